This design comes from an exercise in tuning for small area, a short achievable clock period and few clock cycles per item on the open sky130 flow, not from production work. Function was checked by simulation only, so behaviour that the tests miss may differ from the original. The runs stand in the order in which they began. Some may have run side by side, so a run need not build on the results above it, and the first need not be the original design. Some runs may be left out. An edit can pass the tests and still lose a function that they never use. Power is estimated from default activity; no workload was simulated.

==> design.v <==
`timescale 1ns/10ps
module unit_dispatch (
	input  wire                    s_a,
	input  wire                    s_b,
	input  wire                    s_c,
	input  wire [32-1:0] a,
	input  wire [32-1:0] nb,
	input  wire [32-1:0] c,
	output wire [32-1:0] y
);
	assign y = ({32{s_a}} & a) | ({32{s_b}} & ~nb) | ({32{s_c}} & c);
endmodule
`timescale 1ns/10ps
module add_sub_unit (
	input  wire [32-1:0] a,
	input  wire [32-1:0] b,
	input  wire                    ci,
	output wire [32-1:0] s,
	output wire                    co
);
	wire [31:0] g0, t0;    
	wire [31:0] g1, t1;    
	wire [31:0] g2, t2;    
	wire [31:0] g3, t3;    
	wire [31:0] g4, t4;    
	wire [31:0] g5, t5;    
	wire [31:0] p;
	genvar i;
	calc_nmaj3 u_g0 (.a(a[0]), .b(b[0]), .c(ci), .y(g0[0]));
	calc_nor2  u_t0 (.a(a[0]), .b(b[0]), .y(t0[0]));
	calc_xor2  u_p0 (.a(a[0]), .b(b[0]), .y(p[0]));
	generate
		for (i = 1; i < 32; i = i + 1) begin : g_bit
			calc_nand2 u_g (.a(a[i]), .b(b[i]), .y(g0[i]));
			calc_nor2  u_t (.a(a[i]), .b(b[i]), .y(t0[i]));
			calc_xor2  u_p (.a(a[i]), .b(b[i]), .y(p[i]));
		end
	endgenerate
	calc_inv   u_g1_0 (.a(g0[0]), .y(g1[0]));
	assign t1[0] = 1'b0;
	calc_oai21 u_g1_1 (.a1(t0[1]), .a2(g0[0]), .b(g0[1]), .y(g1[1]));
	assign t1[1] = 1'b0;
	calc_oai21 u_g1_2 (.a1(t0[2]), .a2(g0[1]), .b(g0[2]), .y(g1[2]));
	calc_nor2  u_t1_2 (.a(t0[2]), .b(t0[1]), .y(t1[2]));
	calc_oai21 u_g1_3 (.a1(t0[3]), .a2(g0[2]), .b(g0[3]), .y(g1[3]));
	calc_nor2  u_t1_3 (.a(t0[3]), .b(t0[2]), .y(t1[3]));
	calc_oai21 u_g1_4 (.a1(t0[4]), .a2(g0[3]), .b(g0[4]), .y(g1[4]));
	calc_nor2  u_t1_4 (.a(t0[4]), .b(t0[3]), .y(t1[4]));
	calc_oai21 u_g1_5 (.a1(t0[5]), .a2(g0[4]), .b(g0[5]), .y(g1[5]));
	calc_nor2  u_t1_5 (.a(t0[5]), .b(t0[4]), .y(t1[5]));
	calc_oai21 u_g1_6 (.a1(t0[6]), .a2(g0[5]), .b(g0[6]), .y(g1[6]));
	calc_nor2  u_t1_6 (.a(t0[6]), .b(t0[5]), .y(t1[6]));
	calc_oai21 u_g1_7 (.a1(t0[7]), .a2(g0[6]), .b(g0[7]), .y(g1[7]));
	calc_nor2  u_t1_7 (.a(t0[7]), .b(t0[6]), .y(t1[7]));
	calc_oai21 u_g1_8 (.a1(t0[8]), .a2(g0[7]), .b(g0[8]), .y(g1[8]));
	calc_nor2  u_t1_8 (.a(t0[8]), .b(t0[7]), .y(t1[8]));
	calc_oai21 u_g1_9 (.a1(t0[9]), .a2(g0[8]), .b(g0[9]), .y(g1[9]));
	calc_nor2  u_t1_9 (.a(t0[9]), .b(t0[8]), .y(t1[9]));
	calc_oai21 u_g1_10 (.a1(t0[10]), .a2(g0[9]), .b(g0[10]), .y(g1[10]));
	calc_nor2  u_t1_10 (.a(t0[10]), .b(t0[9]), .y(t1[10]));
	calc_oai21 u_g1_11 (.a1(t0[11]), .a2(g0[10]), .b(g0[11]), .y(g1[11]));
	calc_nor2  u_t1_11 (.a(t0[11]), .b(t0[10]), .y(t1[11]));
	calc_oai21 u_g1_12 (.a1(t0[12]), .a2(g0[11]), .b(g0[12]), .y(g1[12]));
	calc_nor2  u_t1_12 (.a(t0[12]), .b(t0[11]), .y(t1[12]));
	calc_oai21 u_g1_13 (.a1(t0[13]), .a2(g0[12]), .b(g0[13]), .y(g1[13]));
	calc_nor2  u_t1_13 (.a(t0[13]), .b(t0[12]), .y(t1[13]));
	calc_oai21 u_g1_14 (.a1(t0[14]), .a2(g0[13]), .b(g0[14]), .y(g1[14]));
	calc_nor2  u_t1_14 (.a(t0[14]), .b(t0[13]), .y(t1[14]));
	calc_oai21 u_g1_15 (.a1(t0[15]), .a2(g0[14]), .b(g0[15]), .y(g1[15]));
	calc_nor2  u_t1_15 (.a(t0[15]), .b(t0[14]), .y(t1[15]));
	calc_oai21 u_g1_16 (.a1(t0[16]), .a2(g0[15]), .b(g0[16]), .y(g1[16]));
	calc_nor2  u_t1_16 (.a(t0[16]), .b(t0[15]), .y(t1[16]));
	calc_oai21 u_g1_17 (.a1(t0[17]), .a2(g0[16]), .b(g0[17]), .y(g1[17]));
	calc_nor2  u_t1_17 (.a(t0[17]), .b(t0[16]), .y(t1[17]));
	calc_oai21 u_g1_18 (.a1(t0[18]), .a2(g0[17]), .b(g0[18]), .y(g1[18]));
	calc_nor2  u_t1_18 (.a(t0[18]), .b(t0[17]), .y(t1[18]));
	calc_oai21 u_g1_19 (.a1(t0[19]), .a2(g0[18]), .b(g0[19]), .y(g1[19]));
	calc_nor2  u_t1_19 (.a(t0[19]), .b(t0[18]), .y(t1[19]));
	calc_oai21 u_g1_20 (.a1(t0[20]), .a2(g0[19]), .b(g0[20]), .y(g1[20]));
	calc_nor2  u_t1_20 (.a(t0[20]), .b(t0[19]), .y(t1[20]));
	calc_oai21 u_g1_21 (.a1(t0[21]), .a2(g0[20]), .b(g0[21]), .y(g1[21]));
	calc_nor2  u_t1_21 (.a(t0[21]), .b(t0[20]), .y(t1[21]));
	calc_oai21 u_g1_22 (.a1(t0[22]), .a2(g0[21]), .b(g0[22]), .y(g1[22]));
	calc_nor2  u_t1_22 (.a(t0[22]), .b(t0[21]), .y(t1[22]));
	calc_oai21 u_g1_23 (.a1(t0[23]), .a2(g0[22]), .b(g0[23]), .y(g1[23]));
	calc_nor2  u_t1_23 (.a(t0[23]), .b(t0[22]), .y(t1[23]));
	calc_oai21 u_g1_24 (.a1(t0[24]), .a2(g0[23]), .b(g0[24]), .y(g1[24]));
	calc_nor2  u_t1_24 (.a(t0[24]), .b(t0[23]), .y(t1[24]));
	calc_oai21 u_g1_25 (.a1(t0[25]), .a2(g0[24]), .b(g0[25]), .y(g1[25]));
	calc_nor2  u_t1_25 (.a(t0[25]), .b(t0[24]), .y(t1[25]));
	calc_oai21 u_g1_26 (.a1(t0[26]), .a2(g0[25]), .b(g0[26]), .y(g1[26]));
	calc_nor2  u_t1_26 (.a(t0[26]), .b(t0[25]), .y(t1[26]));
	calc_oai21 u_g1_27 (.a1(t0[27]), .a2(g0[26]), .b(g0[27]), .y(g1[27]));
	calc_nor2  u_t1_27 (.a(t0[27]), .b(t0[26]), .y(t1[27]));
	calc_oai21 u_g1_28 (.a1(t0[28]), .a2(g0[27]), .b(g0[28]), .y(g1[28]));
	calc_nor2  u_t1_28 (.a(t0[28]), .b(t0[27]), .y(t1[28]));
	calc_oai21 u_g1_29 (.a1(t0[29]), .a2(g0[28]), .b(g0[29]), .y(g1[29]));
	calc_nor2  u_t1_29 (.a(t0[29]), .b(t0[28]), .y(t1[29]));
	calc_oai21 u_g1_30 (.a1(t0[30]), .a2(g0[29]), .b(g0[30]), .y(g1[30]));
	calc_nor2  u_t1_30 (.a(t0[30]), .b(t0[29]), .y(t1[30]));
	calc_oai21 u_g1_31 (.a1(t0[31]), .a2(g0[30]), .b(g0[31]), .y(g1[31]));
	calc_nor2  u_t1_31 (.a(t0[31]), .b(t0[30]), .y(t1[31]));
	calc_inv   u_g2_0 (.a(g1[0]), .y(g2[0]));
	assign t2[0] = 1'b1;
	calc_inv   u_g2_1 (.a(g1[1]), .y(g2[1]));
	assign t2[1] = 1'b1;
	calc_aoi21 u_g2_2 (.a1(t1[2]), .a2(g1[0]), .b(g1[2]), .y(g2[2]));
	assign t2[2] = 1'b1;
	calc_aoi21 u_g2_3 (.a1(t1[3]), .a2(g1[1]), .b(g1[3]), .y(g2[3]));
	assign t2[3] = 1'b1;
	calc_aoi21 u_g2_4 (.a1(t1[4]), .a2(g1[2]), .b(g1[4]), .y(g2[4]));
	calc_nand2 u_t2_4 (.a(t1[4]), .b(t1[2]), .y(t2[4]));
	calc_aoi21 u_g2_5 (.a1(t1[5]), .a2(g1[3]), .b(g1[5]), .y(g2[5]));
	calc_nand2 u_t2_5 (.a(t1[5]), .b(t1[3]), .y(t2[5]));
	calc_aoi21 u_g2_6 (.a1(t1[6]), .a2(g1[4]), .b(g1[6]), .y(g2[6]));
	calc_nand2 u_t2_6 (.a(t1[6]), .b(t1[4]), .y(t2[6]));
	calc_aoi21 u_g2_7 (.a1(t1[7]), .a2(g1[5]), .b(g1[7]), .y(g2[7]));
	calc_nand2 u_t2_7 (.a(t1[7]), .b(t1[5]), .y(t2[7]));
	calc_aoi21 u_g2_8 (.a1(t1[8]), .a2(g1[6]), .b(g1[8]), .y(g2[8]));
	calc_nand2 u_t2_8 (.a(t1[8]), .b(t1[6]), .y(t2[8]));
	calc_aoi21 u_g2_9 (.a1(t1[9]), .a2(g1[7]), .b(g1[9]), .y(g2[9]));
	calc_nand2 u_t2_9 (.a(t1[9]), .b(t1[7]), .y(t2[9]));
	calc_aoi21 u_g2_10 (.a1(t1[10]), .a2(g1[8]), .b(g1[10]), .y(g2[10]));
	calc_nand2 u_t2_10 (.a(t1[10]), .b(t1[8]), .y(t2[10]));
	calc_aoi21 u_g2_11 (.a1(t1[11]), .a2(g1[9]), .b(g1[11]), .y(g2[11]));
	calc_nand2 u_t2_11 (.a(t1[11]), .b(t1[9]), .y(t2[11]));
	calc_aoi21 u_g2_12 (.a1(t1[12]), .a2(g1[10]), .b(g1[12]), .y(g2[12]));
	calc_nand2 u_t2_12 (.a(t1[12]), .b(t1[10]), .y(t2[12]));
	calc_aoi21 u_g2_13 (.a1(t1[13]), .a2(g1[11]), .b(g1[13]), .y(g2[13]));
	calc_nand2 u_t2_13 (.a(t1[13]), .b(t1[11]), .y(t2[13]));
	calc_aoi21 u_g2_14 (.a1(t1[14]), .a2(g1[12]), .b(g1[14]), .y(g2[14]));
	calc_nand2 u_t2_14 (.a(t1[14]), .b(t1[12]), .y(t2[14]));
	calc_aoi21 u_g2_15 (.a1(t1[15]), .a2(g1[13]), .b(g1[15]), .y(g2[15]));
	calc_nand2 u_t2_15 (.a(t1[15]), .b(t1[13]), .y(t2[15]));
	calc_aoi21 u_g2_16 (.a1(t1[16]), .a2(g1[14]), .b(g1[16]), .y(g2[16]));
	calc_nand2 u_t2_16 (.a(t1[16]), .b(t1[14]), .y(t2[16]));
	calc_aoi21 u_g2_17 (.a1(t1[17]), .a2(g1[15]), .b(g1[17]), .y(g2[17]));
	calc_nand2 u_t2_17 (.a(t1[17]), .b(t1[15]), .y(t2[17]));
	calc_aoi21 u_g2_18 (.a1(t1[18]), .a2(g1[16]), .b(g1[18]), .y(g2[18]));
	calc_nand2 u_t2_18 (.a(t1[18]), .b(t1[16]), .y(t2[18]));
	calc_aoi21 u_g2_19 (.a1(t1[19]), .a2(g1[17]), .b(g1[19]), .y(g2[19]));
	calc_nand2 u_t2_19 (.a(t1[19]), .b(t1[17]), .y(t2[19]));
	calc_aoi21 u_g2_20 (.a1(t1[20]), .a2(g1[18]), .b(g1[20]), .y(g2[20]));
	calc_nand2 u_t2_20 (.a(t1[20]), .b(t1[18]), .y(t2[20]));
	calc_aoi21 u_g2_21 (.a1(t1[21]), .a2(g1[19]), .b(g1[21]), .y(g2[21]));
	calc_nand2 u_t2_21 (.a(t1[21]), .b(t1[19]), .y(t2[21]));
	calc_aoi21 u_g2_22 (.a1(t1[22]), .a2(g1[20]), .b(g1[22]), .y(g2[22]));
	calc_nand2 u_t2_22 (.a(t1[22]), .b(t1[20]), .y(t2[22]));
	calc_aoi21 u_g2_23 (.a1(t1[23]), .a2(g1[21]), .b(g1[23]), .y(g2[23]));
	calc_nand2 u_t2_23 (.a(t1[23]), .b(t1[21]), .y(t2[23]));
	calc_aoi21 u_g2_24 (.a1(t1[24]), .a2(g1[22]), .b(g1[24]), .y(g2[24]));
	calc_nand2 u_t2_24 (.a(t1[24]), .b(t1[22]), .y(t2[24]));
	calc_aoi21 u_g2_25 (.a1(t1[25]), .a2(g1[23]), .b(g1[25]), .y(g2[25]));
	calc_nand2 u_t2_25 (.a(t1[25]), .b(t1[23]), .y(t2[25]));
	calc_aoi21 u_g2_26 (.a1(t1[26]), .a2(g1[24]), .b(g1[26]), .y(g2[26]));
	calc_nand2 u_t2_26 (.a(t1[26]), .b(t1[24]), .y(t2[26]));
	calc_aoi21 u_g2_27 (.a1(t1[27]), .a2(g1[25]), .b(g1[27]), .y(g2[27]));
	calc_nand2 u_t2_27 (.a(t1[27]), .b(t1[25]), .y(t2[27]));
	calc_aoi21 u_g2_28 (.a1(t1[28]), .a2(g1[26]), .b(g1[28]), .y(g2[28]));
	calc_nand2 u_t2_28 (.a(t1[28]), .b(t1[26]), .y(t2[28]));
	calc_aoi21 u_g2_29 (.a1(t1[29]), .a2(g1[27]), .b(g1[29]), .y(g2[29]));
	calc_nand2 u_t2_29 (.a(t1[29]), .b(t1[27]), .y(t2[29]));
	calc_aoi21 u_g2_30 (.a1(t1[30]), .a2(g1[28]), .b(g1[30]), .y(g2[30]));
	calc_nand2 u_t2_30 (.a(t1[30]), .b(t1[28]), .y(t2[30]));
	calc_aoi21 u_g2_31 (.a1(t1[31]), .a2(g1[29]), .b(g1[31]), .y(g2[31]));
	calc_nand2 u_t2_31 (.a(t1[31]), .b(t1[29]), .y(t2[31]));
	calc_inv   u_g3_0 (.a(g2[0]), .y(g3[0]));
	assign t3[0] = 1'b0;
	calc_inv   u_g3_1 (.a(g2[1]), .y(g3[1]));
	assign t3[1] = 1'b0;
	calc_inv   u_g3_2 (.a(g2[2]), .y(g3[2]));
	assign t3[2] = 1'b0;
	calc_inv   u_g3_3 (.a(g2[3]), .y(g3[3]));
	assign t3[3] = 1'b0;
	calc_oai21 u_g3_4 (.a1(t2[4]), .a2(g2[0]), .b(g2[4]), .y(g3[4]));
	assign t3[4] = 1'b0;
	calc_oai21 u_g3_5 (.a1(t2[5]), .a2(g2[1]), .b(g2[5]), .y(g3[5]));
	assign t3[5] = 1'b0;
	calc_oai21 u_g3_6 (.a1(t2[6]), .a2(g2[2]), .b(g2[6]), .y(g3[6]));
	assign t3[6] = 1'b0;
	calc_oai21 u_g3_7 (.a1(t2[7]), .a2(g2[3]), .b(g2[7]), .y(g3[7]));
	assign t3[7] = 1'b0;
	calc_oai21 u_g3_8 (.a1(t2[8]), .a2(g2[4]), .b(g2[8]), .y(g3[8]));
	calc_nor2  u_t3_8 (.a(t2[8]), .b(t2[4]), .y(t3[8]));
	calc_oai21 u_g3_9 (.a1(t2[9]), .a2(g2[5]), .b(g2[9]), .y(g3[9]));
	calc_nor2  u_t3_9 (.a(t2[9]), .b(t2[5]), .y(t3[9]));
	calc_oai21 u_g3_10 (.a1(t2[10]), .a2(g2[6]), .b(g2[10]), .y(g3[10]));
	calc_nor2  u_t3_10 (.a(t2[10]), .b(t2[6]), .y(t3[10]));
	calc_oai21 u_g3_11 (.a1(t2[11]), .a2(g2[7]), .b(g2[11]), .y(g3[11]));
	calc_nor2  u_t3_11 (.a(t2[11]), .b(t2[7]), .y(t3[11]));
	calc_oai21 u_g3_12 (.a1(t2[12]), .a2(g2[8]), .b(g2[12]), .y(g3[12]));
	calc_nor2  u_t3_12 (.a(t2[12]), .b(t2[8]), .y(t3[12]));
	calc_oai21 u_g3_13 (.a1(t2[13]), .a2(g2[9]), .b(g2[13]), .y(g3[13]));
	calc_nor2  u_t3_13 (.a(t2[13]), .b(t2[9]), .y(t3[13]));
	calc_oai21 u_g3_14 (.a1(t2[14]), .a2(g2[10]), .b(g2[14]), .y(g3[14]));
	calc_nor2  u_t3_14 (.a(t2[14]), .b(t2[10]), .y(t3[14]));
	calc_oai21 u_g3_15 (.a1(t2[15]), .a2(g2[11]), .b(g2[15]), .y(g3[15]));
	calc_nor2  u_t3_15 (.a(t2[15]), .b(t2[11]), .y(t3[15]));
	calc_oai21 u_g3_16 (.a1(t2[16]), .a2(g2[12]), .b(g2[16]), .y(g3[16]));
	calc_nor2  u_t3_16 (.a(t2[16]), .b(t2[12]), .y(t3[16]));
	calc_oai21 u_g3_17 (.a1(t2[17]), .a2(g2[13]), .b(g2[17]), .y(g3[17]));
	calc_nor2  u_t3_17 (.a(t2[17]), .b(t2[13]), .y(t3[17]));
	calc_oai21 u_g3_18 (.a1(t2[18]), .a2(g2[14]), .b(g2[18]), .y(g3[18]));
	calc_nor2  u_t3_18 (.a(t2[18]), .b(t2[14]), .y(t3[18]));
	calc_oai21 u_g3_19 (.a1(t2[19]), .a2(g2[15]), .b(g2[19]), .y(g3[19]));
	calc_nor2  u_t3_19 (.a(t2[19]), .b(t2[15]), .y(t3[19]));
	calc_oai21 u_g3_20 (.a1(t2[20]), .a2(g2[16]), .b(g2[20]), .y(g3[20]));
	calc_nor2  u_t3_20 (.a(t2[20]), .b(t2[16]), .y(t3[20]));
	calc_oai21 u_g3_21 (.a1(t2[21]), .a2(g2[17]), .b(g2[21]), .y(g3[21]));
	calc_nor2  u_t3_21 (.a(t2[21]), .b(t2[17]), .y(t3[21]));
	calc_oai21 u_g3_22 (.a1(t2[22]), .a2(g2[18]), .b(g2[22]), .y(g3[22]));
	calc_nor2  u_t3_22 (.a(t2[22]), .b(t2[18]), .y(t3[22]));
	calc_oai21 u_g3_23 (.a1(t2[23]), .a2(g2[19]), .b(g2[23]), .y(g3[23]));
	calc_nor2  u_t3_23 (.a(t2[23]), .b(t2[19]), .y(t3[23]));
	calc_oai21 u_g3_24 (.a1(t2[24]), .a2(g2[20]), .b(g2[24]), .y(g3[24]));
	calc_nor2  u_t3_24 (.a(t2[24]), .b(t2[20]), .y(t3[24]));
	calc_oai21 u_g3_25 (.a1(t2[25]), .a2(g2[21]), .b(g2[25]), .y(g3[25]));
	calc_nor2  u_t3_25 (.a(t2[25]), .b(t2[21]), .y(t3[25]));
	calc_oai21 u_g3_26 (.a1(t2[26]), .a2(g2[22]), .b(g2[26]), .y(g3[26]));
	calc_nor2  u_t3_26 (.a(t2[26]), .b(t2[22]), .y(t3[26]));
	calc_oai21 u_g3_27 (.a1(t2[27]), .a2(g2[23]), .b(g2[27]), .y(g3[27]));
	calc_nor2  u_t3_27 (.a(t2[27]), .b(t2[23]), .y(t3[27]));
	calc_oai21 u_g3_28 (.a1(t2[28]), .a2(g2[24]), .b(g2[28]), .y(g3[28]));
	calc_nor2  u_t3_28 (.a(t2[28]), .b(t2[24]), .y(t3[28]));
	calc_oai21 u_g3_29 (.a1(t2[29]), .a2(g2[25]), .b(g2[29]), .y(g3[29]));
	calc_nor2  u_t3_29 (.a(t2[29]), .b(t2[25]), .y(t3[29]));
	calc_oai21 u_g3_30 (.a1(t2[30]), .a2(g2[26]), .b(g2[30]), .y(g3[30]));
	calc_nor2  u_t3_30 (.a(t2[30]), .b(t2[26]), .y(t3[30]));
	calc_oai21 u_g3_31 (.a1(t2[31]), .a2(g2[27]), .b(g2[31]), .y(g3[31]));
	calc_nor2  u_t3_31 (.a(t2[31]), .b(t2[27]), .y(t3[31]));
	calc_inv   u_g4_0 (.a(g3[0]), .y(g4[0]));
	assign t4[0] = 1'b1;
	calc_inv   u_g4_1 (.a(g3[1]), .y(g4[1]));
	assign t4[1] = 1'b1;
	calc_inv   u_g4_2 (.a(g3[2]), .y(g4[2]));
	assign t4[2] = 1'b1;
	calc_inv   u_g4_3 (.a(g3[3]), .y(g4[3]));
	assign t4[3] = 1'b1;
	calc_inv   u_g4_4 (.a(g3[4]), .y(g4[4]));
	assign t4[4] = 1'b1;
	calc_inv   u_g4_5 (.a(g3[5]), .y(g4[5]));
	assign t4[5] = 1'b1;
	calc_inv   u_g4_6 (.a(g3[6]), .y(g4[6]));
	assign t4[6] = 1'b1;
	calc_inv   u_g4_7 (.a(g3[7]), .y(g4[7]));
	assign t4[7] = 1'b1;
	calc_aoi21 u_g4_8 (.a1(t3[8]), .a2(g3[0]), .b(g3[8]), .y(g4[8]));
	assign t4[8] = 1'b1;
	calc_aoi21 u_g4_9 (.a1(t3[9]), .a2(g3[1]), .b(g3[9]), .y(g4[9]));
	assign t4[9] = 1'b1;
	calc_aoi21 u_g4_10 (.a1(t3[10]), .a2(g3[2]), .b(g3[10]), .y(g4[10]));
	assign t4[10] = 1'b1;
	calc_aoi21 u_g4_11 (.a1(t3[11]), .a2(g3[3]), .b(g3[11]), .y(g4[11]));
	assign t4[11] = 1'b1;
	calc_aoi21 u_g4_12 (.a1(t3[12]), .a2(g3[4]), .b(g3[12]), .y(g4[12]));
	assign t4[12] = 1'b1;
	calc_aoi21 u_g4_13 (.a1(t3[13]), .a2(g3[5]), .b(g3[13]), .y(g4[13]));
	assign t4[13] = 1'b1;
	calc_aoi21 u_g4_14 (.a1(t3[14]), .a2(g3[6]), .b(g3[14]), .y(g4[14]));
	assign t4[14] = 1'b1;
	calc_aoi21 u_g4_15 (.a1(t3[15]), .a2(g3[7]), .b(g3[15]), .y(g4[15]));
	assign t4[15] = 1'b1;
	calc_aoi21 u_g4_16 (.a1(t3[16]), .a2(g3[8]), .b(g3[16]), .y(g4[16]));
	calc_nand2 u_t4_16 (.a(t3[16]), .b(t3[8]), .y(t4[16]));
	calc_aoi21 u_g4_17 (.a1(t3[17]), .a2(g3[9]), .b(g3[17]), .y(g4[17]));
	calc_nand2 u_t4_17 (.a(t3[17]), .b(t3[9]), .y(t4[17]));
	calc_aoi21 u_g4_18 (.a1(t3[18]), .a2(g3[10]), .b(g3[18]), .y(g4[18]));
	calc_nand2 u_t4_18 (.a(t3[18]), .b(t3[10]), .y(t4[18]));
	calc_aoi21 u_g4_19 (.a1(t3[19]), .a2(g3[11]), .b(g3[19]), .y(g4[19]));
	calc_nand2 u_t4_19 (.a(t3[19]), .b(t3[11]), .y(t4[19]));
	calc_aoi21 u_g4_20 (.a1(t3[20]), .a2(g3[12]), .b(g3[20]), .y(g4[20]));
	calc_nand2 u_t4_20 (.a(t3[20]), .b(t3[12]), .y(t4[20]));
	calc_aoi21 u_g4_21 (.a1(t3[21]), .a2(g3[13]), .b(g3[21]), .y(g4[21]));
	calc_nand2 u_t4_21 (.a(t3[21]), .b(t3[13]), .y(t4[21]));
	calc_aoi21 u_g4_22 (.a1(t3[22]), .a2(g3[14]), .b(g3[22]), .y(g4[22]));
	calc_nand2 u_t4_22 (.a(t3[22]), .b(t3[14]), .y(t4[22]));
	calc_aoi21 u_g4_23 (.a1(t3[23]), .a2(g3[15]), .b(g3[23]), .y(g4[23]));
	calc_nand2 u_t4_23 (.a(t3[23]), .b(t3[15]), .y(t4[23]));
	calc_aoi21 u_g4_24 (.a1(t3[24]), .a2(g3[16]), .b(g3[24]), .y(g4[24]));
	calc_nand2 u_t4_24 (.a(t3[24]), .b(t3[16]), .y(t4[24]));
	calc_aoi21 u_g4_25 (.a1(t3[25]), .a2(g3[17]), .b(g3[25]), .y(g4[25]));
	calc_nand2 u_t4_25 (.a(t3[25]), .b(t3[17]), .y(t4[25]));
	calc_aoi21 u_g4_26 (.a1(t3[26]), .a2(g3[18]), .b(g3[26]), .y(g4[26]));
	calc_nand2 u_t4_26 (.a(t3[26]), .b(t3[18]), .y(t4[26]));
	calc_aoi21 u_g4_27 (.a1(t3[27]), .a2(g3[19]), .b(g3[27]), .y(g4[27]));
	calc_nand2 u_t4_27 (.a(t3[27]), .b(t3[19]), .y(t4[27]));
	calc_aoi21 u_g4_28 (.a1(t3[28]), .a2(g3[20]), .b(g3[28]), .y(g4[28]));
	calc_nand2 u_t4_28 (.a(t3[28]), .b(t3[20]), .y(t4[28]));
	calc_aoi21 u_g4_29 (.a1(t3[29]), .a2(g3[21]), .b(g3[29]), .y(g4[29]));
	calc_nand2 u_t4_29 (.a(t3[29]), .b(t3[21]), .y(t4[29]));
	calc_aoi21 u_g4_30 (.a1(t3[30]), .a2(g3[22]), .b(g3[30]), .y(g4[30]));
	calc_nand2 u_t4_30 (.a(t3[30]), .b(t3[22]), .y(t4[30]));
	calc_aoi21 u_g4_31 (.a1(t3[31]), .a2(g3[23]), .b(g3[31]), .y(g4[31]));
	calc_nand2 u_t4_31 (.a(t3[31]), .b(t3[23]), .y(t4[31]));
	calc_inv   u_g5_0 (.a(g4[0]), .y(g5[0]));
	assign t5[0] = 1'b0;
	calc_inv   u_g5_1 (.a(g4[1]), .y(g5[1]));
	assign t5[1] = 1'b0;
	calc_inv   u_g5_2 (.a(g4[2]), .y(g5[2]));
	assign t5[2] = 1'b0;
	calc_inv   u_g5_3 (.a(g4[3]), .y(g5[3]));
	assign t5[3] = 1'b0;
	calc_inv   u_g5_4 (.a(g4[4]), .y(g5[4]));
	assign t5[4] = 1'b0;
	calc_inv   u_g5_5 (.a(g4[5]), .y(g5[5]));
	assign t5[5] = 1'b0;
	calc_inv   u_g5_6 (.a(g4[6]), .y(g5[6]));
	assign t5[6] = 1'b0;
	calc_inv   u_g5_7 (.a(g4[7]), .y(g5[7]));
	assign t5[7] = 1'b0;
	calc_inv   u_g5_8 (.a(g4[8]), .y(g5[8]));
	assign t5[8] = 1'b0;
	calc_inv   u_g5_9 (.a(g4[9]), .y(g5[9]));
	assign t5[9] = 1'b0;
	calc_inv   u_g5_10 (.a(g4[10]), .y(g5[10]));
	assign t5[10] = 1'b0;
	calc_inv   u_g5_11 (.a(g4[11]), .y(g5[11]));
	assign t5[11] = 1'b0;
	calc_inv   u_g5_12 (.a(g4[12]), .y(g5[12]));
	assign t5[12] = 1'b0;
	calc_inv   u_g5_13 (.a(g4[13]), .y(g5[13]));
	assign t5[13] = 1'b0;
	calc_inv   u_g5_14 (.a(g4[14]), .y(g5[14]));
	assign t5[14] = 1'b0;
	calc_inv   u_g5_15 (.a(g4[15]), .y(g5[15]));
	assign t5[15] = 1'b0;
	calc_oai21 u_g5_16 (.a1(t4[16]), .a2(g4[0]), .b(g4[16]), .y(g5[16]));
	assign t5[16] = 1'b0;
	calc_oai21 u_g5_17 (.a1(t4[17]), .a2(g4[1]), .b(g4[17]), .y(g5[17]));
	assign t5[17] = 1'b0;
	calc_oai21 u_g5_18 (.a1(t4[18]), .a2(g4[2]), .b(g4[18]), .y(g5[18]));
	assign t5[18] = 1'b0;
	calc_oai21 u_g5_19 (.a1(t4[19]), .a2(g4[3]), .b(g4[19]), .y(g5[19]));
	assign t5[19] = 1'b0;
	calc_oai21 u_g5_20 (.a1(t4[20]), .a2(g4[4]), .b(g4[20]), .y(g5[20]));
	assign t5[20] = 1'b0;
	calc_oai21 u_g5_21 (.a1(t4[21]), .a2(g4[5]), .b(g4[21]), .y(g5[21]));
	assign t5[21] = 1'b0;
	calc_oai21 u_g5_22 (.a1(t4[22]), .a2(g4[6]), .b(g4[22]), .y(g5[22]));
	assign t5[22] = 1'b0;
	calc_oai21 u_g5_23 (.a1(t4[23]), .a2(g4[7]), .b(g4[23]), .y(g5[23]));
	assign t5[23] = 1'b0;
	calc_oai21 u_g5_24 (.a1(t4[24]), .a2(g4[8]), .b(g4[24]), .y(g5[24]));
	assign t5[24] = 1'b0;
	calc_oai21 u_g5_25 (.a1(t4[25]), .a2(g4[9]), .b(g4[25]), .y(g5[25]));
	assign t5[25] = 1'b0;
	calc_oai21 u_g5_26 (.a1(t4[26]), .a2(g4[10]), .b(g4[26]), .y(g5[26]));
	assign t5[26] = 1'b0;
	calc_oai21 u_g5_27 (.a1(t4[27]), .a2(g4[11]), .b(g4[27]), .y(g5[27]));
	assign t5[27] = 1'b0;
	calc_oai21 u_g5_28 (.a1(t4[28]), .a2(g4[12]), .b(g4[28]), .y(g5[28]));
	assign t5[28] = 1'b0;
	calc_oai21 u_g5_29 (.a1(t4[29]), .a2(g4[13]), .b(g4[29]), .y(g5[29]));
	assign t5[29] = 1'b0;
	calc_oai21 u_g5_30 (.a1(t4[30]), .a2(g4[14]), .b(g4[30]), .y(g5[30]));
	assign t5[30] = 1'b0;
	calc_oai21 u_g5_31 (.a1(t4[31]), .a2(g4[15]), .b(g4[31]), .y(g5[31]));
	assign t5[31] = 1'b0;
	calc_xor2 u_s0 (.a(p[0]), .b(ci), .y(s[0]));
	generate
		for (i = 1; i < 32; i = i + 1) begin : g_sum
			calc_xor2 u_s (.a(p[i]), .b(g5[i-1]), .y(s[i]));
		end
	endgenerate
	assign co = g5[31];
endmodule
module calc_inv (input wire a, output wire y);
	assign y = ~a;
endmodule
module calc_nand2 (input wire a, input wire b, output wire y);
	assign y = ~(a & b);
endmodule
module calc_nmaj3 (input wire a, input wire b, input wire c, output wire y);
	assign y = ~((a & b) | (a & c) | (b & c));
endmodule
module calc_nor2 (input wire a, input wire b, output wire y);
	assign y = ~(a | b);
endmodule
module calc_xor2 (input wire a, input wire b, output wire y);
	assign y = a ^ b;
endmodule
module calc_aoi21 (input wire a1, input wire a2, input wire b, output wire y);
	assign y = ~((a1 & a2) | b);
endmodule
module calc_oai21 (input wire a1, input wire a2, input wire b, output wire y);
	assign y = ~((a1 | a2) & b);
endmodule
`timescale 1ns/10ps
module shift_unit (
	input  wire [32-1:0]  a,
	input  wire [5-1:0] n,
	output wire [32-1:0]  ny
);
	wire [31:0] x0;    
	wire [31:0] x1;    
	wire [31:0] x2;    
	wire [31:0] x3;    
	wire [31:0] x4;    
	wire [31:0] x5;    
	assign x0 = a;
	calc_orn   u_m0_0 (.s(n[0]), .a(x0[0]), .y(x1[0]));
	calc_mux2i u_m0_1 (.a(x0[1]), .b(x0[0]), .s(n[0]), .y(x1[1]));
	calc_mux2i u_m0_2 (.a(x0[2]), .b(x0[1]), .s(n[0]), .y(x1[2]));
	calc_mux2i u_m0_3 (.a(x0[3]), .b(x0[2]), .s(n[0]), .y(x1[3]));
	calc_mux2i u_m0_4 (.a(x0[4]), .b(x0[3]), .s(n[0]), .y(x1[4]));
	calc_mux2i u_m0_5 (.a(x0[5]), .b(x0[4]), .s(n[0]), .y(x1[5]));
	calc_mux2i u_m0_6 (.a(x0[6]), .b(x0[5]), .s(n[0]), .y(x1[6]));
	calc_mux2i u_m0_7 (.a(x0[7]), .b(x0[6]), .s(n[0]), .y(x1[7]));
	calc_mux2i u_m0_8 (.a(x0[8]), .b(x0[7]), .s(n[0]), .y(x1[8]));
	calc_mux2i u_m0_9 (.a(x0[9]), .b(x0[8]), .s(n[0]), .y(x1[9]));
	calc_mux2i u_m0_10 (.a(x0[10]), .b(x0[9]), .s(n[0]), .y(x1[10]));
	calc_mux2i u_m0_11 (.a(x0[11]), .b(x0[10]), .s(n[0]), .y(x1[11]));
	calc_mux2i u_m0_12 (.a(x0[12]), .b(x0[11]), .s(n[0]), .y(x1[12]));
	calc_mux2i u_m0_13 (.a(x0[13]), .b(x0[12]), .s(n[0]), .y(x1[13]));
	calc_mux2i u_m0_14 (.a(x0[14]), .b(x0[13]), .s(n[0]), .y(x1[14]));
	calc_mux2i u_m0_15 (.a(x0[15]), .b(x0[14]), .s(n[0]), .y(x1[15]));
	calc_mux2i u_m0_16 (.a(x0[16]), .b(x0[15]), .s(n[0]), .y(x1[16]));
	calc_mux2i u_m0_17 (.a(x0[17]), .b(x0[16]), .s(n[0]), .y(x1[17]));
	calc_mux2i u_m0_18 (.a(x0[18]), .b(x0[17]), .s(n[0]), .y(x1[18]));
	calc_mux2i u_m0_19 (.a(x0[19]), .b(x0[18]), .s(n[0]), .y(x1[19]));
	calc_mux2i u_m0_20 (.a(x0[20]), .b(x0[19]), .s(n[0]), .y(x1[20]));
	calc_mux2i u_m0_21 (.a(x0[21]), .b(x0[20]), .s(n[0]), .y(x1[21]));
	calc_mux2i u_m0_22 (.a(x0[22]), .b(x0[21]), .s(n[0]), .y(x1[22]));
	calc_mux2i u_m0_23 (.a(x0[23]), .b(x0[22]), .s(n[0]), .y(x1[23]));
	calc_mux2i u_m0_24 (.a(x0[24]), .b(x0[23]), .s(n[0]), .y(x1[24]));
	calc_mux2i u_m0_25 (.a(x0[25]), .b(x0[24]), .s(n[0]), .y(x1[25]));
	calc_mux2i u_m0_26 (.a(x0[26]), .b(x0[25]), .s(n[0]), .y(x1[26]));
	calc_mux2i u_m0_27 (.a(x0[27]), .b(x0[26]), .s(n[0]), .y(x1[27]));
	calc_mux2i u_m0_28 (.a(x0[28]), .b(x0[27]), .s(n[0]), .y(x1[28]));
	calc_mux2i u_m0_29 (.a(x0[29]), .b(x0[28]), .s(n[0]), .y(x1[29]));
	calc_mux2i u_m0_30 (.a(x0[30]), .b(x0[29]), .s(n[0]), .y(x1[30]));
	calc_mux2i u_m0_31 (.a(x0[31]), .b(x0[30]), .s(n[0]), .y(x1[31]));
	calc_nor2  u_m1_0 (.a(n[1]), .b(x1[0]), .y(x2[0]));
	calc_nor2  u_m1_1 (.a(n[1]), .b(x1[1]), .y(x2[1]));
	calc_mux2i u_m1_2 (.a(x1[2]), .b(x1[0]), .s(n[1]), .y(x2[2]));
	calc_mux2i u_m1_3 (.a(x1[3]), .b(x1[1]), .s(n[1]), .y(x2[3]));
	calc_mux2i u_m1_4 (.a(x1[4]), .b(x1[2]), .s(n[1]), .y(x2[4]));
	calc_mux2i u_m1_5 (.a(x1[5]), .b(x1[3]), .s(n[1]), .y(x2[5]));
	calc_mux2i u_m1_6 (.a(x1[6]), .b(x1[4]), .s(n[1]), .y(x2[6]));
	calc_mux2i u_m1_7 (.a(x1[7]), .b(x1[5]), .s(n[1]), .y(x2[7]));
	calc_mux2i u_m1_8 (.a(x1[8]), .b(x1[6]), .s(n[1]), .y(x2[8]));
	calc_mux2i u_m1_9 (.a(x1[9]), .b(x1[7]), .s(n[1]), .y(x2[9]));
	calc_mux2i u_m1_10 (.a(x1[10]), .b(x1[8]), .s(n[1]), .y(x2[10]));
	calc_mux2i u_m1_11 (.a(x1[11]), .b(x1[9]), .s(n[1]), .y(x2[11]));
	calc_mux2i u_m1_12 (.a(x1[12]), .b(x1[10]), .s(n[1]), .y(x2[12]));
	calc_mux2i u_m1_13 (.a(x1[13]), .b(x1[11]), .s(n[1]), .y(x2[13]));
	calc_mux2i u_m1_14 (.a(x1[14]), .b(x1[12]), .s(n[1]), .y(x2[14]));
	calc_mux2i u_m1_15 (.a(x1[15]), .b(x1[13]), .s(n[1]), .y(x2[15]));
	calc_mux2i u_m1_16 (.a(x1[16]), .b(x1[14]), .s(n[1]), .y(x2[16]));
	calc_mux2i u_m1_17 (.a(x1[17]), .b(x1[15]), .s(n[1]), .y(x2[17]));
	calc_mux2i u_m1_18 (.a(x1[18]), .b(x1[16]), .s(n[1]), .y(x2[18]));
	calc_mux2i u_m1_19 (.a(x1[19]), .b(x1[17]), .s(n[1]), .y(x2[19]));
	calc_mux2i u_m1_20 (.a(x1[20]), .b(x1[18]), .s(n[1]), .y(x2[20]));
	calc_mux2i u_m1_21 (.a(x1[21]), .b(x1[19]), .s(n[1]), .y(x2[21]));
	calc_mux2i u_m1_22 (.a(x1[22]), .b(x1[20]), .s(n[1]), .y(x2[22]));
	calc_mux2i u_m1_23 (.a(x1[23]), .b(x1[21]), .s(n[1]), .y(x2[23]));
	calc_mux2i u_m1_24 (.a(x1[24]), .b(x1[22]), .s(n[1]), .y(x2[24]));
	calc_mux2i u_m1_25 (.a(x1[25]), .b(x1[23]), .s(n[1]), .y(x2[25]));
	calc_mux2i u_m1_26 (.a(x1[26]), .b(x1[24]), .s(n[1]), .y(x2[26]));
	calc_mux2i u_m1_27 (.a(x1[27]), .b(x1[25]), .s(n[1]), .y(x2[27]));
	calc_mux2i u_m1_28 (.a(x1[28]), .b(x1[26]), .s(n[1]), .y(x2[28]));
	calc_mux2i u_m1_29 (.a(x1[29]), .b(x1[27]), .s(n[1]), .y(x2[29]));
	calc_mux2i u_m1_30 (.a(x1[30]), .b(x1[28]), .s(n[1]), .y(x2[30]));
	calc_mux2i u_m1_31 (.a(x1[31]), .b(x1[29]), .s(n[1]), .y(x2[31]));
	calc_orn   u_m2_0 (.s(n[2]), .a(x2[0]), .y(x3[0]));
	calc_orn   u_m2_1 (.s(n[2]), .a(x2[1]), .y(x3[1]));
	calc_orn   u_m2_2 (.s(n[2]), .a(x2[2]), .y(x3[2]));
	calc_orn   u_m2_3 (.s(n[2]), .a(x2[3]), .y(x3[3]));
	calc_mux2i u_m2_4 (.a(x2[4]), .b(x2[0]), .s(n[2]), .y(x3[4]));
	calc_mux2i u_m2_5 (.a(x2[5]), .b(x2[1]), .s(n[2]), .y(x3[5]));
	calc_mux2i u_m2_6 (.a(x2[6]), .b(x2[2]), .s(n[2]), .y(x3[6]));
	calc_mux2i u_m2_7 (.a(x2[7]), .b(x2[3]), .s(n[2]), .y(x3[7]));
	calc_mux2i u_m2_8 (.a(x2[8]), .b(x2[4]), .s(n[2]), .y(x3[8]));
	calc_mux2i u_m2_9 (.a(x2[9]), .b(x2[5]), .s(n[2]), .y(x3[9]));
	calc_mux2i u_m2_10 (.a(x2[10]), .b(x2[6]), .s(n[2]), .y(x3[10]));
	calc_mux2i u_m2_11 (.a(x2[11]), .b(x2[7]), .s(n[2]), .y(x3[11]));
	calc_mux2i u_m2_12 (.a(x2[12]), .b(x2[8]), .s(n[2]), .y(x3[12]));
	calc_mux2i u_m2_13 (.a(x2[13]), .b(x2[9]), .s(n[2]), .y(x3[13]));
	calc_mux2i u_m2_14 (.a(x2[14]), .b(x2[10]), .s(n[2]), .y(x3[14]));
	calc_mux2i u_m2_15 (.a(x2[15]), .b(x2[11]), .s(n[2]), .y(x3[15]));
	calc_mux2i u_m2_16 (.a(x2[16]), .b(x2[12]), .s(n[2]), .y(x3[16]));
	calc_mux2i u_m2_17 (.a(x2[17]), .b(x2[13]), .s(n[2]), .y(x3[17]));
	calc_mux2i u_m2_18 (.a(x2[18]), .b(x2[14]), .s(n[2]), .y(x3[18]));
	calc_mux2i u_m2_19 (.a(x2[19]), .b(x2[15]), .s(n[2]), .y(x3[19]));
	calc_mux2i u_m2_20 (.a(x2[20]), .b(x2[16]), .s(n[2]), .y(x3[20]));
	calc_mux2i u_m2_21 (.a(x2[21]), .b(x2[17]), .s(n[2]), .y(x3[21]));
	calc_mux2i u_m2_22 (.a(x2[22]), .b(x2[18]), .s(n[2]), .y(x3[22]));
	calc_mux2i u_m2_23 (.a(x2[23]), .b(x2[19]), .s(n[2]), .y(x3[23]));
	calc_mux2i u_m2_24 (.a(x2[24]), .b(x2[20]), .s(n[2]), .y(x3[24]));
	calc_mux2i u_m2_25 (.a(x2[25]), .b(x2[21]), .s(n[2]), .y(x3[25]));
	calc_mux2i u_m2_26 (.a(x2[26]), .b(x2[22]), .s(n[2]), .y(x3[26]));
	calc_mux2i u_m2_27 (.a(x2[27]), .b(x2[23]), .s(n[2]), .y(x3[27]));
	calc_mux2i u_m2_28 (.a(x2[28]), .b(x2[24]), .s(n[2]), .y(x3[28]));
	calc_mux2i u_m2_29 (.a(x2[29]), .b(x2[25]), .s(n[2]), .y(x3[29]));
	calc_mux2i u_m2_30 (.a(x2[30]), .b(x2[26]), .s(n[2]), .y(x3[30]));
	calc_mux2i u_m2_31 (.a(x2[31]), .b(x2[27]), .s(n[2]), .y(x3[31]));
	calc_nor2  u_m3_0 (.a(n[3]), .b(x3[0]), .y(x4[0]));
	calc_nor2  u_m3_1 (.a(n[3]), .b(x3[1]), .y(x4[1]));
	calc_nor2  u_m3_2 (.a(n[3]), .b(x3[2]), .y(x4[2]));
	calc_nor2  u_m3_3 (.a(n[3]), .b(x3[3]), .y(x4[3]));
	calc_nor2  u_m3_4 (.a(n[3]), .b(x3[4]), .y(x4[4]));
	calc_nor2  u_m3_5 (.a(n[3]), .b(x3[5]), .y(x4[5]));
	calc_nor2  u_m3_6 (.a(n[3]), .b(x3[6]), .y(x4[6]));
	calc_nor2  u_m3_7 (.a(n[3]), .b(x3[7]), .y(x4[7]));
	calc_mux2i u_m3_8 (.a(x3[8]), .b(x3[0]), .s(n[3]), .y(x4[8]));
	calc_mux2i u_m3_9 (.a(x3[9]), .b(x3[1]), .s(n[3]), .y(x4[9]));
	calc_mux2i u_m3_10 (.a(x3[10]), .b(x3[2]), .s(n[3]), .y(x4[10]));
	calc_mux2i u_m3_11 (.a(x3[11]), .b(x3[3]), .s(n[3]), .y(x4[11]));
	calc_mux2i u_m3_12 (.a(x3[12]), .b(x3[4]), .s(n[3]), .y(x4[12]));
	calc_mux2i u_m3_13 (.a(x3[13]), .b(x3[5]), .s(n[3]), .y(x4[13]));
	calc_mux2i u_m3_14 (.a(x3[14]), .b(x3[6]), .s(n[3]), .y(x4[14]));
	calc_mux2i u_m3_15 (.a(x3[15]), .b(x3[7]), .s(n[3]), .y(x4[15]));
	calc_mux2i u_m3_16 (.a(x3[16]), .b(x3[8]), .s(n[3]), .y(x4[16]));
	calc_mux2i u_m3_17 (.a(x3[17]), .b(x3[9]), .s(n[3]), .y(x4[17]));
	calc_mux2i u_m3_18 (.a(x3[18]), .b(x3[10]), .s(n[3]), .y(x4[18]));
	calc_mux2i u_m3_19 (.a(x3[19]), .b(x3[11]), .s(n[3]), .y(x4[19]));
	calc_mux2i u_m3_20 (.a(x3[20]), .b(x3[12]), .s(n[3]), .y(x4[20]));
	calc_mux2i u_m3_21 (.a(x3[21]), .b(x3[13]), .s(n[3]), .y(x4[21]));
	calc_mux2i u_m3_22 (.a(x3[22]), .b(x3[14]), .s(n[3]), .y(x4[22]));
	calc_mux2i u_m3_23 (.a(x3[23]), .b(x3[15]), .s(n[3]), .y(x4[23]));
	calc_mux2i u_m3_24 (.a(x3[24]), .b(x3[16]), .s(n[3]), .y(x4[24]));
	calc_mux2i u_m3_25 (.a(x3[25]), .b(x3[17]), .s(n[3]), .y(x4[25]));
	calc_mux2i u_m3_26 (.a(x3[26]), .b(x3[18]), .s(n[3]), .y(x4[26]));
	calc_mux2i u_m3_27 (.a(x3[27]), .b(x3[19]), .s(n[3]), .y(x4[27]));
	calc_mux2i u_m3_28 (.a(x3[28]), .b(x3[20]), .s(n[3]), .y(x4[28]));
	calc_mux2i u_m3_29 (.a(x3[29]), .b(x3[21]), .s(n[3]), .y(x4[29]));
	calc_mux2i u_m3_30 (.a(x3[30]), .b(x3[22]), .s(n[3]), .y(x4[30]));
	calc_mux2i u_m3_31 (.a(x3[31]), .b(x3[23]), .s(n[3]), .y(x4[31]));
	calc_orn   u_m4_0 (.s(n[4]), .a(x4[0]), .y(x5[0]));
	calc_orn   u_m4_1 (.s(n[4]), .a(x4[1]), .y(x5[1]));
	calc_orn   u_m4_2 (.s(n[4]), .a(x4[2]), .y(x5[2]));
	calc_orn   u_m4_3 (.s(n[4]), .a(x4[3]), .y(x5[3]));
	calc_orn   u_m4_4 (.s(n[4]), .a(x4[4]), .y(x5[4]));
	calc_orn   u_m4_5 (.s(n[4]), .a(x4[5]), .y(x5[5]));
	calc_orn   u_m4_6 (.s(n[4]), .a(x4[6]), .y(x5[6]));
	calc_orn   u_m4_7 (.s(n[4]), .a(x4[7]), .y(x5[7]));
	calc_orn   u_m4_8 (.s(n[4]), .a(x4[8]), .y(x5[8]));
	calc_orn   u_m4_9 (.s(n[4]), .a(x4[9]), .y(x5[9]));
	calc_orn   u_m4_10 (.s(n[4]), .a(x4[10]), .y(x5[10]));
	calc_orn   u_m4_11 (.s(n[4]), .a(x4[11]), .y(x5[11]));
	calc_orn   u_m4_12 (.s(n[4]), .a(x4[12]), .y(x5[12]));
	calc_orn   u_m4_13 (.s(n[4]), .a(x4[13]), .y(x5[13]));
	calc_orn   u_m4_14 (.s(n[4]), .a(x4[14]), .y(x5[14]));
	calc_orn   u_m4_15 (.s(n[4]), .a(x4[15]), .y(x5[15]));
	calc_mux2i u_m4_16 (.a(x4[16]), .b(x4[0]), .s(n[4]), .y(x5[16]));
	calc_mux2i u_m4_17 (.a(x4[17]), .b(x4[1]), .s(n[4]), .y(x5[17]));
	calc_mux2i u_m4_18 (.a(x4[18]), .b(x4[2]), .s(n[4]), .y(x5[18]));
	calc_mux2i u_m4_19 (.a(x4[19]), .b(x4[3]), .s(n[4]), .y(x5[19]));
	calc_mux2i u_m4_20 (.a(x4[20]), .b(x4[4]), .s(n[4]), .y(x5[20]));
	calc_mux2i u_m4_21 (.a(x4[21]), .b(x4[5]), .s(n[4]), .y(x5[21]));
	calc_mux2i u_m4_22 (.a(x4[22]), .b(x4[6]), .s(n[4]), .y(x5[22]));
	calc_mux2i u_m4_23 (.a(x4[23]), .b(x4[7]), .s(n[4]), .y(x5[23]));
	calc_mux2i u_m4_24 (.a(x4[24]), .b(x4[8]), .s(n[4]), .y(x5[24]));
	calc_mux2i u_m4_25 (.a(x4[25]), .b(x4[9]), .s(n[4]), .y(x5[25]));
	calc_mux2i u_m4_26 (.a(x4[26]), .b(x4[10]), .s(n[4]), .y(x5[26]));
	calc_mux2i u_m4_27 (.a(x4[27]), .b(x4[11]), .s(n[4]), .y(x5[27]));
	calc_mux2i u_m4_28 (.a(x4[28]), .b(x4[12]), .s(n[4]), .y(x5[28]));
	calc_mux2i u_m4_29 (.a(x4[29]), .b(x4[13]), .s(n[4]), .y(x5[29]));
	calc_mux2i u_m4_30 (.a(x4[30]), .b(x4[14]), .s(n[4]), .y(x5[30]));
	calc_mux2i u_m4_31 (.a(x4[31]), .b(x4[15]), .s(n[4]), .y(x5[31]));
	assign ny = x5;
endmodule
module calc_mux2i (input wire a, input wire b, input wire s, output wire y);
	assign y = ~(s ? b : a);
endmodule
module calc_orn (input wire s, input wire a, output wire y);
	assign y = s | ~a;
endmodule
`timescale 1ns/10ps
module calc_top (
	input  wire                                c_clk,
	input  wire                                rst_n,
	input  wire [4*4-1:0]  in_cmd,
	input  wire [4*32-1:0] in_data,
	output wire [4*2-1:0] out_resp,
	output wire [4*32-1:0] out_data
);
	localparam integer W = 32;
	function automatic [W-1:0] bitrev(input [W-1:0] x);
		integer k;
		for (k = 0; k < W; k = k + 1) bitrev[k] = x[W-1-k];
	endfunction
	genvar i;
	generate
		for (i = 0; i < 4; i = i + 1) begin : g_port
			wire [4-1:0] cmd = in_cmd[i*4 +: 4];
			wire [W-1:0]           din = in_data[i*W +: W];
			reg              op2;      
			reg              k_sub;    
			reg              k_add;    
			reg              k_sh;     
			reg              k_shr;    
			reg  [2-1:0] resp;    
			reg              sel_n;    
			reg              sel_r;    
			reg  [W-1:0]     r;        
			wire [W-1:0]  sum;
			wire          cout;
			add_sub_unit u_add (.a(r), .b(din ^ {W{k_sub}}), .ci(k_sub), .s(sum), .co(cout));
			wire          err = cout ^ k_sub;    
			wire [W-1:0]  nshl;    
			shift_unit u_shift (.a(r), .n(din[5-1:0]), .ny(nshl));
			wire          start = !op2 && (cmd != 4'd0);
			wire [W-1:0]  cap = (cmd == 4'd6) ? bitrev(din) : din;
			wire [W-1:0]  r_nxt;
			unit_dispatch u_mux (.s_a(!op2), .s_b(op2 && k_sh), .s_c(op2 && !k_sh),
				.a(cap), .nb(nshl), .c(sum), .y(r_nxt));
			always @(posedge c_clk or negedge rst_n) begin
				if (!rst_n) begin
					op2   <= 1'b0;
					resp  <= 2'd0;
					sel_n <= 1'b0;
					sel_r <= 1'b0;
				end else begin
					op2   <= start;
					sel_n <= op2 && ((k_add && !err) || (k_sh && !k_shr));
					sel_r <= op2 && k_shr;
					if (!op2)
						resp <= 2'd0;
					else if (k_add)
						resp <= err ? 2'd2 : 2'd1;
					else if (k_sh)
						resp <= 2'd1;
					else
						resp <= 2'd3;
				end
			end
			always @(posedge c_clk) begin
				k_sub <= (cmd == 4'd2);
				k_add <= (cmd == 4'd1) || (cmd == 4'd2);
				k_sh  <= (cmd == 4'd5) || (cmd == 4'd6);
				k_shr <= (cmd == 4'd6);
				r     <= r_nxt;
			end
			assign out_resp[i*2 +: 2] = resp;
			assign out_data[i*W +: W] = ({W{sel_n}} & r) | ({W{sel_r}} & bitrev(r));
		end
	endgenerate
endmodule
==> flow/run.sh <==
#!/bin/bash
# The standard layout, except that the input and output ports get a plain
# buf_2 as their buffer instead of the flow's default delay buffer.
set -euo pipefail
export BUFFER_PORTS_ARGS="-buffer_cell sky130_fd_sc_hd__buf_2"
bash standard.sh > standard.log 2>&1
==> standard.sh <==
#!/bin/bash
# synth_recipe.tcl (not shown) runs the flow's synth.tcl, then flattens the netlist and writes it again
# the make line also repeats each setting of config.mk as NAME=value (left out here)
make -C /OpenROAD-flow-scripts/flow DESIGN_CONFIG=/design/flow/config.mk WORK_HOME=/design/flow/orfs CLKGATE_MAP_FILE= SYNTH_SCRIPT=/design/flow/synth_recipe.tcl "${@:-finish}"
==> config.mk <==
export PLATFORM = sky130hd
export DESIGN_NAME = calc_top
export DESIGN_NICKNAME = calc_top
export VERILOG_FILES = /design/flow/design.v
export SDC_FILE = /design/flow/constraint.sdc
export NUM_CORES = 4
export LEC_CHECK = 0
export CAP_MARGIN = 20
export CORE_MARGIN = 2
export CORE_UTILIZATION = 40
export SETUP_SLACK_MARGIN = 2.2
export SLEW_MARGIN = 20
export SYNTH_HIERARCHICAL = 1
export SYNTH_MINIMUM_KEEP_SIZE = 0
==> constraint.sdc <==
create_clock -name core_clock -period 5.0 [get_ports {c_clk}]
set_input_delay 1.0000 -clock core_clock [delete_from_list [all_inputs] [get_ports {c_clk}]]
set_output_delay 1.0000 -clock core_clock [all_outputs]
set_load 0.01 [all_outputs]
==> key figures, run 1 <==
Global route
  • Antenna violations before repair: 2
  • Wire length of the first global-routing pass: 142.6 mm
  • Total Routing Usage GR: 29.32%
  • Number of global-route vias before repair: 23060
  • Global-route congestion overflow total: 0
  • Largest net degree at the start of global routing: 36

Timing
  • Share of the clock period used by the worst path: 55.63%
  • Unrepaired setup endpoints after global routing: true
  • Clock period minus final worst setup slack: 2.782 ns
  • Hold Violations, Final: 0
  • Final setup fails: 0
  • Pins Over Slew Limit: 0
  • Final sum of negative setup slack: 0 ns
  • Minimum hold slack: 0.4276 ns
  • Slew headroom: 26.46%
  • Layout Skew: 0.02181 ns
  • Slew of the pin with the lowest slew margin: 1.102 ns
  • Maximum clock rate: 0.3595 GHz

Floorplan
  • Vertical die dimension: 252.4 um
  • Count of boundary I/O pins: 282
  • Initial Util: 40.22%
  • Full die area: 0.06371 mm2
  • Core region area: 0.06137 mm2
  • Die outline width: 252.4 um
  • Std cell rows: 91

Finish
  • Layout overhead on the synthesized area: 13.10%
  • Multi-input gate area: 0.02040 mm2
  • Share of layout cells above drive strength 1: 23.39%
  • # fillers: 6296
  • FF/Latch Area: 0.003416 mm2
  • Final #Nets: 3574

Placed design
  • Port buffer count: 281
  • HPWL after detailed placement: 76.53 mm
  • Final GP Congestion: 1.048

Pwr
  • Switching Power: 0.009287 W
  • Leak: 13.05 nW
  • Int Power: 0.006513 W
  • Ratio of total power to cell area: 566.0 mW/mm2
  • Clock power frac: 9.2%
  • Fraction of power consumed by combinational cells: 67.1%
  • Total power draw: 0.01580 W
  • Switching share of power: 58.78%
  • Maximum vdd ir drop: 0.0002528 V
  • Fraction of power consumed by sequential logic: 23.6%

Clocking
  • Level count of the clock H-tree: 4
  • Buffers from clock root to sink, at most: 2
  • Clock-pin slew on the worst setup and hold paths: 0.07 ns
  • Worst-skew pair later-pin latency: 0.51 ns
  • Hold bufs inserted after CTS: 0
  • CTS tree: done
  • Clk sink count: 164
  • Root buffer cell: clkbuf_16
  • CTS Buf Count: 17

Logic synthesis
  • Syn avg cell area: 7.811 um2
  • Number of warnings issued by yosys: 7
  • Leading post-synthesis cells by cell area: mux2i_1, xor2_1, dfxtp_1
  • Post-synthesis cell type with the largest combined area: mux2i_1
  • Proportion of synthesized chip area in sequential cells: 13.71%
  • Netlist area before placement: 0.02468 mm2
  • Share of the synthesized area in the top cell type: 20.92%
  • Syn Inst Count: 3160
  • Flip-flop and latch count after synthesis: 164
  • Yosys cell types: 32

Worst hold path
  • Hold Path Class: reg -> reg
  • Hold Crit Depth: 1

Run status
  • Status: timing/DRC/antenna clean

Route
  • Via-to-Cell Ratio: 5.866
  • Final routed wire length divided by cell count: 22.96 um
  • Number of iterations in the first detailed-routing pass: 9
  • Residual DRC count: 0
  • Antenna violation net count after detailed routing: 0
  • Overall routed net length: 97.17 mm
  • Via count: 24830
  • Number of DRC markers after the initial detailed-route iteration: 2580

Setup path
  • Critical path startpoint category: primary input
  • Critical path endpoint category: flop
  • Critical path class: in -> reg
  • Number of cell instances on the worst register-to-register path: 11
  • Maximum fanout along the worst path: 3
  • Data arrival time of the critical path: 3.20 ns
  • Worst EP required: 5.42 ns

Flow run
  • Max-capacitance violation count: 0
[state kept, by name, indices dropped and copies added, names as in the netlist]
name / cells
g_port.sel_n: 4
g_port.r: 128
g_port.k_add: 4
g_port.sel_r: 4
g_port.op2: 4
g_port.resp: 8
g_port.k_shr: 4
g_port.k_sh: 4
g_port.k_sub: 4
[Yosys cell counts (all sizes together)]
cell and count:
nor3 4, mux2i 516, a22oi 124, nor4b 4
and4bb 4, o21ai 428, nor4 4, nand2 312
dfxtp 144, o211a 4, a21o 4, o32ai 4
nor2 388, xnor2 4, a22o 128, and2 4
mux2 128, inv 140, o211ai 4, buf 52
clkbuf 40, dfrtp 20, nand2b 88, a21oi 220
xor2 388, nor3b 4
[what timing repair did]
item                                    in CTS  in global routing
gates resized for setup                     14                 75
endpoints found under the setup margin     246                 79
pin swaps                                    0                  2
setup buffers                                8                 18
endpoints found under the hold margin        0                  0
[final timing paths]
kind / end / slack (ns) / startpoint
hold / removal: g_port[3].sel_n / 0.43 / g_port[3].k_shr
max in group asynchronous: g_port[2].sel_r / 4.07 / rst_n
setup reg to reg: g_port[2].r[22] / 2.22 / g_port[2].k_sub
min in group asynchronous: g_port[3].sel_n / 0.49 / rst_n
hold reg to reg: g_port[3].sel_n / 0.43 / g_port[3].k_shr
setup / recovery: g_port[2].r[27] / 2.22 / in_data[72]
[modules after synthesis (local to each module, per instance), a selection]
module / cells inside / times used / flip-flops and latches
unit_dispatch: 75 / 4 / 0
calc_nor2: 1 / 380 / 0
calc_orn: 1 / 84 / 0
calc_nand2: 1 / 300 / 0
calc_inv: 1 / 124 / 0
calc_top: 676 / 1 / 164
calc_aoi21: 1 / 216 / 0
calc_xor2: 1 / 256 / 0
calc_oai21: 1 / 300 / 0
calc_nmaj3: 2 / 4 / 0
calc_mux2i: 1 / 516 / 0
[cell families after synthesis]
group	share of synthesized area [%]
buf+inv	4.947
flops	13.71
simple gates	13.63
xor+xnor	13.91
mux	28.53
compound gates	25.28
[through the flow]
stage | instances | util, % | cell area (um2) | setup slack (ns)
2_1_floorplan | 3160 | - | 24680 | 2.509
3_3_place_gp | 4173 | 43.44 | 26660 | 1.448
3_5_place_dp | 4173 | 43.44 | 26660 | 1.433
4_1_cts | 4213 | 44.72 | 27440 | 2.190
5_1_grt | 4231 | 45.48 | 27910 | 2.110
6_report | 4233 | 45.49 | 27920 | 2.218
[critical path, cell delays in order]
cell and delay [ns]:
buf_2 0.11, xor2_1 0.36, nor2_1 0.16, nor2_1 0.27, nand2_1 0.18, nor2_1 0.27, a21oi_2 0.12, o21ai_1 0.21
xor2_1 0.31, a22oi_1 0.11, o21ai_0 0.10
[area by class of cell]
type,instances,share of cell area (%)
Clock inverter,12,0.5020
Timing Repair Buffer,341,7.019
Sequential cell,164,12.24
Antenna cell,2,0.01793
Multi-Input combinational cell,2764,73.09
Clock buffer,20,1.712
Tap cell,790,3.541
Inverter,140,1.882
[cells in the final DEF (no fill, tap or decap), drive strengths merged, types with 20 or more instances in the layout]
master    n
mux2i   516
o21ai   428
xor2    388
nor2    388
buf     341
nand2   312
a21oi   220
inv     145
dfxtp   144
a22o    128
mux2    128
a22oi   124
nand2b   88
clkbuf   20
dfrtp    20
[power groups by stage]
stage / clock network [W] / logic, W / registers [W]
finish: 0.00146 / 0.0106 / 0.00373
global route: 0.00154 / 0.0116 / 0.00376
CTS: 0.00148 / 0.0103 / 0.00365
detailed placement: 0 / 0.0102 / 0.00369
global placement: 0 / 0.0102 / 0.00369
floorplan: 0 / 0.00765 / 0.00271
[layer usage]
layer  global-route usage, %  wire length, um  vias up
met1                   40.06            43540    11820
met3                   3.975             6496      180
met5                       0                0        -
li1                        -                -    11790
met4                   9.484             3065        0
met2                   47.43            44070     1045
Testbench counts, summed over its fixed seeds: cycles 3,208, items 6,400.
==> run 2: changes to the inputs <==
--- a/design.v
+++ b/design.v
@@ -1,14 +1,21 @@
 `timescale 1ns/10ps
 module unit_dispatch (
 	input  wire                    s_a,
+	input  wire                    s_ar,
 	input  wire                    s_b,
 	input  wire                    s_c,
+	input  wire                    s_cn,
 	input  wire [32-1:0] a,
+	input  wire [32-1:0] ar,
 	input  wire [32-1:0] nb,
 	input  wire [32-1:0] c,
-	output wire [32-1:0] y
+	output reg  [32-1:0] y
 );
-	assign y = ({32{s_a}} & a) | ({32{s_b}} & ~nb) | ({32{s_c}} & c);
+	integer k;
+	always @(*)
+		for (k = 0; k < 32; k = k + 1)
+			y[k] = (s_a & a[k]) | (s_ar & ar[32-1-k]) | (s_b & ~nb[k])
+				| (s_c & c[k]) | (s_cn & ~c[k]);
 endmodule
 `timescale 1ns/10ps
 module add_sub_unit (
@@ -595,16 +602,16 @@
 			reg              sel_r;    
 			reg  [W-1:0]     r;        
 			wire [W-1:0]  sum;
-			wire          cout;
-			add_sub_unit u_add (.a(r), .b(din ^ {W{k_sub}}), .ci(k_sub), .s(sum), .co(cout));
-			wire          err = cout ^ k_sub;    
+			wire          err;
+			add_sub_unit u_add (.a(r), .b(din), .ci(1'b0), .s(sum), .co(err));
 			wire [W-1:0]  nshl;    
 			shift_unit u_shift (.a(r), .n(din[5-1:0]), .ny(nshl));
 			wire          start = !op2 && (cmd != 4'd0);
-			wire [W-1:0]  cap = (cmd == 4'd6) ? bitrev(din) : din;
+			wire          cap_r = (cmd == 4'd6);
 			wire [W-1:0]  r_nxt;
-			unit_dispatch u_mux (.s_a(!op2), .s_b(op2 && k_sh), .s_c(op2 && !k_sh),
-				.a(cap), .nb(nshl), .c(sum), .y(r_nxt));
+			unit_dispatch u_mux (.s_a(!op2 && !cap_r), .s_ar(!op2 && cap_r), .s_b(op2 && k_sh),
+				.s_c(op2 && !k_sh && !k_sub), .s_cn(op2 && k_sub),
+				.a(din ^ {W{cmd == 4'd2}}), .ar(din), .nb(nshl), .c(sum), .y(r_nxt));
 			always @(posedge c_clk or negedge rst_n) begin
 				if (!rst_n) begin
 					op2   <= 1'b0;
--- a/config.mk
+++ b/config.mk
@@ -8,7 +8,7 @@
 export CAP_MARGIN = 20
 export CORE_MARGIN = 2
 export CORE_UTILIZATION = 40
-export SETUP_SLACK_MARGIN = 2.2
+export SETUP_SLACK_MARGIN = 2.5
 export SLEW_MARGIN = 20
 export SYNTH_HIERARCHICAL = 1
 export SYNTH_MINIMUM_KEEP_SIZE = 0
==> run 2 against run 1 <==
Non-clock buffer count increased by 21. Synthesized cell count increased by 4.3%. Wire length increased by 2.7%. Global-route usage increased by 0.45 points. Largest cell class unchanged.
==> key figures, run 2 <==
Logic synthesis
  • Fraction of registers with async set or reset after synthesis: 12.20%
  • Proportion of synthesized chip area in sequential cells: 13.61%
  • Syn Inst Count: 3295
  • Post-synthesis cell type with the largest combined area: mux2i_1
  • Top-count cell post-synth: mux2i_1
  • Leading post-synthesis cells by cell area: mux2i_1, xor2_1, dfxtp_1
  • Share of the synthesized area in the top cell type: 25.93%
  • Number of warnings issued by yosys: 8
  • Number of flops mapped to enable cells by yosys: 0
  • Netlist area before placement: 0.02486 mm2
  • Yosys cell types: 34
  • Primary FF master, synth: dfxtp_1
  • Flip-flop and latch count after synthesis: 164
  • Syn avg cell area: 7.546 um2
  • List of most frequent post-synthesis cells: mux2i_1, nand2_1, nor2_1

Placed design
  • Final GP Congestion: 1.049
  • Port buffer count: 281
  • Post-place setup slack: 1.562 ns
  • HPWL after detailed placement: 75.37 mm

Setup path
  • Critical path class: reg -> out
  • Number of cell instances on the worst register-to-register path: 9
  • R2R Path Start: g_port[1].r[14]
  • Critical path endpoint category: primary output
  • Worst EP required: 4.00 ns
  • Critical path startpoint category: flop
  • Data arrival time of the critical path: 1.60 ns
  • Critical path startpoint: g_port[3].sel_r
  • Maximum fanout along the worst path: 13

Timing
  • Final sum of negative setup slack: 0 ns
  • Maximum clock rate: 0.3852 GHz
  • Final WS setup: 2.404 ns
  • Pins Over Slew Limit: 0
  • Slew headroom: 37.34%
  • Hold Violations, Final: 0
  • Final setup fails: 0
  • Unrepaired setup endpoints after global routing: true
  • Layout Skew: 0.01830 ns
  • Share of the clock period used by the worst path: 51.93%
  • Slew of the pin with the lowest slew margin: 0.9379 ns
  • Clock period minus final worst setup slack: 2.596 ns

Finish
  • Flip-flop count of the largest register after layout: 128
  • Registers with the highest flip-flop counts: g_port.r: 128 flops, g_port.resp: 8 flops
  • Share of layout cells above drive strength 1: 23.45%
  • Highest-count cells in the layout ignoring fill and taps: mux2i_1, nand2_1, xor2_1
  • Diodes inserted: 0
  • Final #Nets: 3732
  • Layout overhead on the synthesized area: 15.63%
  • Most common library cell in the layout ignoring fill and taps: mux2i_1
  • Register ranked first by flip-flop count: g_port.r

Clocking
  • Clock-pin slew on the worst setup and hold paths: 0.07 ns
  • CTS tree: done
  • Clk sink count: 164
  • Worst-skew pair later-pin latency: 0.52 ns
  • Buffers from clock root to sink, at most: 2
  • Root buffer cell: clkbuf_16
  • Hold bufs inserted after CTS: 0
  • CTS Buf Count: 17
  • Level count of the clock H-tree: 4

Floorplan
  • Initial Util: 40.36%
  • Count of boundary I/O pins: 282
  • Core region area: 0.06160 mm2
  • Die outline width: 253.3 um
  • Std cell rows: 91
  • Vertical die dimension: 253.3 um
  • Full die area: 0.06417 mm2

Route
  • Number of DRC markers after the initial detailed-route iteration: 2600
  • Via count: 26060
  • Overall routed net length: 99.84 mm
  • Final routed wire length divided by cell count: 22.51 um
  • Antenna violation net count after detailed routing: 0
  • Residual DRC count: 0
  • Number of iterations in the first detailed-routing pass: 7
  • Via-to-Cell Ratio: 5.874

Run status
  • Status: timing/DRC/antenna clean

Global route
  • Global-route congestion overflow total: 0
  • Number of global-route vias before repair: 23870
  • Total Routing Usage GR: 29.77%
  • Antenna violations before repair: 3
  • Largest net degree at the start of global routing: 38
  • Wire length of the first global-routing pass: 146.4 mm

Pwr
  • Total power draw: 0.01647 W
  • Ratio of total power to cell area: 572.9 mW/mm2
  • Maximum vdd ir drop: 0.0003039 V
  • Leak: 13.16 nW

Flow run
  • Max-capacitance violation count: 0

Worst hold path
  • Hold Crit Depth: 1
  • Hold path start: g_port[2].k_shr
  • Hold Path Class: reg -> reg
==> run 2: final cells by class <==
| cell class | count | area [um2] |
|---|---|---|
| repair buffers | 362 | 2355 |
| inverters | 128 | 480.5 |
| well taps | 837 | 1047 |
| multi-input cells | 2913 | 20870 |
| flip-flops and latches | 164 | 3443 |
| clock buffers | 21 | 450.4 |
| clock inverters | 11 | 105.1 |
| fillers | 6342 | 32850 |
==> run 2: per-layer routing <==
metal	track usage [%]	share of wire [%]
met4	10.89	3.4
met2	47.26	45
met5	0	0.046
met3	4.605	7.3
met1	40.52	44
==> run 2: what timing repair did <==
item                       in CTS  in global routing
setup buffers                  12                 28
resized for setup              60                199
pin swaps                       2                 22
gates cloned                    0                  3
setup endpoints to repair     196                209
==> run 2: modules after synthesis, one instance, submodules excluded, excerpt <==
module      times used  area, um2  cells inside
calc_top             1       6691           539
calc_nmaj3           4      12.51             2
calc_mux2i         516      10.01             1
calc_xor2          256      8.758             1
calc_orn            84      6.256             1
calc_oai21         300      5.005             1
calc_nor2          380      3.754             1
calc_inv           124      3.754             1
==> run 2: cell families (layout without fill, tap and decap cells) <==
group / Yosys count / count (layout) / share of synthesized area [%]
xor gates and xnor gates: 388 / 388 / 14.24
buffers and inverters: 229 / 522 / 5.072
AOI/OAI and AO/OA: 792 / 792 / 23.21
other: 1 / 12 / 0.01508
DFF: 164 / 164 / 13.61
and+or+nand+nor: 1077 / 1077 / 17.93
muxes: 644 / 644 / 25.93
==> run 2: report_power, final <==
group	leakage, nW	switching (W)	total [W]	internal [W]
registers	1.45	0.00176	0.00367	0.00191
clock network	0.260	0.000689	0.00139	0.000700
logic	11.5	0.00699	0.0114	0.00441
total	13.2	0.00944	0.0165	0.00703
==> run 2: stage by stage <==
step | hold slack, ns | cells | utilization [%] | cell area, um2
CTS | 0.4593 | 4405 | 45.23 | 27860
global placement | 0.4442 | 4361 | 43.78 | 26970
detailed placement | 0.4435 | 4361 | 43.78 | 26970
finish | 0.4553 | 4436 | 46.67 | 28750
floorplan | 0.4289 | 3306 | - | 24910
global route | 0.4735 | 4436 | 46.67 | 28750
==> run 2: final timing paths <==
kind	end	slack, ns
max	out_data[98]	2.40
min	g_port[2].sel_r	0.46
max reg2reg	g_port[1].r[18]	2.53
min reg2reg	g_port[2].sel_r	0.46
max in group asynchronous	g_port[3].sel_n	4.02
min in group asynchronous	g_port[2].op2	0.50
==> run 2: critical path, stage by stage, from the launching register on <==
cell	delay, ns
dfrtp_4	0.55
buf_12	0.17
a22o_1	0.22
buf_2	0.14
Testbench counts for the RTL of run 2, summed over its fixed seeds: cycles 3,208, items 6,400.
==> run 3: changes to the inputs <==
==> design.v (replaced) <==
`timescale 1ns/10ps
module unit_dispatch (
	input  wire                    s_a,
	input  wire                    s_ar,
	input  wire                    s_b,
	input  wire                    s_c,
	input  wire                    s_cn,
	input  wire [32-1:0] a,
	input  wire [32-1:0] ar,
	input  wire [32-1:0] nb,
	input  wire [32-1:0] c,
	output reg  [32-1:0] y
);
	integer k;
	always @(*)
		for (k = 0; k < 32; k = k + 1)
			y[k] = (s_a & a[k]) | (s_ar & ar[32-1-k]) | (s_b & ~nb[k])
				| (s_c & c[k]) | (s_cn & ~c[k]);
endmodule
`timescale 1ns/10ps
module add_sub_unit (
	input  wire [32-1:0] a,
	input  wire [32-1:0] b,
	input  wire                    ci,
	output wire [32-1:0] s,
	output wire                    co
);
	wire g0_0;
	wire t0_0;
	wire p_0;
	calc_nmaj3 u1 (.a(a[0]), .b(b[0]), .c(ci), .y(g0_0));
	calc_nor2 u2 (.a(a[0]), .b(b[0]), .y(t0_0));
	calc_xor2 u3 (.a(a[0]), .b(b[0]), .y(p_0));
	wire g0_1;
	wire t0_1;
	wire p_1;
	calc_nand2 u4 (.a(a[1]), .b(b[1]), .y(g0_1));
	calc_nor2 u5 (.a(a[1]), .b(b[1]), .y(t0_1));
	calc_xor2 u6 (.a(a[1]), .b(b[1]), .y(p_1));
	wire g0_2;
	wire t0_2;
	wire p_2;
	calc_nand2 u7 (.a(a[2]), .b(b[2]), .y(g0_2));
	calc_nor2 u8 (.a(a[2]), .b(b[2]), .y(t0_2));
	calc_xor2 u9 (.a(a[2]), .b(b[2]), .y(p_2));
	wire g0_3;
	wire t0_3;
	wire p_3;
	calc_nand2 u10 (.a(a[3]), .b(b[3]), .y(g0_3));
	calc_nor2 u11 (.a(a[3]), .b(b[3]), .y(t0_3));
	calc_xor2 u12 (.a(a[3]), .b(b[3]), .y(p_3));
	wire g0_4;
	wire t0_4;
	wire p_4;
	calc_nand2 u13 (.a(a[4]), .b(b[4]), .y(g0_4));
	calc_nor2 u14 (.a(a[4]), .b(b[4]), .y(t0_4));
	calc_xor2 u15 (.a(a[4]), .b(b[4]), .y(p_4));
	wire g0_5;
	wire t0_5;
	wire p_5;
	calc_nand2 u16 (.a(a[5]), .b(b[5]), .y(g0_5));
	calc_nor2 u17 (.a(a[5]), .b(b[5]), .y(t0_5));
	calc_xor2 u18 (.a(a[5]), .b(b[5]), .y(p_5));
	wire g0_6;
	wire t0_6;
	wire p_6;
	calc_nand2 u19 (.a(a[6]), .b(b[6]), .y(g0_6));
	calc_nor2 u20 (.a(a[6]), .b(b[6]), .y(t0_6));
	calc_xor2 u21 (.a(a[6]), .b(b[6]), .y(p_6));
	wire g0_7;
	wire t0_7;
	wire p_7;
	calc_nand2 u22 (.a(a[7]), .b(b[7]), .y(g0_7));
	calc_nor2 u23 (.a(a[7]), .b(b[7]), .y(t0_7));
	calc_xor2 u24 (.a(a[7]), .b(b[7]), .y(p_7));
	wire g0_8;
	wire t0_8;
	wire p_8;
	calc_nand2 u25 (.a(a[8]), .b(b[8]), .y(g0_8));
	calc_nor2 u26 (.a(a[8]), .b(b[8]), .y(t0_8));
	calc_xor2 u27 (.a(a[8]), .b(b[8]), .y(p_8));
	wire g0_9;
	wire t0_9;
	wire p_9;
	calc_nand2 u28 (.a(a[9]), .b(b[9]), .y(g0_9));
	calc_nor2 u29 (.a(a[9]), .b(b[9]), .y(t0_9));
	calc_xor2 u30 (.a(a[9]), .b(b[9]), .y(p_9));
	wire g0_10;
	wire t0_10;
	wire p_10;
	calc_nand2 u31 (.a(a[10]), .b(b[10]), .y(g0_10));
	calc_nor2 u32 (.a(a[10]), .b(b[10]), .y(t0_10));
	calc_xor2 u33 (.a(a[10]), .b(b[10]), .y(p_10));
	wire g0_11;
	wire t0_11;
	wire p_11;
	calc_nand2 u34 (.a(a[11]), .b(b[11]), .y(g0_11));
	calc_nor2 u35 (.a(a[11]), .b(b[11]), .y(t0_11));
	calc_xor2 u36 (.a(a[11]), .b(b[11]), .y(p_11));
	wire g0_12;
	wire t0_12;
	wire p_12;
	calc_nand2 u37 (.a(a[12]), .b(b[12]), .y(g0_12));
	calc_nor2 u38 (.a(a[12]), .b(b[12]), .y(t0_12));
	calc_xor2 u39 (.a(a[12]), .b(b[12]), .y(p_12));
	wire g0_13;
	wire t0_13;
	wire p_13;
	calc_nand2 u40 (.a(a[13]), .b(b[13]), .y(g0_13));
	calc_nor2 u41 (.a(a[13]), .b(b[13]), .y(t0_13));
	calc_xor2 u42 (.a(a[13]), .b(b[13]), .y(p_13));
	wire g0_14;
	wire t0_14;
	wire p_14;
	calc_nand2 u43 (.a(a[14]), .b(b[14]), .y(g0_14));
	calc_nor2 u44 (.a(a[14]), .b(b[14]), .y(t0_14));
	calc_xor2 u45 (.a(a[14]), .b(b[14]), .y(p_14));
	wire g0_15;
	wire t0_15;
	wire p_15;
	calc_nand2 u46 (.a(a[15]), .b(b[15]), .y(g0_15));
	calc_nor2 u47 (.a(a[15]), .b(b[15]), .y(t0_15));
	calc_xor2 u48 (.a(a[15]), .b(b[15]), .y(p_15));
	wire g0_16;
	wire t0_16;
	wire p_16;
	calc_nand2 u49 (.a(a[16]), .b(b[16]), .y(g0_16));
	calc_nor2 u50 (.a(a[16]), .b(b[16]), .y(t0_16));
	calc_xor2 u51 (.a(a[16]), .b(b[16]), .y(p_16));
	wire g0_17;
	wire t0_17;
	wire p_17;
	calc_nand2 u52 (.a(a[17]), .b(b[17]), .y(g0_17));
	calc_nor2 u53 (.a(a[17]), .b(b[17]), .y(t0_17));
	calc_xor2 u54 (.a(a[17]), .b(b[17]), .y(p_17));
	wire g0_18;
	wire t0_18;
	wire p_18;
	calc_nand2 u55 (.a(a[18]), .b(b[18]), .y(g0_18));
	calc_nor2 u56 (.a(a[18]), .b(b[18]), .y(t0_18));
	calc_xor2 u57 (.a(a[18]), .b(b[18]), .y(p_18));
	wire g0_19;
	wire t0_19;
	wire p_19;
	calc_nand2 u58 (.a(a[19]), .b(b[19]), .y(g0_19));
	calc_nor2 u59 (.a(a[19]), .b(b[19]), .y(t0_19));
	calc_xor2 u60 (.a(a[19]), .b(b[19]), .y(p_19));
	wire g0_20;
	wire t0_20;
	wire p_20;
	calc_nand2 u61 (.a(a[20]), .b(b[20]), .y(g0_20));
	calc_nor2 u62 (.a(a[20]), .b(b[20]), .y(t0_20));
	calc_xor2 u63 (.a(a[20]), .b(b[20]), .y(p_20));
	wire g0_21;
	wire t0_21;
	wire p_21;
	calc_nand2 u64 (.a(a[21]), .b(b[21]), .y(g0_21));
	calc_nor2 u65 (.a(a[21]), .b(b[21]), .y(t0_21));
	calc_xor2 u66 (.a(a[21]), .b(b[21]), .y(p_21));
	wire g0_22;
	wire t0_22;
	wire p_22;
	calc_nand2 u67 (.a(a[22]), .b(b[22]), .y(g0_22));
	calc_nor2 u68 (.a(a[22]), .b(b[22]), .y(t0_22));
	calc_xor2 u69 (.a(a[22]), .b(b[22]), .y(p_22));
	wire g0_23;
	wire t0_23;
	wire p_23;
	calc_nand2 u70 (.a(a[23]), .b(b[23]), .y(g0_23));
	calc_nor2 u71 (.a(a[23]), .b(b[23]), .y(t0_23));
	calc_xor2 u72 (.a(a[23]), .b(b[23]), .y(p_23));
	wire g0_24;
	wire t0_24;
	wire p_24;
	calc_nand2 u73 (.a(a[24]), .b(b[24]), .y(g0_24));
	calc_nor2 u74 (.a(a[24]), .b(b[24]), .y(t0_24));
	calc_xor2 u75 (.a(a[24]), .b(b[24]), .y(p_24));
	wire g0_25;
	wire t0_25;
	wire p_25;
	calc_nand2 u76 (.a(a[25]), .b(b[25]), .y(g0_25));
	calc_nor2 u77 (.a(a[25]), .b(b[25]), .y(t0_25));
	calc_xor2 u78 (.a(a[25]), .b(b[25]), .y(p_25));
	wire g0_26;
	wire t0_26;
	wire p_26;
	calc_nand2 u79 (.a(a[26]), .b(b[26]), .y(g0_26));
	calc_nor2 u80 (.a(a[26]), .b(b[26]), .y(t0_26));
	calc_xor2 u81 (.a(a[26]), .b(b[26]), .y(p_26));
	wire g0_27;
	wire t0_27;
	wire p_27;
	calc_nand2 u82 (.a(a[27]), .b(b[27]), .y(g0_27));
	calc_nor2 u83 (.a(a[27]), .b(b[27]), .y(t0_27));
	calc_xor2 u84 (.a(a[27]), .b(b[27]), .y(p_27));
	wire g0_28;
	wire t0_28;
	wire p_28;
	calc_nand2 u85 (.a(a[28]), .b(b[28]), .y(g0_28));
	calc_nor2 u86 (.a(a[28]), .b(b[28]), .y(t0_28));
	calc_xor2 u87 (.a(a[28]), .b(b[28]), .y(p_28));
	wire g0_29;
	wire t0_29;
	wire p_29;
	calc_nand2 u88 (.a(a[29]), .b(b[29]), .y(g0_29));
	calc_nor2 u89 (.a(a[29]), .b(b[29]), .y(t0_29));
	calc_xor2 u90 (.a(a[29]), .b(b[29]), .y(p_29));
	wire g0_30;
	wire t0_30;
	wire p_30;
	calc_nand2 u91 (.a(a[30]), .b(b[30]), .y(g0_30));
	calc_nor2 u92 (.a(a[30]), .b(b[30]), .y(t0_30));
	calc_xor2 u93 (.a(a[30]), .b(b[30]), .y(p_30));
	wire g0_31;
	wire t0_31;
	wire p_31;
	calc_nand2 u94 (.a(a[31]), .b(b[31]), .y(g0_31));
	calc_nor2 u95 (.a(a[31]), .b(b[31]), .y(t0_31));
	calc_xor2 u96 (.a(a[31]), .b(b[31]), .y(p_31));
	wire g1_1;
	calc_oai21 u97 (.a1(t0_1), .a2(g0_0), .b(g0_1), .y(g1_1));
	wire g1_3;
	calc_oai21 u98 (.a1(t0_3), .a2(g0_2), .b(g0_3), .y(g1_3));
	wire t1_3;
	calc_nor2 u99 (.a(t0_3), .b(t0_2), .y(t1_3));
	wire g1_5;
	calc_oai21 u100 (.a1(t0_5), .a2(g0_4), .b(g0_5), .y(g1_5));
	wire t1_5;
	calc_nor2 u101 (.a(t0_5), .b(t0_4), .y(t1_5));
	wire g1_7;
	calc_oai21 u102 (.a1(t0_7), .a2(g0_6), .b(g0_7), .y(g1_7));
	wire t1_7;
	calc_nor2 u103 (.a(t0_7), .b(t0_6), .y(t1_7));
	wire g1_9;
	calc_oai21 u104 (.a1(t0_9), .a2(g0_8), .b(g0_9), .y(g1_9));
	wire t1_9;
	calc_nor2 u105 (.a(t0_9), .b(t0_8), .y(t1_9));
	wire g1_11;
	calc_oai21 u106 (.a1(t0_11), .a2(g0_10), .b(g0_11), .y(g1_11));
	wire t1_11;
	calc_nor2 u107 (.a(t0_11), .b(t0_10), .y(t1_11));
	wire g1_13;
	calc_oai21 u108 (.a1(t0_13), .a2(g0_12), .b(g0_13), .y(g1_13));
	wire t1_13;
	calc_nor2 u109 (.a(t0_13), .b(t0_12), .y(t1_13));
	wire g1_15;
	calc_oai21 u110 (.a1(t0_15), .a2(g0_14), .b(g0_15), .y(g1_15));
	wire t1_15;
	calc_nor2 u111 (.a(t0_15), .b(t0_14), .y(t1_15));
	wire g1_17;
	calc_oai21 u112 (.a1(t0_17), .a2(g0_16), .b(g0_17), .y(g1_17));
	wire t1_17;
	calc_nor2 u113 (.a(t0_17), .b(t0_16), .y(t1_17));
	wire g1_19;
	calc_oai21 u114 (.a1(t0_19), .a2(g0_18), .b(g0_19), .y(g1_19));
	wire t1_19;
	calc_nor2 u115 (.a(t0_19), .b(t0_18), .y(t1_19));
	wire g1_21;
	calc_oai21 u116 (.a1(t0_21), .a2(g0_20), .b(g0_21), .y(g1_21));
	wire t1_21;
	calc_nor2 u117 (.a(t0_21), .b(t0_20), .y(t1_21));
	wire g1_23;
	calc_oai21 u118 (.a1(t0_23), .a2(g0_22), .b(g0_23), .y(g1_23));
	wire t1_23;
	calc_nor2 u119 (.a(t0_23), .b(t0_22), .y(t1_23));
	wire g1_25;
	calc_oai21 u120 (.a1(t0_25), .a2(g0_24), .b(g0_25), .y(g1_25));
	wire t1_25;
	calc_nor2 u121 (.a(t0_25), .b(t0_24), .y(t1_25));
	wire g1_27;
	calc_oai21 u122 (.a1(t0_27), .a2(g0_26), .b(g0_27), .y(g1_27));
	wire t1_27;
	calc_nor2 u123 (.a(t0_27), .b(t0_26), .y(t1_27));
	wire g1_29;
	calc_oai21 u124 (.a1(t0_29), .a2(g0_28), .b(g0_29), .y(g1_29));
	wire t1_29;
	calc_nor2 u125 (.a(t0_29), .b(t0_28), .y(t1_29));
	wire g1_31;
	calc_oai21 u126 (.a1(t0_31), .a2(g0_30), .b(g0_31), .y(g1_31));
	wire t1_31;
	calc_nor2 u127 (.a(t0_31), .b(t0_30), .y(t1_31));
	wire g2_3;
	calc_aoi21 u128 (.a1(t1_3), .a2(g1_1), .b(g1_3), .y(g2_3));
	wire g2_5;
	calc_aoi21 u129 (.a1(t1_5), .a2(g1_3), .b(g1_5), .y(g2_5));
	wire t2_5;
	calc_nand2 u130 (.a(t1_5), .b(t1_3), .y(t2_5));
	wire g2_7;
	calc_aoi21 u131 (.a1(t1_7), .a2(g1_5), .b(g1_7), .y(g2_7));
	wire t2_7;
	calc_nand2 u132 (.a(t1_7), .b(t1_5), .y(t2_7));
	wire g2_9;
	calc_aoi21 u133 (.a1(t1_9), .a2(g1_7), .b(g1_9), .y(g2_9));
	wire t2_9;
	calc_nand2 u134 (.a(t1_9), .b(t1_7), .y(t2_9));
	wire g2_11;
	calc_aoi21 u135 (.a1(t1_11), .a2(g1_9), .b(g1_11), .y(g2_11));
	wire t2_11;
	calc_nand2 u136 (.a(t1_11), .b(t1_9), .y(t2_11));
	wire g2_13;
	calc_aoi21 u137 (.a1(t1_13), .a2(g1_11), .b(g1_13), .y(g2_13));
	wire t2_13;
	calc_nand2 u138 (.a(t1_13), .b(t1_11), .y(t2_13));
	wire g2_15;
	calc_aoi21 u139 (.a1(t1_15), .a2(g1_13), .b(g1_15), .y(g2_15));
	wire t2_15;
	calc_nand2 u140 (.a(t1_15), .b(t1_13), .y(t2_15));
	wire g2_17;
	calc_aoi21 u141 (.a1(t1_17), .a2(g1_15), .b(g1_17), .y(g2_17));
	wire t2_17;
	calc_nand2 u142 (.a(t1_17), .b(t1_15), .y(t2_17));
	wire g2_19;
	calc_aoi21 u143 (.a1(t1_19), .a2(g1_17), .b(g1_19), .y(g2_19));
	wire t2_19;
	calc_nand2 u144 (.a(t1_19), .b(t1_17), .y(t2_19));
	wire g2_21;
	calc_aoi21 u145 (.a1(t1_21), .a2(g1_19), .b(g1_21), .y(g2_21));
	wire t2_21;
	calc_nand2 u146 (.a(t1_21), .b(t1_19), .y(t2_21));
	wire g2_23;
	calc_aoi21 u147 (.a1(t1_23), .a2(g1_21), .b(g1_23), .y(g2_23));
	wire t2_23;
	calc_nand2 u148 (.a(t1_23), .b(t1_21), .y(t2_23));
	wire g2_25;
	calc_aoi21 u149 (.a1(t1_25), .a2(g1_23), .b(g1_25), .y(g2_25));
	wire t2_25;
	calc_nand2 u150 (.a(t1_25), .b(t1_23), .y(t2_25));
	wire g2_27;
	calc_aoi21 u151 (.a1(t1_27), .a2(g1_25), .b(g1_27), .y(g2_27));
	wire t2_27;
	calc_nand2 u152 (.a(t1_27), .b(t1_25), .y(t2_27));
	wire g2_29;
	calc_aoi21 u153 (.a1(t1_29), .a2(g1_27), .b(g1_29), .y(g2_29));
	wire t2_29;
	calc_nand2 u154 (.a(t1_29), .b(t1_27), .y(t2_29));
	wire g2_31;
	calc_aoi21 u155 (.a1(t1_31), .a2(g1_29), .b(g1_31), .y(g2_31));
	wire t2_31;
	calc_nand2 u156 (.a(t1_31), .b(t1_29), .y(t2_31));
	wire g1_i156;
	calc_inv u157 (.a(g1_1), .y(g1_i156));
	wire g3_5;
	calc_oai21 u158 (.a1(t2_5), .a2(g1_i156), .b(g2_5), .y(g3_5));
	wire g3_7;
	calc_oai21 u159 (.a1(t2_7), .a2(g2_3), .b(g2_7), .y(g3_7));
	wire g3_9;
	calc_oai21 u160 (.a1(t2_9), .a2(g2_5), .b(g2_9), .y(g3_9));
	wire t3_9;
	calc_nor2 u161 (.a(t2_9), .b(t2_5), .y(t3_9));
	wire g3_11;
	calc_oai21 u162 (.a1(t2_11), .a2(g2_7), .b(g2_11), .y(g3_11));
	wire t3_11;
	calc_nor2 u163 (.a(t2_11), .b(t2_7), .y(t3_11));
	wire g3_13;
	calc_oai21 u164 (.a1(t2_13), .a2(g2_9), .b(g2_13), .y(g3_13));
	wire t3_13;
	calc_nor2 u165 (.a(t2_13), .b(t2_9), .y(t3_13));
	wire g3_15;
	calc_oai21 u166 (.a1(t2_15), .a2(g2_11), .b(g2_15), .y(g3_15));
	wire t3_15;
	calc_nor2 u167 (.a(t2_15), .b(t2_11), .y(t3_15));
	wire g3_17;
	calc_oai21 u168 (.a1(t2_17), .a2(g2_13), .b(g2_17), .y(g3_17));
	wire t3_17;
	calc_nor2 u169 (.a(t2_17), .b(t2_13), .y(t3_17));
	wire g3_19;
	calc_oai21 u170 (.a1(t2_19), .a2(g2_15), .b(g2_19), .y(g3_19));
	wire t3_19;
	calc_nor2 u171 (.a(t2_19), .b(t2_15), .y(t3_19));
	wire g3_21;
	calc_oai21 u172 (.a1(t2_21), .a2(g2_17), .b(g2_21), .y(g3_21));
	wire t3_21;
	calc_nor2 u173 (.a(t2_21), .b(t2_17), .y(t3_21));
	wire g3_23;
	calc_oai21 u174 (.a1(t2_23), .a2(g2_19), .b(g2_23), .y(g3_23));
	wire t3_23;
	calc_nor2 u175 (.a(t2_23), .b(t2_19), .y(t3_23));
	wire g3_25;
	calc_oai21 u176 (.a1(t2_25), .a2(g2_21), .b(g2_25), .y(g3_25));
	wire t3_25;
	calc_nor2 u177 (.a(t2_25), .b(t2_21), .y(t3_25));
	wire g3_27;
	calc_oai21 u178 (.a1(t2_27), .a2(g2_23), .b(g2_27), .y(g3_27));
	wire t3_27;
	calc_nor2 u179 (.a(t2_27), .b(t2_23), .y(t3_27));
	wire g3_29;
	calc_oai21 u180 (.a1(t2_29), .a2(g2_25), .b(g2_29), .y(g3_29));
	wire t3_29;
	calc_nor2 u181 (.a(t2_29), .b(t2_25), .y(t3_29));
	wire g3_31;
	calc_oai21 u182 (.a1(t2_31), .a2(g2_27), .b(g2_31), .y(g3_31));
	wire t3_31;
	calc_nor2 u183 (.a(t2_31), .b(t2_27), .y(t3_31));
	wire g4_9;
	calc_aoi21 u184 (.a1(t3_9), .a2(g1_1), .b(g3_9), .y(g4_9));
	wire g3_i184;
	calc_inv u185 (.a(g2_3), .y(g3_i184));
	wire g4_11;
	calc_aoi21 u186 (.a1(t3_11), .a2(g3_i184), .b(g3_11), .y(g4_11));
	wire g4_13;
	calc_aoi21 u187 (.a1(t3_13), .a2(g3_5), .b(g3_13), .y(g4_13));
	wire g4_15;
	calc_aoi21 u188 (.a1(t3_15), .a2(g3_7), .b(g3_15), .y(g4_15));
	wire g4_17;
	calc_aoi21 u189 (.a1(t3_17), .a2(g3_9), .b(g3_17), .y(g4_17));
	wire t4_17;
	calc_nand2 u190 (.a(t3_17), .b(t3_9), .y(t4_17));
	wire g4_19;
	calc_aoi21 u191 (.a1(t3_19), .a2(g3_11), .b(g3_19), .y(g4_19));
	wire t4_19;
	calc_nand2 u192 (.a(t3_19), .b(t3_11), .y(t4_19));
	wire g4_21;
	calc_aoi21 u193 (.a1(t3_21), .a2(g3_13), .b(g3_21), .y(g4_21));
	wire t4_21;
	calc_nand2 u194 (.a(t3_21), .b(t3_13), .y(t4_21));
	wire g4_23;
	calc_aoi21 u195 (.a1(t3_23), .a2(g3_15), .b(g3_23), .y(g4_23));
	wire t4_23;
	calc_nand2 u196 (.a(t3_23), .b(t3_15), .y(t4_23));
	wire g4_25;
	calc_aoi21 u197 (.a1(t3_25), .a2(g3_17), .b(g3_25), .y(g4_25));
	wire t4_25;
	calc_nand2 u198 (.a(t3_25), .b(t3_17), .y(t4_25));
	wire g4_27;
	calc_aoi21 u199 (.a1(t3_27), .a2(g3_19), .b(g3_27), .y(g4_27));
	wire t4_27;
	calc_nand2 u200 (.a(t3_27), .b(t3_19), .y(t4_27));
	wire g4_29;
	calc_aoi21 u201 (.a1(t3_29), .a2(g3_21), .b(g3_29), .y(g4_29));
	wire t4_29;
	calc_nand2 u202 (.a(t3_29), .b(t3_21), .y(t4_29));
	wire g4_31;
	calc_aoi21 u203 (.a1(t3_31), .a2(g3_23), .b(g3_31), .y(g4_31));
	wire t4_31;
	calc_nand2 u204 (.a(t3_31), .b(t3_23), .y(t4_31));
	wire g5_17;
	calc_oai21 u205 (.a1(t4_17), .a2(g1_i156), .b(g4_17), .y(g5_17));
	wire g5_19;
	calc_oai21 u206 (.a1(t4_19), .a2(g2_3), .b(g4_19), .y(g5_19));
	wire g5_i206;
	calc_inv u207 (.a(g3_5), .y(g5_i206));
	wire g5_21;
	calc_oai21 u208 (.a1(t4_21), .a2(g5_i206), .b(g4_21), .y(g5_21));
	wire g7_i208;
	calc_inv u209 (.a(g3_7), .y(g7_i208));
	wire g5_23;
	calc_oai21 u210 (.a1(t4_23), .a2(g7_i208), .b(g4_23), .y(g5_23));
	wire g5_25;
	calc_oai21 u211 (.a1(t4_25), .a2(g4_9), .b(g4_25), .y(g5_25));
	wire g5_27;
	calc_oai21 u212 (.a1(t4_27), .a2(g4_11), .b(g4_27), .y(g5_27));
	wire g5_29;
	calc_oai21 u213 (.a1(t4_29), .a2(g4_13), .b(g4_29), .y(g5_29));
	wire g5_31;
	calc_oai21 u214 (.a1(t4_31), .a2(g4_15), .b(g4_31), .y(g5_31));
	wire g6_2;
	calc_oai21 u215 (.a1(t0_2), .a2(g1_i156), .b(g0_2), .y(g6_2));
	wire g6_4;
	calc_oai21 u216 (.a1(t0_4), .a2(g2_3), .b(g0_4), .y(g6_4));
	wire g6_6;
	calc_oai21 u217 (.a1(t0_6), .a2(g5_i206), .b(g0_6), .y(g6_6));
	wire g6_8;
	calc_oai21 u218 (.a1(t0_8), .a2(g7_i208), .b(g0_8), .y(g6_8));
	wire g6_10;
	calc_oai21 u219 (.a1(t0_10), .a2(g4_9), .b(g0_10), .y(g6_10));
	wire g6_12;
	calc_oai21 u220 (.a1(t0_12), .a2(g4_11), .b(g0_12), .y(g6_12));
	wire g6_14;
	calc_oai21 u221 (.a1(t0_14), .a2(g4_13), .b(g0_14), .y(g6_14));
	wire g6_16;
	calc_oai21 u222 (.a1(t0_16), .a2(g4_15), .b(g0_16), .y(g6_16));
	wire g17_i222;
	calc_inv u223 (.a(g5_17), .y(g17_i222));
	wire g6_18;
	calc_oai21 u224 (.a1(t0_18), .a2(g17_i222), .b(g0_18), .y(g6_18));
	wire g19_i224;
	calc_inv u225 (.a(g5_19), .y(g19_i224));
	wire g6_20;
	calc_oai21 u226 (.a1(t0_20), .a2(g19_i224), .b(g0_20), .y(g6_20));
	wire g21_i226;
	calc_inv u227 (.a(g5_21), .y(g21_i226));
	wire g6_22;
	calc_oai21 u228 (.a1(t0_22), .a2(g21_i226), .b(g0_22), .y(g6_22));
	wire g23_i228;
	calc_inv u229 (.a(g5_23), .y(g23_i228));
	wire g6_24;
	calc_oai21 u230 (.a1(t0_24), .a2(g23_i228), .b(g0_24), .y(g6_24));
	wire g25_i230;
	calc_inv u231 (.a(g5_25), .y(g25_i230));
	wire g6_26;
	calc_oai21 u232 (.a1(t0_26), .a2(g25_i230), .b(g0_26), .y(g6_26));
	wire g27_i232;
	calc_inv u233 (.a(g5_27), .y(g27_i232));
	wire g6_28;
	calc_oai21 u234 (.a1(t0_28), .a2(g27_i232), .b(g0_28), .y(g6_28));
	wire g29_i234;
	calc_inv u235 (.a(g5_29), .y(g29_i234));
	wire g6_30;
	calc_oai21 u236 (.a1(t0_30), .a2(g29_i234), .b(g0_30), .y(g6_30));
	calc_xor2 u_s0 (.a(p_0), .b(ci), .y(s[0]));
	calc_xnor2 u237 (.a(p_1), .b(g0_0), .y(s[1]));
	calc_xor2 u238 (.a(p_2), .b(g1_1), .y(s[2]));
	calc_xor2 u239 (.a(p_3), .b(g6_2), .y(s[3]));
	calc_xnor2 u240 (.a(p_4), .b(g2_3), .y(s[4]));
	calc_xor2 u241 (.a(p_5), .b(g6_4), .y(s[5]));
	calc_xor2 u242 (.a(p_6), .b(g3_5), .y(s[6]));
	calc_xor2 u243 (.a(p_7), .b(g6_6), .y(s[7]));
	calc_xor2 u244 (.a(p_8), .b(g3_7), .y(s[8]));
	calc_xor2 u245 (.a(p_9), .b(g6_8), .y(s[9]));
	calc_xnor2 u246 (.a(p_10), .b(g4_9), .y(s[10]));
	calc_xor2 u247 (.a(p_11), .b(g6_10), .y(s[11]));
	calc_xnor2 u248 (.a(p_12), .b(g4_11), .y(s[12]));
	calc_xor2 u249 (.a(p_13), .b(g6_12), .y(s[13]));
	calc_xnor2 u250 (.a(p_14), .b(g4_13), .y(s[14]));
	calc_xor2 u251 (.a(p_15), .b(g6_14), .y(s[15]));
	calc_xnor2 u252 (.a(p_16), .b(g4_15), .y(s[16]));
	calc_xor2 u253 (.a(p_17), .b(g6_16), .y(s[17]));
	calc_xor2 u254 (.a(p_18), .b(g5_17), .y(s[18]));
	calc_xor2 u255 (.a(p_19), .b(g6_18), .y(s[19]));
	calc_xor2 u256 (.a(p_20), .b(g5_19), .y(s[20]));
	calc_xor2 u257 (.a(p_21), .b(g6_20), .y(s[21]));
	calc_xor2 u258 (.a(p_22), .b(g5_21), .y(s[22]));
	calc_xor2 u259 (.a(p_23), .b(g6_22), .y(s[23]));
	calc_xor2 u260 (.a(p_24), .b(g5_23), .y(s[24]));
	calc_xor2 u261 (.a(p_25), .b(g6_24), .y(s[25]));
	calc_xor2 u262 (.a(p_26), .b(g5_25), .y(s[26]));
	calc_xor2 u263 (.a(p_27), .b(g6_26), .y(s[27]));
	calc_xor2 u264 (.a(p_28), .b(g5_27), .y(s[28]));
	calc_xor2 u265 (.a(p_29), .b(g6_28), .y(s[29]));
	calc_xor2 u266 (.a(p_30), .b(g5_29), .y(s[30]));
	calc_xor2 u267 (.a(p_31), .b(g6_30), .y(s[31]));
	assign co = g5_31;
endmodule
module calc_inv (input wire a, output wire y);
	assign y = ~a;
endmodule
module calc_nand2 (input wire a, input wire b, output wire y);
	assign y = ~(a & b);
endmodule
module calc_nmaj3 (input wire a, input wire b, input wire c, output wire y);
	assign y = ~((a & b) | (a & c) | (b & c));
endmodule
module calc_nor2 (input wire a, input wire b, output wire y);
	assign y = ~(a | b);
endmodule
module calc_xor2 (input wire a, input wire b, output wire y);
	assign y = a ^ b;
endmodule
module calc_xnor2 (input wire a, input wire b, output wire y);
	assign y = ~(a ^ b);
endmodule
module calc_aoi21 (input wire a1, input wire a2, input wire b, output wire y);
	assign y = ~((a1 & a2) | b);
endmodule
module calc_oai21 (input wire a1, input wire a2, input wire b, output wire y);
	assign y = ~((a1 | a2) & b);
endmodule
`timescale 1ns/10ps
module shift_unit (
	input  wire [32-1:0]  a,
	input  wire [5-1:0] n,
	output wire [32-1:0]  ny
);
	wire [31:0] x0;    
	wire [31:0] x1;    
	wire [31:0] x2;    
	wire [31:0] x3;    
	wire [31:0] x4;    
	wire [31:0] x5;    
	assign x0 = a;
	calc_orn   u_m0_0 (.s(n[0]), .a(x0[0]), .y(x1[0]));
	calc_mux2i u_m0_1 (.a(x0[1]), .b(x0[0]), .s(n[0]), .y(x1[1]));
	calc_mux2i u_m0_2 (.a(x0[2]), .b(x0[1]), .s(n[0]), .y(x1[2]));
	calc_mux2i u_m0_3 (.a(x0[3]), .b(x0[2]), .s(n[0]), .y(x1[3]));
	calc_mux2i u_m0_4 (.a(x0[4]), .b(x0[3]), .s(n[0]), .y(x1[4]));
	calc_mux2i u_m0_5 (.a(x0[5]), .b(x0[4]), .s(n[0]), .y(x1[5]));
	calc_mux2i u_m0_6 (.a(x0[6]), .b(x0[5]), .s(n[0]), .y(x1[6]));
	calc_mux2i u_m0_7 (.a(x0[7]), .b(x0[6]), .s(n[0]), .y(x1[7]));
	calc_mux2i u_m0_8 (.a(x0[8]), .b(x0[7]), .s(n[0]), .y(x1[8]));
	calc_mux2i u_m0_9 (.a(x0[9]), .b(x0[8]), .s(n[0]), .y(x1[9]));
	calc_mux2i u_m0_10 (.a(x0[10]), .b(x0[9]), .s(n[0]), .y(x1[10]));
	calc_mux2i u_m0_11 (.a(x0[11]), .b(x0[10]), .s(n[0]), .y(x1[11]));
	calc_mux2i u_m0_12 (.a(x0[12]), .b(x0[11]), .s(n[0]), .y(x1[12]));
	calc_mux2i u_m0_13 (.a(x0[13]), .b(x0[12]), .s(n[0]), .y(x1[13]));
	calc_mux2i u_m0_14 (.a(x0[14]), .b(x0[13]), .s(n[0]), .y(x1[14]));
	calc_mux2i u_m0_15 (.a(x0[15]), .b(x0[14]), .s(n[0]), .y(x1[15]));
	calc_mux2i u_m0_16 (.a(x0[16]), .b(x0[15]), .s(n[0]), .y(x1[16]));
	calc_mux2i u_m0_17 (.a(x0[17]), .b(x0[16]), .s(n[0]), .y(x1[17]));
	calc_mux2i u_m0_18 (.a(x0[18]), .b(x0[17]), .s(n[0]), .y(x1[18]));
	calc_mux2i u_m0_19 (.a(x0[19]), .b(x0[18]), .s(n[0]), .y(x1[19]));
	calc_mux2i u_m0_20 (.a(x0[20]), .b(x0[19]), .s(n[0]), .y(x1[20]));
	calc_mux2i u_m0_21 (.a(x0[21]), .b(x0[20]), .s(n[0]), .y(x1[21]));
	calc_mux2i u_m0_22 (.a(x0[22]), .b(x0[21]), .s(n[0]), .y(x1[22]));
	calc_mux2i u_m0_23 (.a(x0[23]), .b(x0[22]), .s(n[0]), .y(x1[23]));
	calc_mux2i u_m0_24 (.a(x0[24]), .b(x0[23]), .s(n[0]), .y(x1[24]));
	calc_mux2i u_m0_25 (.a(x0[25]), .b(x0[24]), .s(n[0]), .y(x1[25]));
	calc_mux2i u_m0_26 (.a(x0[26]), .b(x0[25]), .s(n[0]), .y(x1[26]));
	calc_mux2i u_m0_27 (.a(x0[27]), .b(x0[26]), .s(n[0]), .y(x1[27]));
	calc_mux2i u_m0_28 (.a(x0[28]), .b(x0[27]), .s(n[0]), .y(x1[28]));
	calc_mux2i u_m0_29 (.a(x0[29]), .b(x0[28]), .s(n[0]), .y(x1[29]));
	calc_mux2i u_m0_30 (.a(x0[30]), .b(x0[29]), .s(n[0]), .y(x1[30]));
	calc_mux2i u_m0_31 (.a(x0[31]), .b(x0[30]), .s(n[0]), .y(x1[31]));
	calc_nor2  u_m1_0 (.a(n[1]), .b(x1[0]), .y(x2[0]));
	calc_nor2  u_m1_1 (.a(n[1]), .b(x1[1]), .y(x2[1]));
	calc_mux2i u_m1_2 (.a(x1[2]), .b(x1[0]), .s(n[1]), .y(x2[2]));
	calc_mux2i u_m1_3 (.a(x1[3]), .b(x1[1]), .s(n[1]), .y(x2[3]));
	calc_mux2i u_m1_4 (.a(x1[4]), .b(x1[2]), .s(n[1]), .y(x2[4]));
	calc_mux2i u_m1_5 (.a(x1[5]), .b(x1[3]), .s(n[1]), .y(x2[5]));
	calc_mux2i u_m1_6 (.a(x1[6]), .b(x1[4]), .s(n[1]), .y(x2[6]));
	calc_mux2i u_m1_7 (.a(x1[7]), .b(x1[5]), .s(n[1]), .y(x2[7]));
	calc_mux2i u_m1_8 (.a(x1[8]), .b(x1[6]), .s(n[1]), .y(x2[8]));
	calc_mux2i u_m1_9 (.a(x1[9]), .b(x1[7]), .s(n[1]), .y(x2[9]));
	calc_mux2i u_m1_10 (.a(x1[10]), .b(x1[8]), .s(n[1]), .y(x2[10]));
	calc_mux2i u_m1_11 (.a(x1[11]), .b(x1[9]), .s(n[1]), .y(x2[11]));
	calc_mux2i u_m1_12 (.a(x1[12]), .b(x1[10]), .s(n[1]), .y(x2[12]));
	calc_mux2i u_m1_13 (.a(x1[13]), .b(x1[11]), .s(n[1]), .y(x2[13]));
	calc_mux2i u_m1_14 (.a(x1[14]), .b(x1[12]), .s(n[1]), .y(x2[14]));
	calc_mux2i u_m1_15 (.a(x1[15]), .b(x1[13]), .s(n[1]), .y(x2[15]));
	calc_mux2i u_m1_16 (.a(x1[16]), .b(x1[14]), .s(n[1]), .y(x2[16]));
	calc_mux2i u_m1_17 (.a(x1[17]), .b(x1[15]), .s(n[1]), .y(x2[17]));
	calc_mux2i u_m1_18 (.a(x1[18]), .b(x1[16]), .s(n[1]), .y(x2[18]));
	calc_mux2i u_m1_19 (.a(x1[19]), .b(x1[17]), .s(n[1]), .y(x2[19]));
	calc_mux2i u_m1_20 (.a(x1[20]), .b(x1[18]), .s(n[1]), .y(x2[20]));
	calc_mux2i u_m1_21 (.a(x1[21]), .b(x1[19]), .s(n[1]), .y(x2[21]));
	calc_mux2i u_m1_22 (.a(x1[22]), .b(x1[20]), .s(n[1]), .y(x2[22]));
	calc_mux2i u_m1_23 (.a(x1[23]), .b(x1[21]), .s(n[1]), .y(x2[23]));
	calc_mux2i u_m1_24 (.a(x1[24]), .b(x1[22]), .s(n[1]), .y(x2[24]));
	calc_mux2i u_m1_25 (.a(x1[25]), .b(x1[23]), .s(n[1]), .y(x2[25]));
	calc_mux2i u_m1_26 (.a(x1[26]), .b(x1[24]), .s(n[1]), .y(x2[26]));
	calc_mux2i u_m1_27 (.a(x1[27]), .b(x1[25]), .s(n[1]), .y(x2[27]));
	calc_mux2i u_m1_28 (.a(x1[28]), .b(x1[26]), .s(n[1]), .y(x2[28]));
	calc_mux2i u_m1_29 (.a(x1[29]), .b(x1[27]), .s(n[1]), .y(x2[29]));
	calc_mux2i u_m1_30 (.a(x1[30]), .b(x1[28]), .s(n[1]), .y(x2[30]));
	calc_mux2i u_m1_31 (.a(x1[31]), .b(x1[29]), .s(n[1]), .y(x2[31]));
	calc_orn   u_m2_0 (.s(n[2]), .a(x2[0]), .y(x3[0]));
	calc_orn   u_m2_1 (.s(n[2]), .a(x2[1]), .y(x3[1]));
	calc_orn   u_m2_2 (.s(n[2]), .a(x2[2]), .y(x3[2]));
	calc_orn   u_m2_3 (.s(n[2]), .a(x2[3]), .y(x3[3]));
	calc_mux2i u_m2_4 (.a(x2[4]), .b(x2[0]), .s(n[2]), .y(x3[4]));
	calc_mux2i u_m2_5 (.a(x2[5]), .b(x2[1]), .s(n[2]), .y(x3[5]));
	calc_mux2i u_m2_6 (.a(x2[6]), .b(x2[2]), .s(n[2]), .y(x3[6]));
	calc_mux2i u_m2_7 (.a(x2[7]), .b(x2[3]), .s(n[2]), .y(x3[7]));
	calc_mux2i u_m2_8 (.a(x2[8]), .b(x2[4]), .s(n[2]), .y(x3[8]));
	calc_mux2i u_m2_9 (.a(x2[9]), .b(x2[5]), .s(n[2]), .y(x3[9]));
	calc_mux2i u_m2_10 (.a(x2[10]), .b(x2[6]), .s(n[2]), .y(x3[10]));
	calc_mux2i u_m2_11 (.a(x2[11]), .b(x2[7]), .s(n[2]), .y(x3[11]));
	calc_mux2i u_m2_12 (.a(x2[12]), .b(x2[8]), .s(n[2]), .y(x3[12]));
	calc_mux2i u_m2_13 (.a(x2[13]), .b(x2[9]), .s(n[2]), .y(x3[13]));
	calc_mux2i u_m2_14 (.a(x2[14]), .b(x2[10]), .s(n[2]), .y(x3[14]));
	calc_mux2i u_m2_15 (.a(x2[15]), .b(x2[11]), .s(n[2]), .y(x3[15]));
	calc_mux2i u_m2_16 (.a(x2[16]), .b(x2[12]), .s(n[2]), .y(x3[16]));
	calc_mux2i u_m2_17 (.a(x2[17]), .b(x2[13]), .s(n[2]), .y(x3[17]));
	calc_mux2i u_m2_18 (.a(x2[18]), .b(x2[14]), .s(n[2]), .y(x3[18]));
	calc_mux2i u_m2_19 (.a(x2[19]), .b(x2[15]), .s(n[2]), .y(x3[19]));
	calc_mux2i u_m2_20 (.a(x2[20]), .b(x2[16]), .s(n[2]), .y(x3[20]));
	calc_mux2i u_m2_21 (.a(x2[21]), .b(x2[17]), .s(n[2]), .y(x3[21]));
	calc_mux2i u_m2_22 (.a(x2[22]), .b(x2[18]), .s(n[2]), .y(x3[22]));
	calc_mux2i u_m2_23 (.a(x2[23]), .b(x2[19]), .s(n[2]), .y(x3[23]));
	calc_mux2i u_m2_24 (.a(x2[24]), .b(x2[20]), .s(n[2]), .y(x3[24]));
	calc_mux2i u_m2_25 (.a(x2[25]), .b(x2[21]), .s(n[2]), .y(x3[25]));
	calc_mux2i u_m2_26 (.a(x2[26]), .b(x2[22]), .s(n[2]), .y(x3[26]));
	calc_mux2i u_m2_27 (.a(x2[27]), .b(x2[23]), .s(n[2]), .y(x3[27]));
	calc_mux2i u_m2_28 (.a(x2[28]), .b(x2[24]), .s(n[2]), .y(x3[28]));
	calc_mux2i u_m2_29 (.a(x2[29]), .b(x2[25]), .s(n[2]), .y(x3[29]));
	calc_mux2i u_m2_30 (.a(x2[30]), .b(x2[26]), .s(n[2]), .y(x3[30]));
	calc_mux2i u_m2_31 (.a(x2[31]), .b(x2[27]), .s(n[2]), .y(x3[31]));
	calc_nor2  u_m3_0 (.a(n[3]), .b(x3[0]), .y(x4[0]));
	calc_nor2  u_m3_1 (.a(n[3]), .b(x3[1]), .y(x4[1]));
	calc_nor2  u_m3_2 (.a(n[3]), .b(x3[2]), .y(x4[2]));
	calc_nor2  u_m3_3 (.a(n[3]), .b(x3[3]), .y(x4[3]));
	calc_nor2  u_m3_4 (.a(n[3]), .b(x3[4]), .y(x4[4]));
	calc_nor2  u_m3_5 (.a(n[3]), .b(x3[5]), .y(x4[5]));
	calc_nor2  u_m3_6 (.a(n[3]), .b(x3[6]), .y(x4[6]));
	calc_nor2  u_m3_7 (.a(n[3]), .b(x3[7]), .y(x4[7]));
	calc_mux2i u_m3_8 (.a(x3[8]), .b(x3[0]), .s(n[3]), .y(x4[8]));
	calc_mux2i u_m3_9 (.a(x3[9]), .b(x3[1]), .s(n[3]), .y(x4[9]));
	calc_mux2i u_m3_10 (.a(x3[10]), .b(x3[2]), .s(n[3]), .y(x4[10]));
	calc_mux2i u_m3_11 (.a(x3[11]), .b(x3[3]), .s(n[3]), .y(x4[11]));
	calc_mux2i u_m3_12 (.a(x3[12]), .b(x3[4]), .s(n[3]), .y(x4[12]));
	calc_mux2i u_m3_13 (.a(x3[13]), .b(x3[5]), .s(n[3]), .y(x4[13]));
	calc_mux2i u_m3_14 (.a(x3[14]), .b(x3[6]), .s(n[3]), .y(x4[14]));
	calc_mux2i u_m3_15 (.a(x3[15]), .b(x3[7]), .s(n[3]), .y(x4[15]));
	calc_mux2i u_m3_16 (.a(x3[16]), .b(x3[8]), .s(n[3]), .y(x4[16]));
	calc_mux2i u_m3_17 (.a(x3[17]), .b(x3[9]), .s(n[3]), .y(x4[17]));
	calc_mux2i u_m3_18 (.a(x3[18]), .b(x3[10]), .s(n[3]), .y(x4[18]));
	calc_mux2i u_m3_19 (.a(x3[19]), .b(x3[11]), .s(n[3]), .y(x4[19]));
	calc_mux2i u_m3_20 (.a(x3[20]), .b(x3[12]), .s(n[3]), .y(x4[20]));
	calc_mux2i u_m3_21 (.a(x3[21]), .b(x3[13]), .s(n[3]), .y(x4[21]));
	calc_mux2i u_m3_22 (.a(x3[22]), .b(x3[14]), .s(n[3]), .y(x4[22]));
	calc_mux2i u_m3_23 (.a(x3[23]), .b(x3[15]), .s(n[3]), .y(x4[23]));
	calc_mux2i u_m3_24 (.a(x3[24]), .b(x3[16]), .s(n[3]), .y(x4[24]));
	calc_mux2i u_m3_25 (.a(x3[25]), .b(x3[17]), .s(n[3]), .y(x4[25]));
	calc_mux2i u_m3_26 (.a(x3[26]), .b(x3[18]), .s(n[3]), .y(x4[26]));
	calc_mux2i u_m3_27 (.a(x3[27]), .b(x3[19]), .s(n[3]), .y(x4[27]));
	calc_mux2i u_m3_28 (.a(x3[28]), .b(x3[20]), .s(n[3]), .y(x4[28]));
	calc_mux2i u_m3_29 (.a(x3[29]), .b(x3[21]), .s(n[3]), .y(x4[29]));
	calc_mux2i u_m3_30 (.a(x3[30]), .b(x3[22]), .s(n[3]), .y(x4[30]));
	calc_mux2i u_m3_31 (.a(x3[31]), .b(x3[23]), .s(n[3]), .y(x4[31]));
	calc_orn   u_m4_0 (.s(n[4]), .a(x4[0]), .y(x5[0]));
	calc_orn   u_m4_1 (.s(n[4]), .a(x4[1]), .y(x5[1]));
	calc_orn   u_m4_2 (.s(n[4]), .a(x4[2]), .y(x5[2]));
	calc_orn   u_m4_3 (.s(n[4]), .a(x4[3]), .y(x5[3]));
	calc_orn   u_m4_4 (.s(n[4]), .a(x4[4]), .y(x5[4]));
	calc_orn   u_m4_5 (.s(n[4]), .a(x4[5]), .y(x5[5]));
	calc_orn   u_m4_6 (.s(n[4]), .a(x4[6]), .y(x5[6]));
	calc_orn   u_m4_7 (.s(n[4]), .a(x4[7]), .y(x5[7]));
	calc_orn   u_m4_8 (.s(n[4]), .a(x4[8]), .y(x5[8]));
	calc_orn   u_m4_9 (.s(n[4]), .a(x4[9]), .y(x5[9]));
	calc_orn   u_m4_10 (.s(n[4]), .a(x4[10]), .y(x5[10]));
	calc_orn   u_m4_11 (.s(n[4]), .a(x4[11]), .y(x5[11]));
	calc_orn   u_m4_12 (.s(n[4]), .a(x4[12]), .y(x5[12]));
	calc_orn   u_m4_13 (.s(n[4]), .a(x4[13]), .y(x5[13]));
	calc_orn   u_m4_14 (.s(n[4]), .a(x4[14]), .y(x5[14]));
	calc_orn   u_m4_15 (.s(n[4]), .a(x4[15]), .y(x5[15]));
	calc_mux2i u_m4_16 (.a(x4[16]), .b(x4[0]), .s(n[4]), .y(x5[16]));
	calc_mux2i u_m4_17 (.a(x4[17]), .b(x4[1]), .s(n[4]), .y(x5[17]));
	calc_mux2i u_m4_18 (.a(x4[18]), .b(x4[2]), .s(n[4]), .y(x5[18]));
	calc_mux2i u_m4_19 (.a(x4[19]), .b(x4[3]), .s(n[4]), .y(x5[19]));
	calc_mux2i u_m4_20 (.a(x4[20]), .b(x4[4]), .s(n[4]), .y(x5[20]));
	calc_mux2i u_m4_21 (.a(x4[21]), .b(x4[5]), .s(n[4]), .y(x5[21]));
	calc_mux2i u_m4_22 (.a(x4[22]), .b(x4[6]), .s(n[4]), .y(x5[22]));
	calc_mux2i u_m4_23 (.a(x4[23]), .b(x4[7]), .s(n[4]), .y(x5[23]));
	calc_mux2i u_m4_24 (.a(x4[24]), .b(x4[8]), .s(n[4]), .y(x5[24]));
	calc_mux2i u_m4_25 (.a(x4[25]), .b(x4[9]), .s(n[4]), .y(x5[25]));
	calc_mux2i u_m4_26 (.a(x4[26]), .b(x4[10]), .s(n[4]), .y(x5[26]));
	calc_mux2i u_m4_27 (.a(x4[27]), .b(x4[11]), .s(n[4]), .y(x5[27]));
	calc_mux2i u_m4_28 (.a(x4[28]), .b(x4[12]), .s(n[4]), .y(x5[28]));
	calc_mux2i u_m4_29 (.a(x4[29]), .b(x4[13]), .s(n[4]), .y(x5[29]));
	calc_mux2i u_m4_30 (.a(x4[30]), .b(x4[14]), .s(n[4]), .y(x5[30]));
	calc_mux2i u_m4_31 (.a(x4[31]), .b(x4[15]), .s(n[4]), .y(x5[31]));
	assign ny = x5;
endmodule
module calc_mux2i (input wire a, input wire b, input wire s, output wire y);
	assign y = ~(s ? b : a);
endmodule
module calc_orn (input wire s, input wire a, output wire y);
	assign y = s | ~a;
endmodule
`timescale 1ns/10ps
module calc_top (
	input  wire                                c_clk,
	input  wire                                rst_n,
	input  wire [4*4-1:0]  in_cmd,
	input  wire [4*32-1:0] in_data,
	output wire [4*2-1:0] out_resp,
	output wire [4*32-1:0] out_data
);
	localparam integer W = 32;
	function automatic [W-1:0] bitrev(input [W-1:0] x);
		integer k;
		for (k = 0; k < W; k = k + 1) bitrev[k] = x[W-1-k];
	endfunction
	genvar i;
	generate
		for (i = 0; i < 4; i = i + 1) begin : g_port
			wire [4-1:0] cmd = in_cmd[i*4 +: 4];
			wire [W-1:0]           din = in_data[i*W +: W];
			reg              op2;      
			reg              k_sub;    
			reg              k_add;    
			reg              k_sh;     
			reg              k_shr;    
			reg  [2-1:0] resp;    
			reg              sel_n;    
			reg              sel_r;    
			reg  [W-1:0]     r;        
			wire [W-1:0]  sum;
			wire          err;
			add_sub_unit u_add (.a(r), .b(din), .ci(1'b0), .s(sum), .co(err));
			wire [W-1:0]  nshl;    
			shift_unit u_shift (.a(r), .n(din[5-1:0]), .ny(nshl));
			wire          start = !op2 && (cmd != 4'd0);
			wire          cap_r = (cmd == 4'd6);
			wire [W-1:0]  r_nxt;
			unit_dispatch u_mux (.s_a(!op2 && !cap_r), .s_ar(!op2 && cap_r), .s_b(op2 && k_sh),
				.s_c(op2 && !k_sh && !k_sub), .s_cn(op2 && k_sub),
				.a(din ^ {W{cmd == 4'd2}}), .ar(din), .nb(nshl), .c(sum), .y(r_nxt));
			always @(posedge c_clk or negedge rst_n) begin
				if (!rst_n) begin
					op2   <= 1'b0;
					resp  <= 2'd0;
					sel_n <= 1'b0;
					sel_r <= 1'b0;
				end else begin
					op2   <= start;
					sel_n <= op2 && ((k_add && !err) || (k_sh && !k_shr));
					sel_r <= op2 && k_shr;
					if (!op2)
						resp <= 2'd0;
					else if (k_add)
						resp <= err ? 2'd2 : 2'd1;
					else if (k_sh)
						resp <= 2'd1;
					else
						resp <= 2'd3;
				end
			end
			always @(posedge c_clk) begin
				k_sub <= (cmd == 4'd2);
				k_add <= (cmd == 4'd1) || (cmd == 4'd2);
				k_sh  <= (cmd == 4'd5) || (cmd == 4'd6);
				k_shr <= (cmd == 4'd6);
				r     <= r_nxt;
			end
			assign out_resp[i*2 +: 2] = resp;
			assign out_data[i*W +: W] = ({W{sel_n}} & r) | ({W{sel_r}} & bitrev(r));
		end
	endgenerate
endmodule
--- a/config.mk
+++ b/config.mk
@@ -8,7 +8,7 @@
 export CAP_MARGIN = 20
 export CORE_MARGIN = 2
 export CORE_UTILIZATION = 40
-export SETUP_SLACK_MARGIN = 2.5
+export SETUP_SLACK_MARGIN = 2.3
 export SLEW_MARGIN = 20
 export SYNTH_HIERARCHICAL = 1
 export SYNTH_MINIMUM_KEEP_SIZE = 0
==> run 3 against run 2 <==
Combinational power fell by 15%. Register-to-register slack got worse by 0.12 ns. Clock power barely moved. Maximum frequency fell by 3.6%. Sequential cell count did not move. Sequential power fell by 6.0%. Die area fell by 9.6%. Setup slack got worse by 0.098 ns. Total power fell by 12%. Clock skew fell by 0.0056 ns. Count of clock-buffer cells in the layout fell by 3. Sequential share of layout area rose by 1.2 points. Critical endpoint is now g_port[2].r[31]. Largest cell class unchanged. Largest power group unchanged. Highest routed layer unchanged.
==> key figures, run 3 <==
Global route
  • Busiest grt layer: met2
  • Met1 usage: 39.22%
  • GR Layer Usage met2: 44.08%
  • Global Route met3 Usage: 4.243%
  • Number of global-route vias before repair: 21040
  • Wire length of the first global-routing pass: 126.3 mm
  • Antenna violations before repair: 9
  • Global-route congestion overflow total: 0
  • Largest net degree at the start of global routing: 37
  • Total Routing Usage GR: 28.02%

Logic synthesis
  • Mux share of post-synthesis cell area: 28.72%
  • Top-count cell post-synth: mux2i_1
  • Post-synthesis share of cell area spent on and, or, nand and nor gates: 16.59%
  • List of most frequent post-synthesis cells: mux2i_1, nand2_1, xor2_1
  • Syn avg cell area: 7.950 um2
  • Share of the synthesized area in the top cell type: 28.72%
  • Flip-flop and latch count after synthesis: 164
  • Post-synthesis cell type with the largest combined area: mux2i_1
  • Syn Inst Count: 2823
  • Primary FF master, synth: dfxtp_1
  • Yosys cell types: 34
  • Parity-gate share of the synthesized area counting xor and xnor cells: 15.78%
  • Proportion of synthesized chip area in sequential cells: 15.08%
  • Main combinational cell family by area after synthesis: multiplexers
  • Fraction of registers with async set or reset after synthesis: 12.20%
  • Synthesized-area fraction occupied by ao, oa, aoi and oai cells: 19.54%
  • Number of flops mapped to enable cells by yosys: 0
  • Leading post-synthesis cells by cell area: mux2i_1, xor2_1, dfxtp_1
  • Netlist area before placement: 0.02244 mm2
  • Fraction of the mapped netlist area in adder cells: 0%
  • Number of warnings issued by yosys: 8

Route
  • Number of DRC markers after the initial detailed-route iteration: 1814
  • Via-to-Cell Ratio: 5.850
  • Residual DRC count: 0
  • Final routed wire length divided by cell count: 21.65 um
  • Number of iterations in the first detailed-routing pass: 5
  • Antenna violation net count after detailed routing: 0
  • Overall routed net length: 83.78 mm
  • Via count: 22640

Floorplan
  • Die outline width: 240.9 um
  • Std cell rows: 86
  • Initial Util: 40.58%
  • Full die area: 0.05801 mm2
  • Core region area: 0.05531 mm2
  • Vertical die dimension: 240.9 um
  • Count of boundary I/O pins: 282

Clocking
  • CTS tree: done
  • Worst-skew pair later-pin latency: 0.50 ns
  • Clk sink count: 164
  • Root buffer cell: clkbuf_16
  • Buffers from clock root to sink, at most: 2
  • Clock-pin slew on the worst setup and hold paths: 0.07 ns
  • CTS Buf Count: 17
  • Level count of the clock H-tree: 4

Placed design
  • Port buffer count: 281
  • Final GP Congestion: 0.9794
  • HPWL after detailed placement: 62.34 mm

Timing
  • Layout Skew: 0.01272 ns
  • Share of the clock period used by the worst path: 53.88%
  • Final sum of negative setup slack: 0 ns
  • Final setup fails: 0
  • Clock period minus final worst setup slack: 2.694 ns
  • Hold Violations, Final: 0
  • Unrepaired setup endpoints after global routing: true
  • Pins Over Slew Limit: 0
  • Maximum clock rate: 0.3712 GHz
  • Slew of the pin with the lowest slew margin: 1.030 ns
  • Slew headroom: 31.05%

Setup path
  • Number of cell instances on the worst register-to-register path: 11
  • Data arrival time of the critical path: 3.04 ns
  • Critical path class: in -> reg
  • Reg2Reg Setup Slack: 2.41 ns
  • Maximum fanout along the worst path: 5
  • Endpoint of the worst-slack reg-to-reg timing path: g_port[3].r[25]
  • Critical path startpoint category: primary input
  • R2R Path Start: g_port[3].r[3]
  • Critical path endpoint category: flop
  • Worst EP required: 5.35 ns

Flow run
  • Max-capacitance violation count: 0

Worst hold path
  • Hold Path Class: reg -> reg
  • Capture endpoint of the worst hold path: g_port[2].sel_r
  • Hold path start: g_port[2].k_shr
  • Hold Crit Depth: 1

Finish
  • Multi-input gate area: 0.01881 mm2
  • # fillers: 5586
  • Register ranked first by flip-flop count: g_port.r
  • Final core area utilization: 46.95%
  • FF/Latch Area: 0.003421 mm2
  • Layout overhead on the synthesized area: 15.72%
  • Most common library cell in the layout ignoring fill and taps: mux2i_1
  • Registers with the highest flip-flop counts: g_port.r: 128 flops, g_port.resp: 8 flops
  • Final #Nets: 3248
  • Flip-flop count of the largest register after layout: 128
  • Share of layout cells above drive strength 1: 22.22%
  • Highest-count cells in the layout ignoring fill and taps: mux2i_1, nand2_1, xor2_1

Pwr
  • Leak: 12.02 nW
  • Maximum vdd ir drop: 0.0002687 V
  • Ratio of total power to cell area: 560.7 mW/mm2

Run status
  • Status: timing/DRC/antenna clean
## run 3: worst max path at each step
stage	start	depth (start not counted)	endpoint	slack, ns
final	in_data[78]	12	g_port[2].r[31]	2.31
after global routing	in_data[96]	13	g_port[3].r[25]	2.23
after CTS	in_data[35]	13	g_port[1].r[27]	2.28
after detailed placement	in_data[98]	13	g_port[3].r[27]	1.46
after global placement	in_data[98]	13	g_port[3].r[27]	1.49
after floorplan	in_data[0]	12	g_port[0].r[23]	2.33
## run 3: cells by family (layout without fill, tap and decap cells)
logic type | count (synthesis) | count (layout)
AOI/OAI and AO/OA | 596 | 596
buffers and inverters | 149 | 430
muxes | 644 | 644
other | 1 | 18
xor gates and xnor gates | 388 | 388
and+or+nand+nor | 881 | 881
DFF | 164 | 164
## run 3: timing repair
item	CTS	global route
hold buffers	0	0
setup endpoints to repair	155	105
gates resized for setup	36	138
setup buffers	3	25
cloned	2	1
pin swaps	2	22
## run 3: area by class of cell
type                            count  area share [%]
Antenna cell                        6         0.05782
Sequential cell                   164           13.17
Multi-Input combinational cell   2521           72.42
Tap cell                          748           3.604
Clock inverter                     14          0.5011
Timing Repair Buffer              350           7.892
Clock buffer                       18           1.653
Inverter                           48          0.7034
## run 3: worst max-delay path: stages
cell and delay (ns):
buf_2 0.16, nor2_1 0.09, nor2_2 0.26, nand2_1 0.17, nor2_1 0.28, nand2_1 0.11
o21ai_2 0.21, inv_1 0.06, o21ai_1 0.17, xor2_1 0.20, mux2i_1 0.21, o2111ai_1 0.13
## run 3: per-layer routing
| metal | vias to the layer above | share of wire, % |
|---|---|---|
| met5 | - | 0.060 |
| met4 | 8 | 2.4 |
| met3 | 135 | 6.4 |
| met2 | 862 | 46 |
| met1 | 10960 | 45 |
| li1 | 10670 | - |
## run 3: report_power, final
part / switching, W / internal [W]
logic: 0.00571 / 0.00403
registers: 0.00155 / 0.00190
clock network: 0.000681 / 0.000689
total: 0.00794 / 0.00662
## run 3: per-stage QoR
step | hold slack (ns) | instance area [um2] | cells | power, W | setup WS, ns
2_1_floorplan | 0.4289 | 22590 | 2834 | 0.009649 | 2.330
3_3_place_gp | 0.4458 | 24520 | 3800 | 0.01230 | 1.486
3_5_place_dp | 0.4467 | 24520 | 3800 | 0.01243 | 1.459
4_1_cts | 0.4633 | 25300 | 3837 | 0.01396 | 2.284
5_1_grt | 0.4852 | 25960 | 3867 | 0.01552 | 2.230
6_report | 0.4619 | 25970 | 3869 | 0.01456 | 2.306
## run 3: modules after synthesis (local to each module, per instance), a selection
module         flops+latches  times used  cells  cell area, um2
calc_inv                   0          44      1           3.754
calc_top                 164           1    539            6691
unit_dispatch              0           4    143           944.7
calc_mux2i                 0         516      1           10.01
calc_orn                   0          84      1           6.256
calc_nmaj3                 0           4      2           12.51
calc_xnor2                 0          24      1           8.758
Testbench counts for the RTL of run 3, summed over its fixed seeds: cycles 3,208, items 6,400.
==> run 4: changes to the inputs <==
--- a/config.mk
+++ b/config.mk
@@ -8,6 +8,7 @@
 export CAP_MARGIN = 20
 export CORE_MARGIN = 2
 export CORE_UTILIZATION = 40
+export CTS_BUF_LIST = sky130_fd_sc_hd__clkbuf_8
 export SETUP_SLACK_MARGIN = 2.3
 export SLEW_MARGIN = 20
 export SYNTH_HIERARCHICAL = 1
==> run 4 against run 3 <==
Still clean. Clock skew rose by 0.0090 ns. Final area decreased by 2.1%. Combinational power fell by 3.5%. Total power fell by 4.1%. Sequential power rose by 2%. Final cell count is 0.44% lower. Critical endpoint is now out_data[22].
==> key figures, run 4 <==
Run status
  • Status: timing/DRC/antenna clean

Pwr
  • Fraction of power consumed by combinational cells: 67.3%
  • Ratio of total power to cell area: 549.1 mW/mm2
  • Int Power: 0.006222 W
  • Switching share of power: 55.44%
  • Leak: 11.79 nW
  • Fraction of power consumed by sequential logic: 25.2%
  • Clock power frac: 7.5%
  • Switching Power: 0.007741 W
  • Maximum vdd ir drop: 0.0002791 V

Placed design
  • Post-place setup slack: 1.459 ns
  • Final GP Congestion: 0.9794
  • Port buffer count: 281
  • HPWL after detailed placement: 62.34 mm

Logic synthesis
  • Share of the synthesized area in the top cell type: 28.72%
  • Netlist area before placement: 0.02244 mm2
  • Primary FF master, synth: dfxtp_1
  • Flip-flop and latch count after synthesis: 164
  • Leading post-synthesis cells by cell area: mux2i_1, xor2_1, dfxtp_1
  • Post-synthesis cell type with the largest combined area: mux2i_1
  • Number of flops mapped to enable cells by yosys: 0
  • Proportion of synthesized chip area in sequential cells: 15.08%
  • List of most frequent post-synthesis cells: mux2i_1, nand2_1, xor2_1
  • Top-count cell post-synth: mux2i_1
  • Yosys cell types: 34
  • Syn avg cell area: 7.950 um2
  • Fraction of registers with async set or reset after synthesis: 12.20%
  • Number of warnings issued by yosys: 8
  • Syn Inst Count: 2823

Route
  • Via-to-Cell Ratio: 5.846
  • Number of iterations in the first detailed-routing pass: 5
  • Number of DRC markers after the initial detailed-route iteration: 1913
  • Final routed wire length divided by cell count: 21.70 um
  • Antenna violation net count after detailed routing: 0
  • Residual DRC count: 0
  • Overall routed net length: 83.58 mm
  • Via count: 22520

Finish
  • Share of layout cells above drive strength 1: 21.92%
  • FF/Latch Area: 0.003518 mm2
  • Most common library cell in the layout ignoring fill and taps: mux2i_1
  • Registers with the highest flip-flop counts: g_port.r: 128 flops, g_port.resp: 8 flops
  • # fillers: 5631
  • Multi-input gate area: 0.01850 mm2
  • Highest-count cells in the layout ignoring fill and taps: mux2i_1, nand2_1, xor2_1
  • Register ranked first by flip-flop count: g_port.r
  • Final #Nets: 3231
  • Layout overhead on the synthesized area: 13.31%
  • Flip-flop count of the largest register after layout: 128

Floorplan
  • Die outline width: 240.9 um
  • Std cell rows: 86
  • Core region area: 0.05531 mm2
  • Full die area: 0.05801 mm2
  • Initial Util: 40.58%
  • Vertical die dimension: 240.9 um
  • Count of boundary I/O pins: 282

Setup path
  • Worst EP required: 4.00 ns
  • Critical path startpoint category: flop
  • Critical path endpoint category: primary output
  • Delay-heaviest family, CP: flip-flops
  • R2R Path Start: g_port[2].r[11]
  • CP Depth: 2
  • Reg2Reg Setup Slack: 2.40 ns
  • Data arrival time of the critical path: 1.68 ns
  • Critical path class: reg -> out
  • Endpoint of the worst-slack reg-to-reg timing path: g_port[2].r[31]
  • Critical path buffers and inverters: 1
  • Maximum fanout along the worst path: 32
  • Cells along the critical path: a22o_1 > buf_2
  • Number of cell instances on the worst register-to-register path: 11
  • Largest incremental delay on the critical path: 0.63 ns
  • Highest-delay cell along the critical path: dfrtp_4

Global route
  • Global-route congestion overflow total: 0
  • Wire length of the first global-routing pass: 125.6 mm
  • Antenna violations before repair: 8
  • Number of global-route vias before repair: 21030
  • Total Routing Usage GR: 27.85%
  • Largest net degree at the start of global routing: 37

Clocking
  • Clock-pin slew on the worst setup and hold paths: 0.11 ns
  • Hold bufs inserted after CTS: 0
  • CTS tree: done
  • Level count of the clock H-tree: 4
  • Root buffer cell: clkbuf_8
  • Clk sink count: 164
  • CTS Buf Count: 17
  • Worst-skew pair later-pin latency: 0.61 ns
  • Buffers from clock root to sink, at most: 2

Timing
  • Slew headroom: 31.85%
  • Final sum of negative setup slack: 0 ns
  • Hold Violations, Final: 0
  • Unrepaired setup endpoints after global routing: true
  • Layout Skew: 0.02174 ns
  • Final WS setup: 2.323 ns
  • Slew of the pin with the lowest slew margin: 1.018 ns
  • Share of the clock period used by the worst path: 53.53%
  • Final setup fails: 0
  • Pins Over Slew Limit: 0
  • Clock period minus final worst setup slack: 2.677 ns
  • Maximum clock rate: 0.3736 GHz

Worst hold path
  • Hold Path Class: in -> async

Flow run
  • Max-capacitance violation count: 0
==> run 4: changes by cell type in the layout (fill, tap and decap cells not counted), moves of 17 or more <==
cell | previous run | this run
buf_4 | 59 | 42
nor2_1 | 211 | 247
o21ai_2 | 59 | 35
dfxtp_2 | 10 | 84
clkbuf_8 | 0 | 17
dfxtp_1 | 134 | 60
o21ai_1 | 146 | 175
nor2_2 | 65 | 31
==> run 4: cells by family (layout without fill, tap and decap cells) <==
kind of cell | Yosys count | count (layout) | synth area share, %
AOI/OAI and AO/OA | 596 | 596 | 19.54
xor gates and xnor gates | 388 | 388 | 15.78
and+or+nand+nor | 881 | 881 | 16.59
muxes | 644 | 644 | 28.72
other | 1 | 18 | 0.01671
DFF | 164 | 164 | 15.08
buffers and inverters | 149 | 413 | 4.282
==> run 4: worst reg2reg max path: stages (launching register included) <==
cell and delay, ns:
dfxtp_1 0.53, nor2_1 0.10, nor2_1 0.24, nand2_1 0.17, o21ai_1 0.26, a21oi_2 0.14, o21ai_2 0.23, inv_1 0.07
o21ai_1 0.17, xor2_1 0.20, mux2i_1 0.21, o2111ai_1 0.13
==> run 4: final cells by class <==
type                            count  area share, %
Sequential cell                   164          13.84
Clock inverter                     15         0.5265
Clock buffer                       17         0.9201
Tap cell                          748          3.680
Antenna cell                        6        0.05904
Multi-Input combinational cell   2521          72.76
Inverter                           48         0.7085
Timing Repair Buffer              333          7.508
==> run 4: timing repair <==
| action | in CTS | in global routing |
|---|---|---|
| resized for setup | 25 | 136 |
| gates cloned | 0 | 2 |
| setup buffers | 0 | 12 |
| pin swaps | 0 | 6 |
| setup endpoints to repair | 138 | 95 |
==> run 4: Yosys stat by module (local to each module, per instance), excerpt <==
module,flip-flops and latches,cell area (um2),times used
calc_top,164,6691,1
calc_nor2,0,3.754,272
calc_inv,0,3.754,44
unit_dispatch,0,944.7,4
calc_oai21,0,5.005,212
calc_orn,0,6.256,84
calc_xnor2,0,8.758,24
calc_aoi21,0,8.758,108
calc_mux2i,0,10.01,516
calc_xor2,0,8.758,232
calc_nmaj3,0,12.51,4
calc_nand2,0,3.754,212
==> run 4: worst max path at each step <==
stage / start / end / slack, ns
2_1_floorplan: in_data[0] / g_port[0].r[23] / 2.33
3_3_place_gp: in_data[98] / g_port[3].r[27] / 1.49
3_5_place_dp: in_data[98] / g_port[3].r[27] / 1.46
4_1_cts: g_port[0].sel_n / out_data[22] / 2.28
5_1_grt: in_data[35] / g_port[1].r[19] / 2.25
6_report: g_port[0].sel_n / out_data[22] / 2.32
==> run 4: through the flow <==
step	cells	util [%]	hold WS [ns]	total power (W)	cell area, um2
finish	3852	45.98	0.3686	0.01396	25430
floorplan	2834	-	0.4289	0.009649	22590
global route	3850	45.97	0.3982	0.01491	25420
CTS	3832	45.11	0.3604	0.01355	24950
detailed placement	3800	44.33	0.4467	0.01243	24520
global placement	3800	44.33	0.4458	0.01230	24520
==> run 4: power groups by stage <==
stage          logic [W]  registers (W)  clock network (W)
2_1_floorplan    0.00694        0.00271                  0
3_3_place_gp     0.00892        0.00338                  0
3_5_place_dp     0.00902        0.00341                  0
4_1_cts          0.00909        0.00338            0.00108
5_1_grt           0.0102        0.00359            0.00112
6_report         0.00940        0.00352            0.00105
==> run 4: layer usage <==
| metal | up-vias | track usage, % | wire length, um |
|---|---|---|---|
| met5 | - | 0 | 36 |
| met4 | 6 | 8.754 | 1836 |
| met3 | 111 | 4.506 | 5741 |
| met2 | 889 | 43.94 | 38050 |
| met1 | 10910 | 38.70 | 37910 |
| li1 | 10600 | - | - |
==> run 5: changes to the inputs <==
==> flow/run.sh (replaced) <==
#!/bin/bash
# The standard layout, except that the input and output ports get a plain
# buf_1 as their buffer instead of the flow's default delay buffer.
set -euo pipefail
export BUFFER_PORTS_ARGS="-buffer_cell sky130_fd_sc_hd__buf_1"
bash standard.sh > standard.log 2>&1
==> run 5 against run 4 <==
Wire length decreased by 4.7%. Synthesized area unchanged. Global-route usage decreased by 1.3 points. Maximum frequency increased by 0.51%. Worst hold slack improved by 0.048 ns. Register-to-register slack improved by 0.03 ns. Die area unchanged. Total power decreased by 1.3%. Setup slack improved by 0.014 ns. Combinational power decreased by 1%. Clock power increased by 7%. Synthesized cell count unchanged. Critical path type unchanged. Critical endpoint is now out_data[23]. Largest power group unchanged.
==> key figures, run 5 <==
Finish
  • Most common library cell in the layout ignoring fill and taps: mux2i_1
  • Registers with the highest flip-flop counts: g_port.r: 128 flops, g_port.resp: 8 flops
  • Register ranked first by flip-flop count: g_port.r
  • Flip-flop count of the largest register after layout: 128
  • Layout overhead on the synthesized area: 12.61%
  • Share of layout cells above drive strength 1: 14.01%
  • Highest-count cells in the layout ignoring fill and taps: mux2i_1, nand2_1, xor2_1
  • Number of non-filler instances in the completed layout: 3848
  • Final core area utilization: 45.69%
  • Final #Nets: 3230
  • # fillers: 5729

Logic synthesis
  • Top-count cell post-synth: mux2i_1
  • Share of the synthesized area in the top cell type: 28.72%
  • Yosys cell types: 34
  • Post-synthesis cell type with the largest combined area: mux2i_1
  • Number of flops mapped to enable cells by yosys: 0
  • Proportion of synthesized chip area in sequential cells: 15.08%
  • List of most frequent post-synthesis cells: mux2i_1, nand2_1, xor2_1
  • Fraction of registers with async set or reset after synthesis: 12.20%
  • Primary FF master, synth: dfxtp_1
  • Syn avg cell area: 7.950 um2
  • Leading post-synthesis cells by cell area: mux2i_1, xor2_1, dfxtp_1
  • Syn Inst Count: 2823
  • Netlist area before placement: 0.02244 mm2
  • Flip-flop and latch count after synthesis: 164
  • Number of warnings issued by yosys: 8

Pwr
  • Total power draw: 0.01378 W
  • Clock power frac: 8.1%
  • Int Power: 0.006183 W
  • Switching Power: 0.007601 W
  • Switching share of power: 55.14%
  • Fraction of power consumed by combinational cells: 67.2%
  • Maximum vdd ir drop: 0.0002855 V
  • Leak: 11.08 nW
  • Ratio of total power to cell area: 545.4 mW/mm2
  • Fraction of power consumed by sequential logic: 24.6%

Timing
  • Maximum clock rate: 0.3755 GHz
  • Slew of the pin with the lowest slew margin: 1.074 ns
  • Final setup fails: 0
  • Clock period minus final worst setup slack: 2.663 ns
  • Layout Skew: 0.02122 ns
  • Share of the clock period used by the worst path: 53.26%
  • Hold Violations, Final: 0
  • Slew headroom: 28.10%
  • Final WS setup: 2.337 ns
  • Pins Over Slew Limit: 0
  • Unrepaired setup endpoints after global routing: true
  • Final sum of negative setup slack: 0 ns

Floorplan
  • Count of boundary I/O pins: 282
  • Die outline width: 240.9 um
  • Vertical die dimension: 240.9 um
  • Std cell rows: 86
  • Initial Util: 40.58%
  • Core region area: 0.05531 mm2
  • Full die area: 0.05801 mm2

Placed design
  • Post-place setup slack: 1.480 ns
  • HPWL after detailed placement: 58.75 mm
  • Final GP Congestion: 0.9882
  • Placed cell count: 3801
  • Port buffer count: 281

Route
  • Overall routed net length: 79.66 mm
  • Final routed wire length divided by cell count: 20.70 um
  • Number of DRC markers after the initial detailed-route iteration: 1690
  • Residual DRC count: 0
  • Antenna violation net count after detailed routing: 0
  • Via-to-Cell Ratio: 5.735
  • Via count: 22070
  • Number of iterations in the first detailed-routing pass: 6

Clocking
  • CTS Buf Count: 17
  • Level count of the clock H-tree: 4
  • Worst-skew pair later-pin latency: 0.59 ns
  • CTS tree: done
  • Root buffer cell: clkbuf_8
  • Clock-pin slew on the worst setup and hold paths: 0.10 ns
  • Buffers from clock root to sink, at most: 2
  • Hold bufs inserted after CTS: 0
  • Clk sink count: 164

Global route
  • Met1 usage: 36.59%
  • Number of global-route vias before repair: 19870
  • Global Route met3 Usage: 5.604%
  • Total Routing Usage GR: 26.54%
  • GR Layer Usage met2: 40.59%
  • Antenna violations before repair: 5
  • Global-route congestion overflow total: 0
  • Busiest grt layer: met2
  • Largest net degree at the start of global routing: 37
  • Wire length of the first global-routing pass: 118.4 mm

Setup path
  • Largest incremental delay on the critical path: 0.65 ns
  • Critical path class: reg -> out
  • Reg2Reg Setup Slack: 2.43 ns
  • Maximum fanout along the worst path: 32
  • Critical path buffers and inverters: 1
  • Data arrival time of the critical path: 1.66 ns
  • Critical path endpoint category: primary output
  • R2R Path Start: g_port[0].r[12]
  • Cells along the critical path: a22o_1 > buf_1
  • Delay-heaviest family, CP: flip-flops
  • Highest-delay cell along the critical path: dfrtp_4
  • Critical path startpoint category: flop
  • Worst EP required: 4.00 ns
  • Number of cell instances on the worst register-to-register path: 11
  • Endpoint of the worst-slack reg-to-reg timing path: g_port[0].r[31]

Run status
  • Status: timing/DRC/antenna clean

Flow run
  • Max-capacitance violation count: 0

Worst hold path
  • Hold Path Class: in -> async
==> run 5: cell types whose count changed in the layout (fill, tap and decap cells not counted), sizes merged <==
cell      previous run  this run
buf                331       257
clkbuf              19        93
clkinvlp             5         3
bufinv               1         2
diode                6         3
==> run 5: worst max path at each step <==
stage	endpoint	from	cells after the start
2_1_floorplan	g_port[0].r[23]	in_data[0]	12
4_1_cts	out_data[113]	g_port[3].sel_n	2
5_1_grt	g_port[2].r[31]	in_data[66]	13
3_5_place_dp	g_port[2].r[31]	in_data[66]	13
6_report	out_data[23]	g_port[0].sel_n	2
3_3_place_gp	g_port[3].r[29]	in_data[97]	13
==> run 5: routing by layer <==
layer / up-vias / part of all wire (%)
met5: - / 0.030
met4: 4 / 3.0
met3: 140 / 7.1
met2: 789 / 44
met1: 10530 / 46
li1: 10610 / -
==> run 5: final cells by class <==
cell class / count / area (um2) / share of cell area [%]
antenna: 3 / 7.507 / 0.02971
timing repair buffer: 332 / 1683 / 6.659
tap: 748 / 935.9 / 3.703
inverter: 48 / 180.2 / 0.7129
multi-input combinational: 2521 / 18630 / 73.72
clock inverter: 14 / 150.1 / 0.5941
sequential: 164 / 3438 / 13.61
clock buffer: 18 / 247.7 / 0.9803
==> run 5: repair_timing <==
action,CTS,global route
resized for setup,29,161
setup endpoints to repair,145,55
setup buffers,2,6
gates cloned,0,4
pin swaps,0,6
==> run 5: cells by family after synthesis <==
| group | share of synthesized area [%] |
|---|---|
| other cells | 0.01671 |
| buf+inv | 4.282 |
| mux | 28.72 |
| flops | 15.08 |
| simple gates | 16.59 |
| xor+xnor | 15.78 |
| compound gates | 19.54 |
==> run 5: modules after synthesis, one instance, submodules excluded, excerpt <==
module	flip-flops and latches	cell area, um2	cells inside
calc_oai21	0	5.005	1
calc_xor2	0	8.758	1
calc_nand2	0	3.754	1
unit_dispatch	0	944.7	143
calc_top	164	6691	539
calc_inv	0	3.754	1
calc_nmaj3	0	12.51	2
calc_aoi21	0	8.758	1
calc_mux2i	0	10.01	1
calc_orn	0	6.256	1
calc_nor2	0	3.754	1
calc_xnor2	0	8.758	1
==> run 5: power groups by stage <==
stage	combinational [W]	sequential (W)	clock [W]
floorplan	0.00694	0.00271	0
global placement	0.00882	0.00336	0
detailed placement	0.00884	0.00337	0
CTS	0.00891	0.00333	0.00117
global route	0.0101	0.00349	0.00120
finish	0.00926	0.00340	0.00112
==> run 5: metrics by stage <==
stage                     hold slack [ns]  instance area [um2]
after global routing               0.4414                25270
after detailed placement           0.4457                24220
after global placement             0.4402                24220
final                              0.4161                25270
after CTS                          0.3784                24740
after floorplan                    0.4289                22590
==> run 6: changes to the inputs <==
--- a/design.v
+++ b/design.v
@@ -4,7 +4,6 @@
 	input  wire                    s_ar,
 	input  wire                    s_b,
 	input  wire                    s_c,
-	input  wire                    s_cn,
 	input  wire [32-1:0] a,
 	input  wire [32-1:0] ar,
 	input  wire [32-1:0] nb,
@@ -14,14 +13,14 @@
 	integer k;
 	always @(*)
 		for (k = 0; k < 32; k = k + 1)
-			y[k] = (s_a & a[k]) | (s_ar & ar[32-1-k]) | (s_b & ~nb[k])
-				| (s_c & c[k]) | (s_cn & ~c[k]);
+			y[k] = (s_a & a[k]) | (s_ar & ar[32-1-k]) | (s_b & ~nb[k]) | (s_c & c[k]);
 endmodule
 `timescale 1ns/10ps
 module add_sub_unit (
 	input  wire [32-1:0] a,
 	input  wire [32-1:0] b,
 	input  wire                    ci,
+	input  wire                    inv,    
 	output wire [32-1:0] s,
 	output wire                    co
 );
@@ -497,38 +496,102 @@
 	calc_inv u235 (.a(g5_29), .y(g29_i234));
 	wire g6_30;
 	calc_oai21 u236 (.a1(t0_30), .a2(g29_i234), .b(g0_30), .y(g6_30));
-	calc_xor2 u_s0 (.a(p_0), .b(ci), .y(s[0]));
-	calc_xnor2 u237 (.a(p_1), .b(g0_0), .y(s[1]));
-	calc_xor2 u238 (.a(p_2), .b(g1_1), .y(s[2]));
-	calc_xor2 u239 (.a(p_3), .b(g6_2), .y(s[3]));
-	calc_xnor2 u240 (.a(p_4), .b(g2_3), .y(s[4]));
-	calc_xor2 u241 (.a(p_5), .b(g6_4), .y(s[5]));
-	calc_xor2 u242 (.a(p_6), .b(g3_5), .y(s[6]));
-	calc_xor2 u243 (.a(p_7), .b(g6_6), .y(s[7]));
-	calc_xor2 u244 (.a(p_8), .b(g3_7), .y(s[8]));
-	calc_xor2 u245 (.a(p_9), .b(g6_8), .y(s[9]));
-	calc_xnor2 u246 (.a(p_10), .b(g4_9), .y(s[10]));
-	calc_xor2 u247 (.a(p_11), .b(g6_10), .y(s[11]));
-	calc_xnor2 u248 (.a(p_12), .b(g4_11), .y(s[12]));
-	calc_xor2 u249 (.a(p_13), .b(g6_12), .y(s[13]));
-	calc_xnor2 u250 (.a(p_14), .b(g4_13), .y(s[14]));
-	calc_xor2 u251 (.a(p_15), .b(g6_14), .y(s[15]));
-	calc_xnor2 u252 (.a(p_16), .b(g4_15), .y(s[16]));
-	calc_xor2 u253 (.a(p_17), .b(g6_16), .y(s[17]));
-	calc_xor2 u254 (.a(p_18), .b(g5_17), .y(s[18]));
-	calc_xor2 u255 (.a(p_19), .b(g6_18), .y(s[19]));
-	calc_xor2 u256 (.a(p_20), .b(g5_19), .y(s[20]));
-	calc_xor2 u257 (.a(p_21), .b(g6_20), .y(s[21]));
-	calc_xor2 u258 (.a(p_22), .b(g5_21), .y(s[22]));
-	calc_xor2 u259 (.a(p_23), .b(g6_22), .y(s[23]));
-	calc_xor2 u260 (.a(p_24), .b(g5_23), .y(s[24]));
-	calc_xor2 u261 (.a(p_25), .b(g6_24), .y(s[25]));
-	calc_xor2 u262 (.a(p_26), .b(g5_25), .y(s[26]));
-	calc_xor2 u263 (.a(p_27), .b(g6_26), .y(s[27]));
-	calc_xor2 u264 (.a(p_28), .b(g5_27), .y(s[28]));
-	calc_xor2 u265 (.a(p_29), .b(g6_28), .y(s[29]));
-	calc_xor2 u266 (.a(p_30), .b(g5_29), .y(s[30]));
-	calc_xor2 u267 (.a(p_31), .b(g6_30), .y(s[31]));
+	wire q_0;
+	calc_xor2 u237 (.a(p_0), .b(inv), .y(q_0));
+	wire q_1;
+	calc_xor2 u238 (.a(p_1), .b(inv), .y(q_1));
+	wire q_2;
+	calc_xor2 u239 (.a(p_2), .b(inv), .y(q_2));
+	wire q_3;
+	calc_xor2 u240 (.a(p_3), .b(inv), .y(q_3));
+	wire q_4;
+	calc_xor2 u241 (.a(p_4), .b(inv), .y(q_4));
+	wire q_5;
+	calc_xor2 u242 (.a(p_5), .b(inv), .y(q_5));
+	wire q_6;
+	calc_xor2 u243 (.a(p_6), .b(inv), .y(q_6));
+	wire q_7;
+	calc_xor2 u244 (.a(p_7), .b(inv), .y(q_7));
+	wire q_8;
+	calc_xor2 u245 (.a(p_8), .b(inv), .y(q_8));
+	wire q_9;
+	calc_xor2 u246 (.a(p_9), .b(inv), .y(q_9));
+	wire q_10;
+	calc_xor2 u247 (.a(p_10), .b(inv), .y(q_10));
+	wire q_11;
+	calc_xor2 u248 (.a(p_11), .b(inv), .y(q_11));
+	wire q_12;
+	calc_xor2 u249 (.a(p_12), .b(inv), .y(q_12));
+	wire q_13;
+	calc_xor2 u250 (.a(p_13), .b(inv), .y(q_13));
+	wire q_14;
+	calc_xor2 u251 (.a(p_14), .b(inv), .y(q_14));
+	wire q_15;
+	calc_xor2 u252 (.a(p_15), .b(inv), .y(q_15));
+	wire q_16;
+	calc_xor2 u253 (.a(p_16), .b(inv), .y(q_16));
+	wire q_17;
+	calc_xor2 u254 (.a(p_17), .b(inv), .y(q_17));
+	wire q_18;
+	calc_xor2 u255 (.a(p_18), .b(inv), .y(q_18));
+	wire q_19;
+	calc_xor2 u256 (.a(p_19), .b(inv), .y(q_19));
+	wire q_20;
+	calc_xor2 u257 (.a(p_20), .b(inv), .y(q_20));
+	wire q_21;
+	calc_xor2 u258 (.a(p_21), .b(inv), .y(q_21));
+	wire q_22;
+	calc_xor2 u259 (.a(p_22), .b(inv), .y(q_22));
+	wire q_23;
+	calc_xor2 u260 (.a(p_23), .b(inv), .y(q_23));
+	wire q_24;
+	calc_xor2 u261 (.a(p_24), .b(inv), .y(q_24));
+	wire q_25;
+	calc_xor2 u262 (.a(p_25), .b(inv), .y(q_25));
+	wire q_26;
+	calc_xor2 u263 (.a(p_26), .b(inv), .y(q_26));
+	wire q_27;
+	calc_xor2 u264 (.a(p_27), .b(inv), .y(q_27));
+	wire q_28;
+	calc_xor2 u265 (.a(p_28), .b(inv), .y(q_28));
+	wire q_29;
+	calc_xor2 u266 (.a(p_29), .b(inv), .y(q_29));
+	wire q_30;
+	calc_xor2 u267 (.a(p_30), .b(inv), .y(q_30));
+	wire q_31;
+	calc_xor2 u268 (.a(p_31), .b(inv), .y(q_31));
+	calc_xor2 u_s0 (.a(q_0), .b(ci), .y(s[0]));
+	calc_xnor2 u269 (.a(q_1), .b(g0_0), .y(s[1]));
+	calc_xor2 u270 (.a(q_2), .b(g1_1), .y(s[2]));
+	calc_xor2 u271 (.a(q_3), .b(g6_2), .y(s[3]));
+	calc_xnor2 u272 (.a(q_4), .b(g2_3), .y(s[4]));
+	calc_xor2 u273 (.a(q_5), .b(g6_4), .y(s[5]));
+	calc_xor2 u274 (.a(q_6), .b(g3_5), .y(s[6]));
+	calc_xor2 u275 (.a(q_7), .b(g6_6), .y(s[7]));
+	calc_xor2 u276 (.a(q_8), .b(g3_7), .y(s[8]));
+	calc_xor2 u277 (.a(q_9), .b(g6_8), .y(s[9]));
+	calc_xnor2 u278 (.a(q_10), .b(g4_9), .y(s[10]));
+	calc_xor2 u279 (.a(q_11), .b(g6_10), .y(s[11]));
+	calc_xnor2 u280 (.a(q_12), .b(g4_11), .y(s[12]));
+	calc_xor2 u281 (.a(q_13), .b(g6_12), .y(s[13]));
+	calc_xnor2 u282 (.a(q_14), .b(g4_13), .y(s[14]));
+	calc_xor2 u283 (.a(q_15), .b(g6_14), .y(s[15]));
+	calc_xnor2 u284 (.a(q_16), .b(g4_15), .y(s[16]));
+	calc_xor2 u285 (.a(q_17), .b(g6_16), .y(s[17]));
+	calc_xor2 u286 (.a(q_18), .b(g5_17), .y(s[18]));
+	calc_xor2 u287 (.a(q_19), .b(g6_18), .y(s[19]));
+	calc_xor2 u288 (.a(q_20), .b(g5_19), .y(s[20]));
+	calc_xor2 u289 (.a(q_21), .b(g6_20), .y(s[21]));
+	calc_xor2 u290 (.a(q_22), .b(g5_21), .y(s[22]));
+	calc_xor2 u291 (.a(q_23), .b(g6_22), .y(s[23]));
+	calc_xor2 u292 (.a(q_24), .b(g5_23), .y(s[24]));
+	calc_xor2 u293 (.a(q_25), .b(g6_24), .y(s[25]));
+	calc_xor2 u294 (.a(q_26), .b(g5_25), .y(s[26]));
+	calc_xor2 u295 (.a(q_27), .b(g6_26), .y(s[27]));
+	calc_xor2 u296 (.a(q_28), .b(g5_27), .y(s[28]));
+	calc_xor2 u297 (.a(q_29), .b(g6_28), .y(s[29]));
+	calc_xor2 u298 (.a(q_30), .b(g5_29), .y(s[30]));
+	calc_xor2 u299 (.a(q_31), .b(g6_30), .y(s[31]));
 	assign co = g5_31;
 endmodule
 module calc_inv (input wire a, output wire y);
@@ -737,6 +800,31 @@
 	assign y = s | ~a;
 endmodule
 `timescale 1ns/10ps
+module resp_router #(
+	parameter integer N = 8
+) (
+	input  wire         c_clk,
+	input  wire         rst_n,
+	input  wire         sel_n_d,    
+	input  wire         sel_r_d,    
+	input  wire [N-1:0] r_n,        
+	input  wire [N-1:0] r_r,        
+	output wire [N-1:0] y
+);
+	reg sel_n;
+	reg sel_r;
+	always @(posedge c_clk or negedge rst_n) begin
+		if (!rst_n) begin
+			sel_n <= 1'b0;
+			sel_r <= 1'b0;
+		end else begin
+			sel_n <= sel_n_d;
+			sel_r <= sel_r_d;
+		end
+	end
+	assign y = ({N{sel_n}} & r_n) | ({N{sel_r}} & r_r);
+endmodule
+`timescale 1ns/10ps
 module calc_top (
 	input  wire                                c_clk,
 	input  wire                                rst_n,
@@ -761,30 +849,26 @@
 			reg              k_sh;     
 			reg              k_shr;    
 			reg  [2-1:0] resp;    
-			reg              sel_n;    
-			reg              sel_r;    
 			reg  [W-1:0]     r;        
 			wire [W-1:0]  sum;
 			wire          err;
-			add_sub_unit u_add (.a(r), .b(din), .ci(1'b0), .s(sum), .co(err));
+			add_sub_unit u_add (.a(r), .b(din), .ci(1'b0), .inv(k_sub), .s(sum), .co(err));
 			wire [W-1:0]  nshl;    
 			shift_unit u_shift (.a(r), .n(din[5-1:0]), .ny(nshl));
 			wire          start = !op2 && (cmd != 4'd0);
+			wire          sel_n_d = op2 && ((k_add && !err) || (k_sh && !k_shr));
+			wire          sel_r_d = op2 && k_shr;
 			wire          cap_r = (cmd == 4'd6);
 			wire [W-1:0]  r_nxt;
 			unit_dispatch u_mux (.s_a(!op2 && !cap_r), .s_ar(!op2 && cap_r), .s_b(op2 && k_sh),
-				.s_c(op2 && !k_sh && !k_sub), .s_cn(op2 && k_sub),
+				.s_c(op2 && !k_sh),
 				.a(din ^ {W{cmd == 4'd2}}), .ar(din), .nb(nshl), .c(sum), .y(r_nxt));
 			always @(posedge c_clk or negedge rst_n) begin
 				if (!rst_n) begin
 					op2   <= 1'b0;
 					resp  <= 2'd0;
-					sel_n <= 1'b0;
-					sel_r <= 1'b0;
 				end else begin
 					op2   <= start;
-					sel_n <= op2 && ((k_add && !err) || (k_sh && !k_shr));
-					sel_r <= op2 && k_shr;
 					if (!op2)
 						resp <= 2'd0;
 					else if (k_add)
@@ -803,7 +887,19 @@
 				r     <= r_nxt;
 			end
 			assign out_resp[i*2 +: 2] = resp;
-			assign out_data[i*W +: W] = ({W{sel_n}} & r) | ({W{sel_r}} & bitrev(r));
+			wire [W-1:0]  r_rev = bitrev(r);
+			genvar j;
+			for (j = 0; j < 4; j = j + 1) begin : g_out
+				resp_router #(.N(W/4)) u_out (
+					.c_clk   (c_clk),
+					.rst_n   (rst_n),
+					.sel_n_d (sel_n_d),
+					.sel_r_d (sel_r_d),
+					.r_n     (r[j*W/4 +: W/4]),
+					.r_r     (r_rev[j*W/4 +: W/4]),
+					.y       (out_data[i*W + j*W/4 +: W/4])
+				);
+			end
 		end
 	endgenerate
 endmodule
--- a/config.mk
+++ b/config.mk
@@ -9,7 +9,7 @@
 export CORE_MARGIN = 2
 export CORE_UTILIZATION = 40
 export CTS_BUF_LIST = sky130_fd_sc_hd__clkbuf_8
-export SETUP_SLACK_MARGIN = 2.3
+export SETUP_SLACK_MARGIN = 2.5
 export SLEW_MARGIN = 20
 export SYNTH_HIERARCHICAL = 1
 export SYNTH_MINIMUM_KEEP_SIZE = 0
==> run 6 against run 5 <==
Via count rose by 2.3%. Final cell count is 4.0% higher. Maximum frequency grew 5.3%. Die area is 5.6% higher. Register-to-register slack better by 0.30 ns. Clock skew fell by 0.0042 ns. Critical path type unchanged. Critical path depth is the same. Wire length increased by 3.4%. Core utilization down 0.69 points. Setup slack better by 0.14 ns. Worst hold slack improved by 0.058 ns. Sequential share of layout area increased by 2.1 points.
==> key figures, run 6 <==
Timing
  • Hold Violations, Final: 0
  • Unrepaired setup endpoints after global routing: true
  • Final sum of negative setup slack: 0 ns
  • Maximum clock rate: 0.3956 GHz
  • Slew headroom: 25.37%
  • Share of the clock period used by the worst path: 50.56%
  • Final setup fails: 0
  • Slew of the pin with the lowest slew margin: 1.119 ns
  • Clock period minus final worst setup slack: 2.528 ns
  • Pins Over Slew Limit: 0
  • Layout Skew: 0.01707 ns

Logic synthesis
  • Syn avg cell area: 7.998 um2
  • Netlist area before placement: 0.02372 mm2
  • Leading post-synthesis cells by cell area: mux2i_1, xor2_1, dfxtp_1
  • Proportion of synthesized chip area in sequential cells: 16.80%
  • Fraction of registers with async set or reset after synthesis: 23.40%
  • Syn Inst Count: 2965
  • Flip-flop and latch count after synthesis: 188
  • Number of flops mapped to enable cells by yosys: 0
  • Share of the synthesized area in the top cell type: 21.78%
  • Top-count cell post-synth: mux2i_1
  • Post-synthesis cell type with the largest combined area: mux2i_1
  • Number of warnings issued by yosys: 9
  • Primary FF master, synth: dfxtp_1
  • Yosys cell types: 31
  • List of most frequent post-synthesis cells: mux2i_1, xor2_1, nand2_1

Setup path
  • CP Depth: 2
  • Largest incremental delay on the critical path: 0.52 ns
  • Critical path class: reg -> out
  • Number of cell instances on the worst register-to-register path: 11
  • Data arrival time of the critical path: 1.53 ns
  • Critical path startpoint: g_port[0].g_out[3].u_out.sel_r
  • Critical path endpoint category: primary output
  • Maximum fanout along the worst path: 8
  • Worst EP required: 4.00 ns
  • Delay-heaviest family, CP: flip-flops
  • Cells along the critical path: a22o_1 > buf_1
  • R2R Path Start: g_port[0].r[11]
  • Reg2Reg Setup Slack: 2.73 ns
  • Endpoint of the worst-slack reg-to-reg timing path: g_port[0].r[29]
  • Critical path buffers and inverters: 1
  • Capture point of the critical path: out_data[24]
  • Critical path startpoint category: flop
  • Highest-delay cell along the critical path: dfrtp_2

Clocking
  • Buffers from clock root to sink, at most: 2
  • Root buffer cell: clkbuf_8
  • Level count of the clock H-tree: 4
  • Hold bufs inserted after CTS: 0
  • Worst-skew pair later-pin latency: 0.59 ns
  • Clk sink count: 188
  • CTS Buf Count: 17
  • Clock-pin slew on the worst setup and hold paths: 0.12 ns
  • CTS tree: done

Route
  • Via-to-Cell Ratio: 5.640
  • Overall routed net length: 82.36 mm
  • Number of DRC markers after the initial detailed-route iteration: 1747
  • Number of iterations in the first detailed-routing pass: 6
  • Antenna violation net count after detailed routing: 0
  • Final routed wire length divided by cell count: 20.58 um
  • Residual DRC count: 0
  • Via count: 22570

Global route
  • Wire length of the first global-routing pass: 123.9 mm
  • Met1 usage: 35.55%
  • Global Route met3 Usage: 3.968%
  • Busiest grt layer: met2
  • Number of global-route vias before repair: 20780
  • Total Routing Usage GR: 26.06%
  • GR Layer Usage met2: 42.01%
  • Largest net degree at the start of global routing: 45
  • Antenna violations before repair: 6
  • Global-route congestion overflow total: 0

Placed design
  • HPWL after detailed placement: 62.20 mm
  • Post-Place Cell Area: 0.02534 mm2
  • Port buffer count: 281
  • Final GP Congestion: 0.9784

Flow run
  • Max-capacitance violation count: 0

Floorplan
  • Full die area: 0.06125 mm2
  • Std cell rows: 89
  • Initial Util: 40.33%
  • Count of boundary I/O pins: 282
  • Core region area: 0.05880 mm2
  • Die outline width: 247.5 um
  • Vertical die dimension: 247.5 um

Finish
  • Register ranked first by flip-flop count: g_port.r
  • Most common library cell in the layout ignoring fill and taps: mux2i_1
  • Highest-count cells in the layout ignoring fill and taps: mux2i_1, xor2_1, nand2_1
  • Flip-flop count of the largest register after layout: 128
  • # fillers: 6087
  • Registers with the highest flip-flop counts: g_port.r: 128 flops, g_port.g_out.u_out.sel_n: 16 flops, g_port.g_out.u_out.sel_r: 16 flops
  • Final Instance Area: 0.02646 mm2
  • Layout overhead on the synthesized area: 11.58%
  • Share of layout cells above drive strength 1: 15.93%
  • Final #Nets: 3359

Pwr
  • Leak: 11.87 nW
  • Ratio of total power to cell area: 521.8 mW/mm2
  • Maximum vdd ir drop: 0.0002390 V

Worst hold path
  • Hold Path Class: reg -> reg

Run status
  • Status: timing/DRC/antenna clean
-- run 6: kinds of logic after synthesis --
logic type,after synthesis,share of synthesized area [%]
compound gates,592,17.71
xor+xnor,516,19.66
buf+inv,140,4.310
flops,188,16.80
mux,516,21.78
other cells,1,0.01581
simple gates,1012,19.73
-- run 6: area by class of cell --
type | count | area [um2] | share of cell area [%]
multi-input cells | 2648 | 19240 | 72.71
inverters | 44 | 165.2 | 0.6241
repair buffers | 314 | 1515 | 5.726
flip-flops and latches | 188 | 4167 | 15.75
diodes | 3 | 7.507 | 0.02837
well taps | 773 | 967.2 | 3.655
clock inverters | 12 | 123.9 | 0.4681
clock buffers | 20 | 275.3 | 1.040
-- run 6: how the worst min path moves through the flow --
| stage | startpoint | endpoint | slack, ns | cells after the start |
|---|---|---|---|---|
| final | g_port[3].k_add | g_port[3].resp[0] | 0.47 | 1 |
| after global routing | g_port[3].k_add | g_port[3].resp[0] | 0.50 | 1 |
| after CTS | g_port[3].k_add | g_port[3].resp[0] | 0.49 | 1 |
| after detailed placement | g_port[3].k_add | g_port[3].resp[0] | 0.47 | 1 |
| after global placement | g_port[3].k_add | g_port[3].resp[0] | 0.46 | 1 |
| after floorplan | g_port[0].k_add | g_port[0].resp[0] | 0.43 | 1 |
-- run 6: per-module statistics from Yosys, one instance, submodules excluded, excerpt --
| module | copies in the design | flip-flops and latches | cell area [um2] | cells |
|---|---|---|---|---|
| calc_top | 1 | 156 | 5243 | 373 |
| calc_nand2 | 212 | 0 | 3.754 | 1 |
| calc_inv | 44 | 0 | 3.754 | 1 |
| calc_nor2 | 272 | 0 | 3.754 | 1 |
| calc_xnor2 | 24 | 0 | 8.758 | 1 |
| calc_nmaj3 | 4 | 0 | 12.51 | 2 |
| calc_mux2i | 516 | 0 | 10.01 | 1 |
-- run 6: where the power goes --
group	leakage [nW]	switching, W	internal, W
Sequential	1.76	0.00153	0.00221
Clock	0.201	0.000668	0.000479
Combinational	9.91	0.00534	0.00358
Total	11.9	0.00754	0.00627
-- run 6: routing by layer --
metal / vias to the layer above / wire length, um / part of all wire [%]
met3: 126 / 4900 / 5.9
met5: - / 39 / 0.047
met1: 10810 / 37260 / 45
li1: 10890 / - / -
met2: 741 / 37890 / 46
met4: 6 / 2266 / 2.8
-- run 6: what timing repair did --
action                                  4_1_cts  5_1_grt
resized for setup                           144      163
endpoints found under the hold margin         0        0
endpoints found under the setup margin      216      177
pin swaps                                    31       16
setup buffers                                 0        5
cloned                                        0        1
-- run 6: through the flow --
step / instances / total power (W) / utilization (%) / hold slack (ns) / setup WS [ns]
after global placement: 3961 / 0.01209 / 43.09 / 0.4633 / 1.499
after floorplan: 2976 / 0.009585 / - / 0.4289 / 2.530
after CTS: 3993 / 0.01345 / 44.19 / 0.4872 / 2.409
final: 4002 / 0.01381 / 45.01 / 0.4743 / 2.472
after global routing: 4001 / 0.01486 / 45.00 / 0.5035 / 2.385
after detailed placement: 3961 / 0.01209 / 43.09 / 0.4716 / 1.432
Testbench counts for the RTL of run 6, summed over its fixed seeds: cycles 3,208, items 6,400.
==> run 7: changes to the inputs <==
--- a/config.mk
+++ b/config.mk
@@ -8,7 +8,6 @@
 export CAP_MARGIN = 20
 export CORE_MARGIN = 2
 export CORE_UTILIZATION = 40
-export CTS_BUF_LIST = sky130_fd_sc_hd__clkbuf_8
 export SETUP_SLACK_MARGIN = 2.5
 export SLEW_MARGIN = 20
 export SYNTH_HIERARCHICAL = 1
==> run 7 against run 6 <==
Via count increased by 0.42%. Critical path depth unchanged. Core utilization increased by 0.47 points. First-iteration DRC count decreased by 11%. Wire length increased by 0.32%. Sequential share of layout area decreased by 0.70 points. Still clean. Final cell count increased by 0.17%. Final area increased by 1.0%. Synthesized area unchanged. Non-clock buffer count increased by 6. Clock power increased by about 30%. Combinational power increased by 2%. Critical endpoint is now out_data[86]. Largest power group unchanged.
==> key figures, run 7 <==
Setup path
  • Maximum fanout along the worst path: 7
  • Critical path endpoint category: primary output
  • Largest incremental delay on the critical path: 0.60 ns
  • Worst EP required: 4.00 ns
  • Critical path class: reg -> out
  • Highest-delay cell along the critical path: dfxtp_1
  • Critical path startpoint category: flop
  • Reg2Reg Setup Slack: 2.63 ns
  • Data arrival time of the critical path: 1.48 ns
  • Cells along the critical path: a22o_1 > buf_1

Clocking
  • CTS Buf Count: 17
  • Root buffer cell: clkbuf_16
  • Hold bufs inserted after CTS: 0
  • Clk sink count: 188
  • Level count of the clock H-tree: 4
  • Clock-pin slew on the worst setup and hold paths: 0.08 ns
  • Buffers from clock root to sink, at most: 2
  • Worst-skew pair later-pin latency: 0.51 ns
  • CTS tree: done

Logic synthesis
  • Primary FF master, synth: dfxtp_1
  • Fraction of registers with async set or reset after synthesis: 23.40%
  • Number of flops mapped to enable cells by yosys: 0
  • Post-synthesis cell type with the largest combined area: mux2i_1
  • Top-count cell post-synth: mux2i_1
  • Flip-flop and latch count after synthesis: 188
  • Proportion of synthesized chip area in sequential cells: 16.80%
  • Netlist area before placement: 0.02372 mm2
  • Leading post-synthesis cells by cell area: mux2i_1, xor2_1, dfxtp_1
  • Syn Inst Count: 2965
  • Number of warnings issued by yosys: 9
  • List of most frequent post-synthesis cells: mux2i_1, xor2_1, nand2_1
  • Syn avg cell area: 7.998 um2
  • Yosys cell types: 31
  • Share of the synthesized area in the top cell type: 21.78%

Route
  • Overall routed net length: 82.63 mm
  • Number of DRC markers after the initial detailed-route iteration: 1550
  • Final routed wire length divided by cell count: 20.61 um
  • Antenna violation net count after detailed routing: 0
  • Number of iterations in the first detailed-routing pass: 5
  • Via count: 22670
  • Via-to-Cell Ratio: 5.654
  • Residual DRC count: 0

Finish
  • Flip-flop count of the largest register after layout: 128
  • Layout overhead on the synthesized area: 12.75%
  • Highest-count cells in the layout ignoring fill and taps: mux2i_1, xor2_1, nand2_1
  • Final #Nets: 3365
  • Share of layout cells above drive strength 1: 13.86%
  • Register ranked first by flip-flop count: g_port.r
  • Most common library cell in the layout ignoring fill and taps: mux2i_1
  • Final Instance Area: 0.02674 mm2
  • Registers with the highest flip-flop counts: g_port.r: 128 flops, g_port.g_out.u_out.sel_n: 16 flops, g_port.g_out.u_out.sel_r: 16 flops

Floorplan
  • Std cell rows: 89
  • Die outline width: 247.5 um
  • Vertical die dimension: 247.5 um
  • Full die area: 0.06125 mm2
  • Count of boundary I/O pins: 282
  • Core region area: 0.05880 mm2
  • Initial Util: 40.33%

Flow run
  • Max-capacitance violation count: 0

Timing
  • Final setup fails: 0
  • Unrepaired setup endpoints after global routing: true
  • Pins Over Slew Limit: 0
  • Hold Violations, Final: 0
  • Slew headroom: 25.92%
  • Slew of the pin with the lowest slew margin: 1.111 ns
  • Maximum clock rate: 0.4029 GHz
  • Final sum of negative setup slack: 0 ns
  • Share of the clock period used by the worst path: 49.63%
  • Layout Skew: 0.01389 ns
  • Clock period minus final worst setup slack: 2.482 ns

Global route
  • Global-route congestion overflow total: 0
  • Number of global-route vias before repair: 20880
  • Total Routing Usage GR: 26.12%
  • Antenna violations before repair: 6
  • Largest net degree at the start of global routing: 45
  • Wire length of the first global-routing pass: 124.1 mm

Pwr
  • Total power draw: 0.01420 W
  • Leak: 12.00 nW
  • Maximum vdd ir drop: 0.0002844 V
  • Ratio of total power to cell area: 531.0 mW/mm2

Placed design
  • Final GP Congestion: 0.9784
  • HPWL after detailed placement: 62.20 mm
  • Port buffer count: 281
  • Post-Place Cell Area: 0.02534 mm2

Worst hold path
  • Hold Path Class: reg -> reg

Run status
  • Status: timing/DRC/antenna clean
## run 7: final timing paths
| kind | cells past startpoint | from | to |
|---|---|---|---|
| worst max-delay path | 2 | g_port[2].r[22] | out_data[86] |
| worst min-delay path | 1 | g_port[3].k_add | g_port[3].resp[0] |
| worst max register to register | 11 | g_port[2].r[2] | g_port[2].r[27] |
| worst min register to register | 1 | g_port[3].k_add | g_port[3].resp[0] |
| min in group asynchronous | 2 | rst_n | g_port[1].g_out[2].u_out.sel_r |
| max in group asynchronous | 2 | rst_n | g_port[2].g_out[2].u_out.sel_n |
## run 7: metrics by stage
stage | util, % | hold WS, ns | std cells | setup WS, ns
final | 45.48 | 0.4689 | 4009 | 2.518
after global routing | 45.47 | 0.4981 | 4007 | 2.432
after CTS | 44.51 | 0.4819 | 3994 | 2.477
after detailed placement | 43.09 | 0.4716 | 3961 | 1.432
after global placement | 43.09 | 0.4633 | 3961 | 1.499
after floorplan | - | 0.4289 | 2976 | 2.530
## run 7: cells by family after synthesis
family | count (synthesis) | share of synthesized area, %
AO/OA/AOI/OAI | 592 | 17.71
flip-flops | 188 | 16.80
other | 1 | 0.01581
XOR/XNOR | 516 | 19.66
AND/OR/NAND/NOR | 1012 | 19.73
multiplexers | 516 | 21.78
buffers and inverters | 140 | 4.310
## run 7: repair_timing
action	in CTS	in global routing
endpoints found under the setup margin	156	83
resized for setup	64	185
pin swaps	0	15
setup buffers	0	11
cloned	1	0
## run 7: layout make-up
class	instances	area, um2
clock buffer	23	478.0
fill	6086	32060
clock inverter	9	112.6
tap	773	967.2
antenna	4	10.01
timing repair buffer	320	1603
sequential	188	4024
inverter	44	165.2
multi-input combinational	2648	19380
## run 7: power breakdown
part / switching (W) / internal [W]
Clock: 0.000708 / 0.000777
Combinational: 0.00542 / 0.00365
Sequential: 0.00153 / 0.00211
Total: 0.00766 / 0.00653
## run 7: metal layers
metal | track usage [%] | share of wire [%] | up-vias
met3 | 4.066 | 6.3 | 114
met1 | 35.53 | 45 | 10930
li1 | - | - | 10900
met4 | 8.700 | 2.7 | 4
met2 | 42.02 | 46 | 722
met5 | 0 | 0.030 | -
## run 7: Yosys stat by module (local to each module, per instance), a selection
module,flops+latches,area (um2),cells
unit_dispatch,0,799.5,140
calc_xor2,0,8.758,1
calc_xnor2,0,8.758,1
calc_nmaj3,0,12.51,2
calc_top,156,5243,373
calc_mux2i,0,10.01,1
calc_orn,0,6.256,1
calc_oai21,0,5.005,1
calc_nor2,0,3.754,1
## run 7: critical path, delay by kind of cell (launching register included)
kind                   cells  cell delay, ns
buffers and inverters      1            0.15
DFF                        1            0.60
AOI/OAI and AO/OA          1            0.22
==> run 8: changes to the inputs <==
--- a/config.mk
+++ b/config.mk
@@ -8,7 +8,7 @@
 export CAP_MARGIN = 20
 export CORE_MARGIN = 2
 export CORE_UTILIZATION = 40
-export SETUP_SLACK_MARGIN = 2.5
+export SETUP_SLACK_MARGIN = 2.6
 export SLEW_MARGIN = 20
 export SYNTH_HIERARCHICAL = 1
 export SYNTH_MINIMUM_KEEP_SIZE = 0
==> run 8 against run 7 <==
Still clean. Worst hold slack better by 0.0087 ns. Global-route usage hardly changed. Setup slack better by 0.044 ns. Register-to-register slack better by 0.13 ns. Final cell count rose by 0.60%. Synthesized area unchanged. Critical endpoint is now out_data[39]. Largest cell class unchanged.
==> key figures, run 8 <==
Run status
  • Status: timing/DRC/antenna clean

Route
  • Via-to-Cell Ratio: 5.670
  • Residual DRC count: 0
  • Via count: 22870
  • Number of iterations in the first detailed-routing pass: 7
  • Overall routed net length: 83.36 mm
  • Final routed wire length divided by cell count: 20.67 um
  • Number of DRC markers after the initial detailed-route iteration: 1806
  • Antenna violation net count after detailed routing: 0

Timing
  • Layout Skew: 0.01825 ns
  • Maximum clock rate: 0.4103 GHz
  • Unrepaired setup endpoints after global routing: true
  • Final setup fails: 0
  • Pins Over Slew Limit: 0
  • Share of the clock period used by the worst path: 48.75%
  • Minimum hold slack: 0.4776 ns
  • Hold Violations, Final: 0
  • Slew headroom: 27.77%
  • Slew of the pin with the lowest slew margin: 1.083 ns
  • Final sum of negative setup slack: 0 ns
  • Clock period minus final worst setup slack: 2.437 ns

Pwr
  • Leak: 12.36 nW
  • Ratio of total power to cell area: 535.2 mW/mm2
  • Total power draw: 0.01469 W
  • Maximum vdd ir drop: 0.0003081 V

Global route
  • Global-route congestion overflow total: 0
  • Antenna violations before repair: 2
  • Total Routing Usage GR: 26.08%
  • Number of global-route vias before repair: 20870
  • Wire length of the first global-routing pass: 124.5 mm
  • Largest net degree at the start of global routing: 45

Placed design
  • Placed cell count: 3964
  • HPWL after detailed placement: 62.39 mm
  • Final GP Congestion: 0.9698
  • Port buffer count: 281

Setup path
  • Number of cell instances on the worst register-to-register path: 11
  • Critical path startpoint category: flop
  • Critical path endpoint category: primary output
  • Reg2Reg Setup Slack: 2.76 ns
  • Worst EP required: 4.00 ns
  • Data arrival time of the critical path: 1.44 ns
  • Endpoint of the worst-slack reg-to-reg timing path: g_port[1].r[27]
  • Maximum fanout along the worst path: 8
  • R2R Path Start: g_port[1].r[2]
  • Critical path class: reg -> out

Finish
  • Highest-count cells in the layout ignoring fill and taps: mux2i_1, xor2_1, nand2_1
  • Flip-flop count of the largest register after layout: 128
  • Layout overhead on the synthesized area: 15.74%
  • Register ranked first by flip-flop count: g_port.r
  • Final #Nets: 3391
  • # fillers: 5972
  • Number of non-filler instances in the completed layout: 4033
  • Registers with the highest flip-flop counts: g_port.r: 128 flops, g_port.g_out.u_out.sel_n: 16 flops, g_port.g_out.u_out.sel_r: 16 flops
  • Final core area utilization: 46.68%
  • Most common library cell in the layout ignoring fill and taps: mux2i_1
  • Share of layout cells above drive strength 1: 21.42%

Logic synthesis
  • Primary FF master, synth: dfxtp_1
  • Syn Inst Count: 2965
  • Proportion of synthesized chip area in sequential cells: 16.80%
  • Netlist area before placement: 0.02372 mm2
  • Number of warnings issued by yosys: 9
  • Number of flops mapped to enable cells by yosys: 0
  • Share of the synthesized area in the top cell type: 21.78%
  • Flip-flop and latch count after synthesis: 188
  • Post-synthesis cell type with the largest combined area: mux2i_1
  • Leading post-synthesis cells by cell area: mux2i_1, xor2_1, dfxtp_1
  • Yosys cell types: 31
  • Syn avg cell area: 7.998 um2
  • Top-count cell post-synth: mux2i_1
  • List of most frequent post-synthesis cells: mux2i_1, xor2_1, nand2_1
  • Fraction of registers with async set or reset after synthesis: 23.40%

Floorplan
  • Vertical die dimension: 247.5 um
  • Initial Util: 40.33%
  • Std cell rows: 89
  • Full die area: 0.06125 mm2
  • Count of boundary I/O pins: 282
  • Die outline width: 247.5 um
  • Core region area: 0.05880 mm2

Clocking
  • Level count of the clock H-tree: 4
  • Worst-skew pair later-pin latency: 0.51 ns
  • Hold bufs inserted after CTS: 0
  • CTS tree: done
  • Clock-pin slew on the worst setup and hold paths: 0.08 ns
  • Buffers from clock root to sink, at most: 2
  • Root buffer cell: clkbuf_16
  • CTS Buf Count: 17
  • Clk sink count: 188

Worst hold path
  • Hold Path Class: reg -> reg
  • Capture endpoint of the worst hold path: g_port[3].resp[0]
  • Hold path start: g_port[3].k_add
  • Hold Crit Depth: 1

Flow run
  • Max-capacitance violation count: 0
==> run 8: cell types whose count changed in the layout (fill, tap and decap cells not counted), sizes merged <==
| cell | previous run | this run |
|---|---|---|
| buf | 249 | 225 |
| clkinvlp | 4 | 5 |
| inv | 45 | 48 |
| clkbuf | 93 | 137 |
| diode | 4 | 2 |
| clkinv | 2 | 4 |
==> run 8: worst max path at each step <==
stage	startpoint	end	slack [ns]	cells after the start
after detailed placement	in_data[4]	g_port[0].r[27]	1.53	12
final	g_port[1].g_out[0].u_out.sel_n	out_data[39]	2.56	2
after CTS	g_port[3].r[16]	out_data[112]	2.51	2
after global routing	g_port[0].g_out[0].u_out.sel_n	out_data[7]	2.52	2
after floorplan	in_data[0]	g_port[0].r[29]	2.60	12
after global placement	in_data[4]	g_port[0].r[27]	1.57	12
==> run 8: what timing repair did <==
| action | CTS | global route |
|---|---|---|
| pin swaps | 17 | 28 |
| gates cloned | 1 | 2 |
| gates resized for setup | 189 | 264 |
| endpoints found under the setup margin | 246 | 181 |
| setup buffers | 6 | 26 |
==> run 8: cell type report <==
cell class                 count  area (um2)  area share, %
antenna                        2       5.005        0.01823
clock buffer                  17       425.4          1.550
clock inverter                15       165.2         0.6017
inverter                      44       165.2         0.6017
multi-input combinational   2648       19690          71.72
sequential                   188        4153          15.13
tap                          773       967.2          3.524
timing repair buffer         346        1883          6.860
==> run 8: logic make-up after synthesis <==
group | after synthesis | share of synthesized area [%]
other cells | 1 | 0.01581
buf+inv | 140 | 4.310
xor+xnor | 516 | 19.66
compound gates | 592 | 17.71
mux | 516 | 21.78
flops | 188 | 16.80
simple gates | 1012 | 19.73
==> run 8: metal layers <==
layer / GRT usage (%) / part of all wire (%) / vias up
met1: 35.63 / 45 / 11040
met5: 0 / 0 / -
met2: 42.30 / 46 / 770
met4: 8.683 / 2.6 / 0
li1: - / - / 10950
met3: 3.352 / 5.4 / 105
==> run 8: metrics by stage <==
step,cell area [um2],worst slack (ns)
detailed placement,25410,1.528
global placement,25410,1.570
CTS,26590,2.515
finish,27450,2.563
floorplan,23880,2.597
global route,27450,2.516
==> run 8: power by group <==
| group | internal, W | switching, W | leakage [nW] |
|---|---|---|---|
| clock | 0.000745 | 0.000737 | 0.276 |
| sequential | 0.00220 | 0.00155 | 1.76 |
| combinational | 0.00387 | 0.00559 | 10.3 |
| total | 0.00682 | 0.00787 | 12.4 |
==> run 8: modules after synthesis, one instance, submodules excluded, excerpt <==
module         flops+latches  times used  cell area (um2)
calc_mux2i                 0         516            10.01
calc_nor2                  0         272            3.754
calc_nand2                 0         212            3.754
calc_top                 156           1             5243
calc_xor2                  0         360            8.758
calc_xnor2                 0          24            8.758
unit_dispatch              0           4            799.5
==> run 8: critical path, stage by stage (launching register included) <==
cell and delay (ns):
dfrtp_2 0.51, a22o_4 0.30, buf_1 0.13

-- re-timing with driven ports --
Ports are ideal in the flow. The routed layouts listed here were re-timed in OpenROAD.
Step 1 sets driving cells, clkbuf_16 on the clock port and buf_2 on the other inputs (assumed; they add their load-dependent delay and slew).
Step 2 adds t to the input delays and takes it off the output delays; t is the mean of the earliest and latest rising clock arrival at the registers after step 1. Input paths then give back, and output paths get back, about the clock's delay inside the block.
Three values: no drivers, after step 1, after step 2; two values: the first two.
run	t, ns	setup slack, ns	worst setup path at the end	latest minus earliest clock arrival (ns)	pins driven straight from the clock port
run 1	0.544	2.218 / 2.222 / 1.702	input to register	0.029 / 0.029	1
run 2	0.567	2.404 / 2.343 / 1.948	input to register	0.021 / 0.022	1
run 3	0.556	2.306 / 2.343 / 1.789	input to register	0.013 / 0.014	1
run 4	0.647	2.323 / 2.271 / 1.725	input to register	0.026 / 0.026	1
run 5	0.634	2.337 / 2.285 / 1.711	input to register	0.023 / 0.022	1
run 6	0.635	2.472 / 2.415 / 1.896	input to register	0.019 / 0.019	1
run 7	0.562	2.518 / 2.459 / 2.002	input to register	0.016 / 0.015	1
run 8	0.560	2.563 / 2.501 / 1.974	input to register	0.020 / 0.020	1
After both steps every run listed still meets setup and hold. For run 5, which loses most, drivers alone change the setup slack by -0.052 ns; drivers and shift together by -0.626 ns.
